Background: an optimization exercise with open tools, aiming at small area, a short achievable clock period and few clock cycles. Do not read the settings as production practice.
Where RTL was checked, it was by simulation tests only, not by an equivalence proof against the original.
Runs are listed by start time; runs that overlapped did not see each other's results, and the first one shown may already differ from the original design.
Not every run is shown, and edits may drop behaviour that the tests do not exercise.
Only the layout flow was run in run 4; the RTL was not checked for function there.
Power figures rest on the tool's default switching activity, not on a simulated workload.

<file path="flow/constraint.sdc">
create_clock -name core_clock -period 10.0 [get_ports {clk}]
set_input_delay 2.0000 -clock core_clock [delete_from_list [all_inputs] [get_ports {clk}]]
set_output_delay 2.0000 -clock core_clock [all_outputs]
set_load 0.01 [all_outputs]
</file>
<file path="flow/design.v">
package gaag_pkg;
  localparam int DATA_W      = 64;
  localparam int CFG_W       = 64;
  localparam int CFG_IDX_W   = 2;
  localparam int GATHER_AX_W = 3;
  localparam int QUEUE_DEPTH = 2;
  localparam int QPTR_W      = 1;
  localparam int QCNT_W      = 2;
  typedef enum logic [CFG_IDX_W-1:0] {
    CFG_INPUT_SHAPE = 2'd0,
    CFG_INDEX_SHAPE = 2'd1,
    CFG_GATHER_AXIS = 2'd2
  } cfg_reg_t;
  typedef enum logic {
    SG_IDLE = 1'b0,
    SG_RUN  = 1'b1
  } stride_state_t;
  typedef struct packed {
    logic full;
    logic empty;
  } q_status_t;
endpackage
import gaag_pkg::*;
module gaag_stride_gen #(
  parameter int RANK = 4,
  parameter int ASB  = 16
) (
  input  logic                        clk,
  input  logic                        rst_n,
  input  logic                        load,
  input  logic [RANK-1:0][ASB-1:0]    in_size,
  output logic [RANK-1:0][DATA_W-1:0] stride,
  output logic                        busy
);
  localparam int IDX_W = (RANK > 1) ? $clog2(RANK) : 1;
  localparam logic [IDX_W-1:0] LAST_AX = IDX_W'(RANK - 1);
  gaag_pkg::stride_state_t             state_r, state_nxt;
  logic [IDX_W-1:0]          idx_r, idx_nxt;
  logic [DATA_W-1:0]         acc_r, acc_nxt;
  logic [RANK-1:0][DATA_W-1:0] stride_r;
  always_comb begin
    state_nxt = state_r;
    unique case (state_r)
      SG_IDLE: begin
        if (load) state_nxt = SG_RUN;
      end
      SG_RUN: begin
        if (!load && idx_r == '0) state_nxt = SG_IDLE;
      end
      default: state_nxt = SG_IDLE;
    endcase
  end
  always_comb begin
    busy = (state_r == SG_RUN);
  end
  always_comb begin
    idx_nxt = idx_r;
    acc_nxt = acc_r;
    if (load) begin
      idx_nxt = LAST_AX;
      acc_nxt = DATA_W'(1);
    end else if (state_r == SG_RUN) begin
      idx_nxt = idx_r - 1'b1;
      acc_nxt = acc_r * DATA_W'(in_size[idx_r]);
    end
  end
  always_ff @(posedge clk) begin
    if (!rst_n) begin
      state_r <= SG_RUN;
      idx_r   <= LAST_AX;
      acc_r   <= DATA_W'(1);
    end else begin
      state_r <= state_nxt;
      idx_r   <= idx_nxt;
      acc_r   <= acc_nxt;
    end
  end
  always_ff @(posedge clk) begin
    if (state_r == SG_RUN && !load) begin
      stride_r[idx_r] <= acc_r;
    end
  end
  assign stride = stride_r;
endmodule
import gaag_pkg::*;
module gaag_front #(
  parameter int RANK = 4,
  parameter int ASB  = 16
) (
  input  logic                     clk,
  input  logic                     rst_n,
  input  logic                     cfg_we,
  input  logic [CFG_IDX_W-1:0]     cfg_index,
  input  logic [CFG_W-1:0]         cfg_wdata,
  input  logic                     in_tvalid,
  output logic                     in_tready,
  input  logic [DATA_W-1:0]        in_tdata,
  input  logic                     space_ok,
  output logic                     push,
  output logic [RANK-1:0][ASB-1:0] push_coord,
  output logic [DATA_W-1:0]        push_dest,
  output logic                     push_last,
  output logic [RANK-1:0][ASB-1:0] in_size,
  output logic                     shape_load
);
  localparam int AX_W = (RANK > 1) ? $clog2(RANK) : 1;
  logic [CFG_W-1:0]               input_shape_r;
  logic [CFG_W-1:0]               index_shape_r;
  logic signed [GATHER_AX_W-1:0]  gather_axis_r;
  logic [RANK-1:0][ASB-1:0]       coord_r, coord_nxt;
  logic [DATA_W-1:0]              count_r, count_nxt;
  logic [RANK-1:0][ASB-1:0]       idx_size;
  logic                           cfg_hit;
  logic                           accept;
  logic [AX_W-1:0]                axis;
  logic [ASB-1:0]                 gsize;
  logic [ASB-1:0]                 norm_idx;
  logic                           last;
  for (genvar g = 0; g < RANK; g++) begin : g_size
    if (ASB * g < CFG_W) begin : g_in_reg
      logic [CFG_W-1:0] in_sh, ix_sh;
      assign in_sh = input_shape_r >> (ASB * g);
      assign ix_sh = index_shape_r >> (ASB * g);
      assign in_size[g]  = (in_sh[ASB-1:0] == '0) ? ASB'(1) : in_sh[ASB-1:0];
      assign idx_size[g] = (ix_sh[ASB-1:0] == '0) ? ASB'(1) : ix_sh[ASB-1:0];
    end else begin : g_above
      assign in_size[g]  = ASB'(1);
      assign idx_size[g] = ASB'(1);
    end
  end
  always_comb begin
    cfg_hit    = 1'b0;
    shape_load = 1'b0;
    if (cfg_we) begin
      unique case (cfg_index)
        CFG_INPUT_SHAPE: begin
          cfg_hit    = 1'b1;
          shape_load = 1'b1;
        end
        CFG_INDEX_SHAPE: cfg_hit = 1'b1;
        CFG_GATHER_AXIS: cfg_hit = 1'b1;
        default:         cfg_hit = 1'b0;
      endcase
    end
  end
  always_ff @(posedge clk) begin
    if (!rst_n) begin
      input_shape_r <= CFG_W'(64'h0001_0001_0001_0001);
      index_shape_r <= CFG_W'(64'h0001_0001_0001_0001);
      gather_axis_r <= '0;
    end else if (cfg_we) begin
      if (cfg_index == CFG_INPUT_SHAPE) input_shape_r <= cfg_wdata;
      if (cfg_index == CFG_INDEX_SHAPE) index_shape_r <= cfg_wdata;
      if (cfg_index == CFG_GATHER_AXIS) gather_axis_r <= cfg_wdata[GATHER_AX_W-1:0];
    end
  end
  always_comb begin
    int a;
    a = int'(gather_axis_r);
    if (a < 0) a = a + RANK;
    if (a < 0) a = 0;
    if (a > RANK - 1) a = RANK - 1;
    axis = AX_W'(a);
  end
  assign gsize = in_size[axis];
  always_comb begin
    logic [DATA_W-1:0] sz, mag, diff;
    sz   = DATA_W'(gsize);
    mag  = DATA_W'(0) - in_tdata;
    diff = sz - mag;
    if (in_tdata[DATA_W-1]) begin
      norm_idx = (mag >= sz) ? '0 : diff[ASB-1:0];
    end else begin
      norm_idx = (in_tdata >= sz) ? (gsize - 1'b1) : in_tdata[ASB-1:0];
    end
  end
  always_comb begin
    last = 1'b1;
    for (int i = 0; i < RANK; i++) begin
      push_coord[i] = (AX_W'(i) == axis) ? norm_idx : coord_r[i];
      if ({1'b0, coord_r[i]} + 1'b1 < {1'b0, idx_size[i]}) last = 1'b0;
    end
  end
  always_comb begin
    logic             carry;
    logic [ASB:0]     nc;
    coord_nxt = coord_r;
    count_nxt = count_r;
    carry     = 1'b1;
    nc        = '0;
    if (cfg_hit || (accept && last)) begin
      coord_nxt = '0;
      count_nxt = '0;
    end else if (accept) begin
      count_nxt = count_r + 1'b1;
      for (int i = RANK - 1; i >= 0; i--) begin
        nc = {1'b0, coord_r[i]} + 1'b1;
        if (carry) begin
          if (nc >= {1'b0, idx_size[i]}) begin
            coord_nxt[i] = '0;
          end else begin
            coord_nxt[i] = nc[ASB-1:0];
            carry        = 1'b0;
          end
        end
      end
    end
  end
  always_ff @(posedge clk) begin
    if (!rst_n) begin
      coord_r <= '0;
      count_r <= '0;
    end else begin
      coord_r <= coord_nxt;
      count_r <= count_nxt;
    end
  end
  assign in_tready = space_ok;
  assign accept    = in_tvalid && space_ok;
  assign push      = accept;
  assign push_dest = count_r;
  assign push_last = last;
endmodule
import gaag_pkg::*;
module gaag_queue #(
  parameter int EW = 130
) (
  input  logic          clk,
  input  logic          rst_n,
  input  logic          push,
  input  logic [EW-1:0] din,
  input  logic          pop,
  output logic [EW-1:0] dout,
  output gaag_pkg::q_status_t     status
);
  logic [EW-1:0]     mem_r [QUEUE_DEPTH];
  logic [QPTR_W-1:0] wr_ptr_r, rd_ptr_r;
  logic [QCNT_W-1:0] count_r;
  always_ff @(posedge clk) begin
    if (push) mem_r[wr_ptr_r] <= din;
  end
  always_ff @(posedge clk) begin
    if (!rst_n) begin
      wr_ptr_r <= '0;
      rd_ptr_r <= '0;
      count_r  <= '0;
    end else begin
      if (push) wr_ptr_r <= wr_ptr_r + 1'b1;
      if (pop)  rd_ptr_r <= rd_ptr_r + 1'b1;
      if (push && !pop)      count_r <= count_r + 1'b1;
      else if (pop && !push) count_r <= count_r - 1'b1;
    end
  end
  assign dout         = mem_r[rd_ptr_r];
  assign status.full  = (count_r == QCNT_W'(QUEUE_DEPTH));
  assign status.empty = (count_r == '0);
endmodule
import gaag_pkg::*;
module gaag_back #(
  parameter int RANK = 4,
  parameter int ASB  = 16
) (
  input  logic                        clk,
  input  logic                        rst_n,
  input  gaag_pkg::q_status_t                   q_status,
  input  logic [RANK-1:0][ASB-1:0]    head_coord,
  input  logic [DATA_W-1:0]           head_dest,
  input  logic                        head_last,
  output logic                        pop,
  input  logic [RANK-1:0][DATA_W-1:0] stride,
  output logic                        out_tvalid,
  input  logic                        out_tready,
  output logic [2*DATA_W-1:0]         out_tdata,
  output logic                        out_tlast
);
  localparam int NP = (RANK + 1) / 2;
  logic                        en;
  logic                        p_valid_r, h_valid_r, out_valid_r;
  logic [RANK-1:0][DATA_W-1:0] prod_r;
  logic [NP-1:0][DATA_W-1:0]   half_nxt, half_r;
  logic [DATA_W-1:0]           p_dest_r, h_dest_r, out_dest_r;
  logic                        p_last_r, h_last_r, out_last_r;
  logic [DATA_W-1:0]           sum_nxt, out_src_r;
  assign en  = !out_valid_r || out_tready;
  assign pop = en && !q_status.empty;
  always_ff @(posedge clk) begin
    if (!rst_n) begin
      p_valid_r   <= 1'b0;
      h_valid_r   <= 1'b0;
      out_valid_r <= 1'b0;
    end else if (en) begin
      p_valid_r   <= pop;
      h_valid_r   <= p_valid_r;
      out_valid_r <= h_valid_r;
    end
  end
  always_ff @(posedge clk) begin
    if (en) begin
      for (int i = 0; i < RANK; i++) begin
        prod_r[i] <= stride[i] * DATA_W'(head_coord[i]);
      end
      p_dest_r <= head_dest;
      p_last_r <= head_last;
    end
  end
  for (genvar k = 0; k < NP; k++) begin : g_pair
    if (2 * k + 1 < RANK) begin : g_two
      assign half_nxt[k] = prod_r[2*k] + prod_r[2*k+1];
    end else begin : g_one
      assign half_nxt[k] = prod_r[2*k];
    end
  end
  always_ff @(posedge clk) begin
    if (en) begin
      half_r   <= half_nxt;
      h_dest_r <= p_dest_r;
      h_last_r <= p_last_r;
    end
  end
  always_comb begin
    sum_nxt = '0;
    for (int k = 0; k < NP; k++) begin
      sum_nxt = sum_nxt + half_r[k];
    end
  end
  always_ff @(posedge clk) begin
    if (en) begin
      out_src_r  <= sum_nxt;
      out_dest_r <= h_dest_r;
      out_last_r <= h_last_r;
    end
  end
  assign out_tvalid = out_valid_r;
  assign out_tdata  = {out_dest_r, out_src_r};
  assign out_tlast  = out_last_r;
endmodule
import gaag_pkg::*;
module gather_along_axis_address_gen #(
  parameter int RANK           = 4,
  parameter int AXIS_SIZE_BITS = 16
) (
  input  logic                  clk,
  input  logic                  rst_n,
  input  logic                  cfg_we,
  input  logic [CFG_IDX_W-1:0]  cfg_index,
  input  logic [CFG_W-1:0]      cfg_wdata,
  input  logic                  in_tvalid,
  output logic                  in_tready,
  input  logic [DATA_W-1:0]     in_tdata,    
  output logic                  out_tvalid,
  input  logic                  out_tready,
  output logic [2*DATA_W-1:0]   out_tdata,   
  output logic                  out_tlast
);
  localparam int ASB = AXIS_SIZE_BITS;
  localparam int EW  = RANK * ASB + DATA_W + 1;
  logic                        shape_load;
  logic                        stride_busy;
  logic [RANK-1:0][ASB-1:0]    in_size;
  logic [RANK-1:0][DATA_W-1:0] stride;
  logic                        push, pop;
  logic [RANK-1:0][ASB-1:0]    push_coord, head_coord;
  logic [DATA_W-1:0]           push_dest, head_dest;
  logic                        push_last, head_last;
  logic [EW-1:0]               q_din, q_dout;
  gaag_pkg::q_status_t                   q_status;
  logic                        space_ok;
  assign space_ok = !q_status.full && !stride_busy;
  gaag_front #(.RANK(RANK), .ASB(ASB)) u_front (
    .clk        (clk),
    .rst_n      (rst_n),
    .cfg_we     (cfg_we),
    .cfg_index  (cfg_index),
    .cfg_wdata  (cfg_wdata),
    .in_tvalid  (in_tvalid),
    .in_tready  (in_tready),
    .in_tdata   (in_tdata),
    .space_ok   (space_ok),
    .push       (push),
    .push_coord (push_coord),
    .push_dest  (push_dest),
    .push_last  (push_last),
    .in_size    (in_size),
    .shape_load (shape_load)
  );
  gaag_stride_gen #(.RANK(RANK), .ASB(ASB)) u_stride (
    .clk     (clk),
    .rst_n   (rst_n),
    .load    (shape_load),
    .in_size (in_size),
    .stride  (stride),
    .busy    (stride_busy)
  );
  assign q_din = {push_last, push_dest, push_coord};
  assign {head_last, head_dest, head_coord} = q_dout;
  gaag_queue #(.EW(EW)) u_queue (
    .clk    (clk),
    .rst_n  (rst_n),
    .push   (push),
    .din    (q_din),
    .pop    (pop),
    .dout   (q_dout),
    .status (q_status)
  );
  gaag_back #(.RANK(RANK), .ASB(ASB)) u_back (
    .clk        (clk),
    .rst_n      (rst_n),
    .q_status   (q_status),
    .head_coord (head_coord),
    .head_dest  (head_dest),
    .head_last  (head_last),
    .pop        (pop),
    .stride     (stride),
    .out_tvalid (out_tvalid),
    .out_tready (out_tready),
    .out_tdata  (out_tdata),
    .out_tlast  (out_tlast)
  );
endmodule
</file>
<file path="flow/config.mk">
export PLATFORM = sky130hd
export DESIGN_NAME = gather_along_axis_address_gen
export DESIGN_NICKNAME = gather_along_axis_address_gen
export VERILOG_FILES = /design/flow/design.v
export SDC_FILE = /design/flow/constraint.sdc
export NUM_CORES = 4
export LEC_CHECK = 0
export CAP_MARGIN = 20
export CORE_MARGIN = 2
export CORE_UTILIZATION = 40
export SLEW_MARGIN = 20
</file>
<file path="flow/run.sh">
#!/bin/bash
# synth_recipe.tcl (not shown) runs the flow's synth.tcl, then flattens the netlist and writes it again
# the make line also repeats each setting of config.mk as NAME=value (left out here)
make -C /OpenROAD-flow-scripts/flow DESIGN_CONFIG=/design/flow/config.mk WORK_HOME=/design/flow/orfs CLKGATE_MAP_FILE= SYNTH_SCRIPT=/design/flow/synth_recipe.tcl finish
</file>
==> key figures, run 1 <==
Finish
  – Layout Nets: 25,400
  – Utilization after layout: 0.434
  – Fill cells: 47,700
  – Non-Filler Instances: 27,400
  – Share of cells above drive strength 1: 0.0432
  – Area Overhead vs Synth: 8.20%

Die
  – Die Area: 0.500 mm^2
  – Core area: 0.493 mm^2
  – Initial core utilization: 0.401
  – FP Rows: 258
  – I/O Pins: 266
  – Chip Height: 707 um
  – Die Span X: 707 um

Drt
  – Routed Antenna Nets: 0
  – Vias per cell: 5.34
  – TritonRoute pass-1 iters: 6
  – DRC violations left: 0
  – Vias: 146,000
  – Routed WL per cell: 22.7 um
  – Detailed Route Iter0 Violations: 12,000
  – Detailed Route WL: 622 mm

Run status
  – Status: finished clean

Yosys
  – Dominant cells by area after synthesis: fa_1 (38%), edfxtp_1 (18%), nand2_1 (7.8%)
  – Synth area leader: fa_1
  – Synth cell types: 90
  – Avg Cell Area, Syn: 9.43 um^2
  – FFs w/ async S/R, synth: 0
  – Primary FF master, synth: edfxtp_1
  – Synth top area share: 0.381
  – Yosys warning total: 4
  – EDFF count, synth: 1,157
  – Synth Cell Area: 0.198 mm^2
  – Syn Inst Count: 21,000
  – Net Count, Synth: 25,700
  – Yosys reg bits: 1,490
  – Seq/Total Area, Yosys: 0.209

STA
  – Final hold vios: 0
  – Clock period minus worst slack: 9530 ps
  – RSZ-0062 raised after global routing: no
  – Worst-margin pin slew: 1280 ps
  – Slew HR: 0.145
  – Final setup viols: 0
  – Fin crit share: 0.953
  – Final Max Tran Viols: 0
  – Fmax: 105 MHz
  – Max Clock Skew: 101 ps
  – Setup WS post-layout: 466 ps

Hold path
  – Hold WC Path Type: flip-flop to flip-flop

Critical path
  – WP data arrival: 10,160 ps
  – CP required: 10,630 ps
  – Crit Path Max Fanout: 26
  – Crit Path Class: flip-flop to flip-flop
  – Worst setup EP type: flip-flop
  – Critical path startpoint category: flip-flop

Global route
  – Largest net degree at the start of global routing: 155
  – Initial antenna violation count: 52
  – Vias in the first global route: 153,000
  – GRT overflow: 0
  – GRT Overall Usage: 0.251
  – First-pass GRT wire length: 952 mm

Placed design
  – Worst slack, placed: 516 ps
  – Placed cells: 27,000
  – PortBufs: 265
  – Dpl hpwl: 494 mm
  – Final Wtd Congestion: 0.984

CTS
  – CTS tree: built
  – Clock sink total: 1,490
  – Post-CTS Setup Repair Bufs: 0
  – Post-CTS sizing: 0
  – Clk root buf: clkbuf_16
  – # H-tree levels: 4
  – Hold_buf cts: 0
  – CTS clk-pin slew, worst paths: 60 ps
  – Clock Path Buffers: 4
  – CTS buffer count: 183
  – Clock latency on the worst-skew pair: 950 ps

Job
  – Max cap viols: 0
stage by stage:
step	hold WS, ps	cell area, um^2	setup TNS, ps
3_3_place_gp	402	208000	0
6_report	385	214000	0
2_1_floorplan	400	198000	-1432110
4_1_cts	386	214000	0
3_5_place_dp	405	208000	0
5_1_grt	410	214000	0
synth_stat cells (all sizes together), types with 25 or more instances:
cell	count
xnor2	504
nand2b	89
or3	31
nor2b	86
edfxtp	1157
a21oi	626
a21boi	139
nand3b	27
o21ai	635
nand2	4103
inv	3783
nand4	118
mux2	123
nor3	74
o21a	72
and2	743
buf	43
a21o	315
ha	796
fa	3764
o21bai	79
nor4	61
o31ai	36
or2	25
xor2	254
clkbuf	1035
dfxtp	333
nand3	156
mux2i	65
mux4	31
nor2	1163
a211oi	58
o211ai	36
and3	92
a31oi	46
routing by layer:
metal | track usage | wire (um) | vias to the layer above
li1 | - | - | 63900
met1 | 0.324 | 247000 | 74900
met2 | 0.393 | 279000 | 5912
met3 | 0.0574 | 56100 | 1302
met4 | 0.133 | 39900 | 36
met5 | 0 | 249 | -
sequential cells by signal, summed over array words and instances, names as in the netlist, 64 cells and up, named ones only:
name,count
u_queue.mem_r,258
u_back.prod_r,256
u_back.p_dest_r,64
u_back.half_r,128
u_front.input_shape_r,64
u_front.count_r,64
u_back.out_dest_r,64
u_front.index_shape_r,64
u_stride.acc_r,64
u_front.coord_r,64
u_stride.stride_r,256
u_back.out_src_r,64
u_back.h_dest_r,64
logic make-up after synthesis:
| family | after synthesis | share of synthesized area |
|---|---|---|
| compound gates | 2258 | 0.0711 |
| fa+ha+maj | 4560 | 0.431 |
| flops | 1490 | 0.209 |
| mux | 219 | 0.0138 |
| xor+xnor | 758 | 0.0335 |
| buf+inv | 4861 | 0.0923 |
| simple gates | 6833 | 0.149 |
worst max-delay path, cell delays in order (launching register included):
cell and delay (ps):
dfxtp_4 770, buf_4 410, buf_4 230, mux2_2 570, nand2_1 160, fa_1 560
fa_1 450, fa_1 580, fa_1 430, fa_1 490, inv_1 50, fa_1 490
ha_1 470, nand3_1 170, or3_1 450, or3_1 390, o211ai_1 180, a31oi_1 200
o31ai_1 540, o21ai_0 320, o22ai_1 310, o2111ai_1 210, a21boi_0 400, a41oi_1 190
xnor2_1 160
cell type report:
cell class	instances	area, um^2	area share
Antenna cell	31	77.6	0.000362
Clock inverter	99	1260	0.00588
Multi-Input combinational cell	14600	139000	0.647
Timing Repair Buffer	610	5500	0.0257
Tap cell	6500	8130	0.0380
Sequential cell	1490	41400	0.193
Inverter	3783	14200	0.0663
Clock buffer	238	5010	0.0234
final timing paths:
check | startpoint | endpoint | slack (ps) | cells past startpoint
max reg2reg | flip-flop | u_back.prod_r[186] | 470 | 24
min reg2reg | u_back.h_dest_r[16] | u_back.out_dest_r[16] | 380 | 0
min | u_back.h_dest_r[16] | u_back.out_dest_r[16] | 380 | 0
max | flip-flop | u_back.prod_r[186] | 470 | 24
cells in the final DEF (no fill, tap or decap), types with 30 or more instances in the layout:
master,n
dfxtp_1,321
diode_2,31
nand3_1,156
and3_1,92
xnor2_1,504
buf_4,325
fa_1,3764
o21bai_1,79
a21boi_0,138
nand2b_1,89
xor2_1,254
clkbuf_1,36
a21oi_1,614
o21ai_1,32
o31ai_1,36
mux2_2,114
nor2_1,1160
or3_1,30
nand4_1,118
mux2i_1,53
nor4_1,59
nor3_1,71
nor2b_1,85
and2_1,742
inv_1,3782
a21o_1,315
a211oi_1,58
nand2_1,4102
o21ai_0,600
o211ai_1,36
o21a_1,72
a31oi_1,46
mux4_2,31
clkdlybuf4s50_1,264
clkbuf_16,186
ha_1,792
edfxtp_1,1157
Testbench counts, summed over its fixed seeds: cycles 11,170.
Power of run 1 is not shown: default switching activity piles up to over one toggle a cycle in this logic, so the estimate is an artifact.
==> run 2, diff against run 1 <==
==> flow/design.v (replaced) <==
package gaag_pkg;
  localparam int DATA_W      = 64;
  localparam int CFG_W       = 64;
  localparam int CFG_IDX_W   = 2;
  localparam int GATHER_AX_W = 3;
  localparam int QUEUE_DEPTH = 2;
  localparam int QPTR_W      = 1;
  localparam int QCNT_W      = 2;
  typedef enum logic [CFG_IDX_W-1:0] {
    CFG_INPUT_SHAPE = 2'd0,
    CFG_INDEX_SHAPE = 2'd1,
    CFG_GATHER_AXIS = 2'd2
  } cfg_reg_t;
  typedef enum logic {
    SG_IDLE = 1'b0,
    SG_RUN  = 1'b1
  } stride_state_t;
  typedef struct packed {
    logic full;
    logic empty;
  } q_status_t;
endpackage
module gaag_mulcs (
  input  logic [7:0]  one,
  input  logic [7:0]  two,
  input  logic [7:0]  neg,
  input  logic        one8,
  input  logic [47:0] b,
  output logic [63:0] s,
  output logic [63:0] c
);
  wire pp0_0 = ((one[0] & b[0])) ^ neg[0];
  wire pp0_1 = ((one[0] & b[1]) | (two[0] & b[0])) ^ neg[0];
  wire pp0_2 = ((one[0] & b[2]) | (two[0] & b[1])) ^ neg[0];
  wire pp0_3 = ((one[0] & b[3]) | (two[0] & b[2])) ^ neg[0];
  wire pp0_4 = ((one[0] & b[4]) | (two[0] & b[3])) ^ neg[0];
  wire pp0_5 = ((one[0] & b[5]) | (two[0] & b[4])) ^ neg[0];
  wire pp0_6 = ((one[0] & b[6]) | (two[0] & b[5])) ^ neg[0];
  wire pp0_7 = ((one[0] & b[7]) | (two[0] & b[6])) ^ neg[0];
  wire pp0_8 = ((one[0] & b[8]) | (two[0] & b[7])) ^ neg[0];
  wire pp0_9 = ((one[0] & b[9]) | (two[0] & b[8])) ^ neg[0];
  wire pp0_10 = ((one[0] & b[10]) | (two[0] & b[9])) ^ neg[0];
  wire pp0_11 = ((one[0] & b[11]) | (two[0] & b[10])) ^ neg[0];
  wire pp0_12 = ((one[0] & b[12]) | (two[0] & b[11])) ^ neg[0];
  wire pp0_13 = ((one[0] & b[13]) | (two[0] & b[12])) ^ neg[0];
  wire pp0_14 = ((one[0] & b[14]) | (two[0] & b[13])) ^ neg[0];
  wire pp0_15 = ((one[0] & b[15]) | (two[0] & b[14])) ^ neg[0];
  wire pp0_16 = ((one[0] & b[16]) | (two[0] & b[15])) ^ neg[0];
  wire pp0_17 = ((one[0] & b[17]) | (two[0] & b[16])) ^ neg[0];
  wire pp0_18 = ((one[0] & b[18]) | (two[0] & b[17])) ^ neg[0];
  wire pp0_19 = ((one[0] & b[19]) | (two[0] & b[18])) ^ neg[0];
  wire pp0_20 = ((one[0] & b[20]) | (two[0] & b[19])) ^ neg[0];
  wire pp0_21 = ((one[0] & b[21]) | (two[0] & b[20])) ^ neg[0];
  wire pp0_22 = ((one[0] & b[22]) | (two[0] & b[21])) ^ neg[0];
  wire pp0_23 = ((one[0] & b[23]) | (two[0] & b[22])) ^ neg[0];
  wire pp0_24 = ((one[0] & b[24]) | (two[0] & b[23])) ^ neg[0];
  wire pp0_25 = ((one[0] & b[25]) | (two[0] & b[24])) ^ neg[0];
  wire pp0_26 = ((one[0] & b[26]) | (two[0] & b[25])) ^ neg[0];
  wire pp0_27 = ((one[0] & b[27]) | (two[0] & b[26])) ^ neg[0];
  wire pp0_28 = ((one[0] & b[28]) | (two[0] & b[27])) ^ neg[0];
  wire pp0_29 = ((one[0] & b[29]) | (two[0] & b[28])) ^ neg[0];
  wire pp0_30 = ((one[0] & b[30]) | (two[0] & b[29])) ^ neg[0];
  wire pp0_31 = ((one[0] & b[31]) | (two[0] & b[30])) ^ neg[0];
  wire pp0_32 = ((one[0] & b[32]) | (two[0] & b[31])) ^ neg[0];
  wire pp0_33 = ((one[0] & b[33]) | (two[0] & b[32])) ^ neg[0];
  wire pp0_34 = ((one[0] & b[34]) | (two[0] & b[33])) ^ neg[0];
  wire pp0_35 = ((one[0] & b[35]) | (two[0] & b[34])) ^ neg[0];
  wire pp0_36 = ((one[0] & b[36]) | (two[0] & b[35])) ^ neg[0];
  wire pp0_37 = ((one[0] & b[37]) | (two[0] & b[36])) ^ neg[0];
  wire pp0_38 = ((one[0] & b[38]) | (two[0] & b[37])) ^ neg[0];
  wire pp0_39 = ((one[0] & b[39]) | (two[0] & b[38])) ^ neg[0];
  wire pp0_40 = ((one[0] & b[40]) | (two[0] & b[39])) ^ neg[0];
  wire pp0_41 = ((one[0] & b[41]) | (two[0] & b[40])) ^ neg[0];
  wire pp0_42 = ((one[0] & b[42]) | (two[0] & b[41])) ^ neg[0];
  wire pp0_43 = ((one[0] & b[43]) | (two[0] & b[42])) ^ neg[0];
  wire pp0_44 = ((one[0] & b[44]) | (two[0] & b[43])) ^ neg[0];
  wire pp0_45 = ((one[0] & b[45]) | (two[0] & b[44])) ^ neg[0];
  wire pp0_46 = ((one[0] & b[46]) | (two[0] & b[45])) ^ neg[0];
  wire pp0_47 = ((one[0] & b[47]) | (two[0] & b[46])) ^ neg[0];
  wire pp0_48 = ((two[0] & b[47])) ^ neg[0];
  wire ns0 = ~neg[0];
  wire pp1_0 = ((one[1] & b[0])) ^ neg[1];
  wire pp1_1 = ((one[1] & b[1]) | (two[1] & b[0])) ^ neg[1];
  wire pp1_2 = ((one[1] & b[2]) | (two[1] & b[1])) ^ neg[1];
  wire pp1_3 = ((one[1] & b[3]) | (two[1] & b[2])) ^ neg[1];
  wire pp1_4 = ((one[1] & b[4]) | (two[1] & b[3])) ^ neg[1];
  wire pp1_5 = ((one[1] & b[5]) | (two[1] & b[4])) ^ neg[1];
  wire pp1_6 = ((one[1] & b[6]) | (two[1] & b[5])) ^ neg[1];
  wire pp1_7 = ((one[1] & b[7]) | (two[1] & b[6])) ^ neg[1];
  wire pp1_8 = ((one[1] & b[8]) | (two[1] & b[7])) ^ neg[1];
  wire pp1_9 = ((one[1] & b[9]) | (two[1] & b[8])) ^ neg[1];
  wire pp1_10 = ((one[1] & b[10]) | (two[1] & b[9])) ^ neg[1];
  wire pp1_11 = ((one[1] & b[11]) | (two[1] & b[10])) ^ neg[1];
  wire pp1_12 = ((one[1] & b[12]) | (two[1] & b[11])) ^ neg[1];
  wire pp1_13 = ((one[1] & b[13]) | (two[1] & b[12])) ^ neg[1];
  wire pp1_14 = ((one[1] & b[14]) | (two[1] & b[13])) ^ neg[1];
  wire pp1_15 = ((one[1] & b[15]) | (two[1] & b[14])) ^ neg[1];
  wire pp1_16 = ((one[1] & b[16]) | (two[1] & b[15])) ^ neg[1];
  wire pp1_17 = ((one[1] & b[17]) | (two[1] & b[16])) ^ neg[1];
  wire pp1_18 = ((one[1] & b[18]) | (two[1] & b[17])) ^ neg[1];
  wire pp1_19 = ((one[1] & b[19]) | (two[1] & b[18])) ^ neg[1];
  wire pp1_20 = ((one[1] & b[20]) | (two[1] & b[19])) ^ neg[1];
  wire pp1_21 = ((one[1] & b[21]) | (two[1] & b[20])) ^ neg[1];
  wire pp1_22 = ((one[1] & b[22]) | (two[1] & b[21])) ^ neg[1];
  wire pp1_23 = ((one[1] & b[23]) | (two[1] & b[22])) ^ neg[1];
  wire pp1_24 = ((one[1] & b[24]) | (two[1] & b[23])) ^ neg[1];
  wire pp1_25 = ((one[1] & b[25]) | (two[1] & b[24])) ^ neg[1];
  wire pp1_26 = ((one[1] & b[26]) | (two[1] & b[25])) ^ neg[1];
  wire pp1_27 = ((one[1] & b[27]) | (two[1] & b[26])) ^ neg[1];
  wire pp1_28 = ((one[1] & b[28]) | (two[1] & b[27])) ^ neg[1];
  wire pp1_29 = ((one[1] & b[29]) | (two[1] & b[28])) ^ neg[1];
  wire pp1_30 = ((one[1] & b[30]) | (two[1] & b[29])) ^ neg[1];
  wire pp1_31 = ((one[1] & b[31]) | (two[1] & b[30])) ^ neg[1];
  wire pp1_32 = ((one[1] & b[32]) | (two[1] & b[31])) ^ neg[1];
  wire pp1_33 = ((one[1] & b[33]) | (two[1] & b[32])) ^ neg[1];
  wire pp1_34 = ((one[1] & b[34]) | (two[1] & b[33])) ^ neg[1];
  wire pp1_35 = ((one[1] & b[35]) | (two[1] & b[34])) ^ neg[1];
  wire pp1_36 = ((one[1] & b[36]) | (two[1] & b[35])) ^ neg[1];
  wire pp1_37 = ((one[1] & b[37]) | (two[1] & b[36])) ^ neg[1];
  wire pp1_38 = ((one[1] & b[38]) | (two[1] & b[37])) ^ neg[1];
  wire pp1_39 = ((one[1] & b[39]) | (two[1] & b[38])) ^ neg[1];
  wire pp1_40 = ((one[1] & b[40]) | (two[1] & b[39])) ^ neg[1];
  wire pp1_41 = ((one[1] & b[41]) | (two[1] & b[40])) ^ neg[1];
  wire pp1_42 = ((one[1] & b[42]) | (two[1] & b[41])) ^ neg[1];
  wire pp1_43 = ((one[1] & b[43]) | (two[1] & b[42])) ^ neg[1];
  wire pp1_44 = ((one[1] & b[44]) | (two[1] & b[43])) ^ neg[1];
  wire pp1_45 = ((one[1] & b[45]) | (two[1] & b[44])) ^ neg[1];
  wire pp1_46 = ((one[1] & b[46]) | (two[1] & b[45])) ^ neg[1];
  wire pp1_47 = ((one[1] & b[47]) | (two[1] & b[46])) ^ neg[1];
  wire pp1_48 = ((two[1] & b[47])) ^ neg[1];
  wire ns1 = ~neg[1];
  wire pp2_0 = ((one[2] & b[0])) ^ neg[2];
  wire pp2_1 = ((one[2] & b[1]) | (two[2] & b[0])) ^ neg[2];
  wire pp2_2 = ((one[2] & b[2]) | (two[2] & b[1])) ^ neg[2];
  wire pp2_3 = ((one[2] & b[3]) | (two[2] & b[2])) ^ neg[2];
  wire pp2_4 = ((one[2] & b[4]) | (two[2] & b[3])) ^ neg[2];
  wire pp2_5 = ((one[2] & b[5]) | (two[2] & b[4])) ^ neg[2];
  wire pp2_6 = ((one[2] & b[6]) | (two[2] & b[5])) ^ neg[2];
  wire pp2_7 = ((one[2] & b[7]) | (two[2] & b[6])) ^ neg[2];
  wire pp2_8 = ((one[2] & b[8]) | (two[2] & b[7])) ^ neg[2];
  wire pp2_9 = ((one[2] & b[9]) | (two[2] & b[8])) ^ neg[2];
  wire pp2_10 = ((one[2] & b[10]) | (two[2] & b[9])) ^ neg[2];
  wire pp2_11 = ((one[2] & b[11]) | (two[2] & b[10])) ^ neg[2];
  wire pp2_12 = ((one[2] & b[12]) | (two[2] & b[11])) ^ neg[2];
  wire pp2_13 = ((one[2] & b[13]) | (two[2] & b[12])) ^ neg[2];
  wire pp2_14 = ((one[2] & b[14]) | (two[2] & b[13])) ^ neg[2];
  wire pp2_15 = ((one[2] & b[15]) | (two[2] & b[14])) ^ neg[2];
  wire pp2_16 = ((one[2] & b[16]) | (two[2] & b[15])) ^ neg[2];
  wire pp2_17 = ((one[2] & b[17]) | (two[2] & b[16])) ^ neg[2];
  wire pp2_18 = ((one[2] & b[18]) | (two[2] & b[17])) ^ neg[2];
  wire pp2_19 = ((one[2] & b[19]) | (two[2] & b[18])) ^ neg[2];
  wire pp2_20 = ((one[2] & b[20]) | (two[2] & b[19])) ^ neg[2];
  wire pp2_21 = ((one[2] & b[21]) | (two[2] & b[20])) ^ neg[2];
  wire pp2_22 = ((one[2] & b[22]) | (two[2] & b[21])) ^ neg[2];
  wire pp2_23 = ((one[2] & b[23]) | (two[2] & b[22])) ^ neg[2];
  wire pp2_24 = ((one[2] & b[24]) | (two[2] & b[23])) ^ neg[2];
  wire pp2_25 = ((one[2] & b[25]) | (two[2] & b[24])) ^ neg[2];
  wire pp2_26 = ((one[2] & b[26]) | (two[2] & b[25])) ^ neg[2];
  wire pp2_27 = ((one[2] & b[27]) | (two[2] & b[26])) ^ neg[2];
  wire pp2_28 = ((one[2] & b[28]) | (two[2] & b[27])) ^ neg[2];
  wire pp2_29 = ((one[2] & b[29]) | (two[2] & b[28])) ^ neg[2];
  wire pp2_30 = ((one[2] & b[30]) | (two[2] & b[29])) ^ neg[2];
  wire pp2_31 = ((one[2] & b[31]) | (two[2] & b[30])) ^ neg[2];
  wire pp2_32 = ((one[2] & b[32]) | (two[2] & b[31])) ^ neg[2];
  wire pp2_33 = ((one[2] & b[33]) | (two[2] & b[32])) ^ neg[2];
  wire pp2_34 = ((one[2] & b[34]) | (two[2] & b[33])) ^ neg[2];
  wire pp2_35 = ((one[2] & b[35]) | (two[2] & b[34])) ^ neg[2];
  wire pp2_36 = ((one[2] & b[36]) | (two[2] & b[35])) ^ neg[2];
  wire pp2_37 = ((one[2] & b[37]) | (two[2] & b[36])) ^ neg[2];
  wire pp2_38 = ((one[2] & b[38]) | (two[2] & b[37])) ^ neg[2];
  wire pp2_39 = ((one[2] & b[39]) | (two[2] & b[38])) ^ neg[2];
  wire pp2_40 = ((one[2] & b[40]) | (two[2] & b[39])) ^ neg[2];
  wire pp2_41 = ((one[2] & b[41]) | (two[2] & b[40])) ^ neg[2];
  wire pp2_42 = ((one[2] & b[42]) | (two[2] & b[41])) ^ neg[2];
  wire pp2_43 = ((one[2] & b[43]) | (two[2] & b[42])) ^ neg[2];
  wire pp2_44 = ((one[2] & b[44]) | (two[2] & b[43])) ^ neg[2];
  wire pp2_45 = ((one[2] & b[45]) | (two[2] & b[44])) ^ neg[2];
  wire pp2_46 = ((one[2] & b[46]) | (two[2] & b[45])) ^ neg[2];
  wire pp2_47 = ((one[2] & b[47]) | (two[2] & b[46])) ^ neg[2];
  wire pp2_48 = ((two[2] & b[47])) ^ neg[2];
  wire ns2 = ~neg[2];
  wire pp3_0 = ((one[3] & b[0])) ^ neg[3];
  wire pp3_1 = ((one[3] & b[1]) | (two[3] & b[0])) ^ neg[3];
  wire pp3_2 = ((one[3] & b[2]) | (two[3] & b[1])) ^ neg[3];
  wire pp3_3 = ((one[3] & b[3]) | (two[3] & b[2])) ^ neg[3];
  wire pp3_4 = ((one[3] & b[4]) | (two[3] & b[3])) ^ neg[3];
  wire pp3_5 = ((one[3] & b[5]) | (two[3] & b[4])) ^ neg[3];
  wire pp3_6 = ((one[3] & b[6]) | (two[3] & b[5])) ^ neg[3];
  wire pp3_7 = ((one[3] & b[7]) | (two[3] & b[6])) ^ neg[3];
  wire pp3_8 = ((one[3] & b[8]) | (two[3] & b[7])) ^ neg[3];
  wire pp3_9 = ((one[3] & b[9]) | (two[3] & b[8])) ^ neg[3];
  wire pp3_10 = ((one[3] & b[10]) | (two[3] & b[9])) ^ neg[3];
  wire pp3_11 = ((one[3] & b[11]) | (two[3] & b[10])) ^ neg[3];
  wire pp3_12 = ((one[3] & b[12]) | (two[3] & b[11])) ^ neg[3];
  wire pp3_13 = ((one[3] & b[13]) | (two[3] & b[12])) ^ neg[3];
  wire pp3_14 = ((one[3] & b[14]) | (two[3] & b[13])) ^ neg[3];
  wire pp3_15 = ((one[3] & b[15]) | (two[3] & b[14])) ^ neg[3];
  wire pp3_16 = ((one[3] & b[16]) | (two[3] & b[15])) ^ neg[3];
  wire pp3_17 = ((one[3] & b[17]) | (two[3] & b[16])) ^ neg[3];
  wire pp3_18 = ((one[3] & b[18]) | (two[3] & b[17])) ^ neg[3];
  wire pp3_19 = ((one[3] & b[19]) | (two[3] & b[18])) ^ neg[3];
  wire pp3_20 = ((one[3] & b[20]) | (two[3] & b[19])) ^ neg[3];
  wire pp3_21 = ((one[3] & b[21]) | (two[3] & b[20])) ^ neg[3];
  wire pp3_22 = ((one[3] & b[22]) | (two[3] & b[21])) ^ neg[3];
  wire pp3_23 = ((one[3] & b[23]) | (two[3] & b[22])) ^ neg[3];
  wire pp3_24 = ((one[3] & b[24]) | (two[3] & b[23])) ^ neg[3];
  wire pp3_25 = ((one[3] & b[25]) | (two[3] & b[24])) ^ neg[3];
  wire pp3_26 = ((one[3] & b[26]) | (two[3] & b[25])) ^ neg[3];
  wire pp3_27 = ((one[3] & b[27]) | (two[3] & b[26])) ^ neg[3];
  wire pp3_28 = ((one[3] & b[28]) | (two[3] & b[27])) ^ neg[3];
  wire pp3_29 = ((one[3] & b[29]) | (two[3] & b[28])) ^ neg[3];
  wire pp3_30 = ((one[3] & b[30]) | (two[3] & b[29])) ^ neg[3];
  wire pp3_31 = ((one[3] & b[31]) | (two[3] & b[30])) ^ neg[3];
  wire pp3_32 = ((one[3] & b[32]) | (two[3] & b[31])) ^ neg[3];
  wire pp3_33 = ((one[3] & b[33]) | (two[3] & b[32])) ^ neg[3];
  wire pp3_34 = ((one[3] & b[34]) | (two[3] & b[33])) ^ neg[3];
  wire pp3_35 = ((one[3] & b[35]) | (two[3] & b[34])) ^ neg[3];
  wire pp3_36 = ((one[3] & b[36]) | (two[3] & b[35])) ^ neg[3];
  wire pp3_37 = ((one[3] & b[37]) | (two[3] & b[36])) ^ neg[3];
  wire pp3_38 = ((one[3] & b[38]) | (two[3] & b[37])) ^ neg[3];
  wire pp3_39 = ((one[3] & b[39]) | (two[3] & b[38])) ^ neg[3];
  wire pp3_40 = ((one[3] & b[40]) | (two[3] & b[39])) ^ neg[3];
  wire pp3_41 = ((one[3] & b[41]) | (two[3] & b[40])) ^ neg[3];
  wire pp3_42 = ((one[3] & b[42]) | (two[3] & b[41])) ^ neg[3];
  wire pp3_43 = ((one[3] & b[43]) | (two[3] & b[42])) ^ neg[3];
  wire pp3_44 = ((one[3] & b[44]) | (two[3] & b[43])) ^ neg[3];
  wire pp3_45 = ((one[3] & b[45]) | (two[3] & b[44])) ^ neg[3];
  wire pp3_46 = ((one[3] & b[46]) | (two[3] & b[45])) ^ neg[3];
  wire pp3_47 = ((one[3] & b[47]) | (two[3] & b[46])) ^ neg[3];
  wire pp3_48 = ((two[3] & b[47])) ^ neg[3];
  wire ns3 = ~neg[3];
  wire pp4_0 = ((one[4] & b[0])) ^ neg[4];
  wire pp4_1 = ((one[4] & b[1]) | (two[4] & b[0])) ^ neg[4];
  wire pp4_2 = ((one[4] & b[2]) | (two[4] & b[1])) ^ neg[4];
  wire pp4_3 = ((one[4] & b[3]) | (two[4] & b[2])) ^ neg[4];
  wire pp4_4 = ((one[4] & b[4]) | (two[4] & b[3])) ^ neg[4];
  wire pp4_5 = ((one[4] & b[5]) | (two[4] & b[4])) ^ neg[4];
  wire pp4_6 = ((one[4] & b[6]) | (two[4] & b[5])) ^ neg[4];
  wire pp4_7 = ((one[4] & b[7]) | (two[4] & b[6])) ^ neg[4];
  wire pp4_8 = ((one[4] & b[8]) | (two[4] & b[7])) ^ neg[4];
  wire pp4_9 = ((one[4] & b[9]) | (two[4] & b[8])) ^ neg[4];
  wire pp4_10 = ((one[4] & b[10]) | (two[4] & b[9])) ^ neg[4];
  wire pp4_11 = ((one[4] & b[11]) | (two[4] & b[10])) ^ neg[4];
  wire pp4_12 = ((one[4] & b[12]) | (two[4] & b[11])) ^ neg[4];
  wire pp4_13 = ((one[4] & b[13]) | (two[4] & b[12])) ^ neg[4];
  wire pp4_14 = ((one[4] & b[14]) | (two[4] & b[13])) ^ neg[4];
  wire pp4_15 = ((one[4] & b[15]) | (two[4] & b[14])) ^ neg[4];
  wire pp4_16 = ((one[4] & b[16]) | (two[4] & b[15])) ^ neg[4];
  wire pp4_17 = ((one[4] & b[17]) | (two[4] & b[16])) ^ neg[4];
  wire pp4_18 = ((one[4] & b[18]) | (two[4] & b[17])) ^ neg[4];
  wire pp4_19 = ((one[4] & b[19]) | (two[4] & b[18])) ^ neg[4];
  wire pp4_20 = ((one[4] & b[20]) | (two[4] & b[19])) ^ neg[4];
  wire pp4_21 = ((one[4] & b[21]) | (two[4] & b[20])) ^ neg[4];
  wire pp4_22 = ((one[4] & b[22]) | (two[4] & b[21])) ^ neg[4];
  wire pp4_23 = ((one[4] & b[23]) | (two[4] & b[22])) ^ neg[4];
  wire pp4_24 = ((one[4] & b[24]) | (two[4] & b[23])) ^ neg[4];
  wire pp4_25 = ((one[4] & b[25]) | (two[4] & b[24])) ^ neg[4];
  wire pp4_26 = ((one[4] & b[26]) | (two[4] & b[25])) ^ neg[4];
  wire pp4_27 = ((one[4] & b[27]) | (two[4] & b[26])) ^ neg[4];
  wire pp4_28 = ((one[4] & b[28]) | (two[4] & b[27])) ^ neg[4];
  wire pp4_29 = ((one[4] & b[29]) | (two[4] & b[28])) ^ neg[4];
  wire pp4_30 = ((one[4] & b[30]) | (two[4] & b[29])) ^ neg[4];
  wire pp4_31 = ((one[4] & b[31]) | (two[4] & b[30])) ^ neg[4];
  wire pp4_32 = ((one[4] & b[32]) | (two[4] & b[31])) ^ neg[4];
  wire pp4_33 = ((one[4] & b[33]) | (two[4] & b[32])) ^ neg[4];
  wire pp4_34 = ((one[4] & b[34]) | (two[4] & b[33])) ^ neg[4];
  wire pp4_35 = ((one[4] & b[35]) | (two[4] & b[34])) ^ neg[4];
  wire pp4_36 = ((one[4] & b[36]) | (two[4] & b[35])) ^ neg[4];
  wire pp4_37 = ((one[4] & b[37]) | (two[4] & b[36])) ^ neg[4];
  wire pp4_38 = ((one[4] & b[38]) | (two[4] & b[37])) ^ neg[4];
  wire pp4_39 = ((one[4] & b[39]) | (two[4] & b[38])) ^ neg[4];
  wire pp4_40 = ((one[4] & b[40]) | (two[4] & b[39])) ^ neg[4];
  wire pp4_41 = ((one[4] & b[41]) | (two[4] & b[40])) ^ neg[4];
  wire pp4_42 = ((one[4] & b[42]) | (two[4] & b[41])) ^ neg[4];
  wire pp4_43 = ((one[4] & b[43]) | (two[4] & b[42])) ^ neg[4];
  wire pp4_44 = ((one[4] & b[44]) | (two[4] & b[43])) ^ neg[4];
  wire pp4_45 = ((one[4] & b[45]) | (two[4] & b[44])) ^ neg[4];
  wire pp4_46 = ((one[4] & b[46]) | (two[4] & b[45])) ^ neg[4];
  wire pp4_47 = ((one[4] & b[47]) | (two[4] & b[46])) ^ neg[4];
  wire pp4_48 = ((two[4] & b[47])) ^ neg[4];
  wire ns4 = ~neg[4];
  wire pp5_0 = ((one[5] & b[0])) ^ neg[5];
  wire pp5_1 = ((one[5] & b[1]) | (two[5] & b[0])) ^ neg[5];
  wire pp5_2 = ((one[5] & b[2]) | (two[5] & b[1])) ^ neg[5];
  wire pp5_3 = ((one[5] & b[3]) | (two[5] & b[2])) ^ neg[5];
  wire pp5_4 = ((one[5] & b[4]) | (two[5] & b[3])) ^ neg[5];
  wire pp5_5 = ((one[5] & b[5]) | (two[5] & b[4])) ^ neg[5];
  wire pp5_6 = ((one[5] & b[6]) | (two[5] & b[5])) ^ neg[5];
  wire pp5_7 = ((one[5] & b[7]) | (two[5] & b[6])) ^ neg[5];
  wire pp5_8 = ((one[5] & b[8]) | (two[5] & b[7])) ^ neg[5];
  wire pp5_9 = ((one[5] & b[9]) | (two[5] & b[8])) ^ neg[5];
  wire pp5_10 = ((one[5] & b[10]) | (two[5] & b[9])) ^ neg[5];
  wire pp5_11 = ((one[5] & b[11]) | (two[5] & b[10])) ^ neg[5];
  wire pp5_12 = ((one[5] & b[12]) | (two[5] & b[11])) ^ neg[5];
  wire pp5_13 = ((one[5] & b[13]) | (two[5] & b[12])) ^ neg[5];
  wire pp5_14 = ((one[5] & b[14]) | (two[5] & b[13])) ^ neg[5];
  wire pp5_15 = ((one[5] & b[15]) | (two[5] & b[14])) ^ neg[5];
  wire pp5_16 = ((one[5] & b[16]) | (two[5] & b[15])) ^ neg[5];
  wire pp5_17 = ((one[5] & b[17]) | (two[5] & b[16])) ^ neg[5];
  wire pp5_18 = ((one[5] & b[18]) | (two[5] & b[17])) ^ neg[5];
  wire pp5_19 = ((one[5] & b[19]) | (two[5] & b[18])) ^ neg[5];
  wire pp5_20 = ((one[5] & b[20]) | (two[5] & b[19])) ^ neg[5];
  wire pp5_21 = ((one[5] & b[21]) | (two[5] & b[20])) ^ neg[5];
  wire pp5_22 = ((one[5] & b[22]) | (two[5] & b[21])) ^ neg[5];
  wire pp5_23 = ((one[5] & b[23]) | (two[5] & b[22])) ^ neg[5];
  wire pp5_24 = ((one[5] & b[24]) | (two[5] & b[23])) ^ neg[5];
  wire pp5_25 = ((one[5] & b[25]) | (two[5] & b[24])) ^ neg[5];
  wire pp5_26 = ((one[5] & b[26]) | (two[5] & b[25])) ^ neg[5];
  wire pp5_27 = ((one[5] & b[27]) | (two[5] & b[26])) ^ neg[5];
  wire pp5_28 = ((one[5] & b[28]) | (two[5] & b[27])) ^ neg[5];
  wire pp5_29 = ((one[5] & b[29]) | (two[5] & b[28])) ^ neg[5];
  wire pp5_30 = ((one[5] & b[30]) | (two[5] & b[29])) ^ neg[5];
  wire pp5_31 = ((one[5] & b[31]) | (two[5] & b[30])) ^ neg[5];
  wire pp5_32 = ((one[5] & b[32]) | (two[5] & b[31])) ^ neg[5];
  wire pp5_33 = ((one[5] & b[33]) | (two[5] & b[32])) ^ neg[5];
  wire pp5_34 = ((one[5] & b[34]) | (two[5] & b[33])) ^ neg[5];
  wire pp5_35 = ((one[5] & b[35]) | (two[5] & b[34])) ^ neg[5];
  wire pp5_36 = ((one[5] & b[36]) | (two[5] & b[35])) ^ neg[5];
  wire pp5_37 = ((one[5] & b[37]) | (two[5] & b[36])) ^ neg[5];
  wire pp5_38 = ((one[5] & b[38]) | (two[5] & b[37])) ^ neg[5];
  wire pp5_39 = ((one[5] & b[39]) | (two[5] & b[38])) ^ neg[5];
  wire pp5_40 = ((one[5] & b[40]) | (two[5] & b[39])) ^ neg[5];
  wire pp5_41 = ((one[5] & b[41]) | (two[5] & b[40])) ^ neg[5];
  wire pp5_42 = ((one[5] & b[42]) | (two[5] & b[41])) ^ neg[5];
  wire pp5_43 = ((one[5] & b[43]) | (two[5] & b[42])) ^ neg[5];
  wire pp5_44 = ((one[5] & b[44]) | (two[5] & b[43])) ^ neg[5];
  wire pp5_45 = ((one[5] & b[45]) | (two[5] & b[44])) ^ neg[5];
  wire pp5_46 = ((one[5] & b[46]) | (two[5] & b[45])) ^ neg[5];
  wire pp5_47 = ((one[5] & b[47]) | (two[5] & b[46])) ^ neg[5];
  wire pp5_48 = ((two[5] & b[47])) ^ neg[5];
  wire ns5 = ~neg[5];
  wire pp6_0 = ((one[6] & b[0])) ^ neg[6];
  wire pp6_1 = ((one[6] & b[1]) | (two[6] & b[0])) ^ neg[6];
  wire pp6_2 = ((one[6] & b[2]) | (two[6] & b[1])) ^ neg[6];
  wire pp6_3 = ((one[6] & b[3]) | (two[6] & b[2])) ^ neg[6];
  wire pp6_4 = ((one[6] & b[4]) | (two[6] & b[3])) ^ neg[6];
  wire pp6_5 = ((one[6] & b[5]) | (two[6] & b[4])) ^ neg[6];
  wire pp6_6 = ((one[6] & b[6]) | (two[6] & b[5])) ^ neg[6];
  wire pp6_7 = ((one[6] & b[7]) | (two[6] & b[6])) ^ neg[6];
  wire pp6_8 = ((one[6] & b[8]) | (two[6] & b[7])) ^ neg[6];
  wire pp6_9 = ((one[6] & b[9]) | (two[6] & b[8])) ^ neg[6];
  wire pp6_10 = ((one[6] & b[10]) | (two[6] & b[9])) ^ neg[6];
  wire pp6_11 = ((one[6] & b[11]) | (two[6] & b[10])) ^ neg[6];
  wire pp6_12 = ((one[6] & b[12]) | (two[6] & b[11])) ^ neg[6];
  wire pp6_13 = ((one[6] & b[13]) | (two[6] & b[12])) ^ neg[6];
  wire pp6_14 = ((one[6] & b[14]) | (two[6] & b[13])) ^ neg[6];
  wire pp6_15 = ((one[6] & b[15]) | (two[6] & b[14])) ^ neg[6];
  wire pp6_16 = ((one[6] & b[16]) | (two[6] & b[15])) ^ neg[6];
  wire pp6_17 = ((one[6] & b[17]) | (two[6] & b[16])) ^ neg[6];
  wire pp6_18 = ((one[6] & b[18]) | (two[6] & b[17])) ^ neg[6];
  wire pp6_19 = ((one[6] & b[19]) | (two[6] & b[18])) ^ neg[6];
  wire pp6_20 = ((one[6] & b[20]) | (two[6] & b[19])) ^ neg[6];
  wire pp6_21 = ((one[6] & b[21]) | (two[6] & b[20])) ^ neg[6];
  wire pp6_22 = ((one[6] & b[22]) | (two[6] & b[21])) ^ neg[6];
  wire pp6_23 = ((one[6] & b[23]) | (two[6] & b[22])) ^ neg[6];
  wire pp6_24 = ((one[6] & b[24]) | (two[6] & b[23])) ^ neg[6];
  wire pp6_25 = ((one[6] & b[25]) | (two[6] & b[24])) ^ neg[6];
  wire pp6_26 = ((one[6] & b[26]) | (two[6] & b[25])) ^ neg[6];
  wire pp6_27 = ((one[6] & b[27]) | (two[6] & b[26])) ^ neg[6];
  wire pp6_28 = ((one[6] & b[28]) | (two[6] & b[27])) ^ neg[6];
  wire pp6_29 = ((one[6] & b[29]) | (two[6] & b[28])) ^ neg[6];
  wire pp6_30 = ((one[6] & b[30]) | (two[6] & b[29])) ^ neg[6];
  wire pp6_31 = ((one[6] & b[31]) | (two[6] & b[30])) ^ neg[6];
  wire pp6_32 = ((one[6] & b[32]) | (two[6] & b[31])) ^ neg[6];
  wire pp6_33 = ((one[6] & b[33]) | (two[6] & b[32])) ^ neg[6];
  wire pp6_34 = ((one[6] & b[34]) | (two[6] & b[33])) ^ neg[6];
  wire pp6_35 = ((one[6] & b[35]) | (two[6] & b[34])) ^ neg[6];
  wire pp6_36 = ((one[6] & b[36]) | (two[6] & b[35])) ^ neg[6];
  wire pp6_37 = ((one[6] & b[37]) | (two[6] & b[36])) ^ neg[6];
  wire pp6_38 = ((one[6] & b[38]) | (two[6] & b[37])) ^ neg[6];
  wire pp6_39 = ((one[6] & b[39]) | (two[6] & b[38])) ^ neg[6];
  wire pp6_40 = ((one[6] & b[40]) | (two[6] & b[39])) ^ neg[6];
  wire pp6_41 = ((one[6] & b[41]) | (two[6] & b[40])) ^ neg[6];
  wire pp6_42 = ((one[6] & b[42]) | (two[6] & b[41])) ^ neg[6];
  wire pp6_43 = ((one[6] & b[43]) | (two[6] & b[42])) ^ neg[6];
  wire pp6_44 = ((one[6] & b[44]) | (two[6] & b[43])) ^ neg[6];
  wire pp6_45 = ((one[6] & b[45]) | (two[6] & b[44])) ^ neg[6];
  wire pp6_46 = ((one[6] & b[46]) | (two[6] & b[45])) ^ neg[6];
  wire pp6_47 = ((one[6] & b[47]) | (two[6] & b[46])) ^ neg[6];
  wire pp6_48 = ((two[6] & b[47])) ^ neg[6];
  wire ns6 = ~neg[6];
  wire pp7_0 = ((one[7] & b[0])) ^ neg[7];
  wire pp7_1 = ((one[7] & b[1]) | (two[7] & b[0])) ^ neg[7];
  wire pp7_2 = ((one[7] & b[2]) | (two[7] & b[1])) ^ neg[7];
  wire pp7_3 = ((one[7] & b[3]) | (two[7] & b[2])) ^ neg[7];
  wire pp7_4 = ((one[7] & b[4]) | (two[7] & b[3])) ^ neg[7];
  wire pp7_5 = ((one[7] & b[5]) | (two[7] & b[4])) ^ neg[7];
  wire pp7_6 = ((one[7] & b[6]) | (two[7] & b[5])) ^ neg[7];
  wire pp7_7 = ((one[7] & b[7]) | (two[7] & b[6])) ^ neg[7];
  wire pp7_8 = ((one[7] & b[8]) | (two[7] & b[7])) ^ neg[7];
  wire pp7_9 = ((one[7] & b[9]) | (two[7] & b[8])) ^ neg[7];
  wire pp7_10 = ((one[7] & b[10]) | (two[7] & b[9])) ^ neg[7];
  wire pp7_11 = ((one[7] & b[11]) | (two[7] & b[10])) ^ neg[7];
  wire pp7_12 = ((one[7] & b[12]) | (two[7] & b[11])) ^ neg[7];
  wire pp7_13 = ((one[7] & b[13]) | (two[7] & b[12])) ^ neg[7];
  wire pp7_14 = ((one[7] & b[14]) | (two[7] & b[13])) ^ neg[7];
  wire pp7_15 = ((one[7] & b[15]) | (two[7] & b[14])) ^ neg[7];
  wire pp7_16 = ((one[7] & b[16]) | (two[7] & b[15])) ^ neg[7];
  wire pp7_17 = ((one[7] & b[17]) | (two[7] & b[16])) ^ neg[7];
  wire pp7_18 = ((one[7] & b[18]) | (two[7] & b[17])) ^ neg[7];
  wire pp7_19 = ((one[7] & b[19]) | (two[7] & b[18])) ^ neg[7];
  wire pp7_20 = ((one[7] & b[20]) | (two[7] & b[19])) ^ neg[7];
  wire pp7_21 = ((one[7] & b[21]) | (two[7] & b[20])) ^ neg[7];
  wire pp7_22 = ((one[7] & b[22]) | (two[7] & b[21])) ^ neg[7];
  wire pp7_23 = ((one[7] & b[23]) | (two[7] & b[22])) ^ neg[7];
  wire pp7_24 = ((one[7] & b[24]) | (two[7] & b[23])) ^ neg[7];
  wire pp7_25 = ((one[7] & b[25]) | (two[7] & b[24])) ^ neg[7];
  wire pp7_26 = ((one[7] & b[26]) | (two[7] & b[25])) ^ neg[7];
  wire pp7_27 = ((one[7] & b[27]) | (two[7] & b[26])) ^ neg[7];
  wire pp7_28 = ((one[7] & b[28]) | (two[7] & b[27])) ^ neg[7];
  wire pp7_29 = ((one[7] & b[29]) | (two[7] & b[28])) ^ neg[7];
  wire pp7_30 = ((one[7] & b[30]) | (two[7] & b[29])) ^ neg[7];
  wire pp7_31 = ((one[7] & b[31]) | (two[7] & b[30])) ^ neg[7];
  wire pp7_32 = ((one[7] & b[32]) | (two[7] & b[31])) ^ neg[7];
  wire pp7_33 = ((one[7] & b[33]) | (two[7] & b[32])) ^ neg[7];
  wire pp7_34 = ((one[7] & b[34]) | (two[7] & b[33])) ^ neg[7];
  wire pp7_35 = ((one[7] & b[35]) | (two[7] & b[34])) ^ neg[7];
  wire pp7_36 = ((one[7] & b[36]) | (two[7] & b[35])) ^ neg[7];
  wire pp7_37 = ((one[7] & b[37]) | (two[7] & b[36])) ^ neg[7];
  wire pp7_38 = ((one[7] & b[38]) | (two[7] & b[37])) ^ neg[7];
  wire pp7_39 = ((one[7] & b[39]) | (two[7] & b[38])) ^ neg[7];
  wire pp7_40 = ((one[7] & b[40]) | (two[7] & b[39])) ^ neg[7];
  wire pp7_41 = ((one[7] & b[41]) | (two[7] & b[40])) ^ neg[7];
  wire pp7_42 = ((one[7] & b[42]) | (two[7] & b[41])) ^ neg[7];
  wire pp7_43 = ((one[7] & b[43]) | (two[7] & b[42])) ^ neg[7];
  wire pp7_44 = ((one[7] & b[44]) | (two[7] & b[43])) ^ neg[7];
  wire pp7_45 = ((one[7] & b[45]) | (two[7] & b[44])) ^ neg[7];
  wire pp7_46 = ((one[7] & b[46]) | (two[7] & b[45])) ^ neg[7];
  wire pp7_47 = ((one[7] & b[47]) | (two[7] & b[46])) ^ neg[7];
  wire pp7_48 = ((two[7] & b[47])) ^ neg[7];
  wire ns7 = ~neg[7];
  wire pp8_0 = one8 & b[0];
  wire pp8_1 = one8 & b[1];
  wire pp8_2 = one8 & b[2];
  wire pp8_3 = one8 & b[3];
  wire pp8_4 = one8 & b[4];
  wire pp8_5 = one8 & b[5];
  wire pp8_6 = one8 & b[6];
  wire pp8_7 = one8 & b[7];
  wire pp8_8 = one8 & b[8];
  wire pp8_9 = one8 & b[9];
  wire pp8_10 = one8 & b[10];
  wire pp8_11 = one8 & b[11];
  wire pp8_12 = one8 & b[12];
  wire pp8_13 = one8 & b[13];
  wire pp8_14 = one8 & b[14];
  wire pp8_15 = one8 & b[15];
  wire pp8_16 = one8 & b[16];
  wire pp8_17 = one8 & b[17];
  wire pp8_18 = one8 & b[18];
  wire pp8_19 = one8 & b[19];
  wire pp8_20 = one8 & b[20];
  wire pp8_21 = one8 & b[21];
  wire pp8_22 = one8 & b[22];
  wire pp8_23 = one8 & b[23];
  wire pp8_24 = one8 & b[24];
  wire pp8_25 = one8 & b[25];
  wire pp8_26 = one8 & b[26];
  wire pp8_27 = one8 & b[27];
  wire pp8_28 = one8 & b[28];
  wire pp8_29 = one8 & b[29];
  wire pp8_30 = one8 & b[30];
  wire pp8_31 = one8 & b[31];
  wire pp8_32 = one8 & b[32];
  wire pp8_33 = one8 & b[33];
  wire pp8_34 = one8 & b[34];
  wire pp8_35 = one8 & b[35];
  wire pp8_36 = one8 & b[36];
  wire pp8_37 = one8 & b[37];
  wire pp8_38 = one8 & b[38];
  wire pp8_39 = one8 & b[39];
  wire pp8_40 = one8 & b[40];
  wire pp8_41 = one8 & b[41];
  wire pp8_42 = one8 & b[42];
  wire pp8_43 = one8 & b[43];
  wire pp8_44 = one8 & b[44];
  wire pp8_45 = one8 & b[45];
  wire pp8_46 = one8 & b[46];
  wire pp8_47 = one8 & b[47];
  wire s1 = pp0_10 ^ pp1_8;
  wire c2 = pp0_10 & pp1_8;
  wire s3 = pp0_11 ^ pp1_9;
  wire c4 = pp0_11 & pp1_9;
  wire s5 = pp0_12 ^ pp1_10 ^ pp2_8;
  wire c6 = (pp0_12 & pp1_10) | (pp0_12 & pp2_8) | (pp1_10 & pp2_8);
  wire s7 = pp3_6 ^ pp4_4;
  wire c8 = pp3_6 & pp4_4;
  wire s9 = pp0_13 ^ pp1_11 ^ pp2_9;
  wire c10 = (pp0_13 & pp1_11) | (pp0_13 & pp2_9) | (pp1_11 & pp2_9);
  wire s11 = pp3_7 ^ pp4_5;
  wire c12 = pp3_7 & pp4_5;
  wire s13 = pp0_14 ^ pp1_12 ^ pp2_10;
  wire c14 = (pp0_14 & pp1_12) | (pp0_14 & pp2_10) | (pp1_12 & pp2_10);
  wire s15 = pp3_8 ^ pp4_6 ^ pp5_4;
  wire c16 = (pp3_8 & pp4_6) | (pp3_8 & pp5_4) | (pp4_6 & pp5_4);
  wire s17 = pp6_2 ^ pp7_0;
  wire c18 = pp6_2 & pp7_0;
  wire s19 = pp0_15 ^ pp1_13 ^ pp2_11;
  wire c20 = (pp0_15 & pp1_13) | (pp0_15 & pp2_11) | (pp1_13 & pp2_11);
  wire s21 = pp3_9 ^ pp4_7 ^ pp5_5;
  wire c22 = (pp3_9 & pp4_7) | (pp3_9 & pp5_5) | (pp4_7 & pp5_5);
  wire s23 = pp6_3 ^ pp7_1;
  wire c24 = pp6_3 & pp7_1;
  wire s25 = pp0_16 ^ pp1_14 ^ pp2_12;
  wire c26 = (pp0_16 & pp1_14) | (pp0_16 & pp2_12) | (pp1_14 & pp2_12);
  wire s27 = pp3_10 ^ pp4_8 ^ pp5_6;
  wire c28 = (pp3_10 & pp4_8) | (pp3_10 & pp5_6) | (pp4_8 & pp5_6);
  wire s29 = pp6_4 ^ pp7_2 ^ pp8_0;
  wire c30 = (pp6_4 & pp7_2) | (pp6_4 & pp8_0) | (pp7_2 & pp8_0);
  wire s31 = pp0_17 ^ pp1_15 ^ pp2_13;
  wire c32 = (pp0_17 & pp1_15) | (pp0_17 & pp2_13) | (pp1_15 & pp2_13);
  wire s33 = pp3_11 ^ pp4_9 ^ pp5_7;
  wire c34 = (pp3_11 & pp4_9) | (pp3_11 & pp5_7) | (pp4_9 & pp5_7);
  wire s35 = pp6_5 ^ pp7_3 ^ pp8_1;
  wire c36 = (pp6_5 & pp7_3) | (pp6_5 & pp8_1) | (pp7_3 & pp8_1);
  wire s37 = pp0_18 ^ pp1_16 ^ pp2_14;
  wire c38 = (pp0_18 & pp1_16) | (pp0_18 & pp2_14) | (pp1_16 & pp2_14);
  wire s39 = pp3_12 ^ pp4_10 ^ pp5_8;
  wire c40 = (pp3_12 & pp4_10) | (pp3_12 & pp5_8) | (pp4_10 & pp5_8);
  wire s41 = pp6_6 ^ pp7_4 ^ pp8_2;
  wire c42 = (pp6_6 & pp7_4) | (pp6_6 & pp8_2) | (pp7_4 & pp8_2);
  wire s43 = pp0_19 ^ pp1_17 ^ pp2_15;
  wire c44 = (pp0_19 & pp1_17) | (pp0_19 & pp2_15) | (pp1_17 & pp2_15);
  wire s45 = pp3_13 ^ pp4_11 ^ pp5_9;
  wire c46 = (pp3_13 & pp4_11) | (pp3_13 & pp5_9) | (pp4_11 & pp5_9);
  wire s47 = pp6_7 ^ pp7_5 ^ pp8_3;
  wire c48 = (pp6_7 & pp7_5) | (pp6_7 & pp8_3) | (pp7_5 & pp8_3);
  wire s49 = pp0_20 ^ pp1_18 ^ pp2_16;
  wire c50 = (pp0_20 & pp1_18) | (pp0_20 & pp2_16) | (pp1_18 & pp2_16);
  wire s51 = pp3_14 ^ pp4_12 ^ pp5_10;
  wire c52 = (pp3_14 & pp4_12) | (pp3_14 & pp5_10) | (pp4_12 & pp5_10);
  wire s53 = pp6_8 ^ pp7_6 ^ pp8_4;
  wire c54 = (pp6_8 & pp7_6) | (pp6_8 & pp8_4) | (pp7_6 & pp8_4);
  wire s55 = pp0_21 ^ pp1_19 ^ pp2_17;
  wire c56 = (pp0_21 & pp1_19) | (pp0_21 & pp2_17) | (pp1_19 & pp2_17);
  wire s57 = pp3_15 ^ pp4_13 ^ pp5_11;
  wire c58 = (pp3_15 & pp4_13) | (pp3_15 & pp5_11) | (pp4_13 & pp5_11);
  wire s59 = pp6_9 ^ pp7_7 ^ pp8_5;
  wire c60 = (pp6_9 & pp7_7) | (pp6_9 & pp8_5) | (pp7_7 & pp8_5);
  wire s61 = pp0_22 ^ pp1_20 ^ pp2_18;
  wire c62 = (pp0_22 & pp1_20) | (pp0_22 & pp2_18) | (pp1_20 & pp2_18);
  wire s63 = pp3_16 ^ pp4_14 ^ pp5_12;
  wire c64 = (pp3_16 & pp4_14) | (pp3_16 & pp5_12) | (pp4_14 & pp5_12);
  wire s65 = pp6_10 ^ pp7_8 ^ pp8_6;
  wire c66 = (pp6_10 & pp7_8) | (pp6_10 & pp8_6) | (pp7_8 & pp8_6);
  wire s67 = pp0_23 ^ pp1_21 ^ pp2_19;
  wire c68 = (pp0_23 & pp1_21) | (pp0_23 & pp2_19) | (pp1_21 & pp2_19);
  wire s69 = pp3_17 ^ pp4_15 ^ pp5_13;
  wire c70 = (pp3_17 & pp4_15) | (pp3_17 & pp5_13) | (pp4_15 & pp5_13);
  wire s71 = pp6_11 ^ pp7_9 ^ pp8_7;
  wire c72 = (pp6_11 & pp7_9) | (pp6_11 & pp8_7) | (pp7_9 & pp8_7);
  wire s73 = pp0_24 ^ pp1_22 ^ pp2_20;
  wire c74 = (pp0_24 & pp1_22) | (pp0_24 & pp2_20) | (pp1_22 & pp2_20);
  wire s75 = pp3_18 ^ pp4_16 ^ pp5_14;
  wire c76 = (pp3_18 & pp4_16) | (pp3_18 & pp5_14) | (pp4_16 & pp5_14);
  wire s77 = pp6_12 ^ pp7_10 ^ pp8_8;
  wire c78 = (pp6_12 & pp7_10) | (pp6_12 & pp8_8) | (pp7_10 & pp8_8);
  wire s79 = pp0_25 ^ pp1_23 ^ pp2_21;
  wire c80 = (pp0_25 & pp1_23) | (pp0_25 & pp2_21) | (pp1_23 & pp2_21);
  wire s81 = pp3_19 ^ pp4_17 ^ pp5_15;
  wire c82 = (pp3_19 & pp4_17) | (pp3_19 & pp5_15) | (pp4_17 & pp5_15);
  wire s83 = pp6_13 ^ pp7_11 ^ pp8_9;
  wire c84 = (pp6_13 & pp7_11) | (pp6_13 & pp8_9) | (pp7_11 & pp8_9);
  wire s85 = pp0_26 ^ pp1_24 ^ pp2_22;
  wire c86 = (pp0_26 & pp1_24) | (pp0_26 & pp2_22) | (pp1_24 & pp2_22);
  wire s87 = pp3_20 ^ pp4_18 ^ pp5_16;
  wire c88 = (pp3_20 & pp4_18) | (pp3_20 & pp5_16) | (pp4_18 & pp5_16);
  wire s89 = pp6_14 ^ pp7_12 ^ pp8_10;
  wire c90 = (pp6_14 & pp7_12) | (pp6_14 & pp8_10) | (pp7_12 & pp8_10);
  wire s91 = pp0_27 ^ pp1_25 ^ pp2_23;
  wire c92 = (pp0_27 & pp1_25) | (pp0_27 & pp2_23) | (pp1_25 & pp2_23);
  wire s93 = pp3_21 ^ pp4_19 ^ pp5_17;
  wire c94 = (pp3_21 & pp4_19) | (pp3_21 & pp5_17) | (pp4_19 & pp5_17);
  wire s95 = pp6_15 ^ pp7_13 ^ pp8_11;
  wire c96 = (pp6_15 & pp7_13) | (pp6_15 & pp8_11) | (pp7_13 & pp8_11);
  wire s97 = pp0_28 ^ pp1_26 ^ pp2_24;
  wire c98 = (pp0_28 & pp1_26) | (pp0_28 & pp2_24) | (pp1_26 & pp2_24);
  wire s99 = pp3_22 ^ pp4_20 ^ pp5_18;
  wire c100 = (pp3_22 & pp4_20) | (pp3_22 & pp5_18) | (pp4_20 & pp5_18);
  wire s101 = pp6_16 ^ pp7_14 ^ pp8_12;
  wire c102 = (pp6_16 & pp7_14) | (pp6_16 & pp8_12) | (pp7_14 & pp8_12);
  wire s103 = pp0_29 ^ pp1_27 ^ pp2_25;
  wire c104 = (pp0_29 & pp1_27) | (pp0_29 & pp2_25) | (pp1_27 & pp2_25);
  wire s105 = pp3_23 ^ pp4_21 ^ pp5_19;
  wire c106 = (pp3_23 & pp4_21) | (pp3_23 & pp5_19) | (pp4_21 & pp5_19);
  wire s107 = pp6_17 ^ pp7_15 ^ pp8_13;
  wire c108 = (pp6_17 & pp7_15) | (pp6_17 & pp8_13) | (pp7_15 & pp8_13);
  wire s109 = pp0_30 ^ pp1_28 ^ pp2_26;
  wire c110 = (pp0_30 & pp1_28) | (pp0_30 & pp2_26) | (pp1_28 & pp2_26);
  wire s111 = pp3_24 ^ pp4_22 ^ pp5_20;
  wire c112 = (pp3_24 & pp4_22) | (pp3_24 & pp5_20) | (pp4_22 & pp5_20);
  wire s113 = pp6_18 ^ pp7_16 ^ pp8_14;
  wire c114 = (pp6_18 & pp7_16) | (pp6_18 & pp8_14) | (pp7_16 & pp8_14);
  wire s115 = pp0_31 ^ pp1_29 ^ pp2_27;
  wire c116 = (pp0_31 & pp1_29) | (pp0_31 & pp2_27) | (pp1_29 & pp2_27);
  wire s117 = pp3_25 ^ pp4_23 ^ pp5_21;
  wire c118 = (pp3_25 & pp4_23) | (pp3_25 & pp5_21) | (pp4_23 & pp5_21);
  wire s119 = pp6_19 ^ pp7_17 ^ pp8_15;
  wire c120 = (pp6_19 & pp7_17) | (pp6_19 & pp8_15) | (pp7_17 & pp8_15);
  wire s121 = pp0_32 ^ pp1_30 ^ pp2_28;
  wire c122 = (pp0_32 & pp1_30) | (pp0_32 & pp2_28) | (pp1_30 & pp2_28);
  wire s123 = pp3_26 ^ pp4_24 ^ pp5_22;
  wire c124 = (pp3_26 & pp4_24) | (pp3_26 & pp5_22) | (pp4_24 & pp5_22);
  wire s125 = pp6_20 ^ pp7_18 ^ pp8_16;
  wire c126 = (pp6_20 & pp7_18) | (pp6_20 & pp8_16) | (pp7_18 & pp8_16);
  wire s127 = pp0_33 ^ pp1_31 ^ pp2_29;
  wire c128 = (pp0_33 & pp1_31) | (pp0_33 & pp2_29) | (pp1_31 & pp2_29);
  wire s129 = pp3_27 ^ pp4_25 ^ pp5_23;
  wire c130 = (pp3_27 & pp4_25) | (pp3_27 & pp5_23) | (pp4_25 & pp5_23);
  wire s131 = pp6_21 ^ pp7_19 ^ pp8_17;
  wire c132 = (pp6_21 & pp7_19) | (pp6_21 & pp8_17) | (pp7_19 & pp8_17);
  wire s133 = pp0_34 ^ pp1_32 ^ pp2_30;
  wire c134 = (pp0_34 & pp1_32) | (pp0_34 & pp2_30) | (pp1_32 & pp2_30);
  wire s135 = pp3_28 ^ pp4_26 ^ pp5_24;
  wire c136 = (pp3_28 & pp4_26) | (pp3_28 & pp5_24) | (pp4_26 & pp5_24);
  wire s137 = pp6_22 ^ pp7_20 ^ pp8_18;
  wire c138 = (pp6_22 & pp7_20) | (pp6_22 & pp8_18) | (pp7_20 & pp8_18);
  wire s139 = pp0_35 ^ pp1_33 ^ pp2_31;
  wire c140 = (pp0_35 & pp1_33) | (pp0_35 & pp2_31) | (pp1_33 & pp2_31);
  wire s141 = pp3_29 ^ pp4_27 ^ pp5_25;
  wire c142 = (pp3_29 & pp4_27) | (pp3_29 & pp5_25) | (pp4_27 & pp5_25);
  wire s143 = pp6_23 ^ pp7_21 ^ pp8_19;
  wire c144 = (pp6_23 & pp7_21) | (pp6_23 & pp8_19) | (pp7_21 & pp8_19);
  wire s145 = pp0_36 ^ pp1_34 ^ pp2_32;
  wire c146 = (pp0_36 & pp1_34) | (pp0_36 & pp2_32) | (pp1_34 & pp2_32);
  wire s147 = pp3_30 ^ pp4_28 ^ pp5_26;
  wire c148 = (pp3_30 & pp4_28) | (pp3_30 & pp5_26) | (pp4_28 & pp5_26);
  wire s149 = pp6_24 ^ pp7_22 ^ pp8_20;
  wire c150 = (pp6_24 & pp7_22) | (pp6_24 & pp8_20) | (pp7_22 & pp8_20);
  wire s151 = pp0_37 ^ pp1_35 ^ pp2_33;
  wire c152 = (pp0_37 & pp1_35) | (pp0_37 & pp2_33) | (pp1_35 & pp2_33);
  wire s153 = pp3_31 ^ pp4_29 ^ pp5_27;
  wire c154 = (pp3_31 & pp4_29) | (pp3_31 & pp5_27) | (pp4_29 & pp5_27);
  wire s155 = pp6_25 ^ pp7_23 ^ pp8_21;
  wire c156 = (pp6_25 & pp7_23) | (pp6_25 & pp8_21) | (pp7_23 & pp8_21);
  wire s157 = pp0_38 ^ pp1_36 ^ pp2_34;
  wire c158 = (pp0_38 & pp1_36) | (pp0_38 & pp2_34) | (pp1_36 & pp2_34);
  wire s159 = pp3_32 ^ pp4_30 ^ pp5_28;
  wire c160 = (pp3_32 & pp4_30) | (pp3_32 & pp5_28) | (pp4_30 & pp5_28);
  wire s161 = pp6_26 ^ pp7_24 ^ pp8_22;
  wire c162 = (pp6_26 & pp7_24) | (pp6_26 & pp8_22) | (pp7_24 & pp8_22);
  wire s163 = pp0_39 ^ pp1_37 ^ pp2_35;
  wire c164 = (pp0_39 & pp1_37) | (pp0_39 & pp2_35) | (pp1_37 & pp2_35);
  wire s165 = pp3_33 ^ pp4_31 ^ pp5_29;
  wire c166 = (pp3_33 & pp4_31) | (pp3_33 & pp5_29) | (pp4_31 & pp5_29);
  wire s167 = pp6_27 ^ pp7_25 ^ pp8_23;
  wire c168 = (pp6_27 & pp7_25) | (pp6_27 & pp8_23) | (pp7_25 & pp8_23);
  wire s169 = pp0_40 ^ pp1_38 ^ pp2_36;
  wire c170 = (pp0_40 & pp1_38) | (pp0_40 & pp2_36) | (pp1_38 & pp2_36);
  wire s171 = pp3_34 ^ pp4_32 ^ pp5_30;
  wire c172 = (pp3_34 & pp4_32) | (pp3_34 & pp5_30) | (pp4_32 & pp5_30);
  wire s173 = pp6_28 ^ pp7_26 ^ pp8_24;
  wire c174 = (pp6_28 & pp7_26) | (pp6_28 & pp8_24) | (pp7_26 & pp8_24);
  wire s175 = pp0_41 ^ pp1_39 ^ pp2_37;
  wire c176 = (pp0_41 & pp1_39) | (pp0_41 & pp2_37) | (pp1_39 & pp2_37);
  wire s177 = pp3_35 ^ pp4_33 ^ pp5_31;
  wire c178 = (pp3_35 & pp4_33) | (pp3_35 & pp5_31) | (pp4_33 & pp5_31);
  wire s179 = pp6_29 ^ pp7_27 ^ pp8_25;
  wire c180 = (pp6_29 & pp7_27) | (pp6_29 & pp8_25) | (pp7_27 & pp8_25);
  wire s181 = pp0_42 ^ pp1_40 ^ pp2_38;
  wire c182 = (pp0_42 & pp1_40) | (pp0_42 & pp2_38) | (pp1_40 & pp2_38);
  wire s183 = pp3_36 ^ pp4_34 ^ pp5_32;
  wire c184 = (pp3_36 & pp4_34) | (pp3_36 & pp5_32) | (pp4_34 & pp5_32);
  wire s185 = pp6_30 ^ pp7_28 ^ pp8_26;
  wire c186 = (pp6_30 & pp7_28) | (pp6_30 & pp8_26) | (pp7_28 & pp8_26);
  wire s187 = pp0_43 ^ pp1_41 ^ pp2_39;
  wire c188 = (pp0_43 & pp1_41) | (pp0_43 & pp2_39) | (pp1_41 & pp2_39);
  wire s189 = pp3_37 ^ pp4_35 ^ pp5_33;
  wire c190 = (pp3_37 & pp4_35) | (pp3_37 & pp5_33) | (pp4_35 & pp5_33);
  wire s191 = pp6_31 ^ pp7_29 ^ pp8_27;
  wire c192 = (pp6_31 & pp7_29) | (pp6_31 & pp8_27) | (pp7_29 & pp8_27);
  wire s193 = pp0_44 ^ pp1_42 ^ pp2_40;
  wire c194 = (pp0_44 & pp1_42) | (pp0_44 & pp2_40) | (pp1_42 & pp2_40);
  wire s195 = pp3_38 ^ pp4_36 ^ pp5_34;
  wire c196 = (pp3_38 & pp4_36) | (pp3_38 & pp5_34) | (pp4_36 & pp5_34);
  wire s197 = pp6_32 ^ pp7_30 ^ pp8_28;
  wire c198 = (pp6_32 & pp7_30) | (pp6_32 & pp8_28) | (pp7_30 & pp8_28);
  wire s199 = pp0_45 ^ pp1_43 ^ pp2_41;
  wire c200 = (pp0_45 & pp1_43) | (pp0_45 & pp2_41) | (pp1_43 & pp2_41);
  wire s201 = pp3_39 ^ pp4_37 ^ pp5_35;
  wire c202 = (pp3_39 & pp4_37) | (pp3_39 & pp5_35) | (pp4_37 & pp5_35);
  wire s203 = pp6_33 ^ pp7_31 ^ pp8_29;
  wire c204 = (pp6_33 & pp7_31) | (pp6_33 & pp8_29) | (pp7_31 & pp8_29);
  wire s205 = pp0_46 ^ pp1_44 ^ pp2_42;
  wire c206 = (pp0_46 & pp1_44) | (pp0_46 & pp2_42) | (pp1_44 & pp2_42);
  wire s207 = pp3_40 ^ pp4_38 ^ pp5_36;
  wire c208 = (pp3_40 & pp4_38) | (pp3_40 & pp5_36) | (pp4_38 & pp5_36);
  wire s209 = pp6_34 ^ pp7_32 ^ pp8_30;
  wire c210 = (pp6_34 & pp7_32) | (pp6_34 & pp8_30) | (pp7_32 & pp8_30);
  wire s211 = pp0_47 ^ pp1_45 ^ pp2_43;
  wire c212 = (pp0_47 & pp1_45) | (pp0_47 & pp2_43) | (pp1_45 & pp2_43);
  wire s213 = pp3_41 ^ pp4_39 ^ pp5_37;
  wire c214 = (pp3_41 & pp4_39) | (pp3_41 & pp5_37) | (pp4_39 & pp5_37);
  wire s215 = pp6_35 ^ pp7_33 ^ pp8_31;
  wire c216 = (pp6_35 & pp7_33) | (pp6_35 & pp8_31) | (pp7_33 & pp8_31);
  wire s217 = pp0_48 ^ pp1_46 ^ pp2_44;
  wire c218 = (pp0_48 & pp1_46) | (pp0_48 & pp2_44) | (pp1_46 & pp2_44);
  wire s219 = pp3_42 ^ pp4_40 ^ pp5_38;
  wire c220 = (pp3_42 & pp4_40) | (pp3_42 & pp5_38) | (pp4_40 & pp5_38);
  wire s221 = pp6_36 ^ pp7_34 ^ pp8_32;
  wire c222 = (pp6_36 & pp7_34) | (pp6_36 & pp8_32) | (pp7_34 & pp8_32);
  wire s223 = pp1_47 ^ pp2_45 ^ pp3_43;
  wire c224 = (pp1_47 & pp2_45) | (pp1_47 & pp3_43) | (pp2_45 & pp3_43);
  wire s225 = pp4_41 ^ pp5_39 ^ pp6_37;
  wire c226 = (pp4_41 & pp5_39) | (pp4_41 & pp6_37) | (pp5_39 & pp6_37);
  wire s227 = pp7_35 ^ pp8_33 ^ neg[0];
  wire c228 = (pp7_35 & pp8_33) | (pp7_35 & neg[0]) | (pp8_33 & neg[0]);
  wire s229 = pp1_48 ^ pp2_46 ^ pp3_44;
  wire c230 = (pp1_48 & pp2_46) | (pp1_48 & pp3_44) | (pp2_46 & pp3_44);
  wire s231 = pp4_42 ^ pp5_40 ^ pp6_38;
  wire c232 = (pp4_42 & pp5_40) | (pp4_42 & pp6_38) | (pp5_40 & pp6_38);
  wire s233 = pp7_36 ^ pp8_34 ^ neg[0];
  wire c234 = (pp7_36 & pp8_34) | (pp7_36 & neg[0]) | (pp8_34 & neg[0]);
  wire s235 = ns1 ^ pp2_47 ^ pp3_45;
  wire c236 = (ns1 & pp2_47) | (ns1 & pp3_45) | (pp2_47 & pp3_45);
  wire s237 = pp4_43 ^ pp5_41 ^ pp6_39;
  wire c238 = (pp4_43 & pp5_41) | (pp4_43 & pp6_39) | (pp5_41 & pp6_39);
  wire s239 = pp7_37 ^ pp8_35 ^ ns0;
  wire c240 = (pp7_37 & pp8_35) | (pp7_37 & ns0) | (pp8_35 & ns0);
  wire s241 = pp2_48 ^ pp3_46 ^ pp4_44;
  wire c242 = (pp2_48 & pp3_46) | (pp2_48 & pp4_44) | (pp3_46 & pp4_44);
  wire s243 = pp5_42 ^ pp6_40 ^ pp7_38;
  wire c244 = (pp5_42 & pp6_40) | (pp5_42 & pp7_38) | (pp6_40 & pp7_38);
  wire s245 = pp8_36 ^ 1'b1;
  wire c246 = pp8_36 & 1'b1;
  wire s247 = ns2 ^ pp3_47 ^ pp4_45;
  wire c248 = (ns2 & pp3_47) | (ns2 & pp4_45) | (pp3_47 & pp4_45);
  wire s249 = pp5_43 ^ pp6_41 ^ pp7_39;
  wire c250 = (pp5_43 & pp6_41) | (pp5_43 & pp7_39) | (pp6_41 & pp7_39);
  wire s251 = pp3_48 ^ pp4_46 ^ pp5_44;
  wire c252 = (pp3_48 & pp4_46) | (pp3_48 & pp5_44) | (pp4_46 & pp5_44);
  wire s253 = pp6_42 ^ pp7_40;
  wire c254 = pp6_42 & pp7_40;
  wire s255 = ns3 ^ pp4_47 ^ pp5_45;
  wire c256 = (ns3 & pp4_47) | (ns3 & pp5_45) | (pp4_47 & pp5_45);
  wire s257 = pp4_48 ^ pp5_46;
  wire c258 = pp4_48 & pp5_46;
  wire s259 = pp0_6 ^ pp1_4;
  wire c260 = pp0_6 & pp1_4;
  wire s261 = pp0_7 ^ pp1_5;
  wire c262 = pp0_7 & pp1_5;
  wire s263 = pp0_8 ^ pp1_6 ^ pp2_4;
  wire c264 = (pp0_8 & pp1_6) | (pp0_8 & pp2_4) | (pp1_6 & pp2_4);
  wire s265 = pp3_2 ^ pp4_0;
  wire c266 = pp3_2 & pp4_0;
  wire s267 = pp0_9 ^ pp1_7 ^ pp2_5;
  wire c268 = (pp0_9 & pp1_7) | (pp0_9 & pp2_5) | (pp1_7 & pp2_5);
  wire s269 = pp3_3 ^ pp4_1;
  wire c270 = pp3_3 & pp4_1;
  wire s271 = s1 ^ pp2_6 ^ pp3_4;
  wire c272 = (s1 & pp2_6) | (s1 & pp3_4) | (pp2_6 & pp3_4);
  wire s273 = pp4_2 ^ pp5_0 ^ neg[5];
  wire c274 = (pp4_2 & pp5_0) | (pp4_2 & neg[5]) | (pp5_0 & neg[5]);
  wire s275 = c2 ^ s3 ^ pp2_7;
  wire c276 = (c2 & s3) | (c2 & pp2_7) | (s3 & pp2_7);
  wire s277 = pp3_5 ^ pp4_3 ^ pp5_1;
  wire c278 = (pp3_5 & pp4_3) | (pp3_5 & pp5_1) | (pp4_3 & pp5_1);
  wire s279 = c4 ^ s5 ^ s7;
  wire c280 = (c4 & s5) | (c4 & s7) | (s5 & s7);
  wire s281 = pp5_2 ^ pp6_0 ^ neg[6];
  wire c282 = (pp5_2 & pp6_0) | (pp5_2 & neg[6]) | (pp6_0 & neg[6]);
  wire s283 = c6 ^ c8 ^ s9;
  wire c284 = (c6 & c8) | (c6 & s9) | (c8 & s9);
  wire s285 = s11 ^ pp5_3 ^ pp6_1;
  wire c286 = (s11 & pp5_3) | (s11 & pp6_1) | (pp5_3 & pp6_1);
  wire s287 = c10 ^ c12 ^ s13;
  wire c288 = (c10 & c12) | (c10 & s13) | (c12 & s13);
  wire s289 = s15 ^ s17 ^ neg[7];
  wire c290 = (s15 & s17) | (s15 & neg[7]) | (s17 & neg[7]);
  wire s291 = c14 ^ c16 ^ c18;
  wire c292 = (c14 & c16) | (c14 & c18) | (c16 & c18);
  wire s293 = s19 ^ s21 ^ s23;
  wire c294 = (s19 & s21) | (s19 & s23) | (s21 & s23);
  wire s295 = c20 ^ c22 ^ c24;
  wire c296 = (c20 & c22) | (c20 & c24) | (c22 & c24);
  wire s297 = s25 ^ s27 ^ s29;
  wire c298 = (s25 & s27) | (s25 & s29) | (s27 & s29);
  wire s299 = c26 ^ c28 ^ c30;
  wire c300 = (c26 & c28) | (c26 & c30) | (c28 & c30);
  wire s301 = s31 ^ s33 ^ s35;
  wire c302 = (s31 & s33) | (s31 & s35) | (s33 & s35);
  wire s303 = c32 ^ c34 ^ c36;
  wire c304 = (c32 & c34) | (c32 & c36) | (c34 & c36);
  wire s305 = s37 ^ s39 ^ s41;
  wire c306 = (s37 & s39) | (s37 & s41) | (s39 & s41);
  wire s307 = c38 ^ c40 ^ c42;
  wire c308 = (c38 & c40) | (c38 & c42) | (c40 & c42);
  wire s309 = s43 ^ s45 ^ s47;
  wire c310 = (s43 & s45) | (s43 & s47) | (s45 & s47);
  wire s311 = c44 ^ c46 ^ c48;
  wire c312 = (c44 & c46) | (c44 & c48) | (c46 & c48);
  wire s313 = s49 ^ s51 ^ s53;
  wire c314 = (s49 & s51) | (s49 & s53) | (s51 & s53);
  wire s315 = c50 ^ c52 ^ c54;
  wire c316 = (c50 & c52) | (c50 & c54) | (c52 & c54);
  wire s317 = s55 ^ s57 ^ s59;
  wire c318 = (s55 & s57) | (s55 & s59) | (s57 & s59);
  wire s319 = c56 ^ c58 ^ c60;
  wire c320 = (c56 & c58) | (c56 & c60) | (c58 & c60);
  wire s321 = s61 ^ s63 ^ s65;
  wire c322 = (s61 & s63) | (s61 & s65) | (s63 & s65);
  wire s323 = c62 ^ c64 ^ c66;
  wire c324 = (c62 & c64) | (c62 & c66) | (c64 & c66);
  wire s325 = s67 ^ s69 ^ s71;
  wire c326 = (s67 & s69) | (s67 & s71) | (s69 & s71);
  wire s327 = c68 ^ c70 ^ c72;
  wire c328 = (c68 & c70) | (c68 & c72) | (c70 & c72);
  wire s329 = s73 ^ s75 ^ s77;
  wire c330 = (s73 & s75) | (s73 & s77) | (s75 & s77);
  wire s331 = c74 ^ c76 ^ c78;
  wire c332 = (c74 & c76) | (c74 & c78) | (c76 & c78);
  wire s333 = s79 ^ s81 ^ s83;
  wire c334 = (s79 & s81) | (s79 & s83) | (s81 & s83);
  wire s335 = c80 ^ c82 ^ c84;
  wire c336 = (c80 & c82) | (c80 & c84) | (c82 & c84);
  wire s337 = s85 ^ s87 ^ s89;
  wire c338 = (s85 & s87) | (s85 & s89) | (s87 & s89);
  wire s339 = c86 ^ c88 ^ c90;
  wire c340 = (c86 & c88) | (c86 & c90) | (c88 & c90);
  wire s341 = s91 ^ s93 ^ s95;
  wire c342 = (s91 & s93) | (s91 & s95) | (s93 & s95);
  wire s343 = c92 ^ c94 ^ c96;
  wire c344 = (c92 & c94) | (c92 & c96) | (c94 & c96);
  wire s345 = s97 ^ s99 ^ s101;
  wire c346 = (s97 & s99) | (s97 & s101) | (s99 & s101);
  wire s347 = c98 ^ c100 ^ c102;
  wire c348 = (c98 & c100) | (c98 & c102) | (c100 & c102);
  wire s349 = s103 ^ s105 ^ s107;
  wire c350 = (s103 & s105) | (s103 & s107) | (s105 & s107);
  wire s351 = c104 ^ c106 ^ c108;
  wire c352 = (c104 & c106) | (c104 & c108) | (c106 & c108);
  wire s353 = s109 ^ s111 ^ s113;
  wire c354 = (s109 & s111) | (s109 & s113) | (s111 & s113);
  wire s355 = c110 ^ c112 ^ c114;
  wire c356 = (c110 & c112) | (c110 & c114) | (c112 & c114);
  wire s357 = s115 ^ s117 ^ s119;
  wire c358 = (s115 & s117) | (s115 & s119) | (s117 & s119);
  wire s359 = c116 ^ c118 ^ c120;
  wire c360 = (c116 & c118) | (c116 & c120) | (c118 & c120);
  wire s361 = s121 ^ s123 ^ s125;
  wire c362 = (s121 & s123) | (s121 & s125) | (s123 & s125);
  wire s363 = c122 ^ c124 ^ c126;
  wire c364 = (c122 & c124) | (c122 & c126) | (c124 & c126);
  wire s365 = s127 ^ s129 ^ s131;
  wire c366 = (s127 & s129) | (s127 & s131) | (s129 & s131);
  wire s367 = c128 ^ c130 ^ c132;
  wire c368 = (c128 & c130) | (c128 & c132) | (c130 & c132);
  wire s369 = s133 ^ s135 ^ s137;
  wire c370 = (s133 & s135) | (s133 & s137) | (s135 & s137);
  wire s371 = c134 ^ c136 ^ c138;
  wire c372 = (c134 & c136) | (c134 & c138) | (c136 & c138);
  wire s373 = s139 ^ s141 ^ s143;
  wire c374 = (s139 & s141) | (s139 & s143) | (s141 & s143);
  wire s375 = c140 ^ c142 ^ c144;
  wire c376 = (c140 & c142) | (c140 & c144) | (c142 & c144);
  wire s377 = s145 ^ s147 ^ s149;
  wire c378 = (s145 & s147) | (s145 & s149) | (s147 & s149);
  wire s379 = c146 ^ c148 ^ c150;
  wire c380 = (c146 & c148) | (c146 & c150) | (c148 & c150);
  wire s381 = s151 ^ s153 ^ s155;
  wire c382 = (s151 & s153) | (s151 & s155) | (s153 & s155);
  wire s383 = c152 ^ c154 ^ c156;
  wire c384 = (c152 & c154) | (c152 & c156) | (c154 & c156);
  wire s385 = s157 ^ s159 ^ s161;
  wire c386 = (s157 & s159) | (s157 & s161) | (s159 & s161);
  wire s387 = c158 ^ c160 ^ c162;
  wire c388 = (c158 & c160) | (c158 & c162) | (c160 & c162);
  wire s389 = s163 ^ s165 ^ s167;
  wire c390 = (s163 & s165) | (s163 & s167) | (s165 & s167);
  wire s391 = c164 ^ c166 ^ c168;
  wire c392 = (c164 & c166) | (c164 & c168) | (c166 & c168);
  wire s393 = s169 ^ s171 ^ s173;
  wire c394 = (s169 & s171) | (s169 & s173) | (s171 & s173);
  wire s395 = c170 ^ c172 ^ c174;
  wire c396 = (c170 & c172) | (c170 & c174) | (c172 & c174);
  wire s397 = s175 ^ s177 ^ s179;
  wire c398 = (s175 & s177) | (s175 & s179) | (s177 & s179);
  wire s399 = c176 ^ c178 ^ c180;
  wire c400 = (c176 & c178) | (c176 & c180) | (c178 & c180);
  wire s401 = s181 ^ s183 ^ s185;
  wire c402 = (s181 & s183) | (s181 & s185) | (s183 & s185);
  wire s403 = c182 ^ c184 ^ c186;
  wire c404 = (c182 & c184) | (c182 & c186) | (c184 & c186);
  wire s405 = s187 ^ s189 ^ s191;
  wire c406 = (s187 & s189) | (s187 & s191) | (s189 & s191);
  wire s407 = c188 ^ c190 ^ c192;
  wire c408 = (c188 & c190) | (c188 & c192) | (c190 & c192);
  wire s409 = s193 ^ s195 ^ s197;
  wire c410 = (s193 & s195) | (s193 & s197) | (s195 & s197);
  wire s411 = c194 ^ c196 ^ c198;
  wire c412 = (c194 & c196) | (c194 & c198) | (c196 & c198);
  wire s413 = s199 ^ s201 ^ s203;
  wire c414 = (s199 & s201) | (s199 & s203) | (s201 & s203);
  wire s415 = c200 ^ c202 ^ c204;
  wire c416 = (c200 & c202) | (c200 & c204) | (c202 & c204);
  wire s417 = s205 ^ s207 ^ s209;
  wire c418 = (s205 & s207) | (s205 & s209) | (s207 & s209);
  wire s419 = c206 ^ c208 ^ c210;
  wire c420 = (c206 & c208) | (c206 & c210) | (c208 & c210);
  wire s421 = s211 ^ s213 ^ s215;
  wire c422 = (s211 & s213) | (s211 & s215) | (s213 & s215);
  wire s423 = c212 ^ c214 ^ c216;
  wire c424 = (c212 & c214) | (c212 & c216) | (c214 & c216);
  wire s425 = s217 ^ s219 ^ s221;
  wire c426 = (s217 & s219) | (s217 & s221) | (s219 & s221);
  wire s427 = c218 ^ c220 ^ c222;
  wire c428 = (c218 & c220) | (c218 & c222) | (c220 & c222);
  wire s429 = s223 ^ s225 ^ s227;
  wire c430 = (s223 & s225) | (s223 & s227) | (s225 & s227);
  wire s431 = c224 ^ c226 ^ c228;
  wire c432 = (c224 & c226) | (c224 & c228) | (c226 & c228);
  wire s433 = s229 ^ s231 ^ s233;
  wire c434 = (s229 & s231) | (s229 & s233) | (s231 & s233);
  wire s435 = c230 ^ c232 ^ c234;
  wire c436 = (c230 & c232) | (c230 & c234) | (c232 & c234);
  wire s437 = s235 ^ s237 ^ s239;
  wire c438 = (s235 & s237) | (s235 & s239) | (s237 & s239);
  wire s439 = c236 ^ c238 ^ c240;
  wire c440 = (c236 & c238) | (c236 & c240) | (c238 & c240);
  wire s441 = s241 ^ s243 ^ s245;
  wire c442 = (s241 & s243) | (s241 & s245) | (s243 & s245);
  wire s443 = c242 ^ c244 ^ c246;
  wire c444 = (c242 & c244) | (c242 & c246) | (c244 & c246);
  wire s445 = s247 ^ s249 ^ pp8_37;
  wire c446 = (s247 & s249) | (s247 & pp8_37) | (s249 & pp8_37);
  wire s447 = c248 ^ c250 ^ s251;
  wire c448 = (c248 & c250) | (c248 & s251) | (c250 & s251);
  wire s449 = s253 ^ pp8_38 ^ 1'b1;
  wire c450 = (s253 & pp8_38) | (s253 & 1'b1) | (pp8_38 & 1'b1);
  wire s451 = c252 ^ c254 ^ s255;
  wire c452 = (c252 & c254) | (c252 & s255) | (c254 & s255);
  wire s453 = pp6_43 ^ pp7_41 ^ pp8_39;
  wire c454 = (pp6_43 & pp7_41) | (pp6_43 & pp8_39) | (pp7_41 & pp8_39);
  wire s455 = c256 ^ s257 ^ pp6_44;
  wire c456 = (c256 & s257) | (c256 & pp6_44) | (s257 & pp6_44);
  wire s457 = pp7_42 ^ pp8_40 ^ 1'b1;
  wire c458 = (pp7_42 & pp8_40) | (pp7_42 & 1'b1) | (pp8_40 & 1'b1);
  wire s459 = c258 ^ ns4 ^ pp5_47;
  wire c460 = (c258 & ns4) | (c258 & pp5_47) | (ns4 & pp5_47);
  wire s461 = pp6_45 ^ pp7_43 ^ pp8_41;
  wire c462 = (pp6_45 & pp7_43) | (pp6_45 & pp8_41) | (pp7_43 & pp8_41);
  wire s463 = pp5_48 ^ pp6_46 ^ pp7_44;
  wire c464 = (pp5_48 & pp6_46) | (pp5_48 & pp7_44) | (pp6_46 & pp7_44);
  wire s465 = pp8_42 ^ 1'b1;
  wire c466 = pp8_42 & 1'b1;
  wire s467 = ns5 ^ pp6_47 ^ pp7_45;
  wire c468 = (ns5 & pp6_47) | (ns5 & pp7_45) | (pp6_47 & pp7_45);
  wire s469 = pp6_48 ^ pp7_46;
  wire c470 = pp6_48 & pp7_46;
  wire s471 = pp0_4 ^ pp1_2;
  wire c472 = pp0_4 & pp1_2;
  wire s473 = pp0_5 ^ pp1_3;
  wire c474 = pp0_5 & pp1_3;
  wire s475 = s259 ^ pp2_2 ^ pp3_0;
  wire c476 = (s259 & pp2_2) | (s259 & pp3_0) | (pp2_2 & pp3_0);
  wire s477 = c260 ^ s261 ^ pp2_3;
  wire c478 = (c260 & s261) | (c260 & pp2_3) | (s261 & pp2_3);
  wire s479 = c262 ^ s263 ^ s265;
  wire c480 = (c262 & s263) | (c262 & s265) | (s263 & s265);
  wire s481 = c264 ^ c266 ^ s267;
  wire c482 = (c264 & c266) | (c264 & s267) | (c266 & s267);
  wire s483 = c268 ^ c270 ^ s271;
  wire c484 = (c268 & c270) | (c268 & s271) | (c270 & s271);
  wire s485 = c272 ^ c274 ^ s275;
  wire c486 = (c272 & c274) | (c272 & s275) | (c274 & s275);
  wire s487 = c276 ^ c278 ^ s279;
  wire c488 = (c276 & c278) | (c276 & s279) | (c278 & s279);
  wire s489 = c280 ^ c282 ^ s283;
  wire c490 = (c280 & c282) | (c280 & s283) | (c282 & s283);
  wire s491 = c284 ^ c286 ^ s287;
  wire c492 = (c284 & c286) | (c284 & s287) | (c286 & s287);
  wire s493 = c288 ^ c290 ^ s291;
  wire c494 = (c288 & c290) | (c288 & s291) | (c290 & s291);
  wire s495 = c292 ^ c294 ^ s295;
  wire c496 = (c292 & c294) | (c292 & s295) | (c294 & s295);
  wire s497 = c296 ^ c298 ^ s299;
  wire c498 = (c296 & c298) | (c296 & s299) | (c298 & s299);
  wire s499 = c300 ^ c302 ^ s303;
  wire c500 = (c300 & c302) | (c300 & s303) | (c302 & s303);
  wire s501 = c304 ^ c306 ^ s307;
  wire c502 = (c304 & c306) | (c304 & s307) | (c306 & s307);
  wire s503 = c308 ^ c310 ^ s311;
  wire c504 = (c308 & c310) | (c308 & s311) | (c310 & s311);
  wire s505 = c312 ^ c314 ^ s315;
  wire c506 = (c312 & c314) | (c312 & s315) | (c314 & s315);
  wire s507 = c316 ^ c318 ^ s319;
  wire c508 = (c316 & c318) | (c316 & s319) | (c318 & s319);
  wire s509 = c320 ^ c322 ^ s323;
  wire c510 = (c320 & c322) | (c320 & s323) | (c322 & s323);
  wire s511 = c324 ^ c326 ^ s327;
  wire c512 = (c324 & c326) | (c324 & s327) | (c326 & s327);
  wire s513 = c328 ^ c330 ^ s331;
  wire c514 = (c328 & c330) | (c328 & s331) | (c330 & s331);
  wire s515 = c332 ^ c334 ^ s335;
  wire c516 = (c332 & c334) | (c332 & s335) | (c334 & s335);
  wire s517 = c336 ^ c338 ^ s339;
  wire c518 = (c336 & c338) | (c336 & s339) | (c338 & s339);
  wire s519 = c340 ^ c342 ^ s343;
  wire c520 = (c340 & c342) | (c340 & s343) | (c342 & s343);
  wire s521 = c344 ^ c346 ^ s347;
  wire c522 = (c344 & c346) | (c344 & s347) | (c346 & s347);
  wire s523 = c348 ^ c350 ^ s351;
  wire c524 = (c348 & c350) | (c348 & s351) | (c350 & s351);
  wire s525 = c352 ^ c354 ^ s355;
  wire c526 = (c352 & c354) | (c352 & s355) | (c354 & s355);
  wire s527 = c356 ^ c358 ^ s359;
  wire c528 = (c356 & c358) | (c356 & s359) | (c358 & s359);
  wire s529 = c360 ^ c362 ^ s363;
  wire c530 = (c360 & c362) | (c360 & s363) | (c362 & s363);
  wire s531 = c364 ^ c366 ^ s367;
  wire c532 = (c364 & c366) | (c364 & s367) | (c366 & s367);
  wire s533 = c368 ^ c370 ^ s371;
  wire c534 = (c368 & c370) | (c368 & s371) | (c370 & s371);
  wire s535 = c372 ^ c374 ^ s375;
  wire c536 = (c372 & c374) | (c372 & s375) | (c374 & s375);
  wire s537 = c376 ^ c378 ^ s379;
  wire c538 = (c376 & c378) | (c376 & s379) | (c378 & s379);
  wire s539 = c380 ^ c382 ^ s383;
  wire c540 = (c380 & c382) | (c380 & s383) | (c382 & s383);
  wire s541 = c384 ^ c386 ^ s387;
  wire c542 = (c384 & c386) | (c384 & s387) | (c386 & s387);
  wire s543 = c388 ^ c390 ^ s391;
  wire c544 = (c388 & c390) | (c388 & s391) | (c390 & s391);
  wire s545 = c392 ^ c394 ^ s395;
  wire c546 = (c392 & c394) | (c392 & s395) | (c394 & s395);
  wire s547 = c396 ^ c398 ^ s399;
  wire c548 = (c396 & c398) | (c396 & s399) | (c398 & s399);
  wire s549 = c400 ^ c402 ^ s403;
  wire c550 = (c400 & c402) | (c400 & s403) | (c402 & s403);
  wire s551 = c404 ^ c406 ^ s407;
  wire c552 = (c404 & c406) | (c404 & s407) | (c406 & s407);
  wire s553 = c408 ^ c410 ^ s411;
  wire c554 = (c408 & c410) | (c408 & s411) | (c410 & s411);
  wire s555 = c412 ^ c414 ^ s415;
  wire c556 = (c412 & c414) | (c412 & s415) | (c414 & s415);
  wire s557 = c416 ^ c418 ^ s419;
  wire c558 = (c416 & c418) | (c416 & s419) | (c418 & s419);
  wire s559 = c420 ^ c422 ^ s423;
  wire c560 = (c420 & c422) | (c420 & s423) | (c422 & s423);
  wire s561 = c424 ^ c426 ^ s427;
  wire c562 = (c424 & c426) | (c424 & s427) | (c426 & s427);
  wire s563 = c428 ^ c430 ^ s431;
  wire c564 = (c428 & c430) | (c428 & s431) | (c430 & s431);
  wire s565 = c432 ^ c434 ^ s435;
  wire c566 = (c432 & c434) | (c432 & s435) | (c434 & s435);
  wire s567 = c436 ^ c438 ^ s439;
  wire c568 = (c436 & c438) | (c436 & s439) | (c438 & s439);
  wire s569 = c440 ^ c442 ^ s443;
  wire c570 = (c440 & c442) | (c440 & s443) | (c442 & s443);
  wire s571 = c444 ^ c446 ^ s447;
  wire c572 = (c444 & c446) | (c444 & s447) | (c446 & s447);
  wire s573 = c448 ^ c450 ^ s451;
  wire c574 = (c448 & c450) | (c448 & s451) | (c450 & s451);
  wire s575 = c452 ^ c454 ^ s455;
  wire c576 = (c452 & c454) | (c452 & s455) | (c454 & s455);
  wire s577 = c456 ^ c458 ^ s459;
  wire c578 = (c456 & c458) | (c456 & s459) | (c458 & s459);
  wire s579 = c460 ^ c462 ^ s463;
  wire c580 = (c460 & c462) | (c460 & s463) | (c462 & s463);
  wire s581 = c464 ^ c466 ^ s467;
  wire c582 = (c464 & c466) | (c464 & s467) | (c466 & s467);
  wire s583 = c468 ^ s469 ^ pp8_44;
  wire c584 = (c468 & s469) | (c468 & pp8_44) | (s469 & pp8_44);
  wire s585 = c470 ^ ns6 ^ pp7_47;
  wire c586 = (c470 & ns6) | (c470 & pp7_47) | (ns6 & pp7_47);
  wire s587 = pp7_48 ^ pp8_46;
  wire c588 = pp7_48 & pp8_46;
  wire s589 = pp0_2 ^ pp1_0;
  wire c590 = pp0_2 & pp1_0;
  wire s591 = pp0_3 ^ pp1_1;
  wire c592 = pp0_3 & pp1_1;
  wire s593 = s471 ^ pp2_0 ^ neg[2];
  wire c594 = (s471 & pp2_0) | (s471 & neg[2]) | (pp2_0 & neg[2]);
  wire s595 = c472 ^ s473 ^ pp2_1;
  wire c596 = (c472 & s473) | (c472 & pp2_1) | (s473 & pp2_1);
  wire s597 = c474 ^ s475 ^ neg[3];
  wire c598 = (c474 & s475) | (c474 & neg[3]) | (s475 & neg[3]);
  wire s599 = c476 ^ s477 ^ pp3_1;
  wire c600 = (c476 & s477) | (c476 & pp3_1) | (s477 & pp3_1);
  wire s601 = c478 ^ s479 ^ neg[4];
  wire c602 = (c478 & s479) | (c478 & neg[4]) | (s479 & neg[4]);
  wire s603 = c480 ^ s481 ^ s269;
  wire c604 = (c480 & s481) | (c480 & s269) | (s481 & s269);
  wire s605 = c482 ^ s483 ^ s273;
  wire c606 = (c482 & s483) | (c482 & s273) | (s483 & s273);
  wire s607 = c484 ^ s485 ^ s277;
  wire c608 = (c484 & s485) | (c484 & s277) | (s485 & s277);
  wire s609 = c486 ^ s487 ^ s281;
  wire c610 = (c486 & s487) | (c486 & s281) | (s487 & s281);
  wire s611 = c488 ^ s489 ^ s285;
  wire c612 = (c488 & s489) | (c488 & s285) | (s489 & s285);
  wire s613 = c490 ^ s491 ^ s289;
  wire c614 = (c490 & s491) | (c490 & s289) | (s491 & s289);
  wire s615 = c492 ^ s493 ^ s293;
  wire c616 = (c492 & s493) | (c492 & s293) | (s493 & s293);
  wire s617 = c494 ^ s495 ^ s297;
  wire c618 = (c494 & s495) | (c494 & s297) | (s495 & s297);
  wire s619 = c496 ^ s497 ^ s301;
  wire c620 = (c496 & s497) | (c496 & s301) | (s497 & s301);
  wire s621 = c498 ^ s499 ^ s305;
  wire c622 = (c498 & s499) | (c498 & s305) | (s499 & s305);
  wire s623 = c500 ^ s501 ^ s309;
  wire c624 = (c500 & s501) | (c500 & s309) | (s501 & s309);
  wire s625 = c502 ^ s503 ^ s313;
  wire c626 = (c502 & s503) | (c502 & s313) | (s503 & s313);
  wire s627 = c504 ^ s505 ^ s317;
  wire c628 = (c504 & s505) | (c504 & s317) | (s505 & s317);
  wire s629 = c506 ^ s507 ^ s321;
  wire c630 = (c506 & s507) | (c506 & s321) | (s507 & s321);
  wire s631 = c508 ^ s509 ^ s325;
  wire c632 = (c508 & s509) | (c508 & s325) | (s509 & s325);
  wire s633 = c510 ^ s511 ^ s329;
  wire c634 = (c510 & s511) | (c510 & s329) | (s511 & s329);
  wire s635 = c512 ^ s513 ^ s333;
  wire c636 = (c512 & s513) | (c512 & s333) | (s513 & s333);
  wire s637 = c514 ^ s515 ^ s337;
  wire c638 = (c514 & s515) | (c514 & s337) | (s515 & s337);
  wire s639 = c516 ^ s517 ^ s341;
  wire c640 = (c516 & s517) | (c516 & s341) | (s517 & s341);
  wire s641 = c518 ^ s519 ^ s345;
  wire c642 = (c518 & s519) | (c518 & s345) | (s519 & s345);
  wire s643 = c520 ^ s521 ^ s349;
  wire c644 = (c520 & s521) | (c520 & s349) | (s521 & s349);
  wire s645 = c522 ^ s523 ^ s353;
  wire c646 = (c522 & s523) | (c522 & s353) | (s523 & s353);
  wire s647 = c524 ^ s525 ^ s357;
  wire c648 = (c524 & s525) | (c524 & s357) | (s525 & s357);
  wire s649 = c526 ^ s527 ^ s361;
  wire c650 = (c526 & s527) | (c526 & s361) | (s527 & s361);
  wire s651 = c528 ^ s529 ^ s365;
  wire c652 = (c528 & s529) | (c528 & s365) | (s529 & s365);
  wire s653 = c530 ^ s531 ^ s369;
  wire c654 = (c530 & s531) | (c530 & s369) | (s531 & s369);
  wire s655 = c532 ^ s533 ^ s373;
  wire c656 = (c532 & s533) | (c532 & s373) | (s533 & s373);
  wire s657 = c534 ^ s535 ^ s377;
  wire c658 = (c534 & s535) | (c534 & s377) | (s535 & s377);
  wire s659 = c536 ^ s537 ^ s381;
  wire c660 = (c536 & s537) | (c536 & s381) | (s537 & s381);
  wire s661 = c538 ^ s539 ^ s385;
  wire c662 = (c538 & s539) | (c538 & s385) | (s539 & s385);
  wire s663 = c540 ^ s541 ^ s389;
  wire c664 = (c540 & s541) | (c540 & s389) | (s541 & s389);
  wire s665 = c542 ^ s543 ^ s393;
  wire c666 = (c542 & s543) | (c542 & s393) | (s543 & s393);
  wire s667 = c544 ^ s545 ^ s397;
  wire c668 = (c544 & s545) | (c544 & s397) | (s545 & s397);
  wire s669 = c546 ^ s547 ^ s401;
  wire c670 = (c546 & s547) | (c546 & s401) | (s547 & s401);
  wire s671 = c548 ^ s549 ^ s405;
  wire c672 = (c548 & s549) | (c548 & s405) | (s549 & s405);
  wire s673 = c550 ^ s551 ^ s409;
  wire c674 = (c550 & s551) | (c550 & s409) | (s551 & s409);
  wire s675 = c552 ^ s553 ^ s413;
  wire c676 = (c552 & s553) | (c552 & s413) | (s553 & s413);
  wire s677 = c554 ^ s555 ^ s417;
  wire c678 = (c554 & s555) | (c554 & s417) | (s555 & s417);
  wire s679 = c556 ^ s557 ^ s421;
  wire c680 = (c556 & s557) | (c556 & s421) | (s557 & s421);
  wire s681 = c558 ^ s559 ^ s425;
  wire c682 = (c558 & s559) | (c558 & s425) | (s559 & s425);
  wire s683 = c560 ^ s561 ^ s429;
  wire c684 = (c560 & s561) | (c560 & s429) | (s561 & s429);
  wire s685 = c562 ^ s563 ^ s433;
  wire c686 = (c562 & s563) | (c562 & s433) | (s563 & s433);
  wire s687 = c564 ^ s565 ^ s437;
  wire c688 = (c564 & s565) | (c564 & s437) | (s565 & s437);
  wire s689 = c566 ^ s567 ^ s441;
  wire c690 = (c566 & s567) | (c566 & s441) | (s567 & s441);
  wire s691 = c568 ^ s569 ^ s445;
  wire c692 = (c568 & s569) | (c568 & s445) | (s569 & s445);
  wire s693 = c570 ^ s571 ^ s449;
  wire c694 = (c570 & s571) | (c570 & s449) | (s571 & s449);
  wire s695 = c572 ^ s573 ^ s453;
  wire c696 = (c572 & s573) | (c572 & s453) | (s573 & s453);
  wire s697 = c574 ^ s575 ^ s457;
  wire c698 = (c574 & s575) | (c574 & s457) | (s575 & s457);
  wire s699 = c576 ^ s577 ^ s461;
  wire c700 = (c576 & s577) | (c576 & s461) | (s577 & s461);
  wire s701 = c578 ^ s579 ^ s465;
  wire c702 = (c578 & s579) | (c578 & s465) | (s579 & s465);
  wire s703 = c580 ^ s581 ^ pp8_43;
  wire c704 = (c580 & s581) | (c580 & pp8_43) | (s581 & pp8_43);
  wire s705 = c582 ^ s583 ^ 1'b1;
  wire c706 = (c582 & s583) | (c582 & 1'b1) | (s583 & 1'b1);
  wire s707 = c584 ^ s585 ^ pp8_45;
  wire c708 = (c584 & s585) | (c584 & pp8_45) | (s585 & pp8_45);
  wire s709 = c586 ^ s587 ^ 1'b1;
  wire c710 = (c586 & s587) | (c586 & 1'b1) | (s587 & 1'b1);
  wire s711 = c588 ^ ns7 ^ pp8_47;
  wire c712 = (c588 & ns7) | (c588 & pp8_47) | (ns7 & pp8_47);
  assign s[0] = pp0_0;
  assign c[0] = neg[0];
  assign s[1] = pp0_1;
  assign c[1] = 1'b0;
  assign s[2] = s589;
  assign c[2] = neg[1];
  assign s[3] = c590;
  assign c[3] = s591;
  assign s[4] = c592;
  assign c[4] = s593;
  assign s[5] = c594;
  assign c[5] = s595;
  assign s[6] = c596;
  assign c[6] = s597;
  assign s[7] = c598;
  assign c[7] = s599;
  assign s[8] = c600;
  assign c[8] = s601;
  assign s[9] = c602;
  assign c[9] = s603;
  assign s[10] = c604;
  assign c[10] = s605;
  assign s[11] = c606;
  assign c[11] = s607;
  assign s[12] = c608;
  assign c[12] = s609;
  assign s[13] = c610;
  assign c[13] = s611;
  assign s[14] = c612;
  assign c[14] = s613;
  assign s[15] = c614;
  assign c[15] = s615;
  assign s[16] = c616;
  assign c[16] = s617;
  assign s[17] = c618;
  assign c[17] = s619;
  assign s[18] = c620;
  assign c[18] = s621;
  assign s[19] = c622;
  assign c[19] = s623;
  assign s[20] = c624;
  assign c[20] = s625;
  assign s[21] = c626;
  assign c[21] = s627;
  assign s[22] = c628;
  assign c[22] = s629;
  assign s[23] = c630;
  assign c[23] = s631;
  assign s[24] = c632;
  assign c[24] = s633;
  assign s[25] = c634;
  assign c[25] = s635;
  assign s[26] = c636;
  assign c[26] = s637;
  assign s[27] = c638;
  assign c[27] = s639;
  assign s[28] = c640;
  assign c[28] = s641;
  assign s[29] = c642;
  assign c[29] = s643;
  assign s[30] = c644;
  assign c[30] = s645;
  assign s[31] = c646;
  assign c[31] = s647;
  assign s[32] = c648;
  assign c[32] = s649;
  assign s[33] = c650;
  assign c[33] = s651;
  assign s[34] = c652;
  assign c[34] = s653;
  assign s[35] = c654;
  assign c[35] = s655;
  assign s[36] = c656;
  assign c[36] = s657;
  assign s[37] = c658;
  assign c[37] = s659;
  assign s[38] = c660;
  assign c[38] = s661;
  assign s[39] = c662;
  assign c[39] = s663;
  assign s[40] = c664;
  assign c[40] = s665;
  assign s[41] = c666;
  assign c[41] = s667;
  assign s[42] = c668;
  assign c[42] = s669;
  assign s[43] = c670;
  assign c[43] = s671;
  assign s[44] = c672;
  assign c[44] = s673;
  assign s[45] = c674;
  assign c[45] = s675;
  assign s[46] = c676;
  assign c[46] = s677;
  assign s[47] = c678;
  assign c[47] = s679;
  assign s[48] = c680;
  assign c[48] = s681;
  assign s[49] = c682;
  assign c[49] = s683;
  assign s[50] = c684;
  assign c[50] = s685;
  assign s[51] = c686;
  assign c[51] = s687;
  assign s[52] = c688;
  assign c[52] = s689;
  assign s[53] = c690;
  assign c[53] = s691;
  assign s[54] = c692;
  assign c[54] = s693;
  assign s[55] = c694;
  assign c[55] = s695;
  assign s[56] = c696;
  assign c[56] = s697;
  assign s[57] = c698;
  assign c[57] = s699;
  assign s[58] = c700;
  assign c[58] = s701;
  assign s[59] = c702;
  assign c[59] = s703;
  assign s[60] = c704;
  assign c[60] = s705;
  assign s[61] = c706;
  assign c[61] = s707;
  assign s[62] = c708;
  assign c[62] = s709;
  assign s[63] = c710;
  assign c[63] = s711;
endmodule
import gaag_pkg::*;
module gather_along_axis_address_gen #(
  parameter int RANK           = 4,
  parameter int AXIS_SIZE_BITS = 16
) (
  input  logic                  clk,
  input  logic                  rst_n,
  input  logic                  cfg_we,
  input  logic [CFG_IDX_W-1:0]  cfg_index,
  input  logic [CFG_W-1:0]      cfg_wdata,
  input  logic                  in_tvalid,
  output logic                  in_tready,
  input  logic [DATA_W-1:0]     in_tdata,    
  output logic                  out_tvalid,
  input  logic                  out_tready,
  output logic [2*DATA_W-1:0]   out_tdata,   
  output logic                  out_tlast
);
  logic             wr0, wr1, wr2, cfg_hit, rewind;
  logic [3:0][15:0] sz;      
  logic [3:0][15:0] mx;      
  logic [1:0]       g;       
  logic [1:0]       g_nxt;
  logic [31:0]      st1;     
  logic [47:0]      st0;     
  logic [3:0][15:0] wnz;     
  assign wr0     = cfg_we && (cfg_index == 2'd0);
  assign wr1     = cfg_we && (cfg_index == 2'd1);
  assign wr2     = cfg_we && (cfg_index == 2'd2);
  assign cfg_hit = wr0 || wr1 || wr2;
  assign g_nxt   = wr2 ? cfg_wdata[1:0] : g;
  always_comb begin
    for (int i = 0; i < 4; i++)
      wnz[i] = (cfg_wdata[16*i +: 16] == 16'd0) ? 16'd1 : cfg_wdata[16*i +: 16];
  end
  always_ff @(posedge clk) begin
    if (!rst_n) begin
      for (int i = 0; i < 4; i++) begin
        sz[i] <= 16'd1;
        mx[i] <= 16'd0;
      end
      g      <= 2'd0;
      rewind <= 1'b0;
    end else begin
      if (wr0) sz <= wnz;
      if (wr1) for (int i = 0; i < 4; i++) mx[i] <= wnz[i] - 16'd1;
      g      <= g_nxt;
      rewind <= cfg_hit;    
    end
  end
  logic en;
  logic o_v;
  assign en = !o_v || out_tready;
  logic       a_t1, m_t1, a_t2, m_t2;
  logic [1:0] blk_a, blk_a_nxt;    
  logic [1:0] blk_z, blk_z_nxt;    
  assign blk_a_nxt = wr0 ? 2'd2 : (blk_a != 2'd0 ? blk_a - 2'd1 : 2'd0);
  assign blk_z_nxt = wr0 ? 2'd3 : (blk_z != 2'd0 ? blk_z - 2'd1 : 2'd0);
  logic [15:0] glen, in_n;
  logic [16:0] wsum;
  logic        in_hz, in_ho;
  always_comb begin
    glen  = sz[g];
    in_hz = (in_tdata[62:16] == '0);
    in_ho = (in_tdata[62:16] == '1);
    wsum  = {1'b0, in_tdata[15:0]} + {1'b0, glen};
    if (in_tdata[63]) begin
      in_n = (in_ho && wsum[16] && (wsum[15:0] != 16'd0)) ? wsum[15:0] : 16'd0;
    end else begin
      in_n = (in_hz && (in_tdata[15:0] < glen)) ? in_tdata[15:0] : glen - 16'd1;
    end
  end
  logic        rdy;
  logic        a0_v, a1_v, a1_v_nxt;
  logic        acc, ld_a0;
  assign in_tready = rdy;
  assign acc   = in_tvalid && rdy;
  assign ld_a0 = en || !a0_v;
  always_comb begin
    a1_v_nxt = a1_v;
    if (ld_a0) a1_v_nxt = 1'b0;
    else if (acc) a1_v_nxt = 1'b1;
  end
  always_ff @(posedge clk) begin
    if (!rst_n) begin
      a0_v  <= 1'b0;
      a1_v  <= 1'b0;
      rdy   <= 1'b1;
      blk_a <= 2'd0;
      blk_z <= 2'd0;
    end else begin
      if (ld_a0) a0_v <= a1_v || acc;
      a1_v  <= a1_v_nxt;
      blk_a <= blk_a_nxt;
      blk_z <= blk_z_nxt;
      rdy   <= !a1_v_nxt && (blk_a_nxt == 2'd0) && (blk_z_nxt == 2'd0 || g_nxt != 2'd0);
    end
  end
  logic [15:0] a_src;
  always_comb begin
    if (wr0)       a_src = wnz[2];
    else if (m_t1) a_src = sz[1];
    else           a_src = in_n;
  end
  logic [24:0] a_enc;    
  always_comb begin
    logic [16:0] ax;
    ax = {a_src, 1'b0};
    for (int k = 0; k < 8; k++) begin
      a_enc[k]      = ax[2*k+1] ^ ax[2*k];
      a_enc[8 + k]  = (ax[2*k+2] && !ax[2*k+1] && !ax[2*k]) || (!ax[2*k+2] && ax[2*k+1] && ax[2*k]);
      a_enc[16 + k] = ax[2*k+2];
    end
    a_enc[24] = a_src[15];
  end
  logic [24:0] a0_e, a1_e;
  always_ff @(posedge clk) begin
    if (wr0 || m_t1 || (ld_a0 && !a1_v)) a0_e <= a_enc;
    else if (ld_a0)                      a0_e <= a1_e;
    if (!ld_a0 && acc) a1_e <= a_enc;
  end
  logic [3:0] sel;
  always_ff @(posedge clk) begin
    if (wr0)       sel <= 4'b0100;
    else if (m_t1) sel <= 4'b0010;
    else           sel <= 4'b0001 << g_nxt;
  end
  logic [47:0] strd;
  assign strd = ({48{sel[0]}} & st0) | ({48{sel[1]}} & {16'd0, st1})
              | ({48{sel[2]}} & {32'd0, sz[3]}) | {47'd0, sel[3]};
  logic [63:0] cs_s, cs_c;
  gaag_mulcs u_mul (
    .one  (a0_e[7:0]),
    .two  (a0_e[15:8]),
    .neg  (a0_e[23:16]),
    .one8 (a0_e[24]),
    .b    (strd),
    .s    (cs_s),
    .c    (cs_c)
  );
  logic        m_v;
  logic [63:0] m_s, m_c;
  always_ff @(posedge clk) begin
    if (!rst_n) begin
      m_v  <= 1'b0;
      a_t1 <= 1'b0;
      a_t2 <= 1'b0;
      m_t1 <= 1'b0;
      m_t2 <= 1'b0;
    end else begin
      if (en) m_v <= a0_v;
      a_t1 <= wr0;
      m_t1 <= a_t1;
      a_t2 <= m_t1 && !wr0;
      m_t2 <= a_t2;
    end
  end
  always_ff @(posedge clk) begin
    if (en) begin
      m_s <= cs_s;
      m_c <= cs_c;
    end
  end
  logic [3:0][15:0] c;
  logic [63:0]      p0;
  logic [47:0]      p1;
  logic [31:0]      p2;
  logic [15:0]      p3;
  logic [3:0]       wrap, inc;
  logic             last, adv;
  always_comb begin
    for (int i = 0; i < 4; i++) wrap[i] = (c[i] == mx[i]);
    last   = &wrap;
    inc[3] = 1'b1;
    inc[2] = wrap[3];
    inc[1] = wrap[3] && wrap[2];
    inc[0] = wrap[3] && wrap[2] && wrap[1];
  end
  assign adv = en && m_v;
  always_ff @(posedge clk) begin
    if (!rst_n || rewind || (adv && last)) begin
      c  <= '0;
      p0 <= '0;
      p1 <= '0;
      p2 <= '0;
    end else if (adv) begin
      for (int i = 0; i < 4; i++) begin
        if (inc[i]) c[i] <= wrap[i] ? 16'd0 : c[i] + 16'd1;
      end
      if (inc[0]) p0 <= (wrap[0] || g == 2'd0) ? 64'd0 : p0 + {16'd0, st0};
      if (inc[1]) p1 <= (wrap[1] || g == 2'd1) ? 48'd0 : p1 + {16'd0, st1};
      if (inc[2]) p2 <= (wrap[2] || g == 2'd2) ? 32'd0 : p2 + {16'd0, sz[3]};
    end
  end
  logic [63:0] osum;
  assign p3   = (g == 2'd3) ? 16'd0 : c[3];
  assign osum = m_s + m_c + p0 + {16'd0, p1} + {32'd0, p2} + {48'd0, p3};
  always_ff @(posedge clk) begin
    if (!rst_n) begin
      st1 <= 32'd1;
      st0 <= 48'd1;
    end else begin
      if (m_t1) st1 <= osum[31:0];
      if (m_t2) st0 <= osum[47:0];
    end
  end
  logic [63:0] o_src, o_dst;
  logic        o_last;
  always_ff @(posedge clk) begin
    if (!rst_n) o_v <= 1'b0;
    else if (en) o_v <= m_v;
  end
  always_ff @(posedge clk) begin
    if (en) begin
      o_src  <= osum;
      o_last <= last;
    end
  end
  always_ff @(posedge clk) begin
    if (!rst_n || rewind) o_dst <= '0;
    else if (o_v && out_tready) o_dst <= o_last ? 64'd0 : o_dst + 64'd1;
  end
  assign out_tvalid = o_v;
  assign out_tdata  = {o_dst, o_src};
  assign out_tlast  = o_last;
endmodule
--- a/flow/config.mk
+++ b/flow/config.mk
@@ -9,3 +9,4 @@
 export CORE_MARGIN = 2
 export CORE_UTILIZATION = 40
+export SETUP_SLACK_MARGIN = 5
 export SLEW_MARGIN = 20
==> run 2 against run 1 <==
  * Still clean
  * Area after synthesis fell by 69%
  * Routed wire length fell by 68%
  * Hold slack improved by 53 ps
  * Design area fell by 68%
  * Sequential share of layout area rose by 5.6 points
  * Final cell count fell by 68%
  * Global-route usage rose by 0.12 points
  * Largest cell class unchanged
  * Highest routed layer unchanged
==> key figures, run 2 <==
Yosys
  – Primary FF master, synth: dfxtp_1
  – FFs w/ async S/R, synth: 0
  – Yosys reg bits: 740
  – Synth cell count leaders: inv_1 (751), nand2_1 (510), dfxtp_1 (500)
  – Synth cell types: 107
  – Synth top area share: 0.166
  – Syn Inst Count: 6,503
  – Synth area leader: dfxtp_1
  – Count leader, synth: inv_1
  – Avg Cell Area, Syn: 9.29 um^2
  – Synth Cell Area: 0.0604 mm^2
  – Net Count, Synth: 7,409
  – Dominant cells by area after synthesis: dfxtp_1 (17%), fa_1 (16%), edfxtp_1 (12%)
  – Yosys warning total: 1
  – EDFF count, synth: 240
  – Seq/Total Area, Yosys: 0.285

STA
  – Fmax: 193 MHz
  – Fin crit share: 0.517
  – Final hold vios: 0
  – Worst-margin pin slew: 1140 ps
  – RSZ-0062 raised after global routing: yes
  – Setup WS post-layout: 4830 ps
  – Final Max Tran Viols: 0
  – Clock period minus worst slack: 5170 ps
  – Slew HR: 0.242
  – Max Clock Skew: 86.9 ps
  – Setup TNS: 0 ps
  – Final setup viols: 0

Die
  – FP Rows: 142
  – Initial core utilization: 0.403
  – I/O Pins: 266
  – Die Span X: 393 um
  – Die Area: 0.154 mm^2
  – Chip Height: 393 um
  – Core area: 0.150 mm^2

Critical path
  – Slowest cell on crit path: fa_1
  – Crit Path Max Fanout: 6
  – Crit Path Class: flip-flop to flip-flop
  – Worst-case reg-to-reg path depth: 19
  – WP data arrival: 5630 ps
  – R2R Path End: o_src[62]
  – Reg2Reg Setup Slack: 4830 ps
  – Total stage count of the critical path: 19
  – Crit path max-delay family: adder cells
  – Most Frequent Cell on Critical Path: inv_1
  – CP required: 10,460 ps
  – Critical path startpoint category: flip-flop
  – Peak per-stage delay on the critical path: 550 ps
  – Worst setup EP type: flip-flop
  – Worst R2R Start: m_s[29]
  – Critical path buffers and inverters: 4
  – Worst path cell trace: inv_1 -> fa_1 -> inv_1 -> fa_1 -> inv_1 -> fa_1 -> inv_1 -> ha_1 -> a21oi_2 -> o21bai_1 -> a21oi_1 -> nand3b_1 -> or3_4 -> a21oi_4 -> o21ai_4 -> a21boi_2 -> nor2_1 -> o2111a_1 -> a211o_1

CTS
  – CTS buffer count: 89
  – Hold_buf cts: 0
  – CTS tree: built
  – Clk root buf: clkbuf_16
  – # H-tree levels: 3
  – Clock latency on the worst-skew pair: 740 ps
  – Clock sink total: 740
  – CTS clk-pin slew, worst paths: 60 ps
  – Clock Path Buffers: 3

Run status
  – Status: finished clean

Drt
  – Detailed Route WL: 196 mm
  – TritonRoute pass-1 iters: 6
  – Vias: 48,700
  – Detailed Route Iter0 Violations: 4,406
  – Routed Antenna Nets: 0
  – Routed WL per cell: 22.6 um
  – Vias per cell: 5.60
  – DRC violations left: 0

Global route
  – First-pass GRT wire length: 299 mm
  – Vias in the first global route: 48,600
  – Initial antenna violation count: 14
  – Largest net degree at the start of global routing: 89
  – GRT Overall Usage: 0.252
  – GRT overflow: 0

Hold path
  – Hold Crit Depth: 1
  – Hold Path Origin: a_t2
  – Hold WC Path Type: flip-flop to flip-flop
  – Hold endpoint: m_t2

Finish
  – Register area: 0.0172 mm^2
  – Fill cells: 14,400
  – Most common cell after layout, fill and taps aside: inv_1
  – Share of cells above drive strength 1: 0.0748
  – Area Overhead vs Synth: 14.3%
  – Layout Nets: 7,497
  – Most frequent cells in the layout: inv_1 (746), nand2_1 (492), dfxtp_1 (489)
  – Area of the multi-input gates: 0.0398 mm^2

Job
  – Max cap viols: 0

Power
  – Pwr/cell area: 210 mW/mm^2
  – Peak supply drop: 152 uV
  – Tot Pwr: 14.5 mW
  – LEAKAGE: 28.0 nW

Placed design
  – PortBufs: 265
  – Worst slack, placed: 3550 ps
  – Final Wtd Congestion: 0.902
  – Dpl hpwl: 143 mm
run 2: cell count changes after synthesis, sizes merged, moves of 721 or more:
cell and change:
nand2 -3593, fa -3276, inv -3029, edfxtp -917
nor2 -821, clkbuf -721
run 2: logic make-up after synthesis:
kind of cell,synth area share
buffers and inverters,0.0718
AO/OA/AOI/OAI,0.157
AND/OR/NAND/NOR,0.128
multiplexers,0.0230
flip-flops,0.285
adder cells (fa/ha/maj),0.221
XOR/XNOR,0.115
run 2: repair_timing:
| action | CTS | global route |
|---|---|---|
| cloned | 0 | 2 |
| resized for setup | 88 | 58 |
| endpoints found under the setup margin | 257 | 182 |
| pin swaps | 26 | 25 |
| setup buffers | 28 | 17 |
run 2: how the worst max path moves through the flow:
| stage | from | endpoint | slack (ps) |
|---|---|---|---|
| after floorplan | out_tready | p0[12] | 3530 |
| after global placement | g[1] | o_src[63] | 3650 |
| after detailed placement | g[1] | o_src[63] | 3550 |
| after CTS | g[1] | o_src[59] | 4900 |
| after global routing | g[1] | o_src[62] | 4730 |
| final | m_s[29] | o_src[62] | 4830 |
run 2: metrics by stage:
step / hold WS, ps / cells / instance area (um^2) / util
global placement: 418 / 8469 / 64900 / 0.433
finish: 438 / 8687 / 69000 / 0.460
global route: 469 / 8685 / 69000 / 0.460
detailed placement: 423 / 8469 / 64900 / 0.433
floorplan: 412 / 6503 / 60900 / -
CTS: 444 / 8665 / 68600 / 0.458
run 2: where the power goes:
group | total [mW] | internal [mW] | switching [mW]
clock network | 3.45 | 1.99 | 1.46
registers | 4.06 | 3.83 | 0.223
logic | 6.97 | 2.62 | 4.35
total | 14.5 | 8.45 | 6.03
run 2: final cells by class:
| class | count | area share |
|---|---|---|
| multi-input cells | 4623 | 0.576 |
| flip-flops and latches | 740 | 0.250 |
| repair buffers | 382 | 0.0518 |
| inverters | 754 | 0.0411 |
| well taps | 2016 | 0.0365 |
| clock buffers | 120 | 0.0362 |
| clock inverters | 48 | 0.00883 |
| diodes | 3 | 0.000109 |
| repair inverters | 1 | 0.0000725 |
run 2: metal layers:
layer,GRT usage,vias up,routed length [um]
met5,0,-,13
met4,0.0818,2,5810
met3,0.0463,319,16500
met2,0.389,1986,86700
met1,0.355,24100,87300
li1,-,22300,-
Testbench counts for the RTL of run 2, summed over its fixed seeds: cycles 10,978.
==> run 3, diff against run 2 <==
--- a/flow/config.mk
+++ b/flow/config.mk
@@ -8,5 +8,5 @@
 export CAP_MARGIN = 20
 export CORE_MARGIN = 2
-export CORE_UTILIZATION = 40
+export CORE_UTILIZATION = 60
 export SETUP_SLACK_MARGIN = 5
 export SLEW_MARGIN = 20
==> run 3 against run 2 <==
  * Still clean
  * First-iteration DRC count up 12%
  * Largest cell class unchanged
  * Clock-buffer cell count fell by 7
  * Area after synthesis did not move
  * Hold slack lost 1.9 ps
==> key figures, run 3 <==
Run status
  – Status: finished clean

Yosys
  – Synth cell count leaders: inv_1 (751), nand2_1 (510), dfxtp_1 (500)
  – Synth cell types: 107
  – Seq/Total Area, Yosys: 0.285
  – Dominant cells by area after synthesis: dfxtp_1 (17%), fa_1 (16%), edfxtp_1 (12%)
  – FFs w/ async S/R, synth: 0
  – Yosys warning total: 1
  – Synth top area share: 0.166
  – Count leader, synth: inv_1
  – Primary FF master, synth: dfxtp_1
  – Net Count, Synth: 7,409
  – Synth area leader: dfxtp_1
  – EDFF count, synth: 240
  – Yosys reg bits: 740
  – Avg Cell Area, Syn: 9.29 um^2
  – Syn Inst Count: 6,503
  – Synth Cell Area: 0.0604 mm^2

Finish
  – Layout Nets: 7,505
  – Most frequent cells in the layout: inv_1 (744), nand2_1 (493), dfxtp_1 (491)
  – Design area: 0.0682 mm^2
  – Non-Filler Instances: 7,979
  – Share of cells above drive strength 1: 0.0779
  – Most common cell after layout, fill and taps aside: inv_1
  – Area Overhead vs Synth: 12.8%

Die
  – I/O Pins: 266
  – Chip Height: 321 um
  – FP Rows: 116
  – Core area: 0.100 mm^2
  – Die Area: 0.103 mm^2
  – Die Span X: 321 um
  – Initial core utilization: 0.604

CTS
  – # H-tree levels: 3
  – CTS buffer count: 87
  – CTS tree: built
  – Clk root buf: clkbuf_16
  – Clock sink total: 740
  – Clock Path Buffers: 3
  – CTS clk-pin slew, worst paths: 60 ps
  – Clock latency on the worst-skew pair: 680 ps
  – Hold_buf cts: 0

STA
  – Final Max Tran Viols: 0
  – Worst-margin pin slew: 1040 ps
  – Fmax: 192 MHz
  – RSZ-0062 raised after global routing: yes
  – Max Clock Skew: 47.4 ps
  – Setup TNS: 0 ps
  – Clock period minus worst slack: 5200 ps
  – Slew HR: 0.306
  – Final setup viols: 0
  – Fin crit share: 0.520
  – Final hold vios: 0

Hold path
  – Hold Crit Depth: 1
  – Hold Path Origin: a_t2
  – Hold endpoint: m_t2
  – Hold WC Path Type: flip-flop to flip-flop

Placed design
  – Dpl hpwl: 133 mm
  – Final Wtd Congestion: 1.00
  – Placed Area: 0.0640 mm^2
  – Placed cells: 7,749
  – PortBufs: 265

Power
  – Peak supply drop: 284 uV
  – LEAKAGE: 28.0 nW
  – Tot Pwr: 14.3 mW
  – Pwr/cell area: 209 mW/mm^2

Global route
  – GRT overflow: 0
  – Initial antenna violation count: 9
  – First-pass GRT wire length: 283 mm
  – GRT Overall Usage: 0.353
  – Vias in the first global route: 48,000
  – Largest net degree at the start of global routing: 120

Drt
  – Detailed Route Iter0 Violations: 4,926
  – Routed WL per cell: 23.0 um
  – Vias per cell: 6.16
  – DRC violations left: 0
  – Vias: 49,200
  – TritonRoute pass-1 iters: 7
  – Routed Antenna Nets: 0
  – Detailed Route WL: 184 mm

Critical path
  – Worst-case reg-to-reg path depth: 17
  – Crit Path Class: flip-flop to flip-flop
  – WP data arrival: 5630 ps
  – Crit Path Max Fanout: 5
  – R2R Path End: o_src[62]
  – Worst R2R Start: c[61]
  – CP required: 10,430 ps
  – Critical path startpoint category: flip-flop
  – Worst setup EP type: flip-flop
  – Reg2Reg Setup Slack: 4800 ps

Job
  – Max cap viols: 0
## run 3: cell counts after synthesis
No cell type changed its count.
## run 3: through the flow
step	hold WS, ps	util	setup slack (ps)
2_1_floorplan	412	-	3530
3_5_place_dp	423	0.640	3570
3_3_place_gp	415	0.640	3650
4_1_cts	436	0.675	4950
6_report	436	0.682	4800
5_1_grt	460	0.682	4700
## run 3: what timing repair did
item	4_1_cts	5_1_grt
pin swaps	23	44
setup buffers	26	31
gates resized for setup	60	112
endpoints found under the setup margin	262	222
cloned	1	1
## run 3: cell type report
type / instances / area (um^2)
inverters: 754 / 2840
diodes: 9 / 22.5
fillers: 8031 / 31800
clock buffers: 113 / 2430
multi-input cells: 4623 / 39800
well taps: 1298 / 1620
repair buffers: 392 / 3660
clock inverters: 49 / 546
flip-flops and latches: 740 / 17200
repair inverters: 1 / 5.00
## run 3: worst max path at each step
stage / startpoint / endpoint / cells after the start
3_5_place_dp: g[1] / o_src[63] / 19
6_report: c[61] / o_src[62] / 17
3_3_place_gp: g[1] / o_src[63] / 19
2_1_floorplan: out_tready / p0[12] / 12
5_1_grt: g[1] / o_src[62] / 20
4_1_cts: g[1] / o_src[58] / 22
## run 3: power by group
group | switching [mW] | leakage [nW] | internal (mW) | total [mW]
clock network | 1.36 | 1.45 | 1.96 | 3.32
logic | 4.24 | 19.9 | 2.65 | 6.89
registers | 0.226 | 6.63 | 3.83 | 4.06
## run 3: critical path: stages, from the launching register on
cell	delay, ps
dfxtp_1	510
and2_1	200
fa_1	450
fa_1	570
fa_1	410
ha_1	360
a21oi_1	180
o21ai_0	180
a31oi_2	330
a211oi_2	130
or3_4	480
a21oi_4	200
buf_12	150
o21ai_4	90
a21boi_2	220
nor2_2	70
o2111a_1	220
a211o_1	210
## run 3: cell families after synthesis
logic type | count (synthesis) | share of synthesized area
flops | 740 | 0.285
mux | 118 | 0.0230
buf+inv | 1140 | 0.0718
simple gates | 1563 | 0.128
compound gates | 1378 | 0.157
xor+xnor | 791 | 0.115
fa+ha+maj | 773 | 0.221
## run 3: per-layer routing
layer / vias to the layer above / part of all wire / routed length, um / track usage
li1: 22300 / - / - / -
met1: 24100 / 0.42 / 77800 / 0.490
met2: 2335 / 0.44 / 81800 / 0.547
met3: 402 / 0.095 / 17500 / 0.0764
met4: 6 / 0.037 / 6720 / 0.127
met5: - / 0.00025 / 46 / 0
--- run 4: outline of the changes from run 3 ---
flow/design.v: 1546 -> 1971 lines; modules unchanged: 0
  gaag_mulcs: edited, 1298 -> 1690 lines, shown in part
  gather_along_axis_address_gen: edited, 225 -> 258 lines
==> module gaag_mulcs, changes in run 4, first 45 of 2081 lines <==
@@ -5,4 +5,8 @@
   input  logic        one8,
   input  logic [47:0] b,
+  input  logic [63:0] p0,
+  input  logic [47:0] p1,
+  input  logic [31:0] p2,
+  input  logic [15:0] p3,
   output logic [63:0] s,
   output logic [63:0] c
@@ -456,843 +460,1231 @@
   wire pp8_46 = one8 & b[46];
   wire pp8_47 = one8 & b[47];
-  wire s1 = pp0_10 ^ pp1_8;
-  wire c2 = pp0_10 & pp1_8;
-  wire s3 = pp0_11 ^ pp1_9;
-  wire c4 = pp0_11 & pp1_9;
-  wire s5 = pp0_12 ^ pp1_10 ^ pp2_8;
-  wire c6 = (pp0_12 & pp1_10) | (pp0_12 & pp2_8) | (pp1_10 & pp2_8);
-  wire s7 = pp3_6 ^ pp4_4;
-  wire c8 = pp3_6 & pp4_4;
-  wire s9 = pp0_13 ^ pp1_11 ^ pp2_9;
-  wire c10 = (pp0_13 & pp1_11) | (pp0_13 & pp2_9) | (pp1_11 & pp2_9);
-  wire s11 = pp3_7 ^ pp4_5;
-  wire c12 = pp3_7 & pp4_5;
-  wire s13 = pp0_14 ^ pp1_12 ^ pp2_10;
-  wire c14 = (pp0_14 & pp1_12) | (pp0_14 & pp2_10) | (pp1_12 & pp2_10);
-  wire s15 = pp3_8 ^ pp4_6 ^ pp5_4;
-  wire c16 = (pp3_8 & pp4_6) | (pp3_8 & pp5_4) | (pp4_6 & pp5_4);
-  wire s17 = pp6_2 ^ pp7_0;
-  wire c18 = pp6_2 & pp7_0;
-  wire s19 = pp0_15 ^ pp1_13 ^ pp2_11;
-  wire c20 = (pp0_15 & pp1_13) | (pp0_15 & pp2_11) | (pp1_13 & pp2_11);
-  wire s21 = pp3_9 ^ pp4_7 ^ pp5_5;
-  wire c22 = (pp3_9 & pp4_7) | (pp3_9 & pp5_5) | (pp4_7 & pp5_5);
-  wire s23 = pp6_3 ^ pp7_1;
-  wire c24 = pp6_3 & pp7_1;
-  wire s25 = pp0_16 ^ pp1_14 ^ pp2_12;
-  wire c26 = (pp0_16 & pp1_14) | (pp0_16 & pp2_12) | (pp1_14 & pp2_12);
-  wire s27 = pp3_10 ^ pp4_8 ^ pp5_6;
-  wire c28 = (pp3_10 & pp4_8) | (pp3_10 & pp5_6) | (pp4_8 & pp5_6);
-  wire s29 = pp6_4 ^ pp7_2 ^ pp8_0;
-  wire c30 = (pp6_4 & pp7_2) | (pp6_4 & pp8_0) | (pp7_2 & pp8_0);
-  wire s31 = pp0_17 ^ pp1_15 ^ pp2_13;
-  wire c32 = (pp0_17 & pp1_15) | (pp0_17 & pp2_13) | (pp1_15 & pp2_13);
-  wire s33 = pp3_11 ^ pp4_9 ^ pp5_7;
==> module gather_along_axis_address_gen as of run 4 <==
module gather_along_axis_address_gen #(
  parameter int RANK           = 4,
  parameter int AXIS_SIZE_BITS = 16
) (
  input  logic                  clk,
  input  logic                  rst_n,
  input  logic                  cfg_we,
  input  logic [CFG_IDX_W-1:0]  cfg_index,
  input  logic [CFG_W-1:0]      cfg_wdata,
  input  logic                  in_tvalid,
  output logic                  in_tready,
  input  logic [DATA_W-1:0]     in_tdata,    
  output logic                  out_tvalid,
  input  logic                  out_tready,
  output logic [2*DATA_W-1:0]   out_tdata,   
  output logic                  out_tlast
);
  logic             wr0, wr1, wr2, cfg_hit, rewind;
  logic [3:0][15:0] sz;      
  logic [3:0][15:0] mx;      
  logic [3:0]       mz;      
  logic [3:0]       mz_nxt;  
  logic [1:0]       g;       
  logic [1:0]       g_nxt;
  logic [31:0]      st1;     
  logic [47:0]      st0;     
  logic [3:0][15:0] wnz;     
  assign wr0     = cfg_we && (cfg_index == 2'd0);
  assign wr1     = cfg_we && (cfg_index == 2'd1);
  assign wr2     = cfg_we && (cfg_index == 2'd2);
  assign cfg_hit = wr0 || wr1 || wr2;
  assign g_nxt   = wr2 ? cfg_wdata[1:0] : g;
  always_comb begin
    for (int i = 0; i < 4; i++) begin
      wnz[i]    = (cfg_wdata[16*i +: 16] == 16'd0) ? 16'd1 : cfg_wdata[16*i +: 16];
      mz[i]     = (mx[i] == 16'd0);
      mz_nxt[i] = wr1 ? (wnz[i] == 16'd1) : mz[i];
    end
  end
  always_ff @(posedge clk) begin
    if (!rst_n) begin
      for (int i = 0; i < 4; i++) begin
        sz[i] <= 16'd1;
        mx[i] <= 16'd0;
      end
      g      <= 2'd0;
      rewind <= 1'b0;
    end else begin
      if (wr0) sz <= wnz;
      if (wr1) for (int i = 0; i < 4; i++) mx[i] <= wnz[i] - 16'd1;
      g      <= g_nxt;
      rewind <= cfg_hit;
    end
  end
  logic en;
  logic o_v;
  assign en = !o_v || out_tready;
  logic       a_t1, m_t1, a_t2, m_t2;
  logic [1:0] blk_a, blk_a_nxt;    
  logic [1:0] blk_z, blk_z_nxt;    
  logic       need0;
  assign blk_a_nxt = wr0 ? 2'd2 : (blk_a != 2'd0 ? blk_a - 2'd1 : 2'd0);
  assign blk_z_nxt = wr0 ? 2'd3 : (blk_z != 2'd0 ? blk_z - 2'd1 : 2'd0);
  assign need0     = (g_nxt == 2'd0) || (mz_nxt[1] && mz_nxt[2] && mz_nxt[3]);
  logic [15:0] glen, in_n;
  logic [16:0] wsum;
  logic        in_hz, in_ho;
  logic [3:0][15:0] sz_nxt;
  assign sz_nxt = wr0 ? wnz : sz;
  always_ff @(posedge clk) glen <= !rst_n ? 16'd1 : sz_nxt[g_nxt];
  always_comb begin
    in_hz = (in_tdata[62:16] == '0);
    in_ho = (in_tdata[62:16] == '1);
    wsum  = {1'b0, in_tdata[15:0]} + {1'b0, glen};
    if (in_tdata[63]) begin
      in_n = (in_ho && wsum[16] && (wsum[15:0] != 16'd0)) ? wsum[15:0] : 16'd0;
    end else begin
      in_n = (in_hz && (in_tdata[15:0] < glen)) ? in_tdata[15:0] : glen - 16'd1;
    end
  end
  logic        rdy;
  logic        a0_v, a1_v, a1_v_nxt;
  logic        acc, ld_a0;
  assign in_tready = rdy;
  assign acc   = in_tvalid && rdy;
  assign ld_a0 = en || !a0_v;
  always_comb begin
    a1_v_nxt = a1_v;
    if (ld_a0) a1_v_nxt = 1'b0;
    else if (acc) a1_v_nxt = 1'b1;
  end
  always_ff @(posedge clk) begin
    if (!rst_n) begin
      a0_v  <= 1'b0;
      a1_v  <= 1'b0;
      rdy   <= 1'b1;
      blk_a <= 2'd0;
      blk_z <= 2'd0;
    end else begin
      if (ld_a0) a0_v <= a1_v || acc;
      a1_v  <= a1_v_nxt;
      blk_a <= blk_a_nxt;
      blk_z <= blk_z_nxt;
      rdy   <= !a1_v_nxt && (blk_a_nxt == 2'd0) && (blk_z_nxt == 2'd0 || !need0);
    end
  end
  logic [15:0] a_src;
  always_comb begin
    if (wr0)       a_src = wnz[2];
    else if (m_t1) a_src = sz[1];
    else           a_src = in_n;
  end
  logic [24:0] a_enc;    
  always_comb begin
    logic [16:0] ax;
    ax = {a_src, 1'b0};
    for (int k = 0; k < 8; k++) begin
      a_enc[k]      = ax[2*k+1] ^ ax[2*k];
      a_enc[8 + k]  = (ax[2*k+2] && !ax[2*k+1] && !ax[2*k]) || (!ax[2*k+2] && ax[2*k+1] && ax[2*k]);
      a_enc[16 + k] = ax[2*k+2];
    end
    a_enc[24] = a_src[15];
  end
  logic [24:0] a0_e, a1_e;
  always_ff @(posedge clk) begin
    if (wr0 || m_t1 || (ld_a0 && !a1_v)) a0_e <= a_enc;
    else if (ld_a0)                      a0_e <= a1_e;
    if (!ld_a0 && acc) a1_e <= a_enc;
  end
  logic [3:0][15:0] c;
  logic [3:0]       w;       
  logic [63:0]      p0;
  logic [47:0]      p1;
  logic [31:0]      p2;
  logic [15:0]      p3;
  logic [3:0]       inc;
  logic             last, adv;
  always_comb begin
    last   = &w;
    inc[3] = 1'b1;
    inc[2] = w[3];
    inc[1] = w[3] && w[2];
    inc[0] = w[3] && w[2] && w[1];
  end
  assign adv = en && a0_v;
  assign p3  = (g == 2'd3) ? 16'd0 : c[3];
  logic             clr;
  logic [3:0]       ld;
  logic [3:0][15:0] c_d;
  logic [3:0]       w_d;
  logic [63:0]      p0_d;
  logic [47:0]      p1_d;
  logic [31:0]      p2_d;
  assign clr = !rst_n || cfg_hit;
  always_comb begin
    for (int i = 0; i < 4; i++) begin
      ld[i]  = clr || (adv && inc[i]);
      c_d[i] = (clr || w[i]) ? 16'd0 : c[i] + 16'd1;
      w_d[i] = !rst_n || (cfg_hit ? mz_nxt[i] : (w[i] ? mz[i] : (c[i] + 16'd1 == mx[i])));
    end
    p0_d = (clr || w[0] || g == 2'd0) ? 64'd0 : p0 + {16'd0, st0};
    p1_d = (clr || w[1] || g == 2'd1) ? 48'd0 : p1 + {16'd0, st1};
    p2_d = (clr || w[2] || g == 2'd2) ? 32'd0 : p2 + {16'd0, sz[3]};
  end
  always_ff @(posedge clk) begin
    for (int i = 0; i < 4; i++) begin
      if (ld[i]) begin
        c[i] <= c_d[i];
        w[i] <= w_d[i];
      end
    end
    if (ld[0]) p0 <= p0_d;
    if (ld[1]) p1 <= p1_d;
    if (ld[2]) p2 <= p2_d;
  end
  logic [63:0] osum;
  logic [47:0] sg;         
  always_ff @(posedge clk) begin
    if (wr0)                    sg <= {32'd0, wnz[3]};       
    else if (m_t1)              sg <= {16'd0, osum[31:0]};   
    else if (m_t2 && g == 2'd0) sg <= osum[47:0];            
    else begin
      unique case (g)
        2'd0:    sg <= st0;
        2'd1:    sg <= {16'd0, st1};
        2'd2:    sg <= {32'd0, sz[3]};
        default: sg <= 48'd1;
      endcase
    end
  end
  logic [63:0] cs_s, cs_c;
  gaag_mulcs u_mul (
    .one  (a0_e[7:0]),
    .two  (a0_e[15:8]),
    .neg  (a0_e[23:16]),
    .one8 (a0_e[24]),
    .b    (sg),
    .p0   (p0),
    .p1   (p1),
    .p2   (p2),
    .p3   (p3),
    .s    (cs_s),
    .c    (cs_c)
  );
  logic        m_v, m_last;
  logic [63:0] m_s, m_c;
  always_ff @(posedge clk) begin
    if (!rst_n) begin
      m_v  <= 1'b0;
      a_t1 <= 1'b0;
      m_t1 <= 1'b0;
      a_t2 <= 1'b0;
      m_t2 <= 1'b0;
    end else begin
      if (en) m_v <= a0_v;
      a_t1 <= wr0;
      m_t1 <= a_t1;
      a_t2 <= m_t1 && !wr0;
      m_t2 <= a_t2;
    end
  end
  always_ff @(posedge clk) begin
    if (en) begin
      m_s    <= cs_s;
      m_c    <= cs_c;
      m_last <= last;
    end
  end
  assign osum = m_s + m_c;
  always_ff @(posedge clk) begin
    if (!rst_n) begin
      st1 <= 32'd1;
      st0 <= 48'd1;
    end else begin
      if (m_t1) st1 <= osum[31:0];
      if (m_t2) st0 <= osum[47:0];
    end
  end
  logic [63:0] o_src, o_dst;
  logic        o_last;
  always_ff @(posedge clk) begin
    if (!rst_n) o_v <= 1'b0;
    else if (en) o_v <= m_v;
  end
  always_ff @(posedge clk) begin
    if (en) begin
      o_src  <= osum;
      o_last <= m_last;
    end
  end
  always_ff @(posedge clk) begin
    if (!rst_n || rewind) o_dst <= '0;
    else if (o_v && out_tready) o_dst <= o_last ? 64'd0 : o_dst + 64'd1;
  end
  assign out_tvalid = o_v;
  assign out_tdata  = {o_dst, o_src};
  assign out_tlast  = o_last;
endmodule
--- a/flow/config.mk
+++ b/flow/config.mk
@@ -8,5 +8,5 @@
 export CAP_MARGIN = 20
 export CORE_MARGIN = 2
-export CORE_UTILIZATION = 60
+export CORE_UTILIZATION = 40
 export SETUP_SLACK_MARGIN = 5
 export SLEW_MARGIN = 20
==> run 4 against run 3 <==
  * Still clean
  * Routed wire length grew 18%
  * Critical path depth shrank 10
  * Combinational power grew 43%
  * Flip-flop and latch count grew 66
  * Register-to-register slack gained 390 ps
  * Utilization shrank 23 points
  * Non-clock buffer count shrank 55
  * Via count grew 3.3%
  * Worst setup slack gained 280 ps
  * Clock skew grew 21 ps
  * Final cell count grew 10%
  * Largest cell class unchanged
==> key figures, run 4 <==
Run status
  – Status: finished clean

Power
  – Pwr/cell area: 259 mW/mm^2
  – Reg power frac: 0.279
  – LEAKAGE: 27.1 nW
  – Peak supply drop: 178 uV
  – Comb pwr share: 0.530
  – Switching Share: 0.444
  – Net switching power: 8.22 mW
  – Internal: 10.3 mW
  – Clk pwr share: 0.190

Finish
  – Area Overhead vs Synth: 12.0%
  – Share of cells above drive strength 1: 0.0568
  – Layout Nets: 7,543
  – Most common cell after layout, fill and taps aside: inv_1
  – Most frequent cells in the layout: inv_1 (684), nor2_1 (531), fa_1 (486)

CTS
  – Clk root buf: clkbuf_16
  – # H-tree levels: 3
  – Hold_buf cts: 0
  – Clock Path Buffers: 3
  – Clock latency on the worst-skew pair: 760 ps
  – CTS clk-pin slew, worst paths: 60 ps
  – Clock sink total: 806
  – CTS tree: built
  – CTS buffer count: 93

Critical path
  – Peak per-stage delay on the critical path: 750 ps
  – Crit path launch: cfg_index[1]
  – Critical path buffers and inverters: 2
  – Crit Path Max Fanout: 48
  – WP data arrival: 5250 ps
  – Crit path max-delay family: simple AND/OR/NAND/NOR gates
  – Most Frequent Cell on Critical Path: nand2_1
  – Worst R2R Start: a0_e[22]
  – Critical path startpoint category: primary input
  – Worst-case reg-to-reg path depth: 11
  – R2R Path End: m_c[18]
  – Slowest cell on crit path: buf_4
  – Worst path cell trace: clkdlybuf4s50_1 -> nand2_1 -> nand2_1 -> nand2_1 -> or2_2 -> and3_2 -> buf_4
  – Reg2Reg Setup Slack: 5190 ps
  – Crit Path Class: primary input to flip-flop
  – Worst setup EP type: flip-flop
  – CP required: 10,340 ps

STA
  – Hold slack: 420 ps
  – Final setup viols: 0
  – Setup TNS: 0 ps
  – RSZ-0062 raised after global routing: yes
  – Max Clock Skew: 68.7 ps
  – Final hold vios: 0
  – Worst-margin pin slew: 1280 ps
  – Final Max Tran Viols: 0
  – Clock period minus worst slack: 4910 ps
  – Fin crit share: 0.491
  – Fmax: 204 MHz
  – Slew HR: 0.145

Drt
  – Detailed Route Iter0 Violations: 5,029
  – WL met1: 88.4 mm
  – DRC violations left: 0
  – Vias per cell: 5.76
  – TritonRoute pass-1 iters: 6
  – Routed WL per cell: 24.6 um
  – Met3 routed WL: 19.7 mm
  – Routed Antenna Nets: 0
  – Top Layer Used: met5
  – WL met2: 98.1 mm
  – Vias: 50,800
  – Detailed Route WL: 217 mm

Yosys
  – Post-synthesis mux area share: 0.0296
  – Yosys warning total: 1
  – Avg Cell Area, Syn: 9.60 um^2
  – XOR/XNOR Fraction of Synth Area: 0.105
  – Synth Cell Area: 0.0637 mm^2
  – Dominant cells by area after synthesis: edfxtp_1 (21%), fa_1 (15%), dfxtp_1 (11%)
  – Synth cell types: 108
  – Synth area leader: edfxtp_1
  – EDFF count, synth: 454
  – Synth top area share: 0.214
  – Count leader, synth: inv_1
  – Seq/Total Area, Yosys: 0.324
  – Synthesized-area fraction occupied by adder cells: 0.204
  – Primary FF master, synth: edfxtp_1
  – Net Count, Synth: 7,518
  – Simple-gate share of the synthesized area: 0.127
  – Syn Inst Count: 6,635
  – Compound-Gate Fraction of Synth Area: 0.144
  – Yosys reg bits: 806
  – FFs w/ async S/R, synth: 0
  – Main combinational cell family by area after synthesis: adder cells
  – Synth cell count leaders: inv_1 (685), nor2_1 (534), fa_1 (487)

Hold path
  – Hold endpoint: o_last
  – Hold Path Origin: m_last
  – Hold Crit Depth: 0
  – Hold WC Path Type: flip-flop to flip-flop

Die
  – Initial core utilization: 0.402
  – FP Rows: 146
  – Core area: 0.158 mm^2
  – I/O Pins: 266
  – Chip Height: 403 um
  – Die Span X: 403 um
  – Die Area: 0.163 mm^2

Global route
  – Vias in the first global route: 51,500
  – Largest net degree at the start of global routing: 125
  – GRT overflow: 0
  – Initial antenna violation count: 10
  – First-pass GRT wire length: 323 mm
  – GRT Overall Usage: 0.262

Job
  – Max cap viols: 0

Placed design
  – PortBufs: 265
  – Dpl hpwl: 156 mm
  – Final Wtd Congestion: 0.953
[run 4: cells by family after synthesis]
| logic type | Yosys count |
|---|---|
| multiplexers | 156 |
| adder cells (fa/ha/maj) | 748 |
| flip-flops | 806 |
| AND/OR/NAND/NOR | 1706 |
| XOR/XNOR | 763 |
| buffers and inverters | 1102 |
| AO/OA/AOI/OAI | 1354 |
[run 4: cell type report]
class,count,area [um^2]
fill,15100,87000
multi-input combinational,4731,39100
sequential,806,20700
timing repair buffer,337,3240
clock buffer,124,2630
inverter,691,2600
tap,2072,2590
clock inverter,50,526
antenna,5,12.5
[run 4: worst max path at each step]
stage | slack, ps | end | cells past startpoint
floorplan | 3360 | c[0] | 6
global placement | 3400 | p0[38] | 9
detailed placement | 3350 | p0[38] | 9
CTS | 5020 | p0[46] | 9
global route | 4950 | a0_e[7] | 11
finish | 5090 | p1[38] | 7
[run 4: metrics by stage]
step           worst slack, ps  cell area (um^2)  total power [mW]  utilization  instances
2_1_floorplan             3360             63800              10.8            -       6635
3_3_place_gp              3400             68000              14.6        0.430       8631
3_5_place_dp              3350             68100              14.8        0.430       8631
4_1_cts                   5020             71300              18.4        0.450       8809
5_1_grt                   4950             71400              19.7        0.451       8811
6_report                  5090             71400              18.5        0.451       8816
[run 4: power groups by stage]
stage	Sequential, mW	Clock [mW]	Combinational (mW)
detailed placement	5.23	0	9.62
floorplan	5.05	0	5.74
CTS	5.16	3.60	9.66
global placement	5.22	0	9.41
finish	5.17	3.53	9.82
global route	5.22	3.71	10.8
[run 4: timing repair]
| item | in CTS | in global routing |
|---|---|---|
| pin swaps | 1 | 2 |
| endpoints found under the setup margin | 123 | 50 |
| cloned | 2 | 2 |
| endpoints found under the hold margin | 0 | 0 |
| resized for setup | 8 | 13 |
| setup buffers | 2 | 0 |
[run 4: layer usage]
metal	GRT usage	up-vias
met5	0	-
met4	0.114	12
met3	0.0568	460
met2	0.422	2303
met1	0.339	25100
li1	-	22900
[run 4: worst reg2reg max path, delay by kind of cell, from the launching register on]
| kind | cells | cell delay, ps |
|---|---|---|
| fa+ha+maj | 5 | 2570 |
| buf+inv | 5 | 1250 |
| xor+xnor | 1 | 390 |
| flops | 1 | 320 |
==> run 5, diff against run 4 <==
--- a/flow/design.v
+++ b/flow/design.v
@@ -1793,27 +1793,20 @@
   end
   logic        rdy;
-  logic        a0_v, a1_v, a1_v_nxt;
+  logic        a0_v;
   logic        acc, ld_a0;
-  assign in_tready = rdy;
-  assign acc   = in_tvalid && rdy;
-  assign ld_a0 = en || !a0_v;
-  always_comb begin
-    a1_v_nxt = a1_v;
-    if (ld_a0) a1_v_nxt = 1'b0;
-    else if (acc) a1_v_nxt = 1'b1;
-  end
+  assign ld_a0     = en || !a0_v;
+  assign in_tready = rdy && ld_a0;
+  assign acc       = in_tvalid && in_tready;
   always_ff @(posedge clk) begin
     if (!rst_n) begin
       a0_v  <= 1'b0;
-      a1_v  <= 1'b0;
       rdy   <= 1'b1;
       blk_a <= 2'd0;
       blk_z <= 2'd0;
     end else begin
-      if (ld_a0) a0_v <= a1_v || acc;
-      a1_v  <= a1_v_nxt;
+      if (ld_a0) a0_v <= acc;
       blk_a <= blk_a_nxt;
       blk_z <= blk_z_nxt;
-      rdy   <= !a1_v_nxt && (blk_a_nxt == 2'd0) && (blk_z_nxt == 2'd0 || !need0);
+      rdy   <= (blk_a_nxt == 2'd0) && (blk_z_nxt == 2'd0 || !need0);
     end
   end
@@ -1835,9 +1828,7 @@
     a_enc[24] = a_src[15];
   end
-  logic [24:0] a0_e, a1_e;
+  logic [24:0] a0_e;
   always_ff @(posedge clk) begin
-    if (wr0 || m_t1 || (ld_a0 && !a1_v)) a0_e <= a_enc;
-    else if (ld_a0)                      a0_e <= a1_e;
-    if (!ld_a0 && acc) a1_e <= a_enc;
+    if (wr0 || m_t1 || ld_a0) a0_e <= a_enc;
   end
   logic [3:0][15:0] c;
==> run 5 against run 4 <==
  * Utilization grew 0.13 points
  * Design area shrank 2.2%
  * Clock-buffer cell count is 10 higher
  * Clock skew down 33 ps
  * Flip-flop and latch count down 25
  * Critical path depth is 2 lower
  * Die area down 2.3%
  * Sequential share of layout area shrank 0.41 points
  * First-iteration DRC count rose by 5.6%
  * Worst setup slack got worse by 74 ps
  * Non-clock buffer count stayed put
  * Critical endpoint is now in_tready
==> key figures, run 5 <==
Run status
  – Status: finished clean

Global route
  – Vias in the first global route: 50,100
  – First-pass GRT wire length: 318 mm
  – GRT overflow: 0
  – Largest net degree at the start of global routing: 144
  – Initial antenna violation count: 5
  – GRT Overall Usage: 0.265

Die
  – Initial core utilization: 0.403
  – FP Rows: 144
  – Die Span X: 399 um
  – I/O Pins: 266
  – Chip Height: 399 um
  – Core area: 0.154 mm^2
  – Die Area: 0.159 mm^2

Finish
  – Area of the multi-input gates: 0.0384 mm^2
  – Area Overhead vs Synth: 12.1%
  – Design area: 0.0698 mm^2
  – Fill cells: 14,700
  – Layout Nets: 7,416
  – Share of cells above drive strength 1: 0.0498
  – Non-Filler Instances: 8,658
  – Most common cell after layout, fill and taps aside: inv_1
  – Utilization after layout: 0.452
  – Most frequent cells in the layout: inv_1 (671), nor2_1 (543), xnor2_1 (503)
  – Register area: 0.0199 mm^2

CTS
  – CTS tree: built
  – Clk root buf: clkbuf_16
  – Hold_buf cts: 0
  – CTS clk-pin slew, worst paths: 60 ps
  – CTS buffer count: 93
  – Clock latency on the worst-skew pair: 720 ps
  – Clock Path Buffers: 3
  – Clock sink total: 781
  – # H-tree levels: 3

STA
  – Clock period minus worst slack: 4990 ps
  – Fmax: 201 MHz
  – Final Max Tran Viols: 0
  – Final setup viols: 0
  – Max Clock Skew: 35.7 ps
  – Worst-margin pin slew: 1280 ps
  – Setup TNS: 0 ps
  – Setup WS post-layout: 5010 ps
  – Fin crit share: 0.499
  – Slew HR: 0.144
  – RSZ-0062 raised after global routing: yes
  – Final hold vios: 0

Job
  – Max cap viols: 0

Placed design
  – Worst slack, placed: 3440 ps
  – PortBufs: 265
  – Dpl hpwl: 154 mm
  – Placed Area: 0.0666 mm^2
  – Final Wtd Congestion: 0.922
  – Placed cells: 8,478

Yosys
  – Yosys warning total: 1
  – Yosys reg bits: 781
  – Primary FF master, synth: edfxtp_1
  – Synth Cell Area: 0.0623 mm^2
  – Net Count, Synth: 7,382
  – EDFF count, synth: 430
  – Seq/Total Area, Yosys: 0.320
  – Synth area leader: edfxtp_1
  – Syn Inst Count: 6,499
  – Avg Cell Area, Syn: 9.58 um^2
  – FFs w/ async S/R, synth: 0
  – Synth cell types: 85
  – Count leader, synth: inv_1
  – Synth cell count leaders: inv_1 (672), nor2_1 (545), xnor2_1 (503)
  – Synth top area share: 0.207
  – Dominant cells by area after synthesis: edfxtp_1 (21%), fa_1 (16%), dfxtp_1 (11%)

Critical path
  – Slowest cell on crit path: dlygate4sd2_1
  – Crit Path Max Fanout: 7
  – Worst-case reg-to-reg path depth: 10
  – Worst path cell trace: clkbuf_4 -> nor2b_4 -> nand2_4 -> and2_4 -> dlygate4sd2_1
  – R2R Path End: m_c[35]
  – CP required: 8000 ps
  – Peak per-stage delay on the critical path: 280 ps
  – Reg2Reg Setup Slack: 5060 ps
  – WP data arrival: 2990 ps
  – Worst setup EP type: primary output
  – Crit Path Class: primary input to primary output
  – Crit path launch: out_tready
  – Critical path startpoint category: primary input
  – Worst R2R Start: a0_e[21]
  – CP endpoint: in_tready

Drt
  – Detailed Route WL: 214 mm
  – TritonRoute pass-1 iters: 9
  – Vias per cell: 5.82
  – DRC violations left: 0
  – Detailed Route Iter0 Violations: 5,313
  – Vias: 50,400
  – Routed Antenna Nets: 0
  – Routed WL per cell: 24.7 um

Power
  – Pwr/cell area: 251 mW/mm^2
  – Peak supply drop: 227 uV
  – LEAKAGE: 26.7 nW

Hold path
  – Hold WC Path Type: flip-flop to flip-flop
  – Hold Path Origin: blk_a[0]
run 5: changes by cell type after synthesis, sizes merged, moves of 12 or more:
cell | previous run | this run
xor2 | 293 | 280
edfxtp | 454 | 430
o2bb2ai | 12 | 0
o21a | 34 | 21
or3 | 68 | 43
o21ai | 204 | 187
xnor2 | 470 | 503
and2 | 62 | 84
a21oi | 335 | 278
inv | 690 | 674
nand3 | 107 | 125
run 5: layer usage:
metal | track usage | up-vias | wire length [um]
li1 | - | 22400 | -
met1 | 0.357 | 25000 | 88800
met2 | 0.410 | 2552 | 94100
met3 | 0.0547 | 473 | 20700
met4 | 0.121 | 0 | 10400
met5 | 0 | - | 0
run 5: report_power, final:
group / leakage (nW) / internal, mW / switching (mW)
Combinational: 17.8 / 3.36 / 5.67
Sequential: 7.46 / 4.55 / 0.436
Clock: 1.52 / 1.99 / 1.48
run 5: worst min-delay path by stage:
stage | endpoint | slack (ps) | cells after the start
floorplan | blk_a[0] | 400 | 1
global placement | blk_a[0] | 410 | 1
detailed placement | o_last | 410 | 0
CTS | blk_a[0] | 420 | 1
global route | o_last | 440 | 0
finish | blk_a[0] | 420 | 1
run 5: timing repair:
action                                  CTS  global route
pin swaps                                 1             1
resized for setup                        13            17
endpoints found under the setup margin  206           156
cloned                                    1             1
setup buffers                             1             1
run 5: worst max-delay path, delay by kind of cell:
| family | cells | cell delay [ps] |
|---|---|---|
| and+or+nand+nor | 3 | 520 |
| buffers and inverters | 2 | 460 |
run 5: layout make-up:
class,count,area share
Antenna cell,1,0.0000359
Sequential cell,781,0.286
Multi-Input combinational cell,4644,0.550
Clock buffer,134,0.0391
Tap cell,2044,0.0366
Timing Repair Buffer,337,0.0462
Timing Repair inverter,1,0.0000717
Inverter,675,0.0364
Clock inverter,41,0.00534
run 5: kinds of logic (layout without fill, tap and decap cells):
family | Yosys count | in the layout | synth area share
AND/OR/NAND/NOR | 1698 | 1699 | 0.128
flip-flops | 781 | 781 | 0.320
adder cells (fa/ha/maj) | 748 | 748 | 0.209
AO/OA/AOI/OAI | 1258 | 1258 | 0.137
other | 0 | 1 | 0
buffers and inverters | 1075 | 1188 | 0.0653
XOR/XNOR | 783 | 783 | 0.110
multiplexers | 156 | 156 | 0.0305
run 5: through the flow:
step	power, mW	hold WS [ps]
finish	17.5	423
global route	18.6	444
global placement	13.8	407
CTS	17.5	423
detailed placement	13.9	406
floorplan	10.3	400
Testbench counts for the RTL of run 5, summed over its fixed seeds: cycles 10,978.
==> run 6, diff against run 5 <==
--- a/flow/design.v
+++ b/flow/design.v
@@ -1879,18 +1879,13 @@
   end
   logic [63:0] osum;
-  logic [47:0] sg;         
+  logic [3:0]  sel;
+  logic [47:0] sg;
   always_ff @(posedge clk) begin
-    if (wr0)                    sg <= {32'd0, wnz[3]};       
-    else if (m_t1)              sg <= {16'd0, osum[31:0]};   
-    else if (m_t2 && g == 2'd0) sg <= osum[47:0];            
-    else begin
-      unique case (g)
-        2'd0:    sg <= st0;
-        2'd1:    sg <= {16'd0, st1};
-        2'd2:    sg <= {32'd0, sz[3]};
-        default: sg <= 48'd1;
-      endcase
-    end
+    if (wr0)       sel <= 4'b0100;
+    else if (m_t1) sel <= 4'b0010;
+    else           sel <= 4'b0001 << g_nxt;
   end
+  assign sg = ({48{sel[0]}} & st0) | ({48{sel[1]}} & {16'd0, st1})
+            | ({48{sel[2]}} & {32'd0, sz[3]}) | {47'd0, sel[3]};
   logic [63:0] cs_s, cs_c;
   gaag_mulcs u_mul (
==> run 6 against run 5 <==
  * Worst setup slack better by 39 ps
  * Combinational power is 18% lower
  * Critical endpoint unchanged
  * Largest power group unchanged
  * Via count is 5.6% lower
  * Still clean on timing, DRC and antenna
==> key figures, run 6 <==
Global route
  – Vias in the first global route: 47,600
  – GRT overflow: 0
  – GRT Overall Usage: 0.252
  – Initial antenna violation count: 4
  – First-pass GRT wire length: 295 mm
  – Largest net degree at the start of global routing: 112

Drt
  – Detailed Route Iter0 Violations: 4,493
  – WL met2: 88.0 mm
  – Vias: 47,600
  – Routed WL per cell: 23.3 um
  – Vias per cell: 5.66
  – Top Layer Used: met4
  – Detailed Route WL: 196 mm
  – Met3 routed WL: 17.6 mm
  – DRC violations left: 0
  – Routed Antenna Nets: 0
  – WL met1: 82.0 mm
  – TritonRoute pass-1 iters: 6

Placed design
  – Dpl hpwl: 143 mm
  – Final Wtd Congestion: 0.910
  – Placed cells: 8,242
  – Placed Area: 0.0647 mm^2
  – PortBufs: 265

Yosys
  – Simple-gate share of the synthesized area: 0.126
  – Post-synthesis mux area share: 0.0265
  – Yosys warning total: 1
  – Synth Cell Area: 0.0604 mm^2
  – XOR/XNOR Fraction of Synth Area: 0.116
  – Synth area leader: edfxtp_1
  – Synth cell types: 110
  – Seq/Total Area, Yosys: 0.315
  – Dominant cells by area after synthesis: edfxtp_1 (21%), fa_1 (16%), dfxtp_1 (10%)
  – Net Count, Synth: 7,148
  – Synth cell count leaders: inv_1 (631), nor2_1 (529), fa_1 (487)
  – Synth top area share: 0.214
  – Yosys reg bits: 737
  – Syn Inst Count: 6,264
  – Avg Cell Area, Syn: 9.65 um^2
  – FFs w/ async S/R, synth: 0
  – EDFF count, synth: 430
  – Compound-Gate Fraction of Synth Area: 0.138
  – Primary FF master, synth: edfxtp_1
  – Main combinational cell family by area after synthesis: adder cells
  – Count leader, synth: inv_1
  – Synthesized-area fraction occupied by adder cells: 0.216

Critical path
  – Critical path startpoint category: primary input
  – Crit Path Class: primary input to primary output
  – Critical path buffers and inverters: 3
  – Most Frequent Cell on Critical Path: buf_6
  – Slowest cell on crit path: dlygate4sd2_1
  – Crit path max-delay family: buffers and inverters
  – WP data arrival: 2950 ps
  – CP required: 8000 ps
  – Worst setup EP type: primary output
  – Crit Path Max Fanout: 3
  – Peak per-stage delay on the critical path: 240 ps
  – Worst-case reg-to-reg path depth: 10
  – Total stage count of the critical path: 6
  – Worst path cell trace: dlygate4sd2_1 -> buf_6 -> nor2b_4 -> nand2_2 -> and2_4 -> buf_6

STA
  – Slew HR: 0.276
  – RSZ-0062 raised after global routing: no
  – Max Clock Skew: 38.9 ps
  – Final hold vios: 0
  – Clock period minus worst slack: 4950 ps
  – Fin crit share: 0.495
  – Final setup viols: 0
  – Worst-margin pin slew: 1080 ps
  – Fmax: 202 MHz
  – Final Max Tran Viols: 0
  – Hold slack: 416 ps
  – Setup TNS: 0 ps

Finish
  – Non-Filler Instances: 8,419
  – Most common cell after layout, fill and taps aside: inv_1
  – Most frequent cells in the layout: inv_1 (628), nor2_1 (527), fa_1 (487)
  – Share of cells above drive strength 1: 0.0594
  – Area Overhead vs Synth: 12.5%
  – Layout Nets: 7,211
  – Design area: 0.0680 mm^2

Die
  – Initial core utilization: 0.403
  – FP Rows: 142
  – Die Span X: 393 um
  – I/O Pins: 266
  – Core area: 0.150 mm^2
  – Die Area: 0.154 mm^2
  – Chip Height: 393 um

Hold path
  – Hold Crit Depth: 0
  – Hold WC Path Type: flip-flop to flip-flop

Power
  – Peak supply drop: 161 uV
  – Pwr/cell area: 224 mW/mm^2
  – LEAKAGE: 25.6 nW

CTS
  – Clock sink total: 737
  – Clock latency on the worst-skew pair: 720 ps
  – Hold_buf cts: 0
  – CTS clk-pin slew, worst paths: 60 ps
  – # H-tree levels: 3
  – CTS buffer count: 87
  – Clk root buf: clkbuf_16
  – CTS tree: built
  – Clock Path Buffers: 3

Run status
  – Status: finished clean

Job
  – Max cap viols: 0
## run 6: cell types whose count changed in the layout (fill, tap and decap cells not counted), moves of 15 or more
| cell | change |
|---|---|
| nor2_1 | -16 |
| o21ai_0 | -45 |
| or3_1 | +18 |
| xnor2_1 | -59 |
| nand3_1 | -15 |
| and2_2 | +16 |
| mux2i_1 | -25 |
| dfxtp_1 | -44 |
| a22o_2 | +15 |
| inv_1 | -43 |
| and2_1 | -26 |
| xor2_1 | +73 |
## run 6: per-stage QoR
step,utilization,setup WS (ps),power (mW)
2_1_floorplan,-,3360,9.17
3_3_place_gp,0.431,3550,11.9
3_5_place_dp,0.432,3480,12.0
4_1_cts,0.452,5000,15.3
5_1_grt,0.453,5010,16.3
6_report,0.453,5050,15.3
## run 6: cell type report
type                       count  area, um^2
sequential                   737       19100
inverter                     635        2400
fill                       14300       82000
tap                         2016        2520
clock inverter                41         400
multi-input combinational   4528       37800
antenna                        1        2.50
clock buffer                 123        2530
timing repair buffer         338        3270
## run 6: where the power goes
group | internal [mW] | total [mW] | switching [mW]
Sequential | 4.26 | 4.58 | 0.313
Clock | 1.84 | 3.25 | 1.41
Combinational | 2.89 | 7.42 | 4.53
Total | 9.00 | 15.3 | 6.25
## run 6: repair_timing
action | in CTS | in global routing
cloned | 2 | 0
gates resized for setup | 46 | 28
endpoints found under the hold margin | 0 | 0
pin swaps | 3 | 1
setup buffers | 6 | 3
endpoints found under the setup margin | 235 | 93
## run 6: layer usage
layer | GRT usage | vias up
met5 | 0 | -
met4 | 0.104 | 0
met3 | 0.0486 | 420
met2 | 0.399 | 2170
met1 | 0.337 | 23400
li1 | - | 21600
## run 6: final timing paths
path | from | end | slack, ps
max | out_tready | in_tready | 5050
min | m_last | o_last | 420
max reg2reg | a0_e[20] | m_c[53] | 5110
min reg2reg | m_last | o_last | 420
## run 6: logic make-up (layout without fill, tap and decap cells)
family	Yosys count	after routing
adder cells (fa/ha/maj)	750	750
AO/OA/AOI/OAI	1220	1220
XOR/XNOR	797	797
multiplexers	127	127
AND/OR/NAND/NOR	1632	1634
flip-flops	737	737
buffers and inverters	1001	1137
other	0	1
Testbench counts for the RTL of run 6, summed over its fixed seeds: cycles 10,978.
==> run 7, diff against run 6 <==
==> flow/flow/run.sh (new file) <==
#!/bin/bash
# The standard layout (standard.sh, the standard synthesis unchanged), with the
# port buffers made of the smallest plain buffer instead of the default delay buffer.
# make's output goes to standard.log; each ORFS step keeps its own log under orfs/logs/.
set -euo pipefail
bash standard.sh "BUFFER_PORTS_ARGS=-buffer_cell sky130_fd_sc_hd__buf_1" finish > standard.log 2>&1
==> flow/standard.sh (new file) <==
#!/bin/bash
# synth_recipe.tcl (not shown) runs the flow's synth.tcl, then flattens the netlist and writes it again
# the make line also repeats each setting of config.mk as NAME=value (left out here)
make -C /OpenROAD-flow-scripts/flow DESIGN_CONFIG=/design/flow/config.mk WORK_HOME=/design/flow/orfs CLKGATE_MAP_FILE= SYNTH_SCRIPT=/design/flow/synth_recipe.tcl "${@:-finish}"
removed: flow/run.sh
==> run 7 against run 6 <==
  * Still clean on timing, DRC and antenna
  * Worst setup slack worse by 3.9 ps
  * Utilization down 1.1 points
  * Non-clock buffer count increased by 2
  * Synthesized cell count unchanged
  * Sequential power about the same
  * Critical path depth unchanged
  * Global-route usage decreased by 0.17 points
  * Sequential share of layout area is 0.69 points higher
  * Critical endpoint unchanged
==> key figures, run 7 <==
Run status
  – Status: finished clean

Drt
  – Detailed Route Iter0 Violations: 4,990
  – DRC violations left: 0
  – Routed WL per cell: 23.1 um
  – WL met1: 80.6 mm
  – WL met2: 88.0 mm
  – TritonRoute pass-1 iters: 6
  – Vias: 47,700
  – Detailed Route WL: 195 mm
  – Top Layer Used: met5
  – Routed Antenna Nets: 0
  – Met3 routed WL: 17.5 mm
  – Vias per cell: 5.66

Power
  – Pwr/cell area: 227 mW/mm^2
  – Switching Share: 0.413
  – Tot Pwr: 15.1 mW
  – Clk pwr share: 0.221
  – Comb pwr share: 0.475
  – Internal: 8.84 mW
  – Reg power frac: 0.304
  – Peak supply drop: 128 uV
  – Net switching power: 6.22 mW
  – LEAKAGE: 24.9 nW

Finish
  – Most frequent cells in the layout: inv_1 (628), nor2_1 (529), fa_1 (487)
  – Design area: 0.0663 mm^2
  – Non-Filler Instances: 8,431
  – Area Overhead vs Synth: 9.74%
  – Most common cell after layout, fill and taps aside: inv_1
  – Layout Nets: 7,216
  – Fill cells: 14,500
  – Share of cells above drive strength 1: 0.0591

Yosys
  – Seq/Total Area, Yosys: 0.315
  – Yosys reg bits: 737
  – Syn Inst Count: 6,264
  – FFs w/ async S/R, synth: 0
  – Yosys warning total: 1
  – Synth top area share: 0.214
  – EDFF count, synth: 430
  – Synth cell types: 110
  – Synth Cell Area: 0.0604 mm^2
  – Avg Cell Area, Syn: 9.65 um^2
  – Synth area leader: edfxtp_1
  – Primary FF master, synth: edfxtp_1
  – Count leader, synth: inv_1
  – Synth cell count leaders: inv_1 (631), nor2_1 (529), fa_1 (487)
  – Dominant cells by area after synthesis: edfxtp_1 (21%), fa_1 (16%), dfxtp_1 (10%)
  – Net Count, Synth: 7,148

Job
  – Max cap viols: 0

STA
  – Final setup viols: 0
  – Final Max Tran Viols: 0
  – Setup TNS: 0 ps
  – Max Clock Skew: 51.7 ps
  – Fin crit share: 0.495
  – Slew HR: 0.261
  – Hold slack: 422 ps
  – RSZ-0062 raised after global routing: yes
  – Final hold vios: 0
  – Fmax: 202 MHz
  – Clock period minus worst slack: 4950 ps
  – Worst-margin pin slew: 1110 ps

Critical path
  – WP data arrival: 2950 ps
  – Critical path startpoint category: primary input
  – Crit Path Max Fanout: 6
  – Worst setup EP type: primary output
  – Crit Path Class: primary input to primary output
  – CP required: 8000 ps

Hold path
  – Hold WC Path Type: flip-flop to flip-flop

Global route
  – Largest net degree at the start of global routing: 91
  – First-pass GRT wire length: 293 mm
  – Vias in the first global route: 47,500
  – Initial antenna violation count: 16
  – GRT overflow: 0
  – GRT Overall Usage: 0.250

Die
  – Core area: 0.150 mm^2
  – I/O Pins: 266
  – Die Span X: 393 um
  – Chip Height: 393 um
  – Die Area: 0.154 mm^2
  – Initial core utilization: 0.403
  – FP Rows: 142

CTS
  – CTS buffer count: 90
  – Clock latency on the worst-skew pair: 750 ps
  – Clock Path Buffers: 3
  – CTS tree: built
  – Clk root buf: clkbuf_16
  – Clock sink total: 737
  – # H-tree levels: 3
  – CTS clk-pin slew, worst paths: 60 ps

Placed design
  – Dpl hpwl: 143 mm
  – Placed cells: 8,252
  – Placed Area: 0.0631 mm^2
  – Final Wtd Congestion: 0.929
  – PortBufs: 265
run 7: changes by cell type in the layout (fill, tap and decap cells not counted), sizes merged, moves of 4 or more:
cell	previous run	this run
clkdlybuf4s50	262	0
diode	1	6
buf	75	339
clkinv	30	23
clkbuf	123	133
inv	639	643
run 7: power by group through the flow:
stage | logic, mW | registers [mW] | clock network (mW)
after floorplan | 4.58 | 4.59 | 0
after global placement | 7.02 | 4.64 | 0
after detailed placement | 7.13 | 4.64 | 0
after CTS | 7.16 | 4.58 | 3.39
after global routing | 7.93 | 4.64 | 3.51
final | 7.16 | 4.58 | 3.33
run 7: logic make-up (layout without fill, tap and decap cells):
group | after synthesis | in the layout | share of synthesized area
AO/OA/AOI/OAI | 1220 | 1220 | 0.138
XOR/XNOR | 797 | 797 | 0.116
adder cells (fa/ha/maj) | 750 | 750 | 0.216
buffers and inverters | 1001 | 1145 | 0.0634
flip-flops | 737 | 737 | 0.315
multiplexers | 127 | 127 | 0.0265
other | 0 | 6 | 0
AND/OR/NAND/NOR | 1632 | 1633 | 0.126
run 7: final timing paths:
check                   from         to  cells after the start  slack, ps
hold / removal      blk_a[0]   blk_a[0]                      1        420
hold reg to reg     blk_a[0]   blk_a[0]                      1        420
setup reg to reg    a0_e[19]    m_c[31]                      8       5080
setup / recovery  out_tready  in_tready                      6       5050
run 7: area by class of cell:
cell class	count	area, um^2	share of cell area
antenna	6	15.0	0.000226
sequential	737	19100	0.288
tap	2016	2520	0.0380
clock inverter	37	333	0.00502
timing repair buffer	340	1580	0.0239
inverter	635	2390	0.0361
clock buffer	132	2690	0.0406
multi-input combinational	4527	37700	0.569
timing repair inverter	1	5.00	0.0000755
run 7: critical path, stage by stage:
cell,delay [ps]
buf_1,80
buf_4,190
nor2b_4,150
nand2_1,140
and2_4,230
buf_1,130
run 7: per-stage QoR:
| step | utilization | setup WS [ps] |
|---|---|---|
| finish | 0.442 | 5050 |
| global route | 0.442 | 4960 |
| CTS | 0.442 | 5000 |
| detailed placement | 0.421 | 3730 |
| global placement | 0.421 | 3840 |
| floorplan | - | 3360 |
run 7: repair_timing:
action | in CTS | in global routing
setup buffers | 2 | 0
pin swaps | 2 | 1
hold buffers | 0 | 0
gates resized for setup | 24 | 30
cloned | 1 | 1
setup endpoints to repair | 175 | 134
run 7: per-layer routing:
metal	vias to the layer above	global-route usage
li1	21600	-
met1	23500	0.331
met2	2103	0.395
met3	422	0.0570
met4	14	0.102
met5	-	0
==> run 8, diff against run 7 <==
==> flow/run.sh (new file) <==
#!/bin/bash
# synth_recipe.tcl (not shown) runs the flow's synth.tcl, then flattens the netlist and writes it again
# the make line also repeats each setting of config.mk as NAME=value (left out here)
make -C /OpenROAD-flow-scripts/flow DESIGN_CONFIG=/design/flow/config.mk WORK_HOME=/design/flow/orfs CLKGATE_MAP_FILE= SYNTH_SCRIPT=/design/flow/synth_recipe.tcl finish
--- a/flow/config.mk
+++ b/flow/config.mk
@@ -9,4 +9,6 @@
 export CORE_MARGIN = 2
 export CORE_UTILIZATION = 40
+export CTS_CLUSTER_DIAMETER = 200
+export CTS_CLUSTER_SIZE = 12
 export SETUP_SLACK_MARGIN = 5
 export SLEW_MARGIN = 20
removed: flow/flow/run.sh
removed: flow/standard.sh
==> run 8 against run 7 <==
  * Total power shrank 2.9%
  * Still clean
  * Design area grew 1.2%
  * Critical path depth is the same
  * Hold slack gained 3.2 ps
  * Sequential power is essentially flat
  * Fmax is essentially flat
  * Critical path type unchanged
==> key figures, run 8 <==
Global route
  – GRT Overall Usage: 0.252
  – GRT overflow: 0
  – Vias in the first global route: 47,500
  – Largest net degree at the start of global routing: 112
  – First-pass GRT wire length: 295 mm
  – Initial antenna violation count: 3

Power
  – Reg power frac: 0.313
  – Pwr/cell area: 218 mW/mm^2
  – Net switching power: 6.12 mW
  – Comb pwr share: 0.508
  – Clk pwr share: 0.179
  – Internal: 8.51 mW
  – Peak supply drop: 134 uV
  – Switching Share: 0.418
  – LEAKAGE: 25.2 nW
  – Tot Pwr: 14.6 mW

Critical path
  – CP required: 8000 ps
  – Most Frequent Cell on Critical Path: buf_6
  – Worst path cell trace: clkdlybuf4s15_1 -> buf_6 -> nor2b_4 -> nand2_2 -> and2_4 -> buf_6
  – Worst-case reg-to-reg path depth: 10
  – Slowest cell on crit path: nor2b_4
  – Crit Path Max Fanout: 3
  – Worst setup EP type: primary output
  – Critical path startpoint category: primary input
  – Crit Path Class: primary input to primary output
  – Peak per-stage delay on the critical path: 230 ps
  – WP data arrival: 2950 ps

Drt
  – DRC violations left: 0
  – Routed WL per cell: 23.4 um
  – Detailed Route WL: 196 mm
  – TritonRoute pass-1 iters: 7
  – Detailed Route Iter0 Violations: 4,709
  – Vias per cell: 5.67
  – Vias: 47,500
  – Routed Antenna Nets: 0

CTS
  – Clock latency on the worst-skew pair: 690 ps
  – Clk root buf: clkbuf_16
  – CTS tree: built
  – CTS buffer count: 71
  – Clock Path Buffers: 3
  – Clock sink total: 737
  – CTS clk-pin slew, worst paths: 60 ps
  – # H-tree levels: 3
  – Hold_buf cts: 0

Finish
  – Most frequent cells in the layout: inv_1 (628), nor2_1 (527), fa_1 (487)
  – Non-Filler Instances: 8,384
  – Design area: 0.0671 mm^2
  – Share of cells above drive strength 1: 0.0504
  – Utilization after layout: 0.448
  – Area Overhead vs Synth: 11.1%
  – Layout Nets: 7,196
  – Most common cell after layout, fill and taps aside: inv_1

Die
  – FP Rows: 142
  – I/O Pins: 266
  – Chip Height: 393 um
  – Die Span X: 393 um
  – Initial core utilization: 0.403
  – Die Area: 0.154 mm^2
  – Core area: 0.150 mm^2

Yosys
  – Dominant cells by area after synthesis: edfxtp_1 (21%), fa_1 (16%), dfxtp_1 (10%)
  – Synth top area share: 0.214
  – EDFF count, synth: 430
  – Yosys reg bits: 737
  – Synth cell types: 110
  – Synth cell count leaders: inv_1 (631), nor2_1 (529), fa_1 (487)
  – Net Count, Synth: 7,148
  – Yosys warning total: 1
  – Primary FF master, synth: edfxtp_1
  – Count leader, synth: inv_1
  – Avg Cell Area, Syn: 9.65 um^2
  – Synth Cell Area: 0.0604 mm^2
  – Seq/Total Area, Yosys: 0.315
  – Syn Inst Count: 6,264
  – FFs w/ async S/R, synth: 0
  – Synth area leader: edfxtp_1

STA
  – Hold slack: 425 ps
  – Final Max Tran Viols: 0
  – Setup WS post-layout: 5050 ps
  – Clock period minus worst slack: 4950 ps
  – RSZ-0062 raised after global routing: no
  – Slew HR: 0.294
  – Fmax: 202 MHz
  – Worst-margin pin slew: 1060 ps
  – Setup TNS: 0 ps
  – Final setup viols: 0
  – Max Clock Skew: 42.8 ps
  – Fin crit share: 0.495
  – Final hold vios: 0

Placed design
  – Dpl hpwl: 143 mm
  – PortBufs: 265
  – Worst slack, placed: 3480 ps
  – Final Wtd Congestion: 0.910
  – Placed cells: 8,242
  – Placed Area: 0.0647 mm^2

Job
  – Max cap viols: 0

Hold path
  – Hold Crit Depth: 0
  – Hold WC Path Type: flip-flop to flip-flop

Run status
  – Status: finished clean
[run 8: critical path, delay by kind of cell]
family        cells  cell delay (ps)
buf+inv           3              450
simple gates      3              470
[run 8: path summary, 6_finish.rpt]
check                                 from   endpoint  slack, ps
worst max-delay path            out_tready  in_tready       5050
worst max register to register    a0_e[20]    m_c[53]       5110
worst min-delay path                m_last     o_last        430
worst min register to register      m_last     o_last        430
[run 8: cells by family after synthesis]
logic type,count (synthesis),share of synthesized area
xor gates and xnor gates,797,0.116
buffers and inverters,1001,0.0634
adders and majority gates,750,0.216
DFF,737,0.315
and+or+nand+nor,1632,0.126
muxes,127,0.0265
AOI/OAI and AO/OA,1220,0.138
[run 8: per-layer routing]
layer	track usage	wire length (um)	up-vias
li1	-	-	21600
met2	0.401	89100	2156
met3	0.0475	17100	356
met5	0	16	-
met4	0.100	7650	2
met1	0.338	82400	23500
[run 8: repair_timing]
| item | in CTS | in global routing |
|---|---|---|
| gates cloned | 2 | 0 |
| resized for setup | 45 | 32 |
| pin swaps | 3 | 3 |
| endpoints found under the setup margin | 233 | 96 |
| setup buffers | 4 | 6 |
[run 8: area by class of cell]
cell class	instances	area (um^2)
Sequential cell	737	19100
Antenna cell	1	2.50
Timing Repair Buffer	339	3290
Tap cell	2016	2520
Inverter	635	2400
Fill cell	14400	82800
Clock buffer	121	1960
Clock inverter	7	101
Multi-Input combinational cell	4528	37800
[run 8: power groups by stage]
stage	Combinational, mW	Clock (mW)	Sequential (mW)
global route	8.21	2.79	4.63
CTS	7.41	2.70	4.58
detailed placement	7.38	0	4.65
finish	7.44	2.62	4.57
global placement	7.28	0	4.64
floorplan	4.58	0	4.59
==> run 9, diff against run 8 <==
==> flow/flow/run.sh (new file) <==
#!/bin/bash
# The standard layout (standard.sh, the standard synthesis unchanged), with the
# port buffers made of the smallest plain buffer instead of the default delay buffer.
# make's output goes to standard.log; each ORFS step keeps its own log under orfs/logs/.
set -euo pipefail
bash standard.sh "BUFFER_PORTS_ARGS=-buffer_cell sky130_fd_sc_hd__buf_1" finish > standard.log 2>&1
==> flow/standard.sh (new file) <==
#!/bin/bash
# synth_recipe.tcl (not shown) runs the flow's synth.tcl, then flattens the netlist and writes it again
# the make line also repeats each setting of config.mk as NAME=value (left out here)
make -C /OpenROAD-flow-scripts/flow DESIGN_CONFIG=/design/flow/config.mk WORK_HOME=/design/flow/orfs CLKGATE_MAP_FILE= SYNTH_SCRIPT=/design/flow/synth_recipe.tcl "${@:-finish}"
removed: flow/run.sh
==> run 9 against run 8 <==
  * Still clean
  * Routed wire length decreased by 0.47%
  * Register-to-register slack got worse by 30 ps
  * Worst setup slack improved by 1.8 ps
  * Global-route usage decreased by 0.20 points
  * Largest cell class unchanged
==> key figures, run 9 <==
Run status
  – Status: finished clean

Yosys
  – Avg Cell Area, Syn: 9.65 um^2
  – Post-synthesis mux area share: 0.0265
  – XOR/XNOR Fraction of Synth Area: 0.116
  – Net Count, Synth: 7,148
  – Count leader, synth: inv_1
  – Seq/Total Area, Yosys: 0.315
  – Synth area leader: edfxtp_1
  – Synth Cell Area: 0.0604 mm^2
  – Dominant cells by area after synthesis: edfxtp_1 (21%), fa_1 (16%), dfxtp_1 (10%)
  – Simple-gate share of the synthesized area: 0.126
  – FFs w/ async S/R, synth: 0
  – Main combinational cell family by area after synthesis: adder cells
  – Synthesized-area fraction occupied by adder cells: 0.216
  – Synth cell types: 110
  – Compound-Gate Fraction of Synth Area: 0.138
  – Yosys reg bits: 737
  – EDFF count, synth: 430
  – Synth cell count leaders: inv_1 (631), nor2_1 (529), fa_1 (487)
  – Yosys warning total: 1
  – Synth top area share: 0.214
  – Primary FF master, synth: edfxtp_1
  – Syn Inst Count: 6,264

Critical path
  – Worst path cell trace: buf_1 -> buf_4 -> nor2b_4 -> nand2_1 -> and2_4 -> buf_1
  – CP required: 8000 ps
  – Total stage count of the critical path: 6
  – Crit Path Class: primary input to primary output
  – Critical path buffers and inverters: 3
  – WP data arrival: 2950 ps
  – Crit Path Max Fanout: 6
  – Most Frequent Cell on Critical Path: buf_1
  – Peak per-stage delay on the critical path: 230 ps
  – Crit path max-delay family: simple AND/OR/NAND/NOR gates
  – Worst-case reg-to-reg path depth: 9
  – Slowest cell on crit path: and2_4
  – Critical path startpoint category: primary input
  – Worst setup EP type: primary output

Placed design
  – Final Wtd Congestion: 0.929
  – Placed Area: 0.0631 mm^2
  – PortBufs: 265
  – Dpl hpwl: 143 mm

Drt
  – Routed Antenna Nets: 0
  – DRC violations left: 0
  – Vias per cell: 5.69
  – Detailed Route WL: 195 mm
  – TritonRoute pass-1 iters: 6
  – Routed WL per cell: 23.3 um
  – Vias: 47,700
  – Detailed Route Iter0 Violations: 5,116

CTS
  – CTS clk-pin slew, worst paths: 60 ps
  – Clk root buf: clkbuf_16
  – # H-tree levels: 3
  – CTS buffer count: 71
  – CTS tree: built
  – Clock sink total: 737
  – Hold_buf cts: 0
  – Clock Path Buffers: 3
  – Clock latency on the worst-skew pair: 700 ps

STA
  – Slew HR: 0.264
  – Max Clock Skew: 40.9 ps
  – Worst-margin pin slew: 1100 ps
  – Fin crit share: 0.495
  – RSZ-0062 raised after global routing: yes
  – Final hold vios: 0
  – Clock period minus worst slack: 4950 ps
  – Final Max Tran Viols: 0
  – Setup TNS: 0 ps
  – Final setup viols: 0
  – Fmax: 202 MHz

Die
  – I/O Pins: 266
  – FP Rows: 142
  – Die Span X: 393 um
  – Chip Height: 393 um
  – Core area: 0.150 mm^2
  – Die Area: 0.154 mm^2
  – Initial core utilization: 0.403

Global route
  – Initial antenna violation count: 17
  – GRT Overall Usage: 0.250
  – Largest net degree at the start of global routing: 91
  – First-pass GRT wire length: 293 mm
  – Vias in the first global route: 47,400
  – GRT overflow: 0

Power
  – Peak supply drop: 125 uV
  – Pwr/cell area: 220 mW/mm^2
  – LEAKAGE: 24.4 nW

Finish
  – Utilization after layout: 0.436
  – Share of cells above drive strength 1: 0.0493
  – Most common cell after layout, fill and taps aside: inv_1
  – Area Overhead vs Synth: 8.22%
  – Area of the multi-input gates: 0.0377 mm^2
  – Layout Nets: 7,198
  – Register area: 0.0191 mm^2
  – Fill cells: 14,600
  – Most frequent cells in the layout: inv_1 (628), nor2_1 (529), fa_1 (487)
  – Design area: 0.0654 mm^2

Hold path
  – Hold Crit Depth: 1
  – Hold WC Path Type: flip-flop to flip-flop

Job
  – Max cap viols: 0
## run 9: cell count changes in the layout (fill, tap and decap cells not counted), sizes merged
cell and delta:
diode +6, inv -2, and3 +1, clkdlybuf4s15 -1, clkinv +1, clkinvlp +1, clkbuf -1, buf +263
nor2 -1, clkdlybuf4s50 -262
## run 9: per-layer routing
metal	vias to the layer above	wire length, um	global-route usage
met2	2189	88500	0.396
met3	419	17700	0.0519
met1	23500	80600	0.332
li1	21600	-	-
met4	14	8320	0.104
met5	-	99	0
## run 9: per-stage QoR
step / total power [mW] / setup slack [ps] / std cells / hold slack [ps]
after floorplan: 9.17 / 3360 / 6264 / 400
after detailed placement: 11.8 / 3730 / 8252 / 413
after global placement: 11.7 / 3840 / 8252 / 404
after global routing: 15.4 / 4990 / 8384 / 441
final: 14.4 / 5050 / 8389 / 425
after CTS: 14.5 / 5010 / 8380 / 423
## run 9: final timing paths
| kind | startpoint | endpoint | slack [ps] |
|---|---|---|---|
| max | out_tready | in_tready | 5050 |
| min | blk_a[0] | blk_a[0] | 430 |
| max reg2reg | a0_e[21] | m_c[31] | 5080 |
| min reg2reg | blk_a[0] | blk_a[0] | 430 |
## run 9: logic make-up (layout without fill, tap and decap cells)
group / count (synthesis) / count (layout)
AND/OR/NAND/NOR: 1632 / 1634
adder cells (fa/ha/maj): 750 / 750
XOR/XNOR: 797 / 797
AO/OA/AOI/OAI: 1220 / 1220
buffers and inverters: 1001 / 1101
flip-flops: 737 / 737
multiplexers: 127 / 127
other: 0 / 7
## run 9: power breakdown
part,internal (mW),switching (mW)
combinational,2.67,4.50
clock,1.37,1.27
sequential,4.26,0.312
## run 9: layout make-up
class | count | share of cell area
Antenna cell | 7 | 0.000268
Clock buffer | 119 | 0.0306
Clock inverter | 6 | 0.00147
Inverter | 635 | 0.0366
Multi-Input combinational cell | 4528 | 0.577
Sequential cell | 737 | 0.292
Tap cell | 2016 | 0.0386
Timing Repair Buffer | 340 | 0.0241
Timing Repair inverter | 1 | 0.0000765
## run 9: worst register-to-register path: cells and delay by family (launching register included)
family,cells,cell delay [ps]
xor+xnor,1,320
fa+ha+maj,5,2520
buf+inv,3,1050
flops,1,730
## run 9: timing repair
item | in CTS | in global routing
gates resized for setup | 37 | 18
endpoints found under the setup margin | 174 | 117
gates cloned | 1 | 2
setup buffers | 2 | 0
pin swaps | 2 | 1
==> run 10, diff against run 9 <==
--- a/flow/config.mk
+++ b/flow/config.mk
@@ -9,6 +9,6 @@
 export CORE_MARGIN = 2
 export CORE_UTILIZATION = 40
-export CTS_CLUSTER_DIAMETER = 200
-export CTS_CLUSTER_SIZE = 12
+export CTS_CLUSTER_DIAMETER = 250
+export CTS_CLUSTER_SIZE = 16
 export SETUP_SLACK_MARGIN = 5
 export SLEW_MARGIN = 20
==> run 10 against run 9 <==
  * Routed wire length shrank 0.59%
  * Sequential share of layout area grew 0.24 points
  * Flip-flop and latch count is the same
  * Sequential power is essentially flat
  * Via count shrank 0.37%
  * Area after synthesis is the same
  * Hold slack gained 1.8 ps
  * Critical path type unchanged
  * Critical endpoint unchanged
  * Largest cell class unchanged
==> key figures, run 10 <==
Yosys
  – Seq/Total Area, Yosys: 0.315
  – Dominant cells by area after synthesis: edfxtp_1 (21%), fa_1 (16%), dfxtp_1 (10%)
  – Yosys warning total: 1
  – Synth Cell Area: 0.0604 mm^2
  – Count leader, synth: inv_1
  – Synth cell types: 110
  – Net Count, Synth: 7,148
  – Synth cell count leaders: inv_1 (631), nor2_1 (529), fa_1 (487)
  – Avg Cell Area, Syn: 9.65 um^2
  – Syn Inst Count: 6,264
  – Primary FF master, synth: edfxtp_1
  – Synth area leader: edfxtp_1
  – FFs w/ async S/R, synth: 0
  – EDFF count, synth: 430
  – Yosys reg bits: 737
  – Synth top area share: 0.214

STA
  – Final hold vios: 0
  – Final Max Tran Viols: 0
  – Worst-margin pin slew: 1130 ps
  – Clock period minus worst slack: 4960 ps
  – Max Clock Skew: 66.3 ps
  – Final setup viols: 0
  – RSZ-0062 raised after global routing: yes
  – Fin crit share: 0.496
  – Setup TNS: 0 ps
  – Slew HR: 0.243
  – Fmax: 201 MHz
  – Hold slack: 427 ps

Drt
  – TritonRoute pass-1 iters: 6
  – DRC violations left: 0
  – Vias per cell: 5.69
  – Routed Antenna Nets: 0
  – Detailed Route WL: 194 mm
  – Vias: 47,600
  – Routed WL per cell: 23.2 um
  – Detailed Route Iter0 Violations: 5,112

CTS
  – Clock sink total: 737
  – # H-tree levels: 2
  – CTS buffer count: 52
  – Clock Path Buffers: 3
  – Clk root buf: clkbuf_16
  – CTS tree: built
  – Hold_buf cts: 0
  – Clock latency on the worst-skew pair: 730 ps
  – CTS clk-pin slew, worst paths: 80 ps

Critical path
  – Crit Path Class: primary input to primary output
  – Worst path cell trace: buf_1 -> buf_4 -> nor2b_4 -> nand2_2 -> and2_4 -> buf_1
  – Critical path startpoint category: primary input
  – Worst R2R Start: sel[0]
  – Peak per-stage delay on the critical path: 210 ps
  – Critical path buffers and inverters: 3
  – Crit Path Max Fanout: 6
  – Worst setup EP type: primary output
  – WP data arrival: 2960 ps
  – Crit path max-delay family: simple AND/OR/NAND/NOR gates
  – CP required: 8000 ps
  – Slowest cell on crit path: and2_4
  – Crit path launch: out_tready
  – Most Frequent Cell on Critical Path: buf_1

Power
  – Peak supply drop: 148 uV
  – Tot Pwr: 13.9 mW
  – LEAKAGE: 24.2 nW
  – Pwr/cell area: 214 mW/mm^2

Die
  – Die Span X: 393 um
  – FP Rows: 142
  – Core area: 0.150 mm^2
  – I/O Pins: 266
  – Chip Height: 393 um
  – Initial core utilization: 0.403
  – Die Area: 0.154 mm^2

Placed design
  – Placed Area: 0.0631 mm^2
  – PortBufs: 265
  – Final Wtd Congestion: 0.929
  – Dpl hpwl: 143 mm
  – Placed cells: 8,252

Global route
  – Vias in the first global route: 47,100
  – GRT overflow: 0
  – Largest net degree at the start of global routing: 91
  – First-pass GRT wire length: 292 mm
  – Initial antenna violation count: 15
  – GRT Overall Usage: 0.248

Finish
  – Design area: 0.0649 mm^2
  – Area Overhead vs Synth: 7.32%
  – Layout Nets: 7,179
  – Most frequent cells in the layout: inv_1 (628), nor2_1 (529), fa_1 (487)
  – Most common cell after layout, fill and taps aside: inv_1
  – Fill cells: 14,700
  – Share of cells above drive strength 1: 0.0461
  – Non-Filler Instances: 8,359

Hold path
  – Hold WC Path Type: flip-flop to flip-flop
  – Hold Path Origin: blk_a[0]

Run status
  – Status: finished clean

Job
  – Max cap viols: 0
run 10: cell counts after synthesis:
No cell type changed its count.
run 10: worst paths after layout:
kind,slack (ps),endpoint,cells past startpoint
hold / removal,430,blk_a[0],1
setup / recovery,5040,in_tready,6
setup reg to reg,5110,m_c[17],13
hold reg to reg,430,blk_a[0],1
run 10: where the power goes:
group          leakage, nW  switching, mW  internal, mW
logic                 16.4           4.49          2.66
registers             7.10          0.311          4.26
clock network        0.725           1.19         0.998
run 10: area by class of cell:
type | instances | area (um^2) | share of cell area
antenna | 5 | 12.5 | 0.000193
clock buffer | 93 | 1460 | 0.0224
clock inverter | 4 | 82.6 | 0.00127
inverter | 635 | 2390 | 0.0369
multi-input combinational | 4527 | 37700 | 0.582
sequential | 737 | 19100 | 0.294
tap | 2016 | 2520 | 0.0389
timing repair buffer | 341 | 1600 | 0.0247
timing repair inverter | 1 | 5.00 | 0.0000772
run 10: cells by family (layout without fill, tap and decap cells):
| logic type | Yosys count | after routing | share of synthesized area |
|---|---|---|---|
| muxes | 127 | 127 | 0.0265 |
| other | 0 | 5 | 0 |
| buffers and inverters | 1001 | 1074 | 0.0634 |
| xor gates and xnor gates | 797 | 797 | 0.116 |
| and+or+nand+nor | 1632 | 1633 | 0.126 |
| AOI/OAI and AO/OA | 1220 | 1220 | 0.138 |
| adders and majority gates | 750 | 750 | 0.216 |
| DFF | 737 | 737 | 0.315 |
run 10: timing repair:
| action | in CTS | in global routing |
|---|---|---|
| cloned | 1 | 1 |
| endpoints found under the setup margin | 173 | 78 |
| pin swaps | 2 | 1 |
| setup buffers | 3 | 0 |
| resized for setup | 37 | 19 |
run 10: worst reg2reg max path: cells and delay by family, from the launching register on:
kind / cells / cell delay (ps)
adders and majority gates: 5 / 2390
DFF: 1 / 330
AOI/OAI and AO/OA: 2 / 460
xor gates and xnor gates: 1 / 210
buffers and inverters: 4 / 640
and+or+nand+nor: 1 / 650
run 10: per-stage QoR:
| step | util | setup WS [ps] |
|---|---|---|
| floorplan | - | 3360 |
| global placement | 0.421 | 3840 |
| detailed placement | 0.421 | 3730 |
| CTS | 0.432 | 5010 |
| global route | 0.432 | 4990 |
| finish | 0.432 | 5040 |
run 10: routing by layer:
| metal | share of wire | vias to the layer above | global-route usage |
|---|---|---|---|
| li1 | - | 21500 | - |
| met3 | 0.092 | 406 | 0.0530 |
| met1 | 0.41 | 23500 | 0.331 |
| met2 | 0.45 | 2124 | 0.394 |
| met4 | 0.041 | 14 | 0.0950 |
| met5 | 0.00049 | - | 0 |

[what the ideal ports hide]
How much do the figures lean on ideal ports? The routed layouts below were timed once more, with nothing changed but the port constraints.
Step 1: set_driving_cell puts a clkbuf_16 on clk and a buf_2 on each other input, an assumption about the parent block.
Step 2 also shifts input and output timing later by t, the mid clock arrival at the registers, as if the neighbouring blocks saw the same clock.
Slacks: ideal / step 1 / step 2; pairs: ideal / step 1.
| run | shift t [ns] | slack for setup (ns) | hold WS [ns] | worst setup path at the end | worst register clock-pin slew, ns |
|---|---|---|---|---|---|
| run 1 | 1.027 | 0.466 / 0.466 / 0.466 | 0.385 / 0.385 / 0.385 | register to register | 0.08 / 0.08 |
| run 2 | 0.782 | 4.828 / 4.828 / 4.329 | 0.438 / 0.438 / 0.438 | input to register | 0.09 / 0.09 |
| run 3 | 0.736 | 4.802 / 4.802 / 4.444 | 0.436 / 0.436 / 0.436 | input to register | 0.07 / 0.07 |
| run 4 | 0.807 | 5.087 / 5.148 / 4.340 | 0.420 / 0.420 / 0.420 | input to register | 0.07 / 0.07 |
| run 5 | 0.778 | 5.013 / 4.991 / 4.350 | 0.423 / 0.423 / 0.423 | input to register | 0.07 / 0.07 |
| run 6 | 0.788 | 5.052 / 5.034 / 4.380 | 0.416 / 0.416 / 0.416 | input to register | 0.07 / 0.07 |
| run 7 | 0.808 | 5.048 / 5.026 / 4.437 | 0.422 / 0.422 / 0.422 | input to register | 0.06 / 0.06 |
| run 8 | 0.756 | 5.049 / 5.027 / 4.412 | 0.425 / 0.425 / 0.425 | input to register | 0.10 / 0.10 |
| run 9 | 0.767 | 5.051 / 5.030 / 4.404 | 0.425 / 0.425 / 0.425 | input to register | 0.09 / 0.09 |
| run 10 | 0.784 | 5.036 / 5.014 / 4.458 | 0.427 / 0.427 / 0.427 | input to register | 0.12 / 0.12 |
After both steps setup and hold are still met in every run listed. The setup slack of run 4, which loses most, moves by +0.061 ns with the drivers and by -0.747 ns with both steps.
